This is an optimization exercise on Yosys and OpenROAD, whose aim is small area, not a production implementation. RTL that was checked went through simulation tests only; none was proved equivalent to the original. The runs stand in the order in which they began. Some may have run side by side, so a run need not build on the results above it, and the first need not be the original design. The series may have gaps, and a smaller design here may also do less where the tests do not look. No functional check of the RTL was part of runs 7 to 12, 15 and 22. No driver is modelled on the clock port, so clocking that relies on it looks cheaper here than on a real chip. No activity file was given, so power comes from the tool's default toggle rates.

==> flow/design.v <==
package pipe_pkg;
    localparam int N_REGS    = 8;
    localparam int MEM_WORDS = 16;
    typedef logic [15:0]                  word_t;
    typedef logic [15:0]                  instr_t;
    typedef logic [$clog2(N_REGS)-1:0]    reg_addr_t;
    typedef logic [$clog2(MEM_WORDS)-1:0] mem_addr_t;
    typedef logic [7:0]                   seq_t;
    typedef logic [15:0]                  cycle_t;
    typedef logic [3:0]                   stall_cnt_t;
    localparam stall_cnt_t STALL_MAX = '1;
    typedef enum logic [3:0] {
        OP_NOP  = 4'd0,
        OP_ADD  = 4'd1,
        OP_SUB  = 4'd2,
        OP_ADDI = 4'd3,
        OP_LD   = 4'd4,
        OP_ST   = 4'd5
    } opcode_e;
    typedef struct packed {
        seq_t       seq;
        cycle_t     fetch_cycle;
        stall_cnt_t stall_cnt;
    } id_info_t;
    typedef struct packed {
        logic     valid;
        instr_t   instr;
        id_info_t id;
    } fd_t;
    typedef struct packed {
        logic      valid;
        instr_t    instr;
        opcode_e   op;
        reg_addr_t rd;
        reg_addr_t rs;
        reg_addr_t rt;
        word_t     a;
        word_t     b;
        word_t     st_data;
        id_info_t  id;
    } dx_t;
    typedef struct packed {
        logic      valid;
        instr_t    instr;
        opcode_e   op;
        reg_addr_t rd;
        word_t     result;
        word_t     st_data;
        id_info_t  id;
    } xm_t;
    typedef struct packed {
        logic      valid;
        instr_t    instr;
        reg_addr_t rd;
        logic      we;
        word_t     result;
        id_info_t  id;
    } mw_t;
    typedef struct packed {
        logic      we;
        reg_addr_t rd;
        word_t     data;
    } wb_t;
    typedef struct packed {
        seq_t       seq;
        instr_t     instr;
        word_t      result;
        cycle_t     fetch_cycle;
        cycle_t     retire_cycle;
        stall_cnt_t stall_cnt;
    } trace_t;
    function automatic logic writes_reg(input opcode_e op);
        writes_reg = (op == pipe_pkg::OP_ADD) || (op == pipe_pkg::OP_SUB) || (op == pipe_pkg::OP_ADDI)
                     || (op == pipe_pkg::OP_LD);
    endfunction
    function automatic logic [3:0] bump_stall(input logic [3:0] cnt);
        bump_stall = cnt;
        if (cnt != pipe_pkg::STALL_MAX) begin
            bump_stall = cnt + 1'b1;
        end
    endfunction
endpackage
`timescale 1ns/10ps
module fetch_stage (
    input  logic             clk,
    input  logic             rst,
    input  logic             in_valid,
    input  pipe_pkg::instr_t in_instr,
    output logic             in_ready,
    input  logic             stall,
    input  logic             hold,
    output pipe_pkg::fd_t    fd,
    output pipe_pkg::cycle_t now
);
    pipe_pkg::seq_t seq;
    assign in_ready = !hold && !stall;
    always_ff @(posedge clk) begin
        if (rst) begin
            now <= '0;
        end else begin
            now <= now + 1'b1;
        end
    end
    always_ff @(posedge clk) begin
        if (rst) begin
            fd.valid <= 1'b0;
            seq      <= '0;
        end else if (in_ready) begin
            fd.valid <= in_valid;
            if (in_valid) begin
                fd.instr          <= in_instr;
                fd.id.seq         <= seq;
                fd.id.fetch_cycle <= now;
                fd.id.stall_cnt   <= '0;
                seq               <= seq + 1'b1;
            end
        end else if (fd.valid) begin
            fd.id.stall_cnt <= pipe_pkg::bump_stall(fd.id.stall_cnt);
        end
    end
endmodule
`timescale 1ns/10ps
module decode_stage (
    input  logic            clk,
    input  logic            rst,
    input  pipe_pkg::fd_t   fd,
    input  logic            hold,
    input  pipe_pkg::wb_t   wb,
    output pipe_pkg::dx_t   dx,
    output logic            stall
);
    pipe_pkg::word_t     regs [pipe_pkg::N_REGS];
    pipe_pkg::opcode_e   op_raw;
    pipe_pkg::opcode_e   op;
    pipe_pkg::reg_addr_t rd;
    pipe_pkg::reg_addr_t rs;
    pipe_pkg::reg_addr_t rt;
    pipe_pkg::word_t     imm;
    logic                uses_rs;
    logic                uses_rt;
    logic                uses_rd;
    function automatic logic [15:0] read_reg(input pipe_pkg::reg_addr_t addr);
        if (addr == '0) begin
            read_reg = '0;
        end else if (wb.we && wb.rd == addr) begin
            read_reg = wb.data;
        end else begin
            read_reg = regs[addr];
        end
    endfunction
    always_comb begin
        op_raw = pipe_pkg::opcode_e'(fd.instr[15:12]);
        case (op_raw)
            pipe_pkg::OP_ADD, pipe_pkg::OP_SUB, pipe_pkg::OP_ADDI,
            pipe_pkg::OP_LD, pipe_pkg::OP_ST: begin
                op = op_raw;
            end
            default: begin
                op = pipe_pkg::OP_NOP;
            end
        endcase
        rd  = fd.instr[11:9];
        rs  = fd.instr[8:6];
        rt  = fd.instr[5:3];
        imm = {{10{fd.instr[5]}}, fd.instr[5:0]};
        uses_rs = (op != pipe_pkg::OP_NOP);
        uses_rt = (op == pipe_pkg::OP_ADD) || (op == pipe_pkg::OP_SUB);
        uses_rd = (op == pipe_pkg::OP_ST);
    end
    assign stall = dx.valid && (dx.op == pipe_pkg::OP_LD) && (dx.rd != '0) && fd.valid
                   && ((uses_rs && rs == dx.rd) || (uses_rt && rt == dx.rd)
                       || (uses_rd && rd == dx.rd));
    always_ff @(posedge clk) begin
        if (rst) begin
            for (int i = 0; i < pipe_pkg::N_REGS; i++) begin
                regs[i] <= '0;
            end
        end else if (wb.we && wb.rd != '0) begin
            regs[wb.rd] <= wb.data;
        end
    end
    always_ff @(posedge clk) begin
        if (rst) begin
            dx.valid <= 1'b0;
        end else if (hold) begin
            if (dx.valid) begin
                dx.id.stall_cnt <= pipe_pkg::bump_stall(dx.id.stall_cnt);
            end
        end else if (stall) begin
            dx.valid <= 1'b0;
        end else begin
            dx.valid   <= fd.valid;
            dx.instr   <= fd.instr;
            dx.op      <= op;
            dx.rd      <= rd;
            dx.rs      <= rs;
            dx.rt      <= rt;
            dx.a       <= read_reg(rs);
            dx.b       <= uses_rt ? read_reg(rt) : imm;
            dx.st_data <= read_reg(rd);
            dx.id      <= fd.id;
        end
    end
endmodule
`timescale 1ns/10ps
module execute_stage (
    input  logic          clk,
    input  logic          rst,
    input  pipe_pkg::dx_t dx,
    input  logic          hold,
    input  pipe_pkg::wb_t wb,
    output pipe_pkg::xm_t xm
);
    pipe_pkg::word_t a_fwd;
    pipe_pkg::word_t b_fwd;
    pipe_pkg::word_t sd_fwd;
    pipe_pkg::word_t result;
    function automatic logic [15:0] fwd(input pipe_pkg::reg_addr_t src,
                                        input pipe_pkg::word_t     val);
        if (src == '0) begin
            fwd = val;
        end else if (xm.valid && xm.op != pipe_pkg::OP_LD && pipe_pkg::writes_reg(xm.op)
                     && xm.rd == src) begin
            fwd = xm.result;
        end else if (wb.we && wb.rd == src) begin
            fwd = wb.data;
        end else begin
            fwd = val;
        end
    endfunction
    always_comb begin
        a_fwd = fwd(dx.rs, dx.a);
        b_fwd = dx.b;
        if (dx.op == pipe_pkg::OP_ADD || dx.op == pipe_pkg::OP_SUB) begin
            b_fwd = fwd(dx.rt, dx.b);
        end
        sd_fwd = fwd(dx.rd, dx.st_data);
        case (dx.op)
            pipe_pkg::OP_ADD, pipe_pkg::OP_ADDI, pipe_pkg::OP_LD, pipe_pkg::OP_ST: begin
                result = a_fwd + b_fwd;
            end
            pipe_pkg::OP_SUB: begin
                result = a_fwd - b_fwd;
            end
            default: begin
                result = '0;
            end
        endcase
    end
    always_ff @(posedge clk) begin
        if (rst) begin
            xm.valid <= 1'b0;
        end else if (hold) begin
            if (xm.valid) begin
                xm.id.stall_cnt <= pipe_pkg::bump_stall(xm.id.stall_cnt);
            end
        end else begin
            xm.valid   <= dx.valid;
            xm.instr   <= dx.instr;
            xm.op      <= dx.op;
            xm.rd      <= dx.rd;
            xm.result  <= result;
            xm.st_data <= sd_fwd;
            xm.id      <= dx.id;
        end
    end
endmodule
`timescale 1ns/10ps
module memory_stage (
    input  logic          clk,
    input  logic          rst,
    input  pipe_pkg::xm_t xm,
    input  logic          hold,
    output pipe_pkg::mw_t mw
);
    pipe_pkg::word_t     mem [pipe_pkg::MEM_WORDS];
    pipe_pkg::mem_addr_t addr;
    assign addr = xm.result[$clog2(pipe_pkg::MEM_WORDS)-1:0];
    always_ff @(posedge clk) begin
        if (rst) begin
            for (int i = 0; i < pipe_pkg::MEM_WORDS; i++) begin
                mem[i] <= '0;
            end
        end else if (!hold && xm.valid && xm.op == pipe_pkg::OP_ST) begin
            mem[addr] <= xm.st_data;
        end
    end
    always_ff @(posedge clk) begin
        if (rst) begin
            mw.valid <= 1'b0;
        end else if (hold) begin
            if (mw.valid) begin
                mw.id.stall_cnt <= pipe_pkg::bump_stall(mw.id.stall_cnt);
            end
        end else begin
            mw.valid <= xm.valid;
            mw.instr <= xm.instr;
            mw.rd    <= xm.rd;
            mw.we    <= pipe_pkg::writes_reg(xm.op);
            mw.id    <= xm.id;
            case (xm.op)
                pipe_pkg::OP_LD: mw.result <= mem[addr];
                pipe_pkg::OP_ST: mw.result <= xm.st_data;
                default:         mw.result <= xm.result;
            endcase
        end
    end
endmodule
`timescale 1ns/10ps
module retire_trace (
    input  logic             clk,
    input  logic             rst,
    input  pipe_pkg::mw_t    mw,
    input  pipe_pkg::cycle_t now,
    input  logic             trace_ready,
    output pipe_pkg::wb_t    wb,
    output logic             hold,
    output logic             trace_valid,
    output pipe_pkg::trace_t trace
);
    assign hold = trace_valid && !trace_ready;
    always_comb begin
        wb.we   = mw.valid && mw.we && !hold;
        wb.rd   = mw.rd;
        wb.data = mw.result;
    end
    always_ff @(posedge clk) begin
        if (rst) begin
            trace_valid <= 1'b0;
        end else if (!hold) begin
            trace_valid <= mw.valid;
        end
    end
    always_ff @(posedge clk) begin
        if (!hold && mw.valid) begin
            trace.seq          <= mw.id.seq;
            trace.instr        <= mw.instr;
            trace.result       <= mw.result;
            trace.fetch_cycle  <= mw.id.fetch_cycle;
            trace.retire_cycle <= now;
            trace.stall_cnt    <= mw.id.stall_cnt;
        end
    end
endmodule
`timescale 1ns/10ps
module pipe_core (
    input  logic             clk,
    input  logic             rst,
    input  logic             in_valid,
    input  pipe_pkg::instr_t in_instr,
    output logic             in_ready,
    output logic             trace_valid,
    output pipe_pkg::trace_t trace,
    input  logic             trace_ready
);
    pipe_pkg::fd_t    fd;
    pipe_pkg::dx_t    dx;
    pipe_pkg::xm_t    xm;
    pipe_pkg::mw_t    mw;
    pipe_pkg::wb_t    wb;
    pipe_pkg::cycle_t now;
    logic             hold;
    logic             stall;
    fetch_stage i_fetch (
        .clk      (clk),
        .rst      (rst),
        .in_valid (in_valid),
        .in_instr (in_instr),
        .in_ready (in_ready),
        .stall    (stall),
        .hold     (hold),
        .fd       (fd),
        .now      (now)
    );
    decode_stage i_decode (
        .clk   (clk),
        .rst   (rst),
        .fd    (fd),
        .hold  (hold),
        .wb    (wb),
        .dx    (dx),
        .stall (stall)
    );
    execute_stage i_execute (
        .clk  (clk),
        .rst  (rst),
        .dx   (dx),
        .hold (hold),
        .wb   (wb),
        .xm   (xm)
    );
    memory_stage i_memory (
        .clk  (clk),
        .rst  (rst),
        .xm   (xm),
        .hold (hold),
        .mw   (mw)
    );
    retire_trace i_retire (
        .clk         (clk),
        .rst         (rst),
        .mw          (mw),
        .now         (now),
        .trace_ready (trace_ready),
        .wb          (wb),
        .hold        (hold),
        .trace_valid (trace_valid),
        .trace       (trace)
    );
endmodule
==> flow/run.sh <==
#!/bin/bash
# synth_recipe.tcl (not shown) runs the flow's synth.tcl, then flattens the netlist and writes it again
# the make line also repeats each setting of config.mk as NAME=value (left out here)
make -C /OpenROAD-flow-scripts/flow DESIGN_CONFIG=/design/flow/config.mk WORK_HOME=/design/flow/orfs CLKGATE_MAP_FILE= SYNTH_SCRIPT=/design/flow/synth_recipe.tcl finish
==> flow/config.mk <==
export PLATFORM = sky130hd
export DESIGN_NAME = pipe_core
export DESIGN_NICKNAME = pipe_core
export VERILOG_FILES = /design/flow/design.v
export SDC_FILE = /design/flow/constraint.sdc
export NUM_CORES = 4
export LEC_CHECK = 0
export CAP_MARGIN = 20
export CORE_MARGIN = 2
export CORE_UTILIZATION = 40
export SLEW_MARGIN = 20
==> flow/constraint.sdc <==
create_clock -name core_clock -period 5.5 [get_ports {clk}]
set_input_delay 1.1000 -clock core_clock [delete_from_list [all_inputs] [get_ports {clk}]]
set_output_delay 1.1000 -clock core_clock [all_outputs]
set_load 0.01 [all_outputs]
==> flow_summary.json, run 1 <==
{
  "drive_gt1_frac": 0.1954,
  "clk_latency_ps": 650,
  "vias": 20010,
  "finalSetupViolations": 0,
  "antenna_found_initial": 6,
  "wl_per_cell_um": 23.66,
  "p_leak_nw": 14.44,
  "avgSynthCellArea_sq_um": 15.13,
  "design.die.area_sq_mm": 0.09026,
  "finalCritPeriodShare": 0.9584,
  "grt_use_total": 0.1944,
  "critPathLaunchType": "input pin",
  "syn_inst": 2323,
  "synth_warnings": 5,
  "finalClockSkew_ps": 22.50,
  "worst_pin_slew_ps": 1064,
  "route.detailed.drc": 0,
  "synth_edf_count": 741,
  "row_count": 108,
  "max_freq_mhz": 189.7,
  "synth-seq-cells": 777,
  "critPathCaptureType": "register",
  "area_delta_synth_final_pct": 15.83,
  "nets": 2523,
  "root_buffer": "clkbuf_16",
  "required_ps": 5860,
  "synth_ff_type": "edfxtp_1",
  "ir_drop_v": 0.0002715,
  "first_iter_violations": 1554,
  "ant_nets": 0,
  "cts_tree": "built",
  "design.portCount": 98,
  "clock_path_buffers": 3,
  "ys_seq_area_frac": 0.6535,
  "dp_hpwl_um": 57550,
  "drv_cap": 0,
  "postLayoutCoreUtil": 0.4686,
  "hp-class": "reg -> reg",
  "finalCriticalPeriod_ps": 5271,
  "yosysUniqueCellTypes": 69,
  "grt_max_degree": 86,
  "arrival_ps": 5630,
  "grt_pass1_wl_um": 130700,
  "grt_pass1_vias": 20380,
  "postCtsHoldBufs": 0,
  "finalMaxSlewViolations": 0,
  "gp_congestion": 0.8299,
  "relSlewSlack": 0.2869,
  "cts_setup_buffers": 0,
  "core_region_area_sq_mm": 0.08689,
  "syn-cell-area_sq_mm": 0.03515,
  "grt-ovfl-total": 0,
  "path_max_fanout": 12,
  "viasPerCell": 5.409,
  "firstDrtPassIters": 5,
  "htree_levels": 3,
  "portBuffers": 97,
  "final_cell_area_sq_mm": 0.04071,
  "finalHoldViolCount": 0,
  "crit_type": "in -> reg",
  "async_reset_ff_frac": 0,
  "wirelength_um": 87500,
  "die_w_um": 300.4,
  "cts.sinks": 777,
  "initial_utilization": 0.4045,
  "tns_ps": 0,
  "power_density_mw_per_mm2": 334.9,
  "path_clk_slew_ps": 60,
  "num_antenna_cells": 0,
  "fp.dieH_um": 300.4,
  "placed_cell_area_sq_mm": 0.03797,
  "cts_buffers": 80,
  "status": "finished clean"
}
-- synthesized netlist by cell type (all sizes together) (18+ instances only) --
cell    count  area share
a211oi     35      0.0075
a21oi      63      0.0090
and2      373       0.066
buf        30      0.0041
clkbuf    133       0.014
dfxtp      36       0.021
edfxtp    741        0.63
ha         26      0.0093
mux2i      64       0.018
mux4      176        0.11
nand2     114       0.012
nand3      21      0.0030
nor2      139       0.015
nor3       18      0.0026
o21ai      73       0.010
o22ai      23      0.0041
or2        27      0.0048
xnor2      39      0.0097
xor2       50       0.012
-- layout by cell type (no fill, tap or decap), types with 16 or more instances in the layout --
cell,netlist,layout
o22ai_1,23,22
clkdlybuf4s50_1,0,96
and2_1,371,369
conb_1,1,17
or2_2,25,25
buf_4,0,120
dfxtp_1,36,32
mux2i_1,64,64
o21ai_0,73,73
clkinv_2,0,17
a211oi_1,35,35
nor2_1,138,136
mux4_2,176,176
xor2_1,50,50
nand3_1,21,21
xnor2_1,39,39
nor3_1,18,16
edfxtp_1,741,741
nand2_1,114,113
a22oi_1,17,17
clkbuf_16,0,80
ha_1,26,26
a21oi_1,63,63
-- logic make-up (layout without fill, tap and decap cells) --
| kind of cell | Yosys count | count (layout) | share of synthesized area |
|---|---|---|---|
| buffers and inverters | 172 | 377 | 0.01951 |
| and+or+nand+nor | 775 | 775 | 0.1207 |
| xor gates and xnor gates | 90 | 90 | 0.02282 |
| other | 1 | 17 | 0.0001067 |
| AOI/OAI and AO/OA | 239 | 239 | 0.04186 |
| adders and majority gates | 27 | 27 | 0.009824 |
| DFF | 777 | 777 | 0.6535 |
| muxes | 242 | 242 | 0.1316 |
-- flip-flops by register name, indices dropped and copies added, names as in the netlist, named ones only --
| name | flops |
|---|---|
| i_fetch.fd | 45 |
| i_decode.regs | 128 |
| i_decode.dx | 97 |
| i_fetch.seq | 8 |
| i_fetch.now | 16 |
| i_retire.trace_valid | 1 |
| i_execute.xm | 81 |
| i_memory.mw | 62 |
| i_memory.mem | 256 |
| i_retire.trace | 76 |
-- power breakdown --
group | internal [mW] | switching (mW)
sequential | 6.76 | 0.291
clock | 3.10 | 2.35
combinational | 0.537 | 0.601
-- final cells by class --
type                            instances  area (sq um)
Fill cell                            7432         46180
Sequential cell                       777         22980
Multi-Input combinational cell       1390         11680
Clock buffer                          104          2202
Timing Repair Buffer                  219          1912
Tap cell                             1155          1445
Clock inverter                         46         461.7
Inverter                                8         35.03
-- final timing paths --
path	start	endpoint	slack (ps)	cells after the start
max	trace_ready	i_execute.xm[59]$_SDFFCE_PN0P_	230	21
max reg2reg	i_execute.xm[83]$_SDFFE_PP0N_	i_execute.xm[59]$_SDFFCE_PN0P_	570	19
min	i_memory.mw[49]$_DFFE_PP_	i_retire.trace[53]$_DFFE_PP_	410	0
min reg2reg	i_memory.mw[49]$_DFFE_PP_	i_retire.trace[53]$_DFFE_PP_	410	0
-- per-layer routing --
metal / vias up / GRT usage / wire length [um] / share of wire
li1: 9076 / - / - / -
met4: 6 / 0.05774 / 2342 / 0.027
met5: - / 0 / 35 / 0.00040
met1: 10230 / 0.2642 / 36960 / 0.42
met3: 136 / 0.03341 / 5077 / 0.058
met2: 565 / 0.3214 / 43090 / 0.49
-- repair_timing --
action,4_1_cts,5_1_grt
hold endpoints to repair,0,0
endpoints found under the setup margin,0,1
resized for setup,0,9
-- stage by stage --
stage | setup slack, ps | hold WS (ps) | std cells | total power [mW]
after floorplan | 45.05 | 400.3 | 2339 | 7.787
after global placement | -463.8 | 401.3 | 3548 | 8.283
after detailed placement | -455.3 | 404.5 | 3548 | 8.309
after CTS | 193.2 | 410.4 | 3698 | 13.75
after global routing | -6.004 | 418.9 | 3699 | 14.09
final | 228.7 | 410.6 | 3699 | 13.64
-- worst max-delay path: stages --
cell             delay [ps]
clkdlybuf4s50_1         540
nand2b_1                150
and3_1                  230
nand4_1                 200
buf_6                   210
nor4_2                  290
a221oi_2                 80
and2_4                  210
and3_1                  190
nor2_1                  110
xnor2_1                  80
ha_1                    220
or4_1                   540
o22ai_2                 160
o21bai_1                 80
a21oi_1                 180
nand2b_1                160
a21oi_1                 100
a211o_2                 300
xnor3_1                 360
nor2b_4                 130
==> run 2, diff against run 1 <==
==> flow/design.v (replaced) <==
package pipe_pkg;
    localparam int N_REGS    = 8;
    localparam int MEM_WORDS = 16;
endpackage
`timescale 1ns/10ps
module pipe_core (
    input  logic        clk,
    input  logic        rst,
    input  logic        in_valid,
    input  logic [15:0] in_instr,
    output logic        in_ready,
    output logic        trace_valid,
    output logic [75:0] trace,
    input  logic        trace_ready
);
    localparam logic [3:0] OP_ADD  = 4'd1;
    localparam logic [3:0] OP_SUB  = 4'd2;
    localparam logic [3:0] OP_ADDI = 4'd3;
    localparam logic [3:0] OP_LD   = 4'd4;
    localparam logic [3:0] OP_ST   = 4'd5;
    function automatic logic [15:0] rreg(input logic [7:1][15:0] r, input logic [2:0] ad);
        case (ad)
            3'd1:    rreg = r[1];
            3'd2:    rreg = r[2];
            3'd3:    rreg = r[3];
            3'd4:    rreg = r[4];
            3'd5:    rreg = r[5];
            3'd6:    rreg = r[6];
            3'd7:    rreg = r[7];
            default: rreg = 16'd0;
        endcase
    endfunction
    function automatic logic [3:0] bump(input logic [3:0] c);
        bump = (c == 4'hf) ? c : c + 4'd1;
    endfunction
    logic [15:0] now;
    logic        hold;
    logic        stall;
    logic        f_v, d_v, x_v, m_v;
    logic [15:0] f_i, d_i, x_i, m_i;
    logic [15:0] f_c, d_c, x_c, m_c;
    logic [3:0]  f_s, d_s, x_s, m_s;
    logic [7:0]  t_seq;
    logic [15:0] t_i, t_res, t_fc, t_rc;
    logic [3:0]  t_s;
    assign trace = {t_seq, t_i, t_res, t_fc, t_rc, t_s};
    assign hold  = trace_valid && !trace_ready;
    logic [3:0] f_op;
    logic       f_rs_use, f_rt_use, f_rd_use;
    always_comb begin
        f_op     = f_i[15:12];
        f_rs_use = (f_op >= OP_ADD) && (f_op <= OP_ST);
        f_rt_use = (f_op == OP_ADD) || (f_op == OP_SUB);
        f_rd_use = (f_op == OP_ST);
    end
    assign stall = d_v && (d_i[15:12] == OP_LD) && (d_i[11:9] != 3'd0) && f_v
                   && ((f_rs_use && f_i[8:6] == d_i[11:9])
                       || (f_rt_use && f_i[5:3] == d_i[11:9])
                       || (f_rd_use && f_i[11:9] == d_i[11:9]));
    assign in_ready = !hold && !stall;
    always_ff @(posedge clk) begin
        if (rst) now <= '0;
        else     now <= now + 16'd1;
    end
    always_ff @(posedge clk) begin
        if (rst) begin
            f_v <= 1'b0;
            d_v <= 1'b0;
            x_v <= 1'b0;
            m_v <= 1'b0;
        end else if (!hold) begin
            f_v <= stall ? f_v : in_valid;
            d_v <= f_v && !stall;
            x_v <= d_v;
            m_v <= x_v;
        end
    end
    always_ff @(posedge clk) begin
        if (in_ready) begin
            f_i <= in_instr;
            f_c <= now;
        end
        f_s <= in_ready ? 4'd0 : bump(f_s);
        if (!hold) begin
            d_i <= f_i;
            d_c <= f_c;
            x_i <= d_i;
            x_c <= d_c;
            m_i <= x_i;
            m_c <= x_c;
        end
        d_s <= hold ? bump(d_s) : f_s;
        x_s <= hold ? bump(x_s) : d_s;
        m_s <= hold ? bump(m_s) : x_s;
    end
    logic [7:1][15:0] regs;
    logic [15:0] mem  [16];
    logic [3:0]  op;
    logic [2:0]  rd, rs, rt, p2;
    logic        is_add, is_sub, is_addi, is_ld, is_st, wr;
    logic [15:0] a, b2, bop, sum, res;
    logic [3:0]  addr;
    always_comb begin
        op      = m_i[15:12];
        rd      = m_i[11:9];
        rs      = m_i[8:6];
        rt      = m_i[5:3];
        is_add  = (op == OP_ADD);
        is_sub  = (op == OP_SUB);
        is_addi = (op == OP_ADDI);
        is_ld   = (op == OP_LD);
        is_st   = (op == OP_ST);
        wr      = is_add || is_sub || is_addi || is_ld;
        p2      = is_st ? rd : rt;
        a       = rreg(regs, rs);
        b2      = rreg(regs, p2);
        bop     = (is_add || is_sub) ? b2 : {{10{m_i[5]}}, m_i[5:0]};
        sum     = is_sub ? a - bop : a + bop;
        addr    = sum[3:0];
        if (is_ld)                        res = mem[addr];
        else if (is_st)                   res = b2;
        else if (is_add || is_sub || is_addi) res = sum;
        else                              res = 16'd0;
    end
    logic        retire;
    logic [15:0] wdata;
    assign retire = m_v && !hold;
    assign wdata  = rst ? 16'd0 : res;
    always_ff @(posedge clk) begin
        for (int i = 1; i < 8; i++) begin
            if (rst || (retire && wr && rd == 3'(i))) regs[i] <= wdata;
        end
    end
    always_ff @(posedge clk) begin
        for (int i = 0; i < 16; i++) begin
            if (rst || (retire && is_st && addr == 4'(i))) mem[i] <= wdata;
        end
    end
    always_ff @(posedge clk) begin
        if (rst) trace_valid <= 1'b0;
        else if (!hold) trace_valid <= m_v;
    end
    always_ff @(posedge clk) begin
        if (rst) t_seq <= 8'hff;
        else if (retire) t_seq <= t_seq + 8'd1;
    end
    always_ff @(posedge clk) begin
        if (!hold) begin
            t_i   <= m_i;
            t_res <= res;
            t_fc  <= m_c;
            t_rc  <= now;
            t_s   <= m_s;
        end
    end
endmodule
==> run 2 against run 1 <==
  * Clock power fell by 22%
  * Count of clock-buffer cells in the layout fell by 19
  * Non-clock buffer count rose by 178
  * Sequential power fell by 19%
  * Worst setup slack got worse by 150 ps
  * First-iteration DRC count rose by 14%
  * Synthesized cell count fell by 26%
  * Flip-flop and latch count fell by 168
  * Clock skew rose by 11 ps
  * Worst hold slack got worse by 14 ps
  * Largest power group unchanged
  * Cell count fell by 19%
==> flow_summary.json, run 2 <==
{
  "cts.sinks": 609,
  "antenna_found_initial": 0,
  "finalCritPeriodShare": 0.9866,
  "gp_congestion": 0.9627,
  "design.portCount": 98,
  "grt_max_degree": 87,
  "fp.dieH_um": 254.6,
  "synth_ff_type": "edfxtp_1",
  "top_register": "mem",
  "firstDrtPassIters": 6,
  "met1_usage": 0.3114,
  "top_usage_layer": "met2",
  "synth-seq-cells": 609,
  "finalCriticalPeriod_ps": 5426,
  "synth_area_leaders": "edfxtp_1, nand2_1, dfxtp_1",
  "yosysUniqueCellTypes": 71,
  "crit_type": "reg -> reg",
  "finalHoldViolCount": 0,
  "ant_nets": 0,
  "grt_use_total": 0.2209,
  "clk_latency_ps": 610,
  "path_max_fanout": 8,
  "finalClockSkew_ps": 33.90,
  "finalMaxSlewViolations": 0,
  "first_iter_violations": 1769,
  "r2r_setup_slack_ps": 70,
  "vias": 16880,
  "yosys.area.top_type": "edfxtp_1",
  "root_buffer": "clkbuf_16",
  "status": "finished clean",
  "avgSynthCellArea_sq_um": 14.56,
  "nets": 2146,
  "cts_buffers": 67,
  "hp-class": "reg -> reg",
  "r2r_end": "mem[0][15]$_DFFE_PP_",
  "drive_gt1_frac": 0.2545,
  "layout_common_cells": "edfxtp_1, buf_4, nand2_1",
  "rsz0062_at_grt": "yes",
  "row_count": 91,
  "largest_register_ff_count": 256,
  "arrival_ps": 5900,
  "grt-ovfl-total": 0,
  "required_ps": 5970,
  "async_reset_ff_frac": 0,
  "synth_warnings": 2,
  "clock_path_buffers": 3,
  "startpoint": "m_i[15]$_DFFE_PN_",
  "num_antenna_cells": 0,
  "synth_common_cells": "edfxtp_1, nand2_1, a21oi_1",
  "worst_setup_path_endpoint": "mem[0][15]$_DFFE_PP_",
  "finalSetupViolations": 0,
  "worst_pin_slew_ps": 1373,
  "met3_usage": 0.04879,
  "wirelength_um": 72660,
  "design.die.area_sq_mm": 0.06480,
  "r2r-start": "m_i[15]$_DFFE_PN_",
  "r2r_cells": 24,
  "drv_cap": 0,
  "dp_hpwl_um": 48230,
  "area_delta_synth_final_pct": 28.61,
  "portBuffers": 97,
  "synth_edf_count": 576,
  "initial_utilization": 0.4054,
  "total_power_mw": 12.98,
  "core_region_area_sq_mm": 0.06194,
  "ir_drop_v": 0.0002976,
  "critPathLaunchType": "register",
  "cts_tree": "built",
  "htree_levels": 3,
  "route.detailed.drc": 0,
  "max_freq_mhz": 184.3,
  "wl_per_cell_um": 24.30,
  "power_density_mw_per_mm2": 401.9,
  "ys_seq_area_frac": 0.7151,
  "largestRegisters": "mem: 256 flops, regs: 112 flops",
  "path_clk_slew_ps": 60,
  "synth_top_area_frac": 0.6888,
  "grt_pass1_wl_um": 105300,
  "p_leak_nw": 12.07,
  "viasPerCell": 5.647,
  "critPathCaptureType": "register",
  "postLayoutCoreUtil": 0.5214,
  "relSlewSlack": 0.07494,
  "min_path_cells": 0,
  "syn_inst": 1725,
  "syn-cell-area_sq_mm": 0.02511,
  "nFillCells": 5216,
  "die_w_um": 254.6,
  "grt_pass1_vias": 16470,
  "synth.most_common_cell": "edfxtp_1",
  "grt_util_met2": 0.3427,
  "final_common_cell": "edfxtp_1"
}
-- run 2: changes by cell type after synthesis, moves of 23 or more --
cell      before  now
nand2b_1      12   38
a22oi_1       17   49
edfxtp_1     741  576
a211oi_1      35   10
xor2_1        50   27
a21oi_1       63   90
nand2_1      114  188
nor2_1       138   75
and2_1       371   21
mux2_2         2   25
mux4_2       176   12
clkbuf_1     133   71
-- run 2: layer usage --
metal,routed length [um],up-vias,share of wire
li1,-,7482,-
met1,30960,8534,0.43
met2,33660,739,0.46
met3,6305,129,0.087
met4,1739,0,0.024
met5,0,-,0
-- run 2: cells by family after synthesis --
logic type	count (synthesis)	synth area share
adders and majority gates	23	0.01176
buffers and inverters	99	0.01634
and+or+nand+nor	475	0.09373
xor gates and xnor gates	55	0.01918
DFF	609	0.7151
AOI/OAI and AO/OA	378	0.1010
muxes	86	0.04290
-- run 2: layout make-up --
type	instances	area, sq um	share of cell area
clock inverter	34	252.7	0.007826
timing repair buffer	397	3824	0.1184
tap	837	1047	0.03243
inverter	11	48.80	0.001511
multi-input combinational	1017	7368	0.2282
sequential	609	17960	0.5561
clock buffer	85	1795	0.05560
-- run 2: per-stage QoR --
stage	instance area (sq um)	worst slack, ps	hold slack, ps	setup TNS, ps	instances
2_1_floorplan	25140	-54.10	400.3	-1244	1725
3_3_place_gp	29230	-198.3	400.9	-30860	2831
3_5_place_dp	29230	-320.7	404.5	-66690	2831
4_1_cts	31520	-6.249	396.9	-42.68	2960
5_1_grt	32290	-158.9	409.8	-17340	2990
6_report	32290	73.85	397.1	0	2990
-- run 2: how the worst min path moves through the flow --
stage	start	to	slack (ps)
2_1_floorplan	f_c[0]$_DFFE_PP_	d_c[0]$_DFFE_PN_	400
3_3_place_gp	x_i[5]$_DFFE_PN_	m_i[5]$_DFFE_PN_	400
3_5_place_dp	f_i[2]$_DFFE_PP_	d_i[2]$_DFFE_PN_	400
4_1_cts	x_i[9]$_DFFE_PN_	m_i[9]$_DFFE_PN_	400
5_1_grt	d_i[6]$_DFFE_PN_	x_i[6]$_DFFE_PN_	410
6_report	x_i[9]$_DFFE_PN_	m_i[9]$_DFFE_PN_	400
-- run 2: what timing repair did --
action | CTS | global route
setup buffers | 9 | 25
pin swaps | 16 | 40
cloned | 1 | 6
hold buffers | 0 | 0
resized for setup | 30 | 111
endpoints found under the setup margin | 374 | 378
-- run 2: worst max-delay path, cell delays in order, from the launching register on --
cell and delay [ps]:
edfxtp_1 440, nand4bb_4 390, buf_12 240, mux2i_4 230
buf_6 180, o21ai_0 110, nand4_1 300, o31a_1 360
buf_4 170, nand4b_1 230, and3b_2 320, a31oi_1 100
xnor2_1 180, a21oi_1 90, ha_1 370, nand3_1 110
nand2_1 70, a41oi_2 160, a21oi_1 80, buf_4 160
nor4b_4 270, buf_4 160, nor3_4 50, a31oi_4 300
clkbuf_16 220
-- run 2: power breakdown --
part           internal, mW  total, mW  switching [mW]
Combinational          1.39       3.06            1.67
Clock                  2.42       4.23            1.82
Sequential             5.53       5.69           0.162
==> run 3, diff against run 2 <==
--- a/flow/config.mk
+++ b/flow/config.mk
@@ -5,6 +5,7 @@
 export SDC_FILE = /design/flow/constraint.sdc
 export NUM_CORES = 4
 export LEC_CHECK = 0
+export ABC_AREA = 1
 export CAP_MARGIN = 20
 export CORE_MARGIN = 2
 export CORE_UTILIZATION = 40
==> run 3 against run 2 <==
  * Cell count is 0.23% lower
  * Still clean
  * Critical path type unchanged
  * Non-clock buffer count is 126 lower
  * Clock power is 3% higher
==> flow_summary.json, run 3 <==
{
  "finalClockSkew_ps": 35.43,
  "grt-ovfl-total": 0,
  "synth_common_cells": "edfxtp_1, nand2_1, inv_1",
  "layout_common_cells": "edfxtp_1, nand2_1, buf_4",
  "portBuffers": 97,
  "grt_max_degree": 117,
  "synth_top_area_frac": 0.7062,
  "design.die.area_sq_mm": 0.06323,
  "internal_power_mw": 9.027,
  "first_iter_violations": 1926,
  "crit_type": "reg -> reg",
  "vias": 16680,
  "grt_pass1_wl_um": 102200,
  "seq_power_share": 0.457,
  "slowest_delay_ps": 600,
  "top_register": "mem",
  "firstDrtPassIters": 5,
  "antenna_found_initial": 2,
  "largestRegisters": "mem: 256 flops, regs: 112 flops",
  "final_common_cell": "edfxtp_1",
  "total_power_mw": 12.59,
  "ir_drop_v": 0.0001997,
  "critPathTopFamily": "buffers and inverters",
  "core_region_area_sq_mm": 0.06047,
  "swShare": 0.2828,
  "finalMaxSlewViolations": 0,
  "placedCellCount": 2860,
  "syn_inst": 1870,
  "viasPerCell": 5.591,
  "synth_warnings": 2,
  "yosys.area.top_type": "edfxtp_1",
  "grt_use_total": 0.2190,
  "synth_ff_type": "edfxtp_1",
  "crit_chain": "inv_1 -> nor3_1 -> inv_1 -> o21ai_0 -> a2111oi_1 -> buf_4 -> ha_1 -> inv_1 -> fa_1 -> xor2_2 -> inv_1 -> nand2_2 -> inv_1 -> nand2_1 -> inv_1 -> buf_12 -> buf_4 -> a22o_1 -> a21oi_1 -> nand4_1 -> o211ai_1 -> a21oi_1 -> buf_4",
  "die_w_um": 251.5,
  "wl_per_cell_um": 23.19,
  "finalHoldViolCount": 0,
  "hp-class": "reg -> reg",
  "largest_register_ff_count": 256,
  "p_leak_nw": 11.72,
  "drv_cap": 0,
  "yosysUniqueCellTypes": 58,
  "gp_congestion": 0.9583,
  "clock_path_buffers": 3,
  "drive_gt1_frac": 0.1541,
  "ys_seq_area_frac": 0.7332,
  "synth-seq-cells": 609,
  "finalCritPeriodShare": 0.9486,
  "ant_nets": 0,
  "cts.sinks": 609,
  "row_count": 90,
  "async_reset_ff_frac": 0,
  "syn-cell-area_sq_mm": 0.02449,
  "root_buffer": "clkbuf_16",
  "relSlewSlack": 0.3589,
  "finalSetupViolations": 0,
  "fp.dieH_um": 251.5,
  "required_ps": 5820,
  "path_buf_inv": 10,
  "finalCriticalPeriod_ps": 5217,
  "critPathLaunchType": "register",
  "worst_pin_slew_ps": 961.6,
  "design.portCount": 98,
  "wirelength_um": 69170,
  "p_comb_frac": 0.198,
  "path_max_fanout": 16,
  "clockPowerShare": 0.345,
  "p_switching_mw": 3.559,
  "area_delta_synth_final_pct": 22.95,
  "clk_latency_ps": 610,
  "path_clk_slew_ps": 60,
  "arrival_ps": 5540,
  "route.detailed.drc": 0,
  "rsz0062_at_grt": "yes",
  "avgSynthCellArea_sq_um": 13.10,
  "power_density_mw_per_mm2": 418.0,
  "nets": 2193,
  "critPathCaptureType": "register",
  "max_freq_mhz": 191.7,
  "dp_hpwl_um": 45440,
  "htree_levels": 3,
  "synth.most_common_cell": "edfxtp_1",
  "synth_edf_count": 576,
  "synth_area_leaders": "edfxtp_1, nand2_1, dfxtp_1",
  "slowest_stage": "a2111oi_1",
  "initial_utilization": 0.4050,
  "cts_buffers": 67,
  "instances_no_fill": 2983,
  "cts_tree": "built",
  "cpMostUsedCell": "inv_1",
  "status": "finished clean",
  "grt_pass1_vias": 16180,
  "postCtsHoldBufs": 0
}
## run 3: cell count changes in the layout (fill, tap and decap cells not counted), moves of 15 or more
| cell | change |
|---|---|
| nor2_1 | +36 |
| nand3_1 | +20 |
| inv_1 | +135 |
| buf_4 | -98 |
| a221oi_1 | +27 |
| o21ai_0 | -15 |
| xnor2_1 | -16 |
| nand2b_1 | -38 |
| a22oi_1 | -34 |
| nand2_1 | +178 |
| nand4_1 | +83 |
| mux2i_1 | -40 |
| mux2_2 | -24 |
| a222oi_1 | -16 |
## run 3: per-layer routing
metal	wire (um)	share of wire	vias up	track usage
met3	6589	0.095	155	0.04777
met4	2715	0.039	2	0.08827
met1	29190	0.42	8199	0.3067
met2	30660	0.44	812	0.3331
li1	-	-	7510	-
met5	13	0.00019	-	0
## run 3: cell type report
cell class | count | area [sq um]
Fill cell | 5197 | 30360
Multi-Input combinational cell | 1052 | 5919
Tap cell | 782 | 978.4
Inverter | 149 | 568.0
Antenna cell | 1 | 2.502
Sequential cell | 609 | 17960
Clock buffer | 81 | 1793
Clock inverter | 38 | 334.1
Timing Repair Buffer | 271 | 2560
## run 3: worst register-to-register path, delay by kind of cell, from the launching register on
kind / cells / cell delay (ps)
XOR/XNOR: 1 / 310
flip-flops: 1 / 480
AO/OA/AOI/OAI: 6 / 1380
buffers and inverters: 10 / 1630
adder cells (fa/ha/maj): 2 / 620
AND/OR/NAND/NOR: 4 / 550
## run 3: path summary, 6_finish.rpt
path                         start              endpoint  slack, ps  depth (start not counted)
setup / recovery  m_i[8]$_DFFE_PN_  mem[4][14]$_DFFE_PP_        280                         23
hold / removal    f_i[1]$_DFFE_PP_      d_i[1]$_DFFE_PN_        400                          0
setup reg to reg  m_i[8]$_DFFE_PN_  mem[4][14]$_DFFE_PP_        280                         23
hold reg to reg   f_i[1]$_DFFE_PP_      d_i[1]$_DFFE_PN_        400                          0
## run 3: logic make-up (layout without fill, tap and decap cells)
family,Yosys count,in the layout,synth area share
AND/OR/NAND/NOR,682,682,0.1230
buffers and inverters,209,539,0.03504
AO/OA/AOI/OAI,319,319,0.08669
flip-flops,609,609,0.7332
other,0,1,0
adder cells (fa/ha/maj),23,23,0.01206
XOR/XNOR,28,28,0.01001
## run 3: what timing repair did
action | CTS | global route
resized for setup | 0 | 28
setup endpoints to repair | 0 | 383
setup buffers | 0 | 3
## run 3: per-stage QoR
stage	setup slack (ps)	area [sq um]	setup TNS, ps	util	hold WS (ps)
floorplan	373.3	24490	0	-	400.3
global route	-17.17	30110	-474.9	0.4979	412.1
detailed placement	59.30	27830	0	0.4602	404.5
finish	282.7	30110	0	0.4980	404.4
CTS	24.03	29960	0	0.4954	397.3
global placement	80.64	27830	0	0.4602	401.0
## run 3: power groups by stage
stage / clock, mW / combinational, mW / sequential (mW)
finish: 4.35 / 2.49 / 5.75
global placement: 0 / 2.38 / 5.83
detailed placement: 0 / 2.39 / 5.84
global route: 4.61 / 2.66 / 5.78
CTS: 4.43 / 2.40 / 5.75
floorplan: 0 / 1.14 / 5.82
==> run 4, diff against run 3 <==
--- a/flow/design.v
+++ b/flow/design.v
@@ -94,11 +94,12 @@
         m_s <= hold ? bump(m_s) : x_s;
     end
     logic [7:1][15:0] regs;
-    logic [15:0] mem  [16];
+    logic [15:0] mem [16];
     logic [3:0]  op;
     logic [2:0]  rd, rs, rt, p2;
-    logic        is_add, is_sub, is_addi, is_ld, is_st, wr;
+    logic        is_add, is_sub, is_addi, is_ld, is_st, is_alu, wr;
     logic [15:0] a, b2, bop, sum, res;
+    logic [16:0] sum_c;
     logic [3:0]  addr;
     always_comb begin
         op      = m_i[15:12];
@@ -110,30 +111,33 @@
         is_addi = (op == OP_ADDI);
         is_ld   = (op == OP_LD);
         is_st   = (op == OP_ST);
-        wr      = is_add || is_sub || is_addi || is_ld;
+        is_alu  = is_add || is_sub || is_addi;
+        wr      = is_alu || is_ld;
         p2      = is_st ? rd : rt;
         a       = rreg(regs, rs);
         b2      = rreg(regs, p2);
+        addr    = a[3:0] + m_i[3:0];
         bop     = (is_add || is_sub) ? b2 : {{10{m_i[5]}}, m_i[5:0]};
-        sum     = is_sub ? a - bop : a + bop;
-        addr    = sum[3:0];
-        if (is_ld)                        res = mem[addr];
-        else if (is_st)                   res = b2;
-        else if (is_add || is_sub || is_addi) res = sum;
-        else                              res = 16'd0;
+        sum_c   = {a, 1'b1} + {bop ^ {16{is_sub}}, is_sub};
+        sum     = sum_c[16:1];
+        if (is_ld)       res = mem[addr];
+        else if (is_st)  res = b2;
+        else if (is_alu) res = sum;
+        else             res = 16'd0;
     end
     logic        retire;
-    logic [15:0] wdata;
-    assign retire = m_v && !hold;
-    assign wdata  = rst ? 16'd0 : res;
+    logic [15:0] r_wdata, m_wdata;
+    assign retire  = m_v && !hold;
+    assign r_wdata = rst ? 16'd0 : res;
+    assign m_wdata = rst ? 16'd0 : b2;
     always_ff @(posedge clk) begin
         for (int i = 1; i < 8; i++) begin
-            if (rst || (retire && wr && rd == 3'(i))) regs[i] <= wdata;
+            if (rst || (retire && wr && rd == 3'(i))) regs[i] <= r_wdata;
         end
     end
     always_ff @(posedge clk) begin
         for (int i = 0; i < 16; i++) begin
-            if (rst || (retire && is_st && addr == 4'(i))) mem[i] <= wdata;
+            if (rst || (retire && is_st && addr == 4'(i))) mem[i] <= m_wdata;
         end
     end
     always_ff @(posedge clk) begin
@@ -142,7 +146,7 @@
     end
     always_ff @(posedge clk) begin
         if (rst) t_seq <= 8'hff;
-        else if (retire) t_seq <= t_seq + 8'd1;
+        else     t_seq <= t_seq + {7'd0, retire};
     end
     always_ff @(posedge clk) begin
         if (!hold) begin
==> run 4 against run 3 <==
  * Synthesized cell count rose by 0.59%
  * Clock power fell by 6.9%
  * Combinational power fell by about 30%
  * Maximum frequency rose by 4.6%
  * Largest power group unchanged
==> flow_summary.json, run 4 <==
{
  "slowest_delay_ps": 510,
  "clock_path_buffers": 3,
  "yosysUniqueCellTypes": 56,
  "synth_xor_area_frac": 0.006416,
  "power_density_mw_per_mm2": 397.7,
  "placedCellCount": 2781,
  "row_count": 90,
  "die_w_um": 251.9,
  "grt-ovfl-total": 0,
  "vias": 15840,
  "finalCritPeriodShare": 0.9072,
  "finalMaxSlewViolations": 0,
  "gp_congestion": 0.8854,
  "largest_register_ff_count": 256,
  "crit_chain": "inv_1 -> nand3_1 -> inv_2 -> a22o_1 -> nor4_1 -> inv_1 -> ha_1 -> fa_1 -> xnor2_1 -> buf_4 -> inv_1 -> nand2_4 -> nor2_4 -> buf_4 -> nand2_1 -> nand4_1 -> nor2_1 -> nand2_1 -> o21ai_0 -> nand2_1 -> nand2_1 -> nor2_1",
  "cpMostUsedCell": "nand2_1",
  "worst_pin_slew_ps": 1124,
  "initial_utilization": 0.4056,
  "firstDrtPassIters": 6,
  "htree_levels": 2,
  "antenna_found_initial": 0,
  "first_iter_violations": 1769,
  "async_reset_ff_frac": 0,
  "num_antenna_cells": 0,
  "p_switching_mw": 3.077,
  "finalCriticalPeriod_ps": 4989,
  "relSlewSlack": 0.2479,
  "cts.sinks": 609,
  "portBuffers": 97,
  "synthAdderAreaFrac": 0.01354,
  "avgSynthCellArea_sq_um": 13.06,
  "viasPerCell": 5.472,
  "area_delta_synth_final_pct": 17.43,
  "synth_top_area_frac": 0.7039,
  "syn-cell-area_sq_mm": 0.02457,
  "synth.most_common_cell": "edfxtp_1",
  "layout_common_cells": "edfxtp_1, nand2_1, inv_1",
  "internal_power_mw": 8.399,
  "finalClockSkew_ps": 25.90,
  "fp.dieH_um": 251.9,
  "synthSimpleGateAreaFrac": 0.1202,
  "dp_hpwl_um": 41140,
  "crit_type": "reg -> reg",
  "synth-compound-area-share": 0.08946,
  "synth_warnings": 2,
  "design.portCount": 98,
  "grt_pass1_vias": 15500,
  "top_register": "mem",
  "max_freq_mhz": 200.4,
  "swShare": 0.2681,
  "clockPowerShare": 0.353,
  "instances_no_fill": 2894,
  "clk_latency_ps": 630,
  "required_ps": 5870,
  "hp-class": "reg -> reg",
  "cts_buffers": 61,
  "synth_edf_count": 576,
  "synth_common_cells": "edfxtp_1, nand2_1, inv_1",
  "synth_ff_type": "edfxtp_1",
  "setup_ws_ps": 510.7,
  "final_common_cell": "edfxtp_1",
  "path_clk_slew_ps": 60,
  "finalSetupViolations": 0,
  "drv_cap": 0,
  "core_region_area_sq_mm": 0.06058,
  "largestRegisters": "mem: 256 flops, regs: 112 flops",
  "yosys.area.top_type": "edfxtp_1",
  "syn_inst": 1881,
  "path_max_fanout": 15,
  "postLayoutCoreUtil": 0.4763,
  "drive_gt1_frac": 0.1146,
  "arrival_ps": 5360,
  "grt_pass1_wl_um": 94490,
  "route.detailed.drc": 0,
  "critPathCaptureType": "register",
  "path_buf_inv": 6,
  "muxShareOfSynthArea": 0,
  "synth_area_leaders": "edfxtp_1, nand2_1, dfxtp_1",
  "critPathLaunchType": "register",
  "status": "finished clean",
  "post-place-ws_ps": 340.3,
  "p_comb_frac": 0.152,
  "ir_drop_v": 0.0002664,
  "synth_comb_area_leader": "simple AND/OR/NAND/NOR gates",
  "finalHoldViolCount": 0,
  "critPathTopFamily": "simple AND/OR/NAND/NOR gates",
  "seq_power_share": 0.495,
  "wirelength_um": 63260,
  "synth-seq-cells": 609,
  "p_leak_nw": 11.11,
  "ant_nets": 0,
  "grt_use_total": 0.1978,
  "design.die.area_sq_mm": 0.06343,
  "grt_max_degree": 84,
  "slowest_stage": "edfxtp_1",
  "ys_seq_area_frac": 0.7308,
  "cts_tree": "built",
  "total_power_mw": 11.48,
  "wl_per_cell_um": 21.86,
  "root_buffer": "clkbuf_16",
  "nets": 2108
}
run 4: cell count changes after synthesis, moves of 12 or more:
cell      delta
a22oi_1     +14
a221oi_1    -20
nand3_1     +12
nand4_1     -49
clkbuf_1    -15
o22ai_1     +47
nor2_1      -30
a22o_1      -19
nand2_1     +22
inv_1       +22
run 4: cell type report:
cell class                      count  area (sq um)
Clock buffer                       85          1647
Clock inverter                     28         316.6
Fill cell                        5303         31730
Inverter                          181         684.4
Multi-Input combinational cell   1039          5758
Sequential cell                   609         17960
Tap cell                          782         978.4
Timing Repair Buffer              170          1514
run 4: final timing paths:
kind / end / cells after the start / slack [ps] / from
hold / removal: t_fc[11]$_DFFE_PN_ / 0 / 410 / m_c[11]$_DFFE_PN_
setup reg to reg: regs[11]$_DFFE_PP_ / 22 / 510 / m_i[7]$_DFFE_PN_
hold reg to reg: t_fc[11]$_DFFE_PN_ / 0 / 410 / m_c[11]$_DFFE_PN_
setup / recovery: regs[11]$_DFFE_PP_ / 22 / 510 / m_i[7]$_DFFE_PN_
run 4: repair_timing:
| action | 4_1_cts | 5_1_grt |
|---|---|---|
| resized for setup | 0 | 5 |
| setup endpoints to repair | 0 | 28 |
| hold buffers | 0 | 0 |
| setup buffers | 0 | 0 |
run 4: metal layers:
layer,vias to the layer above,part of all wire,track usage
met5,-,0,0
met4,0,0.033,0.06864
met3,136,0.080,0.04065
met2,684,0.45,0.3066
met1,7767,0.44,0.2781
li1,7250,-,-
run 4: logic make-up (layout without fill, tap and decap cells):
kind of cell | Yosys count | after routing
xor gates and xnor gates | 18 | 18
adders and majority gates | 26 | 26
buffers and inverters | 233 | 464
DFF | 609 | 609
and+or+nand+nor | 651 | 651
AOI/OAI and AO/OA | 344 | 344
run 4: power groups by stage:
stage	clock (mW)	combinational, mW	sequential [mW]
floorplan	0	1.02	5.75
global placement	0	1.71	5.76
global route	4.30	1.89	5.71
CTS	4.13	1.73	5.68
finish	4.05	1.75	5.68
detailed placement	0	1.73	5.77
run 4: stage by stage:
| stage | setup TNS, ps | cell area (sq um) | hold WS (ps) |
|---|---|---|---|
| finish | 0 | 28860 | 412.9 |
| global route | -2.647 | 28860 | 424.1 |
| CTS | 0 | 28830 | 418.7 |
| detailed placement | 0 | 26870 | 404.5 |
| global placement | 0 | 26860 | 400.3 |
| floorplan | 0 | 24570 | 400.3 |
==> run 5, diff against run 4 <==
==> flow/flow/run.sh (new file) <==
#!/bin/bash
# Standard layout with a leaner clock tree (no dummy loads, smaller
# buffers) and the smallest buffer on the ports.
export CTS_ARGS="-sink_clustering_enable -repair_clock_nets -dont_use_dummy_load -buf_list {sky130_fd_sc_hd__clkbuf_4 sky130_fd_sc_hd__clkbuf_8} -sink_clustering_size 16 -sink_clustering_max_diameter 60"
export BUFFER_PORTS_ARGS="-buffer_cell sky130_fd_sc_hd__buf_1"
bash standard.sh > standard.log 2>&1
==> flow/standard.sh (new file) <==
#!/bin/bash
# synth_recipe.tcl (not shown) runs the flow's synth.tcl, then flattens the netlist and writes it again
# the make line also repeats each setting of config.mk as NAME=value (left out here)
make -C /OpenROAD-flow-scripts/flow DESIGN_CONFIG=/design/flow/config.mk WORK_HOME=/design/flow/orfs CLKGATE_MAP_FILE= SYNTH_SCRIPT=/design/flow/synth_recipe.tcl "${@:-finish}"
--- a/flow/config.mk
+++ b/flow/config.mk
@@ -9,4 +9,5 @@
 export CAP_MARGIN = 20
 export CORE_MARGIN = 2
 export CORE_UTILIZATION = 40
+export GPL_TIMING_DRIVEN = 0
 export SLEW_MARGIN = 20
removed: flow/run.sh
==> run 5 against run 4 <==
  * Still clean on timing, DRC and antenna
  * Maximum frequency is 4.5% lower
  * Die area stayed put
  * Worst setup slack worse by 230 ps
  * Global-route usage is 0.072 points higher
  * Critical path depth stayed put
  * Combinational power hardly changed
  * Area after synthesis stayed put
  * Wire length is 0.24% higher
  * Via count is 0.99% lower
  * Total power is 17% lower
==> flow_summary.json, run 5 <==
{
  "syn-cell-area_sq_mm": 0.02457,
  "finalSetupViolations": 0,
  "finalMaxSlewViolations": 0,
  "hp-class": "reg -> reg",
  "power_density_mw_per_mm2": 349.9,
  "portBuffers": 96,
  "slowest_stage": "fa_1",
  "avgSynthCellArea_sq_um": 13.06,
  "clock_path_buffers": 3,
  "internal_power_mw": 6.780,
  "synth_ff_type": "edfxtp_1",
  "layout_common_cells": "edfxtp_1, nand2_1, inv_1",
  "swShare": 0.2916,
  "p_leak_nw": 10.34,
  "drive_gt1_frac": 0.1149,
  "max_freq_mhz": 191.5,
  "cts_buffers": 47,
  "status": "finished clean",
  "wl_per_cell_um": 22.29,
  "cpMostUsedCell": "nand2_1",
  "synth_edf_count": 576,
  "top_register": "mem",
  "crit_chain": "buf_2 -> nand3_1 -> buf_2 -> clkinvlp_4 -> nand2_1 -> nand2_1 -> nor4_2 -> inv_1 -> ha_1 -> fa_1 -> xnor2_4 -> inv_1 -> nand2_4 -> nor2_4 -> nand2_1 -> nand4_1 -> nor3b_2 -> nand2_1 -> o21ai_0 -> nand2_1 -> nand2_1 -> nor2_1",
  "dp_hpwl_um": 44220,
  "cts.sinks": 609,
  "grt_use_total": 0.1985,
  "fp.dieH_um": 251.9,
  "seq_power_share": 0.591,
  "critPathCaptureType": "register",
  "htree_levels": 2,
  "final_common_cell": "edfxtp_1",
  "root_buffer": "clkbuf_8",
  "ant_nets": 0,
  "critPathLaunchType": "register",
  "ir_drop_v": 0.0002495,
  "p_comb_frac": 0.186,
  "yosys.area.top_type": "edfxtp_1",
  "grt_max_degree": 100,
  "grt-ovfl-total": 0,
  "synth_area_leaders": "edfxtp_1, nand2_1, dfxtp_1",
  "wirelength_um": 63410,
  "path_buf_inv": 5,
  "worst_pin_slew_ps": 1165,
  "nets": 2110,
  "grt_pass1_wl_um": 94150,
  "largestRegisters": "mem: 256 flops, regs: 112 flops",
  "gp_congestion": 0.8666,
  "crit_type": "reg -> reg",
  "grt_pass1_vias": 15210,
  "finalClockSkew_ps": 99.59,
  "arrival_ps": 5480,
  "initial_utilization": 0.4056,
  "synth-seq-cells": 609,
  "final_cell_area_sq_mm": 0.02736,
  "cts_tree": "built",
  "design.portCount": 98,
  "path_max_fanout": 10,
  "p_switching_mw": 2.791,
  "relSlewSlack": 0.2233,
  "design.die.area_sq_mm": 0.06343,
  "drv_cap": 0,
  "viasPerCell": 5.511,
  "synth_warnings": 2,
  "vias": 15680,
  "synth_top_area_frac": 0.7039,
  "area_delta_synth_final_pct": 11.33,
  "syn_inst": 1881,
  "first_iter_violations": 1653,
  "row_count": 90,
  "clk_latency_ps": 680,
  "largest_register_ff_count": 256,
  "route.detailed.drc": 0,
  "critPathTopFamily": "simple AND/OR/NAND/NOR gates",
  "finalCritPeriodShare": 0.9495,
  "path_clk_slew_ps": 100,
  "finalHoldViolCount": 0,
  "antenna_found_initial": 1,
  "placed_cell_area_sq_mm": 0.02655,
  "finalCriticalPeriod_ps": 5222,
  "total_power_mw": 9.571,
  "die_w_um": 251.9,
  "slowest_delay_ps": 480,
  "yosysUniqueCellTypes": 56,
  "firstDrtPassIters": 5,
  "rsz0062_at_grt": "no",
  "synth.most_common_cell": "edfxtp_1",
  "synth_common_cells": "edfxtp_1, nand2_1, inv_1",
  "clockPowerShare": 0.223,
  "core_region_area_sq_mm": 0.06058,
  "required_ps": 5750,
  "async_reset_ff_frac": 0,
  "ys_seq_area_frac": 0.7308
}
## run 5: cell counts after synthesis
Identical to the previous run, type by type.
## run 5: final cells by class
| class | instances | area, sq um |
|---|---|---|
| plain buffers | 52 | 311.5 |
| multi-input cells | 1039 | 6020 |
| well taps | 782 | 978.4 |
| repair buffers | 134 | 757.0 |
| clock buffers | 47 | 646.9 |
| fillers | 5458 | 33230 |
| inverters | 181 | 683.2 |
| diodes | 1 | 2.502 |
| flip-flops and latches | 609 | 17960 |
## run 5: power groups by stage
stage | clock, mW | combinational (mW) | sequential (mW)
2_1_floorplan | 0 | 1.02 | 5.75
3_3_place_gp | 0 | 1.63 | 5.76
3_5_place_dp | 0 | 1.73 | 5.76
4_1_cts | 2.20 | 1.74 | 5.66
5_1_grt | 2.34 | 1.92 | 5.69
6_report | 2.14 | 1.78 | 5.66
## run 5: cell families after synthesis
| kind of cell | after synthesis | share of synthesized area |
|---|---|---|
| AO/OA/AOI/OAI | 344 | 0.08946 |
| adder cells (fa/ha/maj) | 26 | 0.01354 |
| flip-flops | 609 | 0.7308 |
| buffers and inverters | 233 | 0.03956 |
| XOR/XNOR | 18 | 0.006416 |
| AND/OR/NAND/NOR | 651 | 0.1202 |
## run 5: metal layers
| metal | vias to the layer above | part of all wire | global-route usage |
|---|---|---|---|
| met5 | - | 0 | 0 |
| met4 | 0 | 0.024 | 0.05985 |
| met3 | 91 | 0.083 | 0.03693 |
| met2 | 697 | 0.46 | 0.3136 |
| met1 | 7688 | 0.43 | 0.2802 |
| li1 | 7204 | - | - |
## run 5: timing repair
action,4_1_cts,5_1_grt
hold buffers,0,0
setup endpoints to repair,119,117
setup buffers,0,1
resized for setup,4,35
## run 5: worst reg2reg max path: stages, from the launching register on
cell and delay (ps):
edfxtp_1 410, buf_2 190, nand3_1 120, buf_2 340, clkinvlp_4 220, nand2_1 90
nand2_1 60, nor4_2 360, inv_1 140, ha_1 240, fa_1 480, xnor2_4 310
inv_1 150, nand2_4 240, nor2_4 120, nand2_1 90, nand4_1 120, nor3b_2 320
nand2_1 200, o21ai_0 120, nand2_1 70, nand2_1 240, nor2_1 170
## run 5: per-stage QoR
step | setup slack [ps] | utilization | hold slack, ps | setup TNS, ps | instances
after global routing | 7.028 | 0.4515 | 393.7 | 0 | 2845
after floorplan | 824.6 | - | 400.3 | 0 | 1881
after CTS | 19.48 | 0.4493 | 390.5 | 0 | 2842
after global placement | -1270 | 0.4277 | 400.5 | -283320 | 2759
after detailed placement | -198.6 | 0.4383 | 404.5 | -11430 | 2795
final | 277.9 | 0.4515 | 416.0 | 0 | 2845
## run 5: path summary, 6_finish.rpt
check,from,end,slack [ps],cells past startpoint
setup / recovery,m_i[7]$_DFFE_PN_,regs[41]$_DFFE_PP_,280,22
setup reg to reg,m_i[7]$_DFFE_PN_,regs[41]$_DFFE_PP_,280,22
hold / removal,x_i[0]$_DFFE_PN_,m_i[0]$_DFFE_PN_,420,0
hold reg to reg,x_i[0]$_DFFE_PN_,m_i[0]$_DFFE_PN_,420,0
==> run 6, diff against run 5 <==
--- a/flow/config.mk
+++ b/flow/config.mk
@@ -8,6 +8,6 @@
 export ABC_AREA = 1
 export CAP_MARGIN = 20
 export CORE_MARGIN = 2
-export CORE_UTILIZATION = 40
+export CORE_UTILIZATION = 60
 export GPL_TIMING_DRIVEN = 0
 export SLEW_MARGIN = 20
==> run 6 against run 5 <==
  * Clock power down 3%
  * Synthesized cell count is the same
  * Total power fell by 0.73%
  * Wire length shrank 3.0%
  * Sequential power about the same
  * Sequential share of layout area rose by 0.81 points
  * Area after synthesis stayed put
  * Worst hold slack worse by 15 ps
  * Critical endpoint is now regs[35]$_DFFE_PP_
  * Largest power group unchanged
==> flow_summary.json, run 6 <==
{
  "status": "finished clean",
  "finalCritPeriodShare": 0.9586,
  "yosysUniqueCellTypes": 56,
  "setup_ws_ps": 227.9,
  "required_ps": 5870,
  "slowest_delay_ps": 580,
  "clock_path_buffers": 3,
  "placed_cell_area_sq_mm": 0.02627,
  "async_reset_ff_frac": 0,
  "firstDrtPassIters": 5,
  "r2r_cells": 18,
  "critPathCaptureType": "register",
  "clk_latency_ps": 660,
  "avgSynthCellArea_sq_um": 13.06,
  "area_delta_synth_final_pct": 9.980,
  "nets": 2112,
  "critPathLaunchType": "register",
  "fp.dieH_um": 206.4,
  "design.die.area_sq_mm": 0.04259,
  "route.detailed.drc": 0,
  "r2r_end": "regs[35]$_DFFE_PP_",
  "top_register": "mem",
  "r2r-start": "m_i[8]$_DFFE_PN_",
  "initial_utilization": 0.6045,
  "worst_hold_path.endpoint": "x_c[8]$_DFFE_PN_",
  "crit_type": "reg -> reg",
  "yosys.area.top_type": "edfxtp_1",
  "cts.sinks": 609,
  "num_antenna_cells": 0,
  "grt_use_total": 0.2934,
  "worst_pin_slew_ps": 1136,
  "synthAdderAreaFrac": 0.01354,
  "design.portCount": 98,
  "nFillCells": 2964,
  "die_w_um": 206.4,
  "muxShareOfSynthArea": 0,
  "synthSimpleGateAreaFrac": 0.1202,
  "ys_seq_area_frac": 0.7308,
  "ir_drop_v": 0.0002218,
  "total_power_mw": 9.501,
  "power_density_mw_per_mm2": 351.6,
  "largestRegisters": "mem: 256 flops, regs: 112 flops",
  "finalCriticalPeriod_ps": 5272,
  "path_buf_inv": 5,
  "antenna_found_initial": 0,
  "synth-seq-cells": 609,
  "root_buffer": "clkbuf_8",
  "grt_util_met2": 0.4589,
  "relSlewSlack": 0.2429,
  "met1_usage": 0.4177,
  "synth_comb_area_leader": "simple AND/OR/NAND/NOR gates",
  "synth_warnings": 2,
  "row_count": 74,
  "wirelength_um": 61510,
  "top_usage_layer": "met2",
  "crit_chain": "buf_4 -> nor3_4 -> inv_1 -> nor2_1 -> nor4_2 -> inv_1 -> ha_1 -> fa_1 -> nor2_1 -> inv_1 -> nor2_4 -> buf_4 -> nand2_1 -> nand4_1 -> nor3_1 -> a21oi_1 -> o21ai_1 -> a21oi_1",
  "grt_pass1_vias": 14960,
  "post-place-ws_ps": -244.0,
  "arrival_ps": 5640,
  "vias": 15730,
  "r2r_setup_slack_ps": 230,
  "viasPerCell": 6.057,
  "path_max_fanout": 10,
  "synth_top_area_frac": 0.7039,
  "portBuffers": 96,
  "path_clk_slew_ps": 90,
  "synth-compound-area-share": 0.08946,
  "gp_congestion": 0.8879,
  "final_common_cell": "edfxtp_1",
  "slowest_stage": "nor3_4",
  "hp-class": "reg -> reg",
  "htree_levels": 2,
  "grt-ovfl-total": 0,
  "drv_cap": 0,
  "first_iter_violations": 1547,
  "largest_register_ff_count": 256,
  "finalSetupViolations": 0,
  "finalClockSkew_ps": 88.59,
  "final_cell_area_sq_mm": 0.02702,
  "syn-cell-area_sq_mm": 0.02457,
  "min_from": "d_c[8]$_DFFE_PN_",
  "grt_max_degree": 96,
  "finalMaxSlewViolations": 0,
  "synth.most_common_cell": "edfxtp_1",
  "syn_inst": 1881,
  "min_path_cells": 0,
  "synth_ff_type": "edfxtp_1",
  "grt_pass1_wl_um": 90700,
  "wl_per_cell_um": 23.69,
  "layout_common_cells": "edfxtp_1, nand2_1, inv_1",
  "cts_tree": "built",
  "ant_nets": 0,
  "dp_hpwl_um": 43120,
  "met3_usage": 0.05661,
  "max_freq_mhz": 189.7,
  "finalHoldViolCount": 0,
  "core_region_area_sq_mm": 0.04065,
  "p_leak_nw": 10.36,
  "synth_area_leaders": "edfxtp_1, nand2_1, dfxtp_1",
  "cpMostUsedCell": "inv_1",
  "synth_common_cells": "edfxtp_1, nand2_1, inv_1",
  "drive_gt1_frac": 0.1124,
  "synth_edf_count": 576,
  "cts_buffers": 46,
  "critPathTopFamily": "simple AND/OR/NAND/NOR gates",
  "synth_xor_area_frac": 0.006416
}
## run 6: cell families (layout without fill, tap and decap cells)
family / count (synthesis) / count (layout)
buffers and inverters: 233 / 416
adders and majority gates: 26 / 26
DFF: 609 / 609
xor gates and xnor gates: 18 / 18
and+or+nand+nor: 651 / 651
AOI/OAI and AO/OA: 344 / 344
## run 6: area by class of cell
type	instances	area [sq um]	area share
Inverter	181	679.4	0.02514
Multi-Input combinational cell	1039	5988	0.2216
Clock buffer	46	633.1	0.02343
Tap cell	532	665.6	0.02463
Timing Repair Buffer	137	788.3	0.02917
Sequential cell	609	17960	0.6645
Buffer	52	312.8	0.01157
## run 6: metrics by stage
stage | utilization | setup TNS [ps] | hold slack (ps) | cells
CTS | 0.6623 | 0 | 403.8 | 2595
floorplan | - | 0 | 400.3 | 1881
finish | 0.6649 | 0 | 401.0 | 2596
global placement | 0.6298 | -247460 | 400.8 | 2509
global route | 0.6649 | -51.58 | 416.7 | 2596
detailed placement | 0.6463 | -6239 | 404.5 | 2549
## run 6: worst max path at each step
| stage | startpoint | endpoint | slack, ps | cells past startpoint |
|---|---|---|---|---|
| 2_1_floorplan | m_i[7]$_DFFE_PN_ | mem[0][0]$_DFFE_PP_ | 820 | 16 |
| 3_3_place_gp | m_i[8]$_DFFE_PN_ | mem[11][10]$_DFFE_PP_ | -1240 | 12 |
| 3_5_place_dp | m_i[8]$_DFFE_PN_ | regs[96]$_DFFE_PP_ | -240 | 20 |
| 4_1_cts | m_i[8]$_DFFE_PN_ | regs[77]$_DFFE_PP_ | 0.7 | 21 |
| 5_1_grt | m_i[13]$_DFFE_PN_ | regs[28]$_DFFE_PP_ | -9 | 29 |
| 6_report | m_i[8]$_DFFE_PN_ | regs[35]$_DFFE_PP_ | 230 | 18 |
## run 6: where the power goes
group	leakage [nW]	switching [mW]	internal (mW)
clock network	0.331	1.33	0.749
logic	3.58	1.28	0.491
registers	6.45	0.130	5.52
## run 6: routing by layer
metal | share of wire | up-vias
met1 | 0.42 | 7685
met4 | 0.030 | 0
met5 | 0 | -
met3 | 0.089 | 118
li1 | - | 7201
met2 | 0.47 | 721
## run 6: repair_timing
action	in CTS	in global routing
hold buffers	0	0
gates resized for setup	3	28
setup endpoints to repair	87	108
setup buffers	0	1
==> run 7, diff against run 6 <==
--- a/flow/design.v
+++ b/flow/design.v
@@ -94,7 +94,7 @@
         m_s <= hold ? bump(m_s) : x_s;
     end
     logic [7:1][15:0] regs;
-    logic [15:0] mem [16];
+    logic [15:0] mem_n [16];
     logic [3:0]  op;
     logic [2:0]  rd, rs, rt, p2;
     logic        is_add, is_sub, is_addi, is_ld, is_st, is_alu, wr;
@@ -115,21 +115,20 @@
         wr      = is_alu || is_ld;
         p2      = is_st ? rd : rt;
         a       = rreg(regs, rs);
-        b2      = rreg(regs, p2);
+        b2      = rst ? 16'd0 : rreg(regs, p2);
         addr    = a[3:0] + m_i[3:0];
         bop     = (is_add || is_sub) ? b2 : {{10{m_i[5]}}, m_i[5:0]};
         sum_c   = {a, 1'b1} + {bop ^ {16{is_sub}}, is_sub};
         sum     = sum_c[16:1];
-        if (is_ld)       res = mem[addr];
-        else if (is_st)  res = b2;
-        else if (is_alu) res = sum;
-        else             res = 16'd0;
+        res     = ({16{is_ld && !rst}} & ~mem_n[addr])
+                | ({16{is_st}} & b2)
+                | ({16{is_alu && !rst}} & sum);
     end
     logic        retire;
     logic [15:0] r_wdata, m_wdata;
     assign retire  = m_v && !hold;
-    assign r_wdata = rst ? 16'd0 : res;
-    assign m_wdata = rst ? 16'd0 : b2;
+    assign r_wdata = res;
+    assign m_wdata = b2;
     always_ff @(posedge clk) begin
         for (int i = 1; i < 8; i++) begin
             if (rst || (retire && wr && rd == 3'(i))) regs[i] <= r_wdata;
@@ -137,7 +136,7 @@
     end
     always_ff @(posedge clk) begin
         for (int i = 0; i < 16; i++) begin
-            if (rst || (retire && is_st && addr == 4'(i))) mem[i] <= m_wdata;
+            if (rst || (retire && is_st && addr == 4'(i))) mem_n[i] <= ~m_wdata;
         end
     end
     always_ff @(posedge clk) begin
==> flow/flow/run.sh (replaced) <==
#!/bin/bash
# Standard layout with a leaner clock tree (no dummy loads, smaller
# buffers) and the smallest buffer on the ports.
export CTS_ARGS="-sink_clustering_enable -repair_clock_nets -dont_use_dummy_load -buf_list {sky130_fd_sc_hd__clkbuf_16} -sink_clustering_size 30 -sink_clustering_max_diameter 80"
export BUFFER_PORTS_ARGS="-buffer_cell sky130_fd_sc_hd__buf_1"
bash standard.sh > standard.log 2>&1
--- a/flow/config.mk
+++ b/flow/config.mk
@@ -6,8 +6,7 @@
 export NUM_CORES = 4
 export LEC_CHECK = 0
 export ABC_AREA = 1
-export CAP_MARGIN = 20
+export CAP_MARGIN = 0
 export CORE_MARGIN = 2
-export CORE_UTILIZATION = 60
-export GPL_TIMING_DRIVEN = 0
-export SLEW_MARGIN = 20
+export CORE_UTILIZATION = 40
+export SLEW_MARGIN = 0
==> run 7 against run 6 <==
  * Still clean on timing, DRC and antenna
  * Combinational power is essentially flat
  * Global-route usage shrank 10 points
  * Flip-flop and latch count is the same
  * Count of clock-buffer cells in the layout shrank 12
  * Critical path type unchanged
  * Largest power group unchanged
  * Highest routed layer unchanged
==> flow_summary.json, run 7 <==
{
  "status": "finished clean",
  "synth_warnings": 2,
  "synth_common_cells": "edfxtp_1, nand2_1, inv_1",
  "cts.sinks": 609,
  "min_from": "x_i[2]$_DFFE_PN_",
  "async_reset_ff_frac": 0,
  "ys_seq_area_frac": 0.7383,
  "synth_top_area_frac": 0.7111,
  "yosysUniqueCellTypes": 54,
  "synth_ff_type": "edfxtp_1",
  "finalMaxSlewViolations": 0,
  "route.detailed.drc": 0,
  "grt_pass1_vias": 14590,
  "initial_utilization": 0.4037,
  "synth_area_leaders": "edfxtp_1, nand2_1, dfxtp_1",
  "dp_hpwl_um": 39810,
  "total_power_mw": 9.843,
  "required_ps": 5660,
  "grt_use_total": 0.1911,
  "ir_drop_v": 0.0002743,
  "worst_pin_slew_ps": 918.5,
  "largest_register_ff_count": 256,
  "syn_inst": 1871,
  "relSlewSlack": 0.3862,
  "r2r_cells": 17,
  "portBuffers": 97,
  "layout_common_cells": "edfxtp_1, nand2_1, inv_1",
  "cts_buffers": 34,
  "clk_latency_ps": 580,
  "clock_path_buffers": 3,
  "cts_tree": "built",
  "synth_edf_count": 576,
  "slowest_delay_ps": 590,
  "rsz0062_at_grt": "no",
  "area_delta_synth_final_pct": 12.21,
  "grt_pass1_wl_um": 90240,
  "avgSynthCellArea_sq_um": 13.00,
  "design.die.area_sq_mm": 0.06280,
  "cpMostUsedCell": "inv_1",
  "hp-class": "reg -> reg",
  "wl_per_cell_um": 21.43,
  "root_buffer": "clkbuf_16",
  "die_w_um": 250.6,
  "drive_gt1_frac": 0.09995,
  "critPathLaunchType": "register",
  "drv_cap": 0,
  "finalCritPeriodShare": 0.9428,
  "synth-seq-cells": 609,
  "vias": 15180,
  "arrival_ps": 5350,
  "critPathTopFamily": "simple AND/OR/NAND/NOR gates",
  "viasPerCell": 5.357,
  "finalSetupViolations": 0,
  "min_path_cells": 0,
  "row_count": 90,
  "crit_chain": "inv_1 -> nand3_1 -> inv_2 -> a22o_1 -> nor4_1 -> inv_1 -> ha_1 -> fa_1 -> inv_1 -> nor2_1 -> inv_1 -> nor2_4 -> a22oi_1 -> nand3_1 -> nor3_1 -> nor2_1 -> nand2_1",
  "nets": 2099,
  "final_common_cell": "edfxtp_1",
  "fp.dieH_um": 250.6,
  "synth.most_common_cell": "edfxtp_1",
  "path_max_fanout": 16,
  "r2r_end": "regs[41]$_DFFE_PP_",
  "finalCriticalPeriod_ps": 5185,
  "antenna_found_initial": 0,
  "max_freq_mhz": 192.9,
  "r2r_setup_slack_ps": 310,
  "design.portCount": 98,
  "critPathCaptureType": "register",
  "num_antenna_cells": 0,
  "ant_nets": 0,
  "gp_congestion": 0.9107,
  "path_buf_inv": 5,
  "wirelength_um": 60700,
  "syn-cell-area_sq_mm": 0.02432,
  "worst_hold_path.endpoint": "m_i[2]$_DFFE_PN_",
  "power_density_mw_per_mm2": 360.6,
  "largestRegisters": "mem_n: 256 flops, regs: 112 flops",
  "r2r-start": "m_i[6]$_DFFE_PN_",
  "yosys.area.top_type": "edfxtp_1",
  "postCtsHoldBufs": 0,
  "grt-ovfl-total": 0,
  "tns_ps": 0,
  "p_leak_nw": 9.724,
  "slowest_stage": "fa_1",
  "grt_max_degree": 83,
  "crit_type": "reg -> reg",
  "path_clk_slew_ps": 110,
  "top_register": "mem_n",
  "finalHoldViolCount": 0,
  "core_region_area_sq_mm": 0.06025,
  "firstDrtPassIters": 5,
  "htree_levels": 2,
  "first_iter_violations": 1521,
  "finalClockSkew_ps": 96.57
}
==> run 7: report_power, final <==
part | internal (mW) | leakage, nW | switching, mW
logic | 0.536 | 3.41 | 1.22
clock network | 1.11 | 0.419 | 1.36
registers | 5.48 | 5.89 | 0.131
total | 7.13 | 9.72 | 2.72
==> run 7: cell families after synthesis <==
group,count (synthesis),synth area share
flip-flops,609,0.7383
buffers and inverters,201,0.03246
AND/OR/NAND/NOR,756,0.1400
XOR/XNOR,13,0.004681
adder cells (fa/ha/maj),26,0.01368
AO/OA/AOI/OAI,266,0.07094
==> run 7: metal layers <==
metal / up-vias / global-route usage / part of all wire
met4: 0 / 0.05954 / 0.026
li1: 7110 / - / -
met2: 502 / 0.3252 / 0.49
met5: - / 0 / 0
met1: 7464 / 0.2554 / 0.43
met3: 99 / 0.02525 / 0.058
==> run 7: cell type report <==
class                      instances  area [sq um]
clock buffer                      34         850.8
tap                              782         978.4
inverter                         159         604.3
sequential                       609         17960
timing repair buffer             188          1147
fill                            5307         32950
multi-input combinational       1061          5754
==> run 7: how the worst max path moves through the flow <==
stage / from / end / slack, ps / depth (start not counted)
after floorplan: m_i[8]$_DFFE_PN_ / mem_n[0][0]$_DFFE_PP_ / 820 / 10
after global placement: m_i[13]$_DFFE_PN_ / t_res[13]$_DFFE_PN_ / 480 / 18
after detailed placement: m_i[13]$_DFFE_PN_ / regs[111]$_DFFE_PP_ / 350 / 22
after CTS: m_i[13]$_DFFE_PN_ / regs[63]$_DFFE_PP_ / 250 / 22
after global routing: m_i[13]$_DFFE_PN_ / regs[28]$_DFFE_PP_ / 9 / 25
final: m_i[6]$_DFFE_PN_ / regs[41]$_DFFE_PP_ / 310 / 17
==> run 7: through the flow <==
stage	worst slack [ps]	util	area (sq um)	instances	hold slack [ps]
floorplan	820.0	-	24330	1871	400.3
global placement	480.9	0.4378	26370	2796	400.4
detailed placement	346.0	0.4378	26370	2796	404.5
CTS	245.0	0.4519	27220	2830	379.9
global route	9.446	0.4530	27290	2833	380.9
finish	314.8	0.4530	27290	2833	378.9
==> run 7: timing repair <==
item,in CTS,in global routing
setup buffers,0,3
gates resized for setup,0,5
setup endpoints to repair,0,57
==> run 8, diff against run 7 <==
==> flow/flow/run.sh (replaced) <==
#!/bin/bash
# Standard layout with a leaner clock tree (no dummy loads, smaller
# buffers) and the smallest buffer on the ports.
export CTS_ARGS="-sink_clustering_enable -repair_clock_nets -dont_use_dummy_load -buf_list {sky130_fd_sc_hd__clkbuf_4 sky130_fd_sc_hd__clkbuf_8} -sink_clustering_size 16 -sink_clustering_max_diameter 60"
export BUFFER_PORTS_ARGS="-buffer_cell sky130_fd_sc_hd__buf_1"
bash standard.sh > standard.log 2>&1
==> run 8 against run 7 <==
  * Still clean
  * Clock power down 13%
  * Wire length up 0.39%
  * Die area unchanged
  * Count of clock-buffer cells in the layout up 15
  * Sequential power about the same
  * Sequential share of layout area up 0.42 points
  * Core utilization down 0.29 points
  * Combinational power about the same
  * Maximum frequency down 0.32%
  * Critical path depth up 1
  * Flip-flop and latch count unchanged
  * Critical path type unchanged
  * Largest cell class unchanged
==> flow_summary.json, run 8 <==
{
  "worst_hold_path.endpoint": "m_i[2]$_DFFE_PN_",
  "ir_drop_v": 0.0001999,
  "tns_ps": 0,
  "finalClockSkew_ps": 124.5,
  "viasPerCell": 5.331,
  "max_freq_mhz": 192.2,
  "instances_no_fill": 2849,
  "design.portCount": 98,
  "cts_buffers": 49,
  "placed_cell_area_sq_mm": 0.02637,
  "path_clk_slew_ps": 100,
  "synth_ff_type": "edfxtp_1",
  "synth_area_leaders": "edfxtp_1, nand2_1, dfxtp_1",
  "ant_nets": 0,
  "layout_common_cells": "edfxtp_1, nand2_1, inv_1",
  "firstDrtPassIters": 5,
  "synth.most_common_cell": "edfxtp_1",
  "slowest_stage": "nor4_1",
  "grt-ovfl-total": 0,
  "regArea_sq_mm": 0.01796,
  "dp_hpwl_um": 39810,
  "power_density_mw_per_mm2": 351.4,
  "initial_utilization": 0.4037,
  "clock_path_buffers": 3,
  "min_from": "x_i[2]$_DFFE_PN_",
  "r2r_cells": 18,
  "relSlewSlack": 0.3916,
  "met3_usage": 0.02972,
  "nFillCells": 5352,
  "crit_type": "reg -> reg",
  "critPathLaunchType": "register",
  "synth_common_cells": "edfxtp_1, nand2_1, inv_1",
  "p_leak_nw": 9.652,
  "clk_latency_ps": 690,
  "top_usage_layer": "met2",
  "die_w_um": 250.6,
  "cts.sinks": 609,
  "gp_congestion": 0.9107,
  "antenna_found_initial": 1,
  "r2r_setup_slack_ps": 300,
  "top_register": "mem_n",
  "status": "finished clean",
  "crit_chain": "inv_1 -> nand3_1 -> inv_2 -> a22o_1 -> nor4_1 -> inv_1 -> ha_1 -> fa_1 -> inv_1 -> nor2_1 -> inv_1 -> nor2_4 -> buf_12 -> a22oi_1 -> nand3_1 -> nor3_1 -> nor2_1 -> nand2_1",
  "synth-seq-cells": 609,
  "min_path_cells": 0,
  "yosys.area.top_type": "edfxtp_1",
  "postCtsHoldBufs": 0,
  "wl_per_cell_um": 21.39,
  "route.detailed.drc": 0,
  "core_region_area_sq_mm": 0.06025,
  "htree_levels": 2,
  "grt_pass1_wl_um": 90790,
  "cts_tree": "built",
  "synth_edf_count": 576,
  "async_reset_ff_frac": 0,
  "final_common_cell": "edfxtp_1",
  "critPathCaptureType": "register",
  "vias": 15190,
  "r2r_end": "regs[9]$_DFFE_PP_",
  "finalSetupViolations": 0,
  "yosysUniqueCellTypes": 54,
  "portBuffers": 97,
  "largestRegisters": "mem_n: 256 flops, regs: 112 flops",
  "area_delta_synth_final_pct": 11.50,
  "placedCellCount": 2796,
  "design.die.area_sq_mm": 0.06280,
  "syn_inst": 1871,
  "drive_gt1_frac": 0.1065,
  "postLayoutCoreUtil": 0.4502,
  "path_max_fanout": 13,
  "met1_usage": 0.2565,
  "worst_pin_slew_ps": 910.4,
  "synth_top_area_frac": 0.7111,
  "finalHoldViolCount": 0,
  "cpMostUsedCell": "inv_1",
  "drv_cap": 0,
  "nets": 2114,
  "wirelength_um": 60930,
  "finalMaxSlewViolations": 0,
  "root_buffer": "clkbuf_8",
  "largest_register_ff_count": 256,
  "synth_warnings": 2,
  "r2r-start": "m_i[6]$_DFFE_PN_",
  "required_ps": 5850,
  "arrival_ps": 5550,
  "syn-cell-area_sq_mm": 0.02432,
  "grt_max_degree": 83,
  "slowest_delay_ps": 530,
  "avgSynthCellArea_sq_um": 13.00,
  "row_count": 90,
  "grt_util_met2": 0.3221,
  "first_iter_violations": 1456,
  "finalCriticalPeriod_ps": 5202,
  "finalCritPeriodShare": 0.9458,
  "grt_use_total": 0.1932,
  "rsz0062_at_grt": "no",
  "multi_input_comb_area_sq_mm": 0.005752,
  "ys_seq_area_frac": 0.7383,
  "hp-class": "reg -> reg",
  "fp.dieH_um": 250.6,
  "grt_pass1_vias": 14670,
  "final_cell_area_sq_mm": 0.02712
}
-- run 8: power by group --
part	leakage [nW]	switching, mW	internal [mW]	total [mW]
Clock	0.352	1.36	0.796	2.15
Combinational	3.41	1.22	0.537	1.76
Sequential	5.89	0.131	5.48	5.61
-- run 8: metal layers --
layer | up-vias | routed length, um
met2 | 510 | 29560
met4 | 0 | 1904
met5 | - | 0
li1 | 7131 | -
met1 | 7430 | 25990
met3 | 117 | 3479
-- run 8: area by class of cell --
| cell class | instances | share of cell area |
|---|---|---|
| antenna | 1 | 0.00009227 |
| inverter | 159 | 0.02228 |
| multi-input combinational | 1061 | 0.2121 |
| sequential | 609 | 0.6621 |
| clock buffer | 49 | 0.02487 |
| timing repair buffer | 188 | 0.04245 |
| tap | 782 | 0.03608 |
-- run 8: worst max path at each step --
stage | start | endpoint | slack, ps | depth (start not counted)
after detailed placement | m_i[13]$_DFFE_PN_ | regs[111]$_DFFE_PP_ | 350 | 22
final | m_i[6]$_DFFE_PN_ | regs[9]$_DFFE_PP_ | 300 | 18
after floorplan | m_i[8]$_DFFE_PN_ | mem_n[0][0]$_DFFE_PP_ | 820 | 10
after global routing | m_i[7]$_DFFE_PN_ | t_res[6]$_DFFE_PN_ | 8 | 17
after global placement | m_i[13]$_DFFE_PN_ | t_res[13]$_DFFE_PN_ | 480 | 18
after CTS | m_i[13]$_DFFE_PN_ | regs[47]$_DFFE_PP_ | 220 | 22
-- run 8: timing repair --
item,CTS,global route
endpoints found under the setup margin,0,61
hold endpoints to repair,0,0
setup buffers,0,3
resized for setup,0,6
-- run 8: through the flow --
stage / power [mW] / hold WS [ps] / setup slack [ps]
6_report: 9.530 / 376.4 / 298.0
5_1_grt: 9.979 / 387.0 / 7.750
4_1_cts: 9.586 / 382.5 / 217.9
3_5_place_dp: 7.460 / 404.5 / 346.0
3_3_place_gp: 7.431 / 400.4 / 480.9
2_1_floorplan: 6.743 / 400.3 / 820.0
-- run 8: critical path: cells and delay by family (launching register included) --
kind                     cells  cell delay (ps)
AND/OR/NAND/NOR              8             2000
flip-flops                   1              480
AO/OA/AOI/OAI                2              420
buffers and inverters        6             1200
adder cells (fa/ha/maj)      2              780
-- run 8: kinds of logic after synthesis --
kind of cell / count (synthesis) / synth area share
compound gates: 266 / 0.07094
xor+xnor: 13 / 0.004681
fa+ha+maj: 26 / 0.01368
buf+inv: 201 / 0.03246
flops: 609 / 0.7383
simple gates: 756 / 0.1400
==> run 9, diff against run 8 <==
==> flow/flow/run.sh (replaced) <==
#!/bin/bash
# Standard layout (standard.sh), with these changes:
#  - synthesis buffers are removed before global placement,
#  - the clock tree uses clkbuf_4/clkbuf_8, no dummy loads, clusters of 16,
#  - ports get the smallest buffer (buf_1).
export PRE_GLOBAL_PLACE_TCL="$PWD/flow/pre_gpl.tcl"
export CTS_ARGS="-sink_clustering_enable -repair_clock_nets -dont_use_dummy_load -buf_list {sky130_fd_sc_hd__clkbuf_4 sky130_fd_sc_hd__clkbuf_8} -sink_clustering_size 16 -sink_clustering_max_diameter 60"
export BUFFER_PORTS_ARGS="-buffer_cell sky130_fd_sc_hd__buf_1"
bash standard.sh > standard.log 2>&1
==> flow/flow/pre_gpl.tcl (new file) <==
remove_buffers
--- a/flow/config.mk
+++ b/flow/config.mk
@@ -9,4 +9,5 @@
 export CAP_MARGIN = 0
 export CORE_MARGIN = 2
 export CORE_UTILIZATION = 40
+export GPL_TIMING_DRIVEN = 0
 export SLEW_MARGIN = 0
==> run 9 against run 8 <==
  * Maximum frequency fell by 1.1%
  * Count of clock-buffer cells in the layout is 3 lower
  * Flip-flop and latch count did not move
  * Combinational power grew 5%
  * Critical path type unchanged
  * Still clean
  * Register-to-register slack lost 60 ps
==> flow_summary.json, run 9 <==
{
  "status": "finished clean",
  "nets": 2091,
  "postLayoutCoreUtil": 0.4559,
  "power_density_mw_per_mm2": 347.2,
  "layout_common_cells": "edfxtp_1, nand2_1, inv_1",
  "vias": 15180,
  "grt-ovfl-total": 0,
  "area_delta_synth_final_pct": 12.91,
  "path_max_fanout": 10,
  "row_count": 90,
  "wl_per_cell_um": 21.20,
  "placed_cell_area_sq_mm": 0.02625,
  "yosysUniqueCellTypes": 54,
  "p_leak_nw": 9.654,
  "grt_max_degree": 133,
  "htree_levels": 2,
  "crit_type": "reg -> reg",
  "slowest_stage": "edfxtp_1",
  "drive_gt1_frac": 0.1106,
  "route.detailed.drc": 0,
  "firstDrtPassIters": 5,
  "antenna_found_initial": 0,
  "largest_register_ff_count": 256,
  "design.die.area_sq_mm": 0.06280,
  "cts_buffers": 46,
  "fp.dieH_um": 250.6,
  "synth_edf_count": 576,
  "first_iter_violations": 1400,
  "yosys.area.top_type": "edfxtp_1",
  "finalSetupViolations": 0,
  "crit_chain": "nand3_2 -> clkinv_2 -> a22o_1 -> nor4_2 -> inv_1 -> ha_1 -> fa_1 -> xnor2_4 -> inv_1 -> nand2_4 -> nor2_4 -> buf_4 -> nand2_1 -> nand2_1 -> nor2_1 -> nand2_1 -> nor3_1 -> nor2_1 -> nand2_1",
  "viasPerCell": 5.374,
  "ys_seq_area_frac": 0.7383,
  "num_antenna_cells": 0,
  "cts_tree": "built",
  "synth_area_leaders": "edfxtp_1, nand2_1, dfxtp_1",
  "total_power_mw": 9.535,
  "critPathTopFamily": "simple AND/OR/NAND/NOR gates",
  "finalHoldViolCount": 0,
  "tns_ps": 0,
  "finalCriticalPeriod_ps": 5260,
  "root_buffer": "clkbuf_8",
  "final_common_cell": "edfxtp_1",
  "die_w_um": 250.6,
  "grt_use_total": 0.1887,
  "ant_nets": 0,
  "dp_hpwl_um": 39140,
  "hold_ws_ps": 417.4,
  "max_freq_mhz": 190.1,
  "syn_inst": 1871,
  "syn-cell-area_sq_mm": 0.02432,
  "wirelength_um": 59890,
  "core_region_area_sq_mm": 0.06025,
  "critPathLaunchType": "register",
  "slowest_delay_ps": 590,
  "synth_warnings": 2,
  "synth-seq-cells": 609,
  "finalCritPeriodShare": 0.9563,
  "synth_top_area_frac": 0.7111,
  "path_buf_inv": 4,
  "grt_pass1_wl_um": 89530,
  "clk_latency_ps": 650,
  "worst_pin_slew_ps": 1224,
  "avgSynthCellArea_sq_um": 13.00,
  "relSlewSlack": 0.1811,
  "initial_utilization": 0.4037,
  "arrival_ps": 5680,
  "synth_ff_type": "edfxtp_1",
  "hp-class": "reg -> reg",
  "finalMaxSlewViolations": 0,
  "largestRegisters": "mem_n: 256 flops, regs: 112 flops",
  "async_reset_ff_frac": 0,
  "postCtsHoldBufs": 0,
  "critPathCaptureType": "register",
  "path_clk_slew_ps": 100,
  "finalClockSkew_ps": 49.56,
  "design.portCount": 98,
  "synth_common_cells": "edfxtp_1, nand2_1, inv_1",
  "clock_path_buffers": 3,
  "portBuffers": 97,
  "required_ps": 5920,
  "cpMostUsedCell": "nand2_1",
  "final_cell_area_sq_mm": 0.02746,
  "synth.most_common_cell": "edfxtp_1",
  "cts.sinks": 609,
  "gp_congestion": 0.8956,
  "top_register": "mem_n",
  "grt_pass1_vias": 14760,
  "ir_drop_v": 0.0002107,
  "drv_cap": 0
}
## run 9: timing repair
item                       in CTS  in global routing
gates cloned                    1                  0
gates resized for setup        32                 20
setup buffers                  22                 10
pin swaps                       6                  7
setup endpoints to repair     128                 86
## run 9: kinds of logic after synthesis
kind of cell	count (synthesis)	share of synthesized area
AND/OR/NAND/NOR	756	0.1400
XOR/XNOR	13	0.004681
flip-flops	609	0.7383
AO/OA/AOI/OAI	266	0.07094
adder cells (fa/ha/maj)	26	0.01368
buffers and inverters	201	0.03246
## run 9: layout make-up
| class | count | area, sq um |
|---|---|---|
| fill | 5324 | 32780 |
| sequential | 609 | 17960 |
| multi-input combinational | 1062 | 6111 |
| timing repair buffer | 167 | 1145 |
| tap | 782 | 978.4 |
| inverter | 159 | 639.4 |
| clock buffer | 46 | 633.1 |
## run 9: path summary, 6_finish.rpt
kind	start	endpoint	slack [ps]	cells after the start
worst max register to register	m_i[8]$_DFFE_PN_	regs[109]$_DFFE_PP_	240	19
worst min register to register	x_c[3]$_DFFE_PN_	m_c[3]$_DFFE_PN_	420	0
worst min-delay path	x_c[3]$_DFFE_PN_	m_c[3]$_DFFE_PN_	420	0
worst max-delay path	m_i[8]$_DFFE_PN_	regs[109]$_DFFE_PP_	240	19
## run 9: power by group
part	switching, mW	total [mW]	internal, mW
combinational	1.31	1.84	0.534
sequential	0.124	5.61	5.48
clock	1.34	2.09	0.750
## run 9: metal layers
layer	global-route usage	up-vias	share of wire
li1	-	7091	-
met3	0.02816	127	0.062
met2	0.3143	548	0.48
met5	0	-	0
met4	0.07032	0	0.034
met1	0.2511	7416	0.42
## run 9: stage by stage
step	instances	worst slack, ps
floorplan	1871	820.0
global placement	2708	-4015
detailed placement	2745	-1421
CTS	2814	21.33
global route	2825	-62.18
finish	2825	240.4
==> run 10, diff against run 9 <==
--- a/flow/config.mk
+++ b/flow/config.mk
@@ -10,4 +10,5 @@
 export CORE_MARGIN = 2
 export CORE_UTILIZATION = 40
 export GPL_TIMING_DRIVEN = 0
+export PLACE_DENSITY = 0.8
 export SLEW_MARGIN = 0
==> run 10 against run 9 <==
  * Still clean
  * Combinational power is 3% higher
  * Non-clock buffer count is 14 higher
  * Critical path depth shrank 2
  * Total power grew 0.76%
  * Cell count rose by 0.50%
  * Area after synthesis is the same
  * Cell area is 0.28% higher
  * Clock skew increased by 47 ps
  * Critical path type unchanged
  * Largest power group unchanged
  * Highest routed layer unchanged
==> flow_summary.json, run 10 <==
{
  "die_w_um": 250.6,
  "grt_pass1_wl_um": 87840,
  "portBuffers": 97,
  "power_density_mw_per_mm2": 348.9,
  "viasPerCell": 5.604,
  "synth_top_area_frac": 0.7111,
  "finalSetupViolations": 0,
  "drv_cap": 0,
  "ant_nets": 0,
  "wl_per_cell_um": 21.12,
  "wirelength_um": 59950,
  "critPathLaunchType": "register",
  "path_buf_inv": 4,
  "first_iter_violations": 2086,
  "crit_chain": "inv_1 -> nand3_1 -> clkinvlp_4 -> a22o_1 -> nor4_1 -> inv_1 -> ha_1 -> fa_1 -> xnor2_4 -> inv_1 -> nand2_4 -> nor2_4 -> nand2_1 -> nand4_1 -> nor2_1 -> nand3_1 -> o221ai_1",
  "num_antenna_cells": 0,
  "syn-cell-area_sq_mm": 0.02432,
  "slowest_delay_ps": 570,
  "firstDrtPassIters": 6,
  "arrival_ps": 5570,
  "antenna_found_initial": 0,
  "status": "finished clean",
  "synth_warnings": 2,
  "path_clk_slew_ps": 100,
  "yosysUniqueCellTypes": 54,
  "initial_utilization": 0.4037,
  "max_freq_mhz": 187.2,
  "design.die.area_sq_mm": 0.06280,
  "total_power_mw": 9.608,
  "area_delta_synth_final_pct": 13.23,
  "core_region_area_sq_mm": 0.06025,
  "design.portCount": 98,
  "slowest_stage": "edfxtp_1",
  "synth_edf_count": 576,
  "synth.most_common_cell": "edfxtp_1",
  "final_common_cell": "edfxtp_1",
  "ir_drop_v": 0.0001752,
  "cpMostUsedCell": "inv_1",
  "postCtsHoldBufs": 0,
  "async_reset_ff_frac": 0,
  "largest_register_ff_count": 256,
  "synth_ff_type": "edfxtp_1",
  "critPathTopFamily": "simple AND/OR/NAND/NOR gates",
  "largestRegisters": "mem_n: 256 flops, regs: 112 flops",
  "hold_ws_ps": 351.2,
  "crit_type": "reg -> reg",
  "post-place-ws_ps": -1255,
  "htree_levels": 2,
  "route.detailed.drc": 0,
  "path_max_fanout": 16,
  "synth_common_cells": "edfxtp_1, nand2_1, inv_1",
  "setup_ws_ps": 158.6,
  "critPathCaptureType": "register",
  "placed_cell_area_sq_mm": 0.02624,
  "top_register": "mem_n",
  "layout_common_cells": "edfxtp_1, nand2_1, inv_1",
  "gp_congestion": 0.8787,
  "finalHoldViolCount": 0,
  "grt_max_degree": 99,
  "synth-seq-cells": 609,
  "yosys.area.top_type": "edfxtp_1",
  "ys_seq_area_frac": 0.7383,
  "clock_path_buffers": 3,
  "cts_tree": "built",
  "grt-ovfl-total": 0,
  "required_ps": 5720,
  "grt_use_total": 0.1820,
  "root_buffer": "clkbuf_8",
  "finalMaxSlewViolations": 0,
  "finalClockSkew_ps": 96.54,
  "instances_no_fill": 2839,
  "cts.sinks": 609,
  "final_cell_area_sq_mm": 0.02754,
  "finalCritPeriodShare": 0.9712,
  "dp_hpwl_um": 38830,
  "p_leak_nw": 9.721,
  "clk_latency_ps": 670,
  "nets": 2105,
  "hp-class": "reg -> reg",
  "fp.dieH_um": 250.6,
  "vias": 15910,
  "syn_inst": 1871,
  "drive_gt1_frac": 0.1162,
  "row_count": 90,
  "placedCellCount": 2744,
  "worst_pin_slew_ps": 1391,
  "synth_area_leaders": "edfxtp_1, nand2_1, dfxtp_1",
  "grt_pass1_vias": 15260,
  "avgSynthCellArea_sq_um": 13.00,
  "cts_buffers": 47,
  "relSlewSlack": 0.06954,
  "finalCriticalPeriod_ps": 5341
}
[run 10: repair_timing]
| action | 4_1_cts | 5_1_grt |
|---|---|---|
| endpoints found under the hold margin | 0 | 0 |
| setup buffers | 9 | 39 |
| endpoints found under the setup margin | 128 | 120 |
| resized for setup | 24 | 26 |
| pin swaps | 3 | 12 |
[run 10: stage by stage]
stage                 util  setup TNS (ps)
floorplan                -               0
global placement    0.4229         -811420
detailed placement  0.4355          -68400
CTS                 0.4491               0
global route        0.4571           -1086
finish              0.4571               0
[run 10: cells by family (layout without fill, tap and decap cells)]
| group | Yosys count | in the layout | share of synthesized area |
|---|---|---|---|
| buffers and inverters | 201 | 387 | 0.03246 |
| DFF | 609 | 609 | 0.7383 |
| adders and majority gates | 26 | 26 | 0.01368 |
| AOI/OAI and AO/OA | 266 | 266 | 0.07094 |
| and+or+nand+nor | 756 | 756 | 0.1400 |
| xor gates and xnor gates | 13 | 13 | 0.004681 |
[run 10: worst paths after layout]
path,from,end,slack (ps),depth (start not counted)
max,m_i[6]$_DFFE_PN_,regs[19]$_DFFE_PP_,160,17
min,f_i[1]$_DFFE_PP_,d_i[1]$_DFFE_PN_,350,0
max reg2reg,m_i[6]$_DFFE_PN_,regs[19]$_DFFE_PP_,160,17
min reg2reg,f_i[1]$_DFFE_PP_,d_i[1]$_DFFE_PN_,350,0
[run 10: layout make-up]
class                           instances  area [sq um]
Timing Repair Buffer                  181          1242
Sequential cell                       609         17960
Tap cell                              782         978.4
Clock buffer                           47         646.9
Inverter                              159         639.4
Multi-Input combinational cell       1061          6076
Fill cell                            5012         32710
[run 10: power breakdown]
part           switching [mW]  internal, mW  total (mW)
clock network            1.33         0.765        2.10
registers               0.135          5.48        5.62
logic                    1.33         0.560        1.89
total                    2.80          6.81        9.61
[run 10: metal layers]
metal,part of all wire,GRT usage
met2,0.49,0.3130
met4,0.042,0.08127
met1,0.37,0.2268
met3,0.090,0.02889
met5,0,0
==> run 11, diff against run 10 <==
--- a/flow/design.v
+++ b/flow/design.v
@@ -30,18 +30,16 @@
             default: rreg = 16'd0;
         endcase
     endfunction
-    function automatic logic [3:0] bump(input logic [3:0] c);
-        bump = (c == 4'hf) ? c : c + 4'd1;
-    endfunction
     logic [15:0] now;
     logic        hold;
     logic        stall;
     logic        f_v, d_v, x_v, m_v;
     logic [15:0] f_i, d_i, x_i, m_i;
     logic [15:0] f_c, d_c, x_c, m_c;
-    logic [3:0]  f_s, d_s, x_s, m_s;
+    logic        f_l, d_l, x_l, m_l;
     logic [7:0]  t_seq;
     logic [15:0] t_i, t_res, t_fc, t_rc;
+    logic        t_l;
     logic [3:0]  t_s;
     assign trace = {t_seq, t_i, t_res, t_fc, t_rc, t_s};
     assign hold  = trace_valid && !trace_ready;
@@ -62,6 +60,18 @@
         if (rst) now <= '0;
         else     now <= now + 16'd1;
     end
+    logic tick, tick_seen, long_hold;
+    assign tick      = (now[3:0] == 4'd0);
+    assign long_hold = hold && tick_seen && tick;
+    always_ff @(posedge clk) begin
+        tick_seen <= hold && (tick_seen || tick);
+    end
+    logic [7:0] age;
+    assign age = t_rc[7:0] - t_fc[7:0];
+    always_comb begin
+        if (t_l || age[7:5] != 3'd0 || age[4:0] > 5'd18) t_s = 4'hf;
+        else                                            t_s = age[3:0] - 4'd4;
+    end
     always_ff @(posedge clk) begin
         if (rst) begin
             f_v <= 1'b0;
@@ -80,7 +90,7 @@
             f_i <= in_instr;
             f_c <= now;
         end
-        f_s <= in_ready ? 4'd0 : bump(f_s);
+        f_l <= !in_ready && (f_l || long_hold);
         if (!hold) begin
             d_i <= f_i;
             d_c <= f_c;
@@ -89,9 +99,9 @@
             m_i <= x_i;
             m_c <= x_c;
         end
-        d_s <= hold ? bump(d_s) : f_s;
-        x_s <= hold ? bump(x_s) : d_s;
-        m_s <= hold ? bump(m_s) : x_s;
+        d_l <= hold ? (d_l || long_hold) : f_l;
+        x_l <= hold ? (x_l || long_hold) : d_l;
+        m_l <= hold ? (m_l || long_hold) : x_l;
     end
     logic [7:1][15:0] regs;
     logic [15:0] mem_n [16];
@@ -101,6 +111,7 @@
     logic [15:0] a, b2, bop, sum, res;
     logic [16:0] sum_c;
     logic [3:0]  addr;
+    logic [3:0]  m_a;
     always_comb begin
         op      = m_i[15:12];
         rd      = m_i[11:9];
@@ -116,7 +127,7 @@
         p2      = is_st ? rd : rt;
         a       = rreg(regs, rs);
         b2      = rst ? 16'd0 : rreg(regs, p2);
-        addr    = a[3:0] + m_i[3:0];
+        addr    = m_a;
         bop     = (is_add || is_sub) ? b2 : {{10{m_i[5]}}, m_i[5:0]};
         sum_c   = {a, 1'b1} + {bop ^ {16{is_sub}}, is_sub};
         sum     = sum_c[16:1];
@@ -129,6 +140,15 @@
     assign retire  = m_v && !hold;
     assign r_wdata = res;
     assign m_wdata = b2;
+    logic [3:0]  x_base;
+    logic [15:0] x_reg;
+    always_comb begin
+        x_reg  = rreg(regs, x_i[8:6]);
+        x_base = (retire && wr && rd != 3'd0 && rd == x_i[8:6]) ? r_wdata[3:0] : x_reg[3:0];
+    end
+    always_ff @(posedge clk) begin
+        if (!hold) m_a <= x_base + x_i[3:0];
+    end
     always_ff @(posedge clk) begin
         for (int i = 1; i < 8; i++) begin
             if (rst || (retire && wr && rd == 3'(i))) regs[i] <= r_wdata;
@@ -153,7 +173,7 @@
             t_res <= res;
             t_fc  <= m_c;
             t_rc  <= now;
-            t_s   <= m_s;
+            t_l   <= m_l;
         end
     end
 endmodule
==> flow/flow/run.sh (replaced) <==
#!/bin/bash
# Standard layout with a leaner clock tree (no dummy loads, smaller
# buffers) and the smallest buffer on the ports.
export CTS_ARGS="-sink_clustering_enable -repair_clock_nets -dont_use_dummy_load -buf_list {sky130_fd_sc_hd__clkbuf_4 sky130_fd_sc_hd__clkbuf_8} -sink_clustering_size 16 -sink_clustering_max_diameter 60"
export BUFFER_PORTS_ARGS="-buffer_cell sky130_fd_sc_hd__buf_1"
bash standard.sh > standard.log 2>&1
--- a/flow/config.mk
+++ b/flow/config.mk
@@ -9,6 +9,4 @@
 export CAP_MARGIN = 0
 export CORE_MARGIN = 2
 export CORE_UTILIZATION = 40
-export GPL_TIMING_DRIVEN = 0
-export PLACE_DENSITY = 0.8
 export SLEW_MARGIN = 0
removed: flow/flow/pre_gpl.tcl
==> run 11 against run 10 <==
  * Via count is 4.0% lower
  * Maximum frequency up 5.7%
  * Non-clock buffer count down 8
  * Total power shrank 1.2%
  * Cell count shrank 3.0%
  * Clock skew is 9.3 ps lower
  * Clock power about the same
  * Global-route usage grew 1.1 points
  * Register-to-register slack improved by 290 ps
  * Cell area shrank 3.3%
  * Critical endpoint is now regs[58]$_DFFE_PP_
  * Largest cell class unchanged
==> flow_summary.json, run 11 <==
{
  "status": "finished clean",
  "grt_pass1_vias": 14940,
  "worst_hold_path.endpoint": "d_c[15]$_DFFE_PN_",
  "area_delta_synth_final_pct": 10.19,
  "p_leak_nw": 9.352,
  "cts.sinks": 599,
  "worst_pin_slew_ps": 1147,
  "first_iter_violations": 1404,
  "clk_latency_ps": 680,
  "gp_congestion": 0.8733,
  "rsz0062_at_grt": "no",
  "synth_ff_type": "edfxtp_1",
  "relSlewSlack": 0.2328,
  "finalHoldViolCount": 0,
  "finalClockSkew_ps": 87.22,
  "wirelength_um": 60790,
  "r2r-start": "m_i[13]$_DFFE_PN_",
  "min_from": "f_c[15]$_DFFE_PP_",
  "tns_ps": 0,
  "wl_per_cell_um": 22.07,
  "die_w_um": 249.8,
  "syn_inst": 1803,
  "syn-cell-area_sq_mm": 0.02417,
  "final_common_cell": "edfxtp_1",
  "layout_common_cells": "edfxtp_1, nand2_1, inv_1",
  "r2r_cells": 23,
  "route.detailed.drc": 0,
  "grt_use_total": 0.1929,
  "drive_gt1_frac": 0.09736,
  "cts_tree": "built",
  "critPathLaunchType": "register",
  "design.die.area_sq_mm": 0.06242,
  "max_freq_mhz": 197.9,
  "ys_seq_area_frac": 0.7300,
  "htree_levels": 2,
  "vias": 15270,
  "synth_edf_count": 565,
  "grt_pass1_wl_um": 91390,
  "dp_hpwl_um": 40700,
  "power_density_mw_per_mm2": 356.4,
  "min_path_cells": 0,
  "grt_max_degree": 73,
  "synth_top_area_frac": 0.7018,
  "avgSynthCellArea_sq_um": 13.41,
  "placed_cell_area_sq_mm": 0.02597,
  "finalSetupViolations": 0,
  "path_clk_slew_ps": 100,
  "finalCriticalPeriod_ps": 5054,
  "total_power_mw": 9.494,
  "largest_register_ff_count": 256,
  "design.portCount": 98,
  "yosysUniqueCellTypes": 60,
  "ant_nets": 0,
  "arrival_ps": 5320,
  "yosys.area.top_type": "edfxtp_1",
  "clock_path_buffers": 3,
  "largestRegisters": "mem_n: 256 flops, regs: 112 flops",
  "nFillCells": 5385,
  "crit_type": "reg -> reg",
  "nets": 2026,
  "root_buffer": "clkbuf_8",
  "final_cell_area_sq_mm": 0.02664,
  "async_reset_ff_frac": 0,
  "synth-seq-cells": 599,
  "ir_drop_v": 0.0002206,
  "portBuffers": 97,
  "synth.most_common_cell": "edfxtp_1",
  "path_max_fanout": 24,
  "hp-class": "reg -> reg",
  "finalCritPeriodShare": 0.9189,
  "r2r_setup_slack_ps": 450,
  "row_count": 90,
  "core_region_area_sq_mm": 0.06002,
  "required_ps": 5770,
  "initial_utilization": 0.4028,
  "drv_cap": 0,
  "r2r_end": "regs[58]$_DFFE_PP_",
  "finalMaxSlewViolations": 0,
  "firstDrtPassIters": 6,
  "antenna_found_initial": 1,
  "cts_buffers": 46,
  "top_register": "mem_n",
  "critPathCaptureType": "register",
  "synth_common_cells": "edfxtp_1, nand2_1, inv_1",
  "grt-ovfl-total": 0,
  "fp.dieH_um": 249.8,
  "viasPerCell": 5.543,
  "synth_warnings": 2,
  "synth_area_leaders": "edfxtp_1, nand2_1, inv_1"
}
==> run 11: layout make-up <==
cell class	instances	area [sq um]	area share
Sequential cell	599	17650	0.6625
Multi-Input combinational cell	970	5744	0.2156
Tap cell	782	978.4	0.03673
Timing Repair Buffer	173	934.6	0.03509
Inverter	184	698.2	0.02621
Clock buffer	46	633.1	0.02377
Antenna cell	1	2.502	0.00009394
==> run 11: critical path: stages (launching register included) <==
cell and delay, ps:
edfxtp_1 480, nor2_4 220, nand2_4 230, nand2_1 150, nand2_2 170, nand3_2 270
nor2_1 70, a21oi_1 120, o221ai_1 140, o21ai_2 780, o21ai_0 150, o21ai_0 110
inv_1 60, ha_1 340, nand2_1 90, nand2_1 110, nand2_1 100, nand2_1 50
a21oi_1 170, o21a_1 190, o21ai_1 90, or2_2 280, nand2_1 80, o211ai_1 240
==> run 11: worst max path at each step <==
stage | startpoint | endpoint | slack, ps
after detailed placement | m_i[13]$_DFFE_PN_ | regs[106]$_DFFE_PP_ | 520
final | m_i[13]$_DFFE_PN_ | regs[58]$_DFFE_PP_ | 450
after CTS | m_i[13]$_DFFE_PN_ | regs[58]$_DFFE_PP_ | 460
after floorplan | trace_ready | in_ready | -190
after global placement | m_i[13]$_DFFE_PN_ | t_res[10]$_DFFE_PN_ | 620
after global routing | m_i[13]$_DFFE_PN_ | regs[58]$_DFFE_PP_ | 5
==> run 11: what timing repair did <==
action	CTS	global route
setup buffers	0	2
endpoints found under the hold margin	0	0
resized for setup	0	3
setup endpoints to repair	0	8
hold buffers	0	0
==> run 11: cells by family after synthesis <==
| family | Yosys count | share of synthesized area |
|---|---|---|
| flops | 599 | 0.7300 |
| simple gates | 573 | 0.1072 |
| compound gates | 351 | 0.1029 |
| xor+xnor | 14 | 0.005072 |
| fa+ha+maj | 32 | 0.01718 |
| buf+inv | 234 | 0.03763 |
==> run 11: stage by stage <==
stage | std cells | hold slack [ps] | utilization | worst slack, ps
global route | 2755 | 406.2 | 0.4438 | 5.089
CTS | 2752 | 394.6 | 0.4432 | 455.1
global placement | 2706 | 400.4 | 0.4327 | 620.0
finish | 2755 | 395.7 | 0.4438 | 446.0
floorplan | 1803 | 400.3 | - | -186.9
detailed placement | 2706 | 404.5 | 0.4327 | 515.6
==> run 11: report_power, final <==
part           switching, mW  internal, mW
clock                   1.34         0.750
sequential             0.153          5.41
combinational           1.28         0.560
==> run 11: layer usage <==
metal / track usage / up-vias / routed length, um
met1: 0.2637 / 7663 / 26690
met2: 0.3184 / 508 / 28850
met3: 0.03348 / 102 / 3768
met4: 0.05267 / 0 / 1481
met5: 0 / - / 0
li1: - / 6998 / -
==> run 12, diff against run 11 <==
--- a/flow/design.v
+++ b/flow/design.v
@@ -66,11 +66,11 @@
     always_ff @(posedge clk) begin
         tick_seen <= hold && (tick_seen || tick);
     end
-    logic [7:0] age;
-    assign age = t_rc[7:0] - t_fc[7:0];
+    logic [7:0] st;
+    assign st = t_rc[7:0] + ~t_fc[7:0] + 8'd253;
     always_comb begin
-        if (t_l || age[7:5] != 3'd0 || age[4:0] > 5'd18) t_s = 4'hf;
-        else                                            t_s = age[3:0] - 4'd4;
+        if (t_l || st[7:4] != 4'd0) t_s = 4'hf;
+        else                       t_s = st[3:0];
     end
     always_ff @(posedge clk) begin
         if (rst) begin
==> flow/flow/run.sh (replaced) <==
#!/bin/bash
# Standard layout (standard.sh), with these changes:
#  - synthesis buffers are removed before global placement,
#  - the clock tree uses clkbuf_4/clkbuf_8, no dummy loads, clusters of 16,
#  - ports get the smallest buffer (buf_1).
export PRE_GLOBAL_PLACE_TCL="$PWD/flow/pre_gpl.tcl"
export CTS_ARGS="-sink_clustering_enable -repair_clock_nets -dont_use_dummy_load -buf_list {sky130_fd_sc_hd__clkbuf_4 sky130_fd_sc_hd__clkbuf_8} -sink_clustering_size 16 -sink_clustering_max_diameter 60"
export BUFFER_PORTS_ARGS="-buffer_cell sky130_fd_sc_hd__buf_1"
bash standard.sh > standard.log 2>&1
==> flow/flow/pre_gpl.tcl (new file) <==
remove_buffers
--- a/flow/config.mk
+++ b/flow/config.mk
@@ -9,4 +9,5 @@
 export CAP_MARGIN = 0
 export CORE_MARGIN = 2
 export CORE_UTILIZATION = 40
+export GPL_TIMING_DRIVEN = 0
 export SLEW_MARGIN = 0
==> run 12 against run 11 <==
  * Still clean
  * Core utilization increased by 1.3 points
  * Worst hold slack got worse by 2.7 ps
  * First-iteration DRC count increased by 12%
  * Register-to-register slack got worse by 120 ps
  * Critical path depth decreased by 2
  * Total power decreased by 0.51%
  * Sequential share of layout area decreased by 1.1 points
  * Largest cell class unchanged
  * Largest power group unchanged
==> flow_summary.json, run 12 <==
{
  "viasPerCell": 5.498,
  "crit_type": "in -> reg",
  "design.portCount": 98,
  "area_delta_synth_final_pct": 12.38,
  "die_w_um": 249.5,
  "avgSynthCellArea_sq_um": 13.13,
  "post-place-ws_ps": -1137,
  "synth.most_common_cell": "edfxtp_1",
  "finalCritPeriodShare": 0.9497,
  "setup_ws_ps": 276.5,
  "fp.dieH_um": 249.5,
  "grt_pass1_wl_um": 88210,
  "hold_ws_ps": 393.0,
  "first_iter_violations": 1575,
  "worst_hold_path.endpoint": "d_c[0]$_DFFE_PN_",
  "initial_utilization": 0.4068,
  "dp_hpwl_um": 40070,
  "r2r_cells": 27,
  "root_buffer": "clkbuf_8",
  "slowest_delay_ps": 1010,
  "ys_seq_area_frac": 0.7322,
  "r2r_setup_slack_ps": 330,
  "finalSetupViolations": 0,
  "required_ps": 5910,
  "status": "finished clean",
  "antenna_found_initial": 2,
  "htree_levels": 2,
  "yosys.area.top_type": "edfxtp_1",
  "top_register": "mem_n",
  "critPathLaunchType": "input pin",
  "nets": 2060,
  "wirelength_um": 58730,
  "min_path_cells": 0,
  "wl_per_cell_um": 21.16,
  "design.die.area_sq_mm": 0.06224,
  "clk_latency_ps": 680,
  "finalCriticalPeriod_ps": 5223,
  "syn-cell-area_sq_mm": 0.02410,
  "cpMostUsedCell": "nand2_1",
  "largestRegisters": "mem_n: 256 flops, regs: 112 flops",
  "synth_ff_type": "edfxtp_1",
  "synth_edf_count": 565,
  "final_common_cell": "edfxtp_1",
  "cts.sinks": 599,
  "r2r-start": "m_i[13]$_DFFE_PN_",
  "synth_area_leaders": "edfxtp_1, nand2_1, inv_1",
  "nFillCells": 5280,
  "arrival_ps": 5640,
  "yosysUniqueCellTypes": 53,
  "slowest_stage": "buf_1",
  "vias": 15260,
  "grt_use_total": 0.1849,
  "power_density_mw_per_mm2": 348.7,
  "clock_path_buffers": 3,
  "min_from": "f_c[0]$_DFFE_PP_",
  "synth-seq-cells": 599,
  "rsz0062_at_grt": "no",
  "synth_warnings": 2,
  "cts_buffers": 48,
  "grt_pass1_vias": 14660,
  "grt_max_degree": 44,
  "hp-class": "reg -> reg",
  "portBuffers": 97,
  "synth_top_area_frac": 0.7039,
  "path_max_fanout": 27,
  "worst_pin_slew_ps": 1428,
  "relSlewSlack": 0.04826,
  "cts_tree": "built",
  "largest_register_ff_count": 256,
  "critPathCaptureType": "register",
  "ir_drop_v": 0.0001772,
  "gp_congestion": 0.8824,
  "max_freq_mhz": 191.4,
  "async_reset_ff_frac": 0,
  "tns_ps": 0,
  "layout_common_cells": "edfxtp_1, nand2_1, inv_1",
  "core_region_area_sq_mm": 0.05924,
  "grt-ovfl-total": 0,
  "p_leak_nw": 9.554,
  "syn_inst": 1836,
  "synth_common_cells": "edfxtp_1, nand2_1, inv_1",
  "firstDrtPassIters": 6,
  "crit_chain": "buf_1 -> inv_4 -> nand3_1 -> nand3_1 -> o21ai_0 -> inv_1 -> ha_1 -> nand2_1 -> o21ai_1 -> a21oi_1 -> o21ai_0 -> nand3_2 -> nand2_1 -> o21ai_0 -> ha_1 -> a21oi_1 -> nand2_1 -> xor2_1 -> inv_1 -> nand2_1 -> nand2_1",
  "finalMaxSlewViolations": 0,
  "r2r_end": "m_a[3]$_DFFE_PN_",
  "route.detailed.drc": 0,
  "finalClockSkew_ps": 90.88,
  "finalHoldViolCount": 0,
  "ant_nets": 0,
  "row_count": 89,
  "postCtsHoldBufs": 0,
  "path_clk_slew_ps": 100,
  "drive_gt1_frac": 0.09745,
  "drv_cap": 0
}
==> run 12: cell count changes after synthesis, moves of 4 or more <==
| cell | before | now |
|---|---|---|
| o22ai_1 | 35 | 39 |
| inv_1 | 183 | 195 |
| nand2_1 | 296 | 351 |
| nor2_1 | 80 | 85 |
| a22oi_1 | 27 | 16 |
| a221oi_1 | 41 | 35 |
| o211ai_1 | 13 | 9 |
| a211oi_1 | 2 | 8 |
| nand3_1 | 82 | 74 |
| xor2_1 | 6 | 12 |
| nand2_2 | 11 | 6 |
| ha_1 | 30 | 35 |
| nand3_2 | 10 | 2 |
==> run 12: critical path: cells and delay by family <==
family,cells,cell delay [ps]
AOI/OAI and AO/OA,6,860
xor gates and xnor gates,1,190
adders and majority gates,2,660
and+or+nand+nor,8,1080
buffers and inverters,4,1670
==> run 12: worst max-delay path by stage <==
stage,end,cells after the start,startpoint
after floorplan,in_ready,5,trace_ready
after global placement,in_ready,6,trace_ready
after detailed placement,m_a[3]$_DFFE_PN_,25,m_i[13]$_DFFE_PN_
after CTS,m_a[3]$_DFFE_PN_,24,m_i[13]$_DFFE_PN_
after global routing,m_a[3]$_DFFE_PN_,28,m_i[13]$_DFFE_PN_
final,m_a[3]$_DFFE_PN_,21,rst
==> run 12: per-stage QoR <==
step,power [mW],cell area (sq um),cells,utilization
after global routing,9.850,27080,2776,0.4572
after global placement,7.264,25240,2659,0.4261
final,9.445,27080,2776,0.4572
after floorplan,6.662,24110,1836,-
after CTS,9.471,26950,2767,0.4549
after detailed placement,7.368,26080,2704,0.4402
==> run 12: area by class of cell <==
type                       instances  area [sq um]  area share
antenna                            2         5.005   0.0001848
clock buffer                      48         660.6     0.02439
inverter                         198         763.2     0.02818
multi-input combinational        993          5913      0.2183
sequential                       599         17650      0.6515
tap                              773         967.2     0.03571
timing repair buffer             163          1129     0.04167
==> run 12: where the power goes <==
part	total (mW)	leakage [nW]	internal (mW)	switching [mW]
combinational	1.78	3.46	0.547	1.23
sequential	5.56	5.75	5.41	0.150
clock	2.10	0.345	0.780	1.32
==> run 12: layer usage <==
layer / share of wire / track usage / wire length, um
met1: 0.43 / 0.2521 / 25260
met2: 0.47 / 0.3003 / 27770
met3: 0.064 / 0.02837 / 3748
met4: 0.033 / 0.06936 / 1952
met5: 0 / 0 / 0
==> run 12: repair_timing <==
action | 4_1_cts | 5_1_grt
pin swaps | 2 | 6
hold endpoints to repair | 0 | 0
setup buffers | 15 | 6
setup endpoints to repair | 107 | 74
gates resized for setup | 16 | 18
cloned | 0 | 1
==> run 12: logic make-up after synthesis <==
kind of cell / synth area share
fa+ha+maj: 0.01983
simple gates: 0.1050
xor+xnor: 0.007631
buf+inv: 0.03888
compound gates: 0.09645
flops: 0.7322
==> run 13, diff against run 12 <==
--- a/flow/design.v
+++ b/flow/design.v
@@ -66,11 +66,11 @@
     always_ff @(posedge clk) begin
         tick_seen <= hold && (tick_seen || tick);
     end
-    logic [7:0] st;
-    assign st = t_rc[7:0] + ~t_fc[7:0] + 8'd253;
+    logic [7:0] age;
+    assign age = t_rc[7:0] - t_fc[7:0];
     always_comb begin
-        if (t_l || st[7:4] != 4'd0) t_s = 4'hf;
-        else                       t_s = st[3:0];
+        if (t_l || age[7:5] != 3'd0 || age[4:0] > 5'd18) t_s = 4'hf;
+        else                                            t_s = age[3:0] - 4'd4;
     end
     always_ff @(posedge clk) begin
         if (rst) begin
@@ -111,7 +111,6 @@
     logic [15:0] a, b2, bop, sum, res;
     logic [16:0] sum_c;
     logic [3:0]  addr;
-    logic [3:0]  m_a;
     always_comb begin
         op      = m_i[15:12];
         rd      = m_i[11:9];
@@ -127,7 +126,7 @@
         p2      = is_st ? rd : rt;
         a       = rreg(regs, rs);
         b2      = rst ? 16'd0 : rreg(regs, p2);
-        addr    = m_a;
+        addr    = a[3:0] + m_i[3:0];
         bop     = (is_add || is_sub) ? b2 : {{10{m_i[5]}}, m_i[5:0]};
         sum_c   = {a, 1'b1} + {bop ^ {16{is_sub}}, is_sub};
         sum     = sum_c[16:1];
@@ -140,15 +139,6 @@
     assign retire  = m_v && !hold;
     assign r_wdata = res;
     assign m_wdata = b2;
-    logic [3:0]  x_base;
-    logic [15:0] x_reg;
-    always_comb begin
-        x_reg  = rreg(regs, x_i[8:6]);
-        x_base = (retire && wr && rd != 3'd0 && rd == x_i[8:6]) ? r_wdata[3:0] : x_reg[3:0];
-    end
-    always_ff @(posedge clk) begin
-        if (!hold) m_a <= x_base + x_i[3:0];
-    end
     always_ff @(posedge clk) begin
         for (int i = 1; i < 8; i++) begin
             if (rst || (retire && wr && rd == 3'(i))) regs[i] <= r_wdata;
==> run 13 against run 12 <==
  * Combinational power grew about 10%
  * Still clean
  * Critical path type is now reg -> reg
  * Global-route usage grew 0.15 points
  * Clock skew shrank 8.6 ps
==> flow_summary.json, run 13 <==
{
  "finalClockSkew_ps": 82.27,
  "grt_use_total": 0.1864,
  "ant_nets": 0,
  "synth_common_cells": "edfxtp_1, nand2_1, inv_1",
  "largestRegisters": "mem_n: 256 flops, regs: 112 flops",
  "finalMaxSlewViolations": 0,
  "crit_type": "reg -> reg",
  "fp.dieH_um": 249.6,
  "path_clk_slew_ps": 100,
  "clk_latency_ps": 670,
  "layout_common_cells": "edfxtp_1, nand2_1, inv_1",
  "critPathLaunchType": "register",
  "first_iter_violations": 1585,
  "highest_layer": "met4",
  "synth_warnings": 2,
  "antenna_found_initial": 0,
  "synth.most_common_cell": "edfxtp_1",
  "wl_met1_um": 24610,
  "row_count": 90,
  "area_delta_synth_final_pct": 13.66,
  "viasPerCell": 5.347,
  "nets": 2101,
  "largest_register_ff_count": 256,
  "path_buf_inv": 4,
  "root_buffer": "clkbuf_8",
  "clock_path_buffers": 3,
  "yosysUniqueCellTypes": 60,
  "design.portCount": 98,
  "portBuffers": 97,
  "routed-wl-met2_um": 28390,
  "required_ps": 5740,
  "critPathTopFamily": "simple AND/OR/NAND/NOR gates",
  "hp-class": "reg -> reg",
  "drive_gt1_frac": 0.1197,
  "wl_per_cell_um": 20.90,
  "vias": 15140,
  "route.detailed.drc": 0,
  "synth_edf_count": 561,
  "firstDrtPassIters": 7,
  "ys_seq_area_frac": 0.7266,
  "avgSynthCellArea_sq_um": 12.94,
  "slowest_delay_ps": 600,
  "rsz0062_at_grt": "yes",
  "wl_met3_um": 4265,
  "final_common_cell": "edfxtp_1",
  "worst_pin_slew_ps": 1232,
  "critPathCaptureType": "register",
  "cts_buffers": 47,
  "die_w_um": 249.6,
  "syn_inst": 1864,
  "status": "finished clean",
  "max_freq_mhz": 188.7,
  "path_max_fanout": 16,
  "synth-seq-cells": 595,
  "core_region_area_sq_mm": 0.06002,
  "finalCriticalPeriod_ps": 5300,
  "multi_input_comb_area_sq_mm": 0.006123,
  "grt_pass1_wl_um": 87530,
  "ir_drop_v": 0.0001861,
  "final_cell_area_sq_mm": 0.02742,
  "postLayoutCoreUtil": 0.4568,
  "drv_cap": 0,
  "wirelength_um": 59180,
  "arrival_ps": 5540,
  "crit_chain": "inv_2 -> nand3_1 -> inv_1 -> a22o_1 -> nor3_1 -> inv_1 -> ha_1 -> fa_1 -> nor2_1 -> clkinvlp_4 -> nor2_4 -> nand2_1 -> nand4_1 -> nor2_1 -> nand3_1 -> o211ai_1",
  "initial_utilization": 0.4019,
  "htree_levels": 2,
  "grt_pass1_vias": 14550,
  "finalHoldViolCount": 0,
  "syn-cell-area_sq_mm": 0.02412,
  "cts.sinks": 595,
  "relSlewSlack": 0.1785,
  "synth_ff_type": "edfxtp_1",
  "design.die.area_sq_mm": 0.06229,
  "regArea_sq_mm": 0.01753,
  "nFillCells": 5283,
  "postCtsHoldBufs": 0,
  "cts_tree": "built",
  "placed_cell_area_sq_mm": 0.02607,
  "async_reset_ff_frac": 0,
  "yosys.area.top_type": "edfxtp_1",
  "finalCritPeriodShare": 0.9636,
  "p_leak_nw": 9.751,
  "dp_hpwl_um": 38960,
  "finalSetupViolations": 0,
  "gp_congestion": 0.8541,
  "slowest_stage": "nor2_4",
  "synth_top_area_frac": 0.6983,
  "power_density_mw_per_mm2": 347.5,
  "grt_max_degree": 51,
  "top_register": "mem_n",
  "grt-ovfl-total": 0,
  "synth_area_leaders": "edfxtp_1, nand2_1, dfxtp_1"
}
[run 13: cell types whose count changed after synthesis, moves of 8 or more]
cell,before,now
buf_6,1,9
nand2_1,351,437
nand4_1,39,54
inv_1,195,158
clkbuf_1,37,19
a221oi_1,35,15
a22o_1,29,2
a22oi_1,16,33
nor2_1,85,101
o21ai_0,64,51
nor2_4,2,17
[run 13: area by class of cell]
cell class	count	share of cell area
Inverter	165	0.02396
Sequential cell	595	0.6393
Tap cell	782	0.03569
Multi-Input combinational cell	1058	0.2233
Clock buffer	47	0.02359
Timing Repair Buffer	182	0.05399
Antenna cell	2	0.0001825
[run 13: kinds of logic after synthesis]
kind of cell               synth area share
and+or+nand+nor                      0.1376
DFF                                  0.7266
AOI/OAI and AO/OA                   0.07433
buffers and inverters               0.03740
adders and majority gates           0.01722
xor gates and xnor gates           0.006898
[run 13: power breakdown]
group / switching [mW] / internal (mW)
registers: 0.125 / 5.36
logic: 1.34 / 0.615
clock network: 1.32 / 0.764
[run 13: worst paths after layout]
| path | start | to | slack (ps) | cells past startpoint |
|---|---|---|---|---|
| worst max register to register | m_i[7]$_DFFE_PN_ | regs[21]$_DFFE_PP_ | 200 | 16 |
| worst min register to register | x_c[2]$_DFFE_PN_ | m_c[2]$_DFFE_PN_ | 400 | 0 |
| worst min-delay path | x_c[2]$_DFFE_PN_ | m_c[2]$_DFFE_PN_ | 400 | 0 |
| worst max-delay path | m_i[7]$_DFFE_PN_ | regs[21]$_DFFE_PP_ | 200 | 16 |
[run 13: routing by layer]
layer,up-vias,GRT usage
met5,-,0
met4,0,0.06919
met3,120,0.02524
met2,584,0.3085
met1,7391,0.2516
li1,7043,-
[run 13: what timing repair did]
action,CTS,global route
setup buffers,6,40
pin swaps,2,12
resized for setup,18,21
setup endpoints to repair,124,101
[run 13: stage by stage]
step	TNS, ps	setup slack [ps]	instances	power, mW	hold slack, ps
after floorplan	-132.3	-132.3	1864	6.719	400.3
after global placement	-696680	-2185	2697	7.245	400.5
after detailed placement	-47710	-1121	2736	7.379	404.5
after CTS	0	107.4	2789	9.461	401.8
after global routing	-2293	-80.24	2829	9.962	406.6
final	0	200.2	2831	9.528	399.2
==> run 14, diff against run 13 <==
==> flow/flow/run.sh (replaced) <==
#!/bin/bash
# Standard layout with a leaner clock tree (no dummy loads, smaller
# buffers) and the smallest buffer on the ports.
export CTS_ARGS="-sink_clustering_enable -repair_clock_nets -dont_use_dummy_load -buf_list {sky130_fd_sc_hd__clkbuf_4 sky130_fd_sc_hd__clkbuf_8} -sink_clustering_size 16 -sink_clustering_max_diameter 60"
export BUFFER_PORTS_ARGS="-buffer_cell sky130_fd_sc_hd__buf_1"
bash standard.sh > standard.log 2>&1
--- a/flow/config.mk
+++ b/flow/config.mk
@@ -9,5 +9,4 @@
 export CAP_MARGIN = 0
 export CORE_MARGIN = 2
 export CORE_UTILIZATION = 40
-export GPL_TIMING_DRIVEN = 0
 export SLEW_MARGIN = 0
removed: flow/flow/pre_gpl.tcl
==> run 14 against run 13 <==
  * Still clean on timing, DRC and antenna
  * Register-to-register slack gained 410 ps
  * Area after synthesis did not move
  * Synthesized cell count unchanged
  * Clock power about the same
  * Sequential share of layout area is 2.2 points higher
  * Maximum frequency up 8.3%
  * Global-route usage up 0.91 points
  * Critical path depth increased by 3
  * Worst setup slack improved by 410 ps
  * Combinational power shrank 8%
  * Cell count down 0.74%
  * First-iteration DRC count down 14%
  * Critical path type unchanged
  * Largest cell class unchanged
  * Largest power group unchanged
==> flow_summary.json, run 14 <==
{
  "finalHoldViolCount": 0,
  "p_leak_nw": 9.451,
  "largest_register_ff_count": 256,
  "die_w_um": 249.6,
  "htree_levels": 2,
  "antenna_found_initial": 0,
  "design.die.area_sq_mm": 0.06229,
  "tns_ps": 0,
  "required_ps": 5790,
  "synth_xor_area_frac": 0.006898,
  "postCtsHoldBufs": 0,
  "cts_tree": "built",
  "core_region_area_sq_mm": 0.06002,
  "nets": 2082,
  "relSlewSlack": 0.3329,
  "top_register": "mem_n",
  "grt_max_degree": 167,
  "fp.dieH_um": 249.6,
  "critPathLaunchType": "register",
  "slowest_stage": "a41o_1",
  "muxShareOfSynthArea": 0,
  "design.portCount": 98,
  "arrival_ps": 5180,
  "hp-class": "reg -> reg",
  "cts_buffers": 46,
  "ant_nets": 0,
  "yosysUniqueCellTypes": 60,
  "route.detailed.drc": 0,
  "finalSetupViolations": 0,
  "post-place-ws_ps": 722.8,
  "slowest_delay_ps": 560,
  "row_count": 90,
  "finalMaxSlewViolations": 0,
  "largestRegisters": "mem_n: 256 flops, regs: 112 flops",
  "portBuffers": 97,
  "syn-cell-area_sq_mm": 0.02412,
  "path_clk_slew_ps": 100,
  "viasPerCell": 5.356,
  "worst_pin_slew_ps": 998.3,
  "ys_seq_area_frac": 0.7266,
  "crit_type": "reg -> reg",
  "synth_ff_type": "edfxtp_1",
  "grt_pass1_wl_um": 91980,
  "r2r_setup_slack_ps": 610,
  "gp_congestion": 0.9069,
  "root_buffer": "clkbuf_8",
  "dp_hpwl_um": 39420,
  "async_reset_ff_frac": 0,
  "nFillCells": 5471,
  "finalCritPeriodShare": 0.8897,
  "hold_ws_ps": 403.7,
  "area_delta_synth_final_pct": 9.803,
  "wirelength_um": 61300,
  "crit_chain": "nor2_4 -> nand2_2 -> nand2_1 -> nand2_1 -> nand3_1 -> inv_1 -> a22oi_1 -> a41o_1 -> nand2_1 -> nand3_1 -> o21ai_0 -> ha_1 -> a21oi_1 -> inv_1 -> a31oi_1 -> o211a_1 -> nand3_1 -> nand3_1 -> nand2_1",
  "first_iter_violations": 1358,
  "rsz0062_at_grt": "no",
  "final_common_cell": "edfxtp_1",
  "path_max_fanout": 18,
  "ir_drop_v": 0.0001986,
  "num_antenna_cells": 0,
  "synth-compound-area-share": 0.07433,
  "multi_input_comb_area_sq_mm": 0.005844,
  "cts_setup_buffers": 0,
  "clk_latency_ps": 660,
  "synthSimpleGateAreaFrac": 0.1376,
  "yosys.area.top_type": "edfxtp_1",
  "synth_warnings": 2,
  "path_buf_inv": 2,
  "wl_per_cell_um": 21.81,
  "status": "finished clean",
  "clock_path_buffers": 3,
  "critPathCaptureType": "register",
  "synthAdderAreaFrac": 0.01722,
  "finalClockSkew_ps": 74.44,
  "synth.most_common_cell": "edfxtp_1",
  "power_density_mw_per_mm2": 354.0,
  "drv_cap": 0,
  "synth_area_leaders": "edfxtp_1, nand2_1, dfxtp_1",
  "setup_ws_ps": 606.8,
  "regArea_sq_mm": 0.01753,
  "synth_common_cells": "edfxtp_1, nand2_1, inv_1",
  "avgSynthCellArea_sq_um": 12.94,
  "synth_top_area_frac": 0.6983,
  "synth-seq-cells": 595,
  "critPathTopFamily": "compound AO/OA/AOI/OAI gates",
  "grt-ovfl-total": 0,
  "syn_inst": 1864,
  "cts_resized": 0,
  "vias": 15050,
  "grt_pass1_vias": 14860,
  "grt_use_total": 0.1955,
  "drive_gt1_frac": 0.09615,
  "postLayoutCoreUtil": 0.4413,
  "cts.sinks": 595,
  "synth_edf_count": 561,
  "initial_utilization": 0.4019,
  "layout_common_cells": "edfxtp_1, nand2_1, inv_1",
  "finalCriticalPeriod_ps": 4893,
  "firstDrtPassIters": 6,
  "max_freq_mhz": 204.4,
  "synth_comb_area_leader": "simple AND/OR/NAND/NOR gates"
}
-- run 14: cell counts after synthesis --
No cell type changed its count.
-- run 14: layout make-up --
type                            count  area share
Tap cell                          782     0.03694
Inverter                          165     0.02362
Timing Repair Buffer              164     0.03321
Clock buffer                       46     0.02390
Multi-Input combinational cell   1058      0.2206
Sequential cell                   595      0.6617
-- run 14: metal layers --
metal	part of all wire	GRT usage
met5	0	0
met4	0.024	0.06007
met3	0.069	0.03056
met2	0.46	0.3160
met1	0.44	0.2730
-- run 14: final timing paths --
kind              depth (start not counted)         startpoint                  to
setup / recovery                         19  m_i[13]$_DFFE_PN_  regs[95]$_DFFE_PP_
hold / removal                            0   x_c[0]$_DFFE_PN_    m_c[0]$_DFFE_PN_
setup reg to reg                         19  m_i[13]$_DFFE_PN_  regs[95]$_DFFE_PP_
hold reg to reg                           0   x_c[0]$_DFFE_PN_    m_c[0]$_DFFE_PN_
-- run 14: cell families after synthesis --
family / Yosys count
buf+inv: 211
fa+ha+maj: 32
flops: 595
compound gates: 272
xor+xnor: 19
simple gates: 735
-- run 14: stage by stage --
step	std cells	instance area, sq um	power (mW)
final	2810	26490	9.376
after global routing	2810	26490	9.809
after CTS	2810	26490	9.435
after detailed placement	2764	25850	7.385
after global placement	2764	25850	7.348
after floorplan	1864	24130	6.719
-- run 14: where the power goes --
| group | leakage [nW] | internal (mW) | total (mW) | switching, mW |
|---|---|---|---|---|
| logic | 3.41 | 0.515 | 1.81 | 1.29 |
| registers | 5.71 | 5.36 | 5.49 | 0.128 |
| clock network | 0.331 | 0.750 | 2.08 | 1.33 |
| total | 9.45 | 6.63 | 9.38 | 2.75 |
==> run 15, diff against run 14 <==
--- a/flow/design.v
+++ b/flow/design.v
@@ -66,11 +66,11 @@
     always_ff @(posedge clk) begin
         tick_seen <= hold && (tick_seen || tick);
     end
-    logic [7:0] age;
-    assign age = t_rc[7:0] - t_fc[7:0];
+    logic [7:0] st;
+    assign st = t_rc[7:0] + ~t_fc[7:0] + 8'd253;
     always_comb begin
-        if (t_l || age[7:5] != 3'd0 || age[4:0] > 5'd18) t_s = 4'hf;
-        else                                            t_s = age[3:0] - 4'd4;
+        if (t_l || st[7:4] != 4'd0) t_s = 4'hf;
+        else                       t_s = st[3:0];
     end
     always_ff @(posedge clk) begin
         if (rst) begin
@@ -111,6 +111,7 @@
     logic [15:0] a, b2, bop, sum, res;
     logic [16:0] sum_c;
     logic [3:0]  addr;
+    logic [3:0]  m_a;
     always_comb begin
         op      = m_i[15:12];
         rd      = m_i[11:9];
@@ -126,7 +127,7 @@
         p2      = is_st ? rd : rt;
         a       = rreg(regs, rs);
         b2      = rst ? 16'd0 : rreg(regs, p2);
-        addr    = a[3:0] + m_i[3:0];
+        addr    = m_a;
         bop     = (is_add || is_sub) ? b2 : {{10{m_i[5]}}, m_i[5:0]};
         sum_c   = {a, 1'b1} + {bop ^ {16{is_sub}}, is_sub};
         sum     = sum_c[16:1];
@@ -139,6 +140,15 @@
     assign retire  = m_v && !hold;
     assign r_wdata = res;
     assign m_wdata = b2;
+    logic [3:0]  x_base;
+    logic [15:0] x_reg;
+    always_comb begin
+        x_reg  = rreg(regs, x_i[8:6]);
+        x_base = (retire && wr && rd != 3'd0 && rd == x_i[8:6]) ? r_wdata[3:0] : x_reg[3:0];
+    end
+    always_ff @(posedge clk) begin
+        if (!hold) m_a <= x_base + x_i[3:0];
+    end
     always_ff @(posedge clk) begin
         for (int i = 1; i < 8; i++) begin
             if (rst || (retire && wr && rd == 3'(i))) regs[i] <= r_wdata;
==> run 15 against run 14 <==
  * Still clean on timing, DRC and antenna
  * Total power barely moved
  * Synthesized cell count fell by 1.5%
  * Sequential power rose by 1%
  * Via count rose by 0.66%
  * Worst setup slack got worse by 240 ps
  * Die area barely moved
  * Count of clock-buffer cells in the layout rose by 2
  * Sequential share of layout area rose by 0.20 points
  * Largest power group unchanged
==> flow_summary.json, run 15 <==
{
  "status": "finished clean",
  "fp.dieH_um": 249.5,
  "final_cell_area_sq_mm": 0.02659,
  "worst_pin_slew_ps": 1010,
  "design.portCount": 98,
  "area_delta_synth_final_pct": 10.32,
  "max_freq_mhz": 194.9,
  "path_clk_slew_ps": 90,
  "ys_seq_area_frac": 0.7322,
  "critPathCaptureType": "register",
  "r2r-start": "m_i[13]$_DFFE_PN_",
  "regArea_sq_mm": 0.01765,
  "r2r_end": "t_res[10]$_DFFE_PN_",
  "antenna_found_initial": 0,
  "vias": 15150,
  "synth_ff_type": "edfxtp_1",
  "hold_ws_ps": 407.1,
  "viasPerCell": 5.447,
  "synth-seq-cells": 599,
  "grt-ovfl-total": 0,
  "wl_per_cell_um": 21.68,
  "synth_edf_count": 565,
  "grt_pass1_vias": 14680,
  "cts_tree": "built",
  "nFillCells": 5326,
  "relSlewSlack": 0.3094,
  "finalCritPeriodShare": 0.9329,
  "portBuffers": 97,
  "finalMaxSlewViolations": 0,
  "synth_common_cells": "edfxtp_1, nand2_1, inv_1",
  "synth_area_leaders": "edfxtp_1, nand2_1, inv_1",
  "synth_warnings": 2,
  "layout_common_cells": "edfxtp_1, nand2_1, inv_1",
  "finalSetupViolations": 0,
  "htree_levels": 2,
  "finalHoldViolCount": 0,
  "syn_inst": 1836,
  "finalClockSkew_ps": 92.86,
  "initial_utilization": 0.4068,
  "hp-class": "reg -> reg",
  "firstDrtPassIters": 6,
  "first_iter_violations": 1440,
  "grt_max_degree": 171,
  "nets": 2066,
  "ir_drop_v": 0.0001773,
  "root_buffer": "clkbuf_8",
  "async_reset_ff_frac": 0,
  "min_path_cells": 0,
  "yosys.area.top_type": "edfxtp_1",
  "yosysUniqueCellTypes": 53,
  "route.detailed.drc": 0,
  "synth.most_common_cell": "edfxtp_1",
  "r2r_setup_slack_ps": 370,
  "cts.sinks": 599,
  "design.die.area_sq_mm": 0.06224,
  "largest_register_ff_count": 256,
  "largestRegisters": "mem_n: 256 flops, regs: 112 flops",
  "path_max_fanout": 11,
  "power_density_mw_per_mm2": 352.5,
  "p_leak_nw": 9.456,
  "cts_buffers": 48,
  "placed_cell_area_sq_mm": 0.02592,
  "clock_path_buffers": 3,
  "grt_use_total": 0.1913,
  "total_power_mw": 9.372,
  "setup_ws_ps": 369.1,
  "dp_hpwl_um": 40320,
  "avgSynthCellArea_sq_um": 13.13,
  "instances_no_fill": 2781,
  "drive_gt1_frac": 0.08171,
  "cts_setup_buffers": 0,
  "r2r_cells": 26,
  "drv_cap": 0,
  "core_region_area_sq_mm": 0.05924,
  "syn-cell-area_sq_mm": 0.02410,
  "arrival_ps": 5320,
  "synth_top_area_frac": 0.7039,
  "final_common_cell": "edfxtp_1",
  "top_register": "mem_n",
  "clk_latency_ps": 660,
  "critPathLaunchType": "register",
  "post-place-ws_ps": 462.8,
  "rsz0062_at_grt": "no",
  "grt_pass1_wl_um": 90670,
  "tns_ps": 0,
  "required_ps": 5690,
  "postLayoutCoreUtil": 0.4488,
  "ant_nets": 0,
  "finalCriticalPeriod_ps": 5131,
  "wirelength_um": 60290,
  "gp_congestion": 0.8839,
  "die_w_um": 249.5,
  "min_from": "m_c[2]$_DFFE_PN_",
  "crit_type": "reg -> reg",
  "placedCellCount": 2732,
  "row_count": 89,
  "worst_hold_path.endpoint": "t_fc[2]$_DFFE_PN_",
  "multi_input_comb_area_sq_mm": 0.005627
}
## run 15: cell types whose count changed in the layout (fill, tap and decap cells not counted), moves of 7 or more
cell and delta:
nand4_1 -15, a22oi_1 -17, o2111ai_1 +7, o21ai_0 +9, nor2_1 -17, nand3b_1 -7
a22o_1 +27, a21oi_1 +7, a221oi_1 +20, a211oi_1 +7, inv_1 +37, nor2_4 -15
nand2_1 -86
## run 15: worst max-delay path by stage
stage	startpoint	to	slack, ps	depth (start not counted)
global placement	m_i[13]$_DFFE_PN_	regs[91]$_DFFE_PP_	680	18
floorplan	trace_ready	in_ready	-190	5
CTS	m_i[13]$_DFFE_PN_	t_res[14]$_DFFE_PN_	370	21
finish	m_i[13]$_DFFE_PN_	t_res[10]$_DFFE_PN_	370	26
detailed placement	m_i[13]$_DFFE_PN_	regs[78]$_DFFE_PP_	460	21
global route	m_i[13]$_DFFE_PN_	regs[58]$_DFFE_PP_	20	26
## run 15: layout make-up
type                       count  area share
sequential                   599      0.6637
multi-input combinational    992      0.2116
tap                          773     0.03638
timing repair buffer         170     0.03525
inverter                     198     0.02809
clock buffer                  48     0.02485
antenna                        1  0.00009412
## run 15: timing repair
| item | in CTS | in global routing |
|---|---|---|
| hold buffers | 0 | 0 |
| setup endpoints to repair | 0 | 34 |
| resized for setup | 0 | 1 |
| hold endpoints to repair | 0 | 0 |
## run 15: kinds of logic (layout without fill, tap and decap cells)
logic type,count (synthesis),in the layout,share of synthesized area
adder cells (fa/ha/maj),37,37,0.01983
buffers and inverters,245,416,0.03888
AND/OR/NAND/NOR,595,595,0.1050
XOR/XNOR,21,21,0.007631
other,0,1,0
flip-flops,599,599,0.7322
AO/OA/AOI/OAI,339,339,0.09645
## run 15: per-layer routing
metal | track usage | wire [um]
met1 | 0.2689 | 26920
met2 | 0.3100 | 28170
met3 | 0.02722 | 3819
met4 | 0.05645 | 1381
met5 | 0 | 0
## run 15: power breakdown
group | total (mW) | switching, mW | internal [mW]
registers | 5.57 | 0.160 | 5.41
clock network | 2.09 | 1.31 | 0.780
logic | 1.71 | 1.18 | 0.530
## run 15: critical path, cell delays in order (launching register included)
cell      delay (ps)
edfxtp_1         480
nor2_4           210
nand2_2          210
nand2_1          110
nand2_1          160
nand3_1          290
inv_1            180
buf_4            220
a211oi_1         230
o221ai_1         270
nand2_1          180
nor2_1            50
o22ai_1          110
inv_1             60
ha_1             350
nand2_1           90
nand2_1           50
nand2_1           50
nand2_1           80
nand2_1           80
nand2_1           50
a21oi_1          170
o21a_1           170
o21ai_0          120
or2_2            290
nand2_1           80
o211ai_1         310
==> run 16, diff against run 15 <==
--- a/flow/design.v
+++ b/flow/design.v
@@ -66,11 +66,11 @@
     always_ff @(posedge clk) begin
         tick_seen <= hold && (tick_seen || tick);
     end
-    logic [7:0] st;
-    assign st = t_rc[7:0] + ~t_fc[7:0] + 8'd253;
+    logic [7:0] age;
+    assign age = t_rc[7:0] - t_fc[7:0];
     always_comb begin
-        if (t_l || st[7:4] != 4'd0) t_s = 4'hf;
-        else                       t_s = st[3:0];
+        if (t_l || age[7:5] != 3'd0 || age[4:0] > 5'd18) t_s = 4'hf;
+        else                                            t_s = age[3:0] - 4'd4;
     end
     always_ff @(posedge clk) begin
         if (rst) begin
@@ -111,7 +111,6 @@
     logic [15:0] a, b2, bop, sum, res;
     logic [16:0] sum_c;
     logic [3:0]  addr;
-    logic [3:0]  m_a;
     always_comb begin
         op      = m_i[15:12];
         rd      = m_i[11:9];
@@ -127,7 +126,7 @@
         p2      = is_st ? rd : rt;
         a       = rreg(regs, rs);
         b2      = rst ? 16'd0 : rreg(regs, p2);
-        addr    = m_a;
+        addr    = a[3:0] + m_i[3:0];
         bop     = (is_add || is_sub) ? b2 : {{10{m_i[5]}}, m_i[5:0]};
         sum_c   = {a, 1'b1} + {bop ^ {16{is_sub}}, is_sub};
         sum     = sum_c[16:1];
@@ -140,15 +139,6 @@
     assign retire  = m_v && !hold;
     assign r_wdata = res;
     assign m_wdata = b2;
-    logic [3:0]  x_base;
-    logic [15:0] x_reg;
-    always_comb begin
-        x_reg  = rreg(regs, x_i[8:6]);
-        x_base = (retire && wr && rd != 3'd0 && rd == x_i[8:6]) ? r_wdata[3:0] : x_reg[3:0];
-    end
-    always_ff @(posedge clk) begin
-        if (!hold) m_a <= x_base + x_i[3:0];
-    end
     always_ff @(posedge clk) begin
         for (int i = 1; i < 8; i++) begin
             if (rst || (retire && wr && rd == 3'(i))) regs[i] <= r_wdata;
==> flow/flow/run.sh (replaced) <==
#!/bin/bash
# Standard layout with a leaner clock tree (no dummy loads, smaller
# buffers) and the smallest buffer on the ports.
export CTS_ARGS="-sink_clustering_enable -repair_clock_nets -dont_use_dummy_load -buf_list {sky130_fd_sc_hd__clkbuf_4 sky130_fd_sc_hd__clkbuf_8} -sink_clustering_size 16 -sink_clustering_max_diameter 60"
export GPL_KEEP_OVERFLOW=0
export BUFFER_PORTS_ARGS="-buffer_cell sky130_fd_sc_hd__buf_1"
bash standard.sh > standard.log 2>&1
==> run 16 against run 15 <==
  * Still clean on timing, DRC and antenna
  * First-iteration DRC count grew 6.1%
  * Sequential power down 1%
  * Area after synthesis is essentially flat
  * Maximum frequency fell by 3.0%
  * Total power rose by 0.93%
  * Combinational power increased by 11%
  * Via count increased by 1.7%
  * Clock skew grew 15 ps
  * Non-clock buffer count increased by 4
  * Critical path type unchanged
  * Critical endpoint is now t_res[14]$_DFFE_PN_
  * Largest cell class unchanged
==> flow_summary.json, run 16 <==
{
  "status": "finished clean",
  "initial_utilization": 0.4019,
  "worst_pin_slew_ps": 1326,
  "total_power_mw": 9.459,
  "vias": 15400,
  "routed-wl-met2_um": 29180,
  "cts.sinks": 595,
  "drv_cap": 0,
  "min_path_cells": 0,
  "fp.dieH_um": 249.6,
  "synth_ff_type": "edfxtp_1",
  "ys_seq_area_frac": 0.7266,
  "post-place-ws_ps": -870.6,
  "wl_met3_um": 4691,
  "first_iter_violations": 1528,
  "root_buffer": "clkbuf_8",
  "relSlewSlack": 0.1157,
  "grt_use_total": 0.1955,
  "synth.most_common_cell": "edfxtp_1",
  "r2r_end": "t_res[14]$_DFFE_PN_",
  "grt_pass1_vias": 14570,
  "cts_tree": "built",
  "grt_pass1_wl_um": 91810,
  "crit_type": "reg -> reg",
  "r2r_cells": 17,
  "min_from": "f_c[12]$_DFFE_PP_",
  "synth_top_area_frac": 0.6983,
  "clock_path_buffers": 3,
  "syn_inst": 1864,
  "p_leak_nw": 9.665,
  "r2r-start": "m_i[8]$_DFFE_PN_",
  "finalHoldViolCount": 0,
  "grt_max_degree": 55,
  "die_w_um": 249.6,
  "viasPerCell": 5.461,
  "design.portCount": 98,
  "num_antenna_cells": 0,
  "instances_no_fill": 2820,
  "path_clk_slew_ps": 100,
  "portBuffers": 97,
  "synth_common_cells": "edfxtp_1, nand2_1, inv_1",
  "route.detailed.drc": 0,
  "largest_register_ff_count": 256,
  "clk_latency_ps": 680,
  "yosysUniqueCellTypes": 60,
  "worst_hold_path.endpoint": "d_c[12]$_DFFE_PN_",
  "finalMaxSlewViolations": 0,
  "synth-seq-cells": 595,
  "grt-ovfl-total": 0,
  "antenna_found_initial": 0,
  "top_register": "mem_n",
  "avgSynthCellArea_sq_um": 12.94,
  "arrival_ps": 5530,
  "htree_levels": 2,
  "wl_met1_um": 26270,
  "critPathLaunchType": "register",
  "hp-class": "reg -> reg",
  "highest_layer": "met4",
  "row_count": 90,
  "placed_cell_area_sq_mm": 0.02606,
  "synth_warnings": 2,
  "placedCellCount": 2736,
  "final_common_cell": "edfxtp_1",
  "ant_nets": 0,
  "postCtsHoldBufs": 0,
  "final_cell_area_sq_mm": 0.02724,
  "setup_ws_ps": 212.1,
  "largestRegisters": "mem_n: 256 flops, regs: 112 flops",
  "critPathCaptureType": "register",
  "synth_edf_count": 561,
  "max_freq_mhz": 189.1,
  "finalCriticalPeriod_ps": 5288,
  "finalCritPeriodShare": 0.9614,
  "gp_congestion": 0.8715,
  "nets": 2092,
  "syn-cell-area_sq_mm": 0.02412,
  "async_reset_ff_frac": 0,
  "dp_hpwl_um": 40650,
  "r2r_setup_slack_ps": 210,
  "finalSetupViolations": 0,
  "area_delta_synth_final_pct": 12.91,
  "synth_area_leaders": "edfxtp_1, nand2_1, dfxtp_1",
  "postLayoutCoreUtil": 0.4538,
  "wirelength_um": 62050,
  "wl_per_cell_um": 22.00,
  "core_region_area_sq_mm": 0.06002,
  "drive_gt1_frac": 0.1148,
  "required_ps": 5740,
  "path_max_fanout": 16,
  "ir_drop_v": 0.0001944,
  "design.die.area_sq_mm": 0.06229,
  "finalClockSkew_ps": 107.4,
  "layout_common_cells": "edfxtp_1, nand2_1, inv_1",
  "cts_buffers": 46,
  "yosys.area.top_type": "edfxtp_1",
  "power_density_mw_per_mm2": 347.3,
  "firstDrtPassIters": 6
}
## run 16: changes by cell type after synthesis, sizes merged, moves of 20 or more
cell,delta
nor2,+32
a221oi,-20
a22oi,+21
nand2,+90
a22o,-27
inv,-33
## run 16: worst max path at each step
stage,start,endpoint,depth (start not counted)
finish,m_i[8]$_DFFE_PN_,t_res[14]$_DFFE_PN_,17
global route,m_i[13]$_DFFE_PN_,regs[44]$_DFFE_PP_,25
CTS,m_i[13]$_DFFE_PN_,regs[44]$_DFFE_PP_,22
detailed placement,m_i[13]$_DFFE_PN_,regs[90]$_DFFE_PP_,26
global placement,trace_ready,in_ready,6
floorplan,trace_ready,in_ready,5
## run 16: critical path, stage by stage, from the launching register on
cell and delay, ps:
edfxtp_1 540, nand3_2 370, inv_1 260, a21oi_1 200, inv_1 50, nor3_1 370, inv_1 130, ha_1 240
fa_1 580, inv_1 60, nor2_1 180, clkinvlp_4 390, nor2_4 610, nand2_1 100, nand4_1 110, nor2_1 60
nand4_1 220, nand3_1 390
## run 16: routing by layer
| layer | track usage | vias up |
|---|---|---|
| met3 | 0.02743 | 125 |
| met4 | 0.06334 | 0 |
| met2 | 0.3193 | 652 |
| met5 | 0 | - |
| li1 | - | 7033 |
| met1 | 0.2708 | 7590 |
## run 16: kinds of logic after synthesis
family          Yosys count  synth area share
fa+ha+maj                32           0.01722
xor+xnor                 19          0.006898
compound gates          272           0.07433
simple gates            735            0.1376
buf+inv                 211           0.03740
flops                   595            0.7266
## run 16: per-stage QoR
step	setup TNS, ps	hold WS, ps
finish	0	420.5
global route	-65.07	426.0
CTS	0	422.8
detailed placement	-40000	404.5
global placement	-731170	400.5
floorplan	-132.3	400.3
## run 16: what timing repair did
action	in CTS	in global routing
pin swaps	2	10
setup buffers	13	25
endpoints found under the hold margin	0	0
endpoints found under the setup margin	120	104
resized for setup	8	30
## run 16: where the power goes
| part | switching (mW) | internal (mW) | leakage [nW] | total (mW) |
|---|---|---|---|---|
| combinational | 1.31 | 0.579 | 3.63 | 1.89 |
| sequential | 0.135 | 5.36 | 5.71 | 5.50 |
| clock | 1.32 | 0.749 | 0.331 | 2.07 |
## run 16: layout make-up
type / count / area [sq um]
inverters: 165 / 655.6
repair buffers: 174 / 1335
clock buffers: 46 / 633.1
flip-flops and latches: 595 / 17530
fillers: 5367 / 32780
well taps: 782 / 978.4
multi-input cells: 1058 / 6110
==> run 17, diff against run 16 <==
==> flow/flow/run.sh (replaced) <==
#!/bin/bash
# Standard layout with a leaner clock tree (no dummy loads, smaller
# buffers) and the smallest buffer on the ports.
export CTS_ARGS="-sink_clustering_enable -repair_clock_nets -dont_use_dummy_load -buf_list {sky130_fd_sc_hd__clkbuf_4 sky130_fd_sc_hd__clkbuf_8} -sink_clustering_size 20 -sink_clustering_max_diameter 50"
export BUFFER_PORTS_ARGS="-buffer_cell sky130_fd_sc_hd__buf_1"
bash standard.sh > standard.log 2>&1
==> run 17 against run 16 <==
  * Still clean
  * Area after synthesis unchanged
  * Sequential power about the same
  * Non-clock buffer count shrank 10
  * Via count is 3.0% lower
  * Critical path type unchanged
  * Largest cell class unchanged
==> flow_summary.json, run 17 <==
{
  "status": "finished clean",
  "placedCellCount": 2764,
  "grt-ovfl-total": 0,
  "route.detailed.drc": 0,
  "synth_xor_area_frac": 0.006898,
  "path_clk_slew_ps": 110,
  "drive_gt1_frac": 0.09882,
  "drv_cap": 0,
  "postCtsHoldBufs": 0,
  "finalCritPeriodShare": 0.8993,
  "met3_usage": 0.03296,
  "required_ps": 5770,
  "largest_register_ff_count": 256,
  "clockPowerShare": 0.230,
  "vias": 14940,
  "swShare": 0.2909,
  "synth_top_area_frac": 0.6983,
  "final_common_cell": "edfxtp_1",
  "hp-class": "reg -> reg",
  "max_freq_mhz": 202.2,
  "finalSetupViolations": 0,
  "htree_levels": 2,
  "p_switching_mw": 2.756,
  "grt_use_total": 0.1960,
  "portBuffers": 97,
  "yosys.area.top_type": "edfxtp_1",
  "avgSynthCellArea_sq_um": 12.94,
  "met1_usage": 0.2742,
  "p_leak_nw": 9.494,
  "largestRegisters": "mem_n: 256 flops, regs: 112 flops",
  "worst_pin_slew_ps": 991.7,
  "grt_pass1_wl_um": 92210,
  "synthSimpleGateAreaFrac": 0.1376,
  "crit_type": "reg -> reg",
  "syn_inst": 1864,
  "path_max_fanout": 18,
  "rsz0062_at_grt": "no",
  "grt_util_met2": 0.3159,
  "synth_area_leaders": "edfxtp_1, nand2_1, dfxtp_1",
  "cts_tree": "built",
  "top_register": "mem_n",
  "wirelength_um": 61160,
  "p_comb_frac": 0.190,
  "gp_congestion": 0.9069,
  "finalMaxSlewViolations": 0,
  "root_buffer": "clkbuf_8",
  "dp_hpwl_um": 39420,
  "cts_buffers": 52,
  "critPathLaunchType": "register",
  "design.die.area_sq_mm": 0.06229,
  "synth_comb_area_leader": "simple AND/OR/NAND/NOR gates",
  "num_antenna_cells": 0,
  "nets": 2088,
  "grt_max_degree": 167,
  "synth_ff_type": "edfxtp_1",
  "critPathCaptureType": "register",
  "top_usage_layer": "met2",
  "viasPerCell": 5.305,
  "internal_power_mw": 6.720,
  "cts_resized": 0,
  "initial_utilization": 0.4019,
  "async_reset_ff_frac": 0,
  "tns_ps": 0,
  "arrival_ps": 5210,
  "yosysUniqueCellTypes": 60,
  "seq_power_share": 0.580,
  "power_density_mw_per_mm2": 356.6,
  "finalHoldViolCount": 0,
  "ys_seq_area_frac": 0.7266,
  "total_power_mw": 9.476,
  "finalClockSkew_ps": 90.99,
  "synth-compound-area-share": 0.07433,
  "synth_edf_count": 561,
  "layout_common_cells": "edfxtp_1, nand2_1, inv_1",
  "postLayoutCoreUtil": 0.4427,
  "muxShareOfSynthArea": 0,
  "cts_setup_buffers": 0,
  "cts.sinks": 595,
  "ant_nets": 0,
  "relSlewSlack": 0.3359,
  "nFillCells": 5476,
  "final_cell_area_sq_mm": 0.02657,
  "placed_cell_area_sq_mm": 0.02585,
  "die_w_um": 249.6,
  "ir_drop_v": 0.0002065,
  "row_count": 90,
  "antenna_found_initial": 0,
  "synth.most_common_cell": "edfxtp_1",
  "core_region_area_sq_mm": 0.06002,
  "synthAdderAreaFrac": 0.01722,
  "design.portCount": 98,
  "synth_warnings": 2,
  "wl_per_cell_um": 21.72,
  "synth-seq-cells": 595,
  "area_delta_synth_final_pct": 10.15,
  "clock_path_buffers": 3,
  "synth_common_cells": "edfxtp_1, nand2_1, inv_1",
  "grt_pass1_vias": 14900,
  "fp.dieH_um": 249.6,
  "first_iter_violations": 1273,
  "clk_latency_ps": 690,
  "finalCriticalPeriod_ps": 4946,
  "instances_no_fill": 2816,
  "syn-cell-area_sq_mm": 0.02412,
  "firstDrtPassIters": 6
}
run 17: routing by layer:
metal	vias up	part of all wire
li1	7014	-
met1	7306	0.44
met2	526	0.46
met3	93	0.069
met4	0	0.021
met5	-	0
run 17: through the flow:
| step | setup WS (ps) | hold slack, ps |
|---|---|---|
| after floorplan | -132.3 | 400.3 |
| after global placement | 775.5 | 400.9 |
| after detailed placement | 722.8 | 404.5 |
| after CTS | 554.6 | 399.3 |
| after global routing | 128.6 | 412.7 |
| final | 554.0 | 396.9 |
run 17: worst paths after layout:
check / from / end / slack (ps) / depth (start not counted)
worst max-delay path: m_i[13]$_DFFE_PN_ / regs[31]$_DFFE_PP_ / 550 / 19
worst min-delay path: d_c[12]$_DFFE_PN_ / x_c[12]$_DFFE_PN_ / 400 / 0
worst max register to register: m_i[13]$_DFFE_PN_ / regs[31]$_DFFE_PP_ / 550 / 19
worst min register to register: d_c[12]$_DFFE_PN_ / x_c[12]$_DFFE_PN_ / 400 / 0
run 17: critical path, cell delays in order (launching register included):
cell	delay, ps
edfxtp_1	490
nor2_4	200
nand2_2	160
nand2_1	100
nand2_1	180
nand3_1	320
inv_1	340
a22oi_1	270
a41o_1	570
nand2_1	130
nand3_1	90
o21ai_0	90
ha_1	400
a21oi_1	240
inv_1	60
a31oi_1	260
o211a_1	220
nand3_1	80
nand3_1	90
nand2_1	240
run 17: kinds of logic after synthesis:
logic type                 Yosys count
AOI/OAI and AO/OA                  272
xor gates and xnor gates            19
adders and majority gates           32
buffers and inverters              211
DFF                                595
and+or+nand+nor                    735
run 17: cell type report:
class                      count  area (sq um)  share of cell area
clock buffer                  52         715.7             0.02694
sequential                   595         17530              0.6596
timing repair buffer         164         879.6             0.03310
multi-input combinational   1058          5844              0.2200
tap                          782         978.4             0.03682
inverter                     165         625.6             0.02354
run 17: power by group through the flow:
stage	Sequential (mW)	Clock [mW]	Combinational, mW
6_report	5.49	2.18	1.80
2_1_floorplan	5.58	0	1.14
5_1_grt	5.53	2.43	1.99
3_5_place_dp	5.59	0	1.79
3_3_place_gp	5.59	0	1.76
4_1_cts	5.49	2.26	1.80
==> run 18, diff against run 17 <==
==> flow/flow/run.sh (replaced) <==
#!/bin/bash
# Standard layout with a leaner clock tree (no dummy loads, smaller
# buffers) and the smallest buffer on the ports.
export CTS_ARGS="-sink_clustering_enable -repair_clock_nets -dont_use_dummy_load -buf_list {sky130_fd_sc_hd__clkbuf_4 sky130_fd_sc_hd__clkbuf_8} -sink_clustering_size 16 -sink_clustering_max_diameter 60"
export BUFFER_PORTS_ARGS="-buffer_cell sky130_fd_sc_hd__buf_1"
bash standard.sh > standard.log 2>&1
--- a/flow/config.mk
+++ b/flow/config.mk
@@ -8,5 +8,5 @@
 export ABC_AREA = 1
 export CAP_MARGIN = 0
 export CORE_MARGIN = 2
-export CORE_UTILIZATION = 40
+export CORE_UTILIZATION = 55
 export SLEW_MARGIN = 0
==> run 18 against run 17 <==
  * Still clean on timing, DRC and antenna
  * Area after synthesis did not move
  * Worst setup slack better by 120 ps
  * Via count about the same
==> flow_summary.json, run 18 <==
{
  "r2r_end": "t_res[10]$_DFFE_PN_",
  "final_common_cell": "edfxtp_1",
  "finalCriticalPeriod_ps": 4826,
  "syn_inst": 1864,
  "avgSynthCellArea_sq_um": 12.94,
  "design.die.area_sq_mm": 0.04555,
  "yosysUniqueCellTypes": 60,
  "route.detailed.drc": 0,
  "postLayoutCoreUtil": 0.6093,
  "grt_use_total": 0.2656,
  "area_delta_synth_final_pct": 9.046,
  "largestRegisters": "mem_n: 256 flops, regs: 112 flops",
  "cts_tree": "built",
  "max_freq_mhz": 207.2,
  "design.portCount": 98,
  "initial_utilization": 0.5588,
  "core_region_area_sq_mm": 0.04317,
  "ir_drop_v": 0.0002419,
  "die_w_um": 213.4,
  "synth_edf_count": 561,
  "portBuffers": 97,
  "status": "finished clean",
  "grt-ovfl-total": 0,
  "hp-class": "reg -> reg",
  "path_max_fanout": 14,
  "ys_seq_area_frac": 0.7266,
  "firstDrtPassIters": 6,
  "viasPerCell": 5.698,
  "worst_pin_slew_ps": 1080,
  "relSlewSlack": 0.2780,
  "gp_congestion": 0.9372,
  "htree_levels": 2,
  "crit_type": "reg -> reg",
  "finalCritPeriodShare": 0.8774,
  "cts.sinks": 595,
  "synth.most_common_cell": "edfxtp_1",
  "regArea_sq_mm": 0.01753,
  "finalHoldViolCount": 0,
  "root_buffer": "clkbuf_8",
  "synth_top_area_frac": 0.6983,
  "path_clk_slew_ps": 100,
  "synth-seq-cells": 595,
  "drive_gt1_frac": 0.09971,
  "finalClockSkew_ps": 93.35,
  "p_leak_nw": 9.493,
  "largest_register_ff_count": 256,
  "first_iter_violations": 1760,
  "synth_area_leaders": "edfxtp_1, nand2_1, dfxtp_1",
  "clk_latency_ps": 660,
  "min_path_cells": 0,
  "drv_cap": 0,
  "grt_pass1_wl_um": 88780,
  "cts_buffers": 46,
  "critPathCaptureType": "register",
  "required_ps": 5690,
  "startpoint": "m_i[13]$_DFFE_PN_",
  "yosys.area.top_type": "edfxtp_1",
  "cts_resized": 0,
  "clock_path_buffers": 3,
  "arrival_ps": 5020,
  "cts_setup_buffers": 0,
  "ant_nets": 0,
  "grt_max_degree": 167,
  "min_from": "x_c[15]$_DFFE_PN_",
  "postCtsHoldBufs": 0,
  "nets": 2090,
  "synth_warnings": 2,
  "dp_hpwl_um": 39590,
  "rsz0062_at_grt": "no",
  "antenna_found_initial": 0,
  "vias": 14940,
  "worst_setup_path_endpoint": "t_res[10]$_DFFE_PN_",
  "async_reset_ff_frac": 0,
  "syn-cell-area_sq_mm": 0.02412,
  "wirelength_um": 59010,
  "fp.dieH_um": 213.4,
  "nFillCells": 3456,
  "finalMaxSlewViolations": 0,
  "synth_ff_type": "edfxtp_1",
  "multi_input_comb_area_sq_mm": 0.005846,
  "wl_per_cell_um": 22.50,
  "power_density_mw_per_mm2": 355.4,
  "r2r_cells": 25,
  "layout_common_cells": "edfxtp_1, nand2_1, inv_1",
  "critPathLaunchType": "register",
  "r2r_setup_slack_ps": 670,
  "finalSetupViolations": 0,
  "r2r-start": "m_i[13]$_DFFE_PN_",
  "grt_pass1_vias": 14370,
  "synth_common_cells": "edfxtp_1, nand2_1, inv_1",
  "row_count": 76,
  "top_register": "mem_n",
  "hold_ws_ps": 419.5
}
[run 18: final cells by class]
type	instances	share of cell area
tap	585	0.02783
multi-input combinational	1058	0.2222
antenna	1	0.00009513
inverter	165	0.02378
clock buffer	46	0.02407
timing repair buffer	172	0.03572
sequential	595	0.6663
[run 18: metal layers]
layer	up-vias	GRT usage	routed length, um
met5	-	0	0
met4	0	0.07232	1220
met3	86	0.03998	3720
met2	510	0.4234	27700
met1	7325	0.3857	26360
li1	7019	-	-
[run 18: worst max-delay path: stages (launching register included)]
cell	delay, ps
edfxtp_1	480
nor2_4	200
nand2_2	170
nand2_1	100
nand2_1	170
nand3_1	180
buf_4	250
o22ai_1	100
a221oi_1	220
o211ai_1	190
nand2_1	150
o21ai_1	80
xor2_1	130
inv_1	60
ha_1	340
nand2_1	90
nand2_1	70
a21oi_1	80
o21ai_1	290
inv_1	70
o21ai_1	190
nand2_1	100
nand2_1	90
a21boi_0	80
o21ai_0	90
o211ai_1	380
[run 18: worst min path at each step]
| stage | to | slack [ps] |
|---|---|---|
| global placement | d_c[8]$_DFFE_PN_ | 400 |
| detailed placement | d_c[11]$_DFFE_PN_ | 400 |
| floorplan | d_c[0]$_DFFE_PN_ | 400 |
| finish | m_c[15]$_DFFE_PN_ | 420 |
| CTS | m_i[14]$_DFFE_PN_ | 420 |
| global route | m_c[15]$_DFFE_PN_ | 430 |
[run 18: metrics by stage]
step	setup slack (ps)	TNS, ps	std cells	total power [mW]	area (sq um)
after floorplan	-132.3	-132.3	1864	6.719	24130
after global placement	893.0	0	2575	7.363	25670
after detailed placement	875.9	0	2575	7.380	25670
after CTS	780.8	0	2621	9.401	26300
after global routing	180.0	0	2621	9.766	26300
final	674.1	0	2622	9.350	26310
[run 18: kinds of logic after synthesis]
logic type / share of synthesized area
compound gates: 0.07433
fa+ha+maj: 0.01722
buf+inv: 0.03740
flops: 0.7266
xor+xnor: 0.006898
simple gates: 0.1376
[run 18: report_power, final]
group / switching (mW) / internal, mW / total [mW]
Sequential: 0.138 / 5.36 / 5.50
Clock: 1.30 / 0.749 / 2.05
Combinational: 1.28 / 0.521 / 1.80
==> run 19, diff against run 18 <==
==> flow/flow/run.sh (replaced) <==
#!/bin/bash
# Standard layout with a leaner clock tree (no dummy loads, smaller
# buffers) and the smallest buffer on the ports.
export CTS_ARGS="-sink_clustering_enable -repair_clock_nets -dont_use_dummy_load -buf_list {sky130_fd_sc_hd__clkbuf_4 sky130_fd_sc_hd__clkbuf_8} -sink_clustering_size 18 -sink_clustering_max_diameter 60"
export BUFFER_PORTS_ARGS="-buffer_cell sky130_fd_sc_hd__buf_1"
bash standard.sh > standard.log 2>&1
--- a/flow/config.mk
+++ b/flow/config.mk
@@ -8,5 +8,5 @@
 export ABC_AREA = 1
 export CAP_MARGIN = 0
 export CORE_MARGIN = 2
-export CORE_UTILIZATION = 55
+export CORE_UTILIZATION = 40
 export SLEW_MARGIN = 0
==> run 19 against run 18 <==
  * Largest cell class unchanged
  * Via count increased by 0.49%
  * First-iteration DRC count is 18% lower
  * Critical path depth decreased by 5
  * Worst setup slack worse by 96 ps
  * Die area rose by 37%
  * Register-to-register slack got worse by 96 ps
  * Highest routed layer unchanged
==> flow_summary.json, run 19 <==
{
  "status": "finished clean",
  "yosys.area.top_type": "edfxtp_1",
  "viasPerCell": 5.347,
  "r2r_cells": 20,
  "dp_hpwl_um": 39420,
  "hp-class": "reg -> reg",
  "critical_path_depth": 20,
  "largestRegisters": "mem_n: 256 flops, regs: 112 flops",
  "worst_pin_slew_ps": 1014,
  "relSlewSlack": 0.3208,
  "instances_no_fill": 2808,
  "wl_per_cell_um": 21.76,
  "synth.most_common_cell": "edfxtp_1",
  "root_buffer": "clkbuf_8",
  "placedCellCount": 2764,
  "clk_latency_ps": 660,
  "grt_pass1_wl_um": 91850,
  "first_iter_violations": 1439,
  "num_antenna_cells": 0,
  "antenna_found_initial": 0,
  "drv_cap": 0,
  "critPathCaptureType": "register",
  "finalHoldViolCount": 0,
  "hold_ws_ps": 370.4,
  "postCtsHoldBufs": 0,
  "slowest_delay_ps": 480,
  "finalClockSkew_ps": 102.9,
  "postLayoutCoreUtil": 0.4409,
  "path_clk_slew_ps": 100,
  "cts.sinks": 595,
  "clock_path_buffers": 3,
  "critPathLaunchType": "register",
  "r2r-start": "m_i[13]$_DFFE_PN_",
  "core_region_area_sq_mm": 0.06002,
  "cts_resized": 0,
  "finalCritPeriodShare": 0.8949,
  "grt_pass1_vias": 14850,
  "htree_levels": 2,
  "finalMaxSlewViolations": 0,
  "required_ps": 5680,
  "max_freq_mhz": 203.2,
  "power_density_mw_per_mm2": 352.2,
  "wirelength_um": 61090,
  "design.die.area_sq_mm": 0.06229,
  "finalSetupViolations": 0,
  "ant_nets": 0,
  "slowest_stage": "edfxtp_1",
  "largest_register_ff_count": 256,
  "path_max_fanout": 18,
  "yosysUniqueCellTypes": 60,
  "top_register": "mem_n",
  "path_buf_inv": 2,
  "grt_use_total": 0.1951,
  "r2r_end": "t_res[14]$_DFFE_PN_",
  "synth_ff_type": "edfxtp_1",
  "gp_congestion": 0.9069,
  "grt-ovfl-total": 0,
  "die_w_um": 249.6,
  "synth_edf_count": 561,
  "critPathTopFamily": "simple AND/OR/NAND/NOR gates",
  "ys_seq_area_frac": 0.7266,
  "firstDrtPassIters": 5,
  "crit_chain": "nor2_4 -> nand2_2 -> nand2_1 -> nand2_1 -> nand3_1 -> inv_1 -> a22oi_1 -> nand4_1 -> nand2_1 -> buf_4 -> nand2_1 -> nand3_1 -> o21ai_0 -> ha_1 -> a21oi_1 -> o21ai_0 -> nand2_1 -> o2111ai_1 -> o21ai_0 -> nand3_1",
  "vias": 15010,
  "synth_area_leaders": "edfxtp_1, nand2_1, dfxtp_1",
  "synth_top_area_frac": 0.6983,
  "cts_buffers": 44,
  "nets": 2080,
  "cts_setup_buffers": 0,
  "drive_gt1_frac": 0.09526,
  "synth-seq-cells": 595,
  "crit_type": "reg -> reg",
  "p_leak_nw": 9.436,
  "startpoint": "m_i[13]$_DFFE_PN_",
  "finalCriticalPeriod_ps": 4922,
  "fp.dieH_um": 249.6,
  "async_reset_ff_frac": 0,
  "route.detailed.drc": 0,
  "synth_warnings": 2,
  "avgSynthCellArea_sq_um": 12.94,
  "layout_common_cells": "edfxtp_1, nand2_1, inv_1",
  "cts_tree": "built",
  "syn-cell-area_sq_mm": 0.02412,
  "row_count": 90,
  "cpMostUsedCell": "nand2_1",
  "r2r_setup_slack_ps": 580,
  "final_common_cell": "edfxtp_1",
  "initial_utilization": 0.4019,
  "ir_drop_v": 0.0002114,
  "area_delta_synth_final_pct": 9.689,
  "grt_max_degree": 167,
  "synth_common_cells": "edfxtp_1, nand2_1, inv_1",
  "worst_setup_path_endpoint": "t_res[14]$_DFFE_PN_",
  "design.portCount": 98,
  "syn_inst": 1864,
  "rsz0062_at_grt": "no",
  "portBuffers": 97,
  "arrival_ps": 5110
}
-- run 19: cell families (layout without fill, tap and decap cells) --
group	count (synthesis)	after routing	share of synthesized area
DFF	595	595	0.7266
xor gates and xnor gates	19	19	0.006898
adders and majority gates	32	32	0.01722
AOI/OAI and AO/OA	272	272	0.07433
and+or+nand+nor	735	735	0.1376
buffers and inverters	211	373	0.03740
-- run 19: routing by layer --
layer / wire length (um) / vias up / part of all wire / global-route usage
met4: 1254 / 0 / 0.021 / 0.05473
li1: - / 7001 / - / -
met3: 4281 / 97 / 0.070 / 0.03296
met5: 0 / - / 0 / 0
met1: 26990 / 7398 / 0.44 / 0.2734
met2: 28570 / 517 / 0.47 / 0.3148
-- run 19: worst min-delay path by stage --
stage                      startpoint           endpoint  slack (ps)  cells after the start
floorplan            f_c[0]$_DFFE_PP_   d_c[0]$_DFFE_PN_         400                      0
global placement    d_c[14]$_DFFE_PN_  x_c[14]$_DFFE_PN_         400                      0
detailed placement   f_c[6]$_DFFE_PP_   d_c[6]$_DFFE_PN_         400                      0
CTS                  x_c[0]$_DFFE_PN_   m_c[0]$_DFFE_PN_         370                      0
global route         x_c[0]$_DFFE_PN_   m_c[0]$_DFFE_PN_         380                      0
finish               x_c[0]$_DFFE_PN_   m_c[0]$_DFFE_PN_         370                      0
-- run 19: power breakdown --
part           internal [mW]  switching, mW
Sequential              5.36          0.129
Combinational          0.515           1.29
Clock                  0.719           1.30
-- run 19: metrics by stage --
step | instance area, sq um | power, mW | setup WS (ps) | TNS, ps
finish | 26460 | 9.319 | 578.1 | 0
global route | 26460 | 9.769 | 124.1 | 0
CTS | 26460 | 9.390 | 605.0 | 0
detailed placement | 25850 | 7.385 | 722.8 | 0
global placement | 25850 | 7.348 | 775.5 | 0
floorplan | 24130 | 6.719 | -132.3 | -132.3
-- run 19: cell type report --
cell class                 instances  area [sq um]
multi-input combinational       1058          5844
tap                              782         978.4
fill                            5460         33560
timing repair buffer             164         879.6
clock buffer                      44         605.6
inverter                         165         625.6
sequential                       595         17530
==> run 20, diff against run 19 <==
==> flow/flow/run.sh (replaced) <==
#!/bin/bash
# Standard layout with a leaner clock tree (no dummy loads, smaller
# buffers) and the smallest buffer on the ports.
export CTS_ARGS="-sink_clustering_enable -repair_clock_nets -dont_use_dummy_load -buf_list {sky130_fd_sc_hd__clkbuf_4 sky130_fd_sc_hd__clkbuf_8} -sink_clustering_size 16 -sink_clustering_max_diameter 60"
export POST_RESIZE_TCL="$PWD/flow/post_resize.tcl"
export POST_CTS_TCL="$PWD/flow/post_cts.tcl"
export BUFFER_PORTS_ARGS="-buffer_cell sky130_fd_sc_hd__buf_1"
bash standard.sh > standard.log 2>&1
==> flow/flow/post_cts.tcl (new file) <==
# area recovery: downsize cells on paths with slack to spare
estimate_parasitics -placement
repair_timing -recover_power 100 -verbose
detailed_placement
check_placement -verbose
==> flow/flow/post_resize.tcl (new file) <==
# area recovery after placement repair: downsize cells on paths with slack
estimate_parasitics -placement
repair_timing -recover_power 100 -verbose
==> run 20 against run 19 <==
  * Highest routed layer unchanged
  * Maximum frequency decreased by 4.8%
  * First-iteration DRC count up 1.6%
  * Worst hold slack improved by 41 ps
  * Largest power group unchanged
  * Combinational power is 3% lower
  * Sequential power about the same
  * Cell count rose by 0.36%
  * Still clean on timing, DRC and antenna
==> flow_summary.json, run 20 <==
{
  "status": "finished clean",
  "synth_common_cells": "edfxtp_1, nand2_1, inv_1",
  "relSlewSlack": 0.02587,
  "viasPerCell": 5.301,
  "finalCriticalPeriod_ps": 5171,
  "crit_type": "reg -> reg",
  "grt_pass1_wl_um": 92040,
  "synth.most_common_cell": "edfxtp_1",
  "yosysUniqueCellTypes": 60,
  "syn-cell-area_sq_mm": 0.02412,
  "postLayoutCoreUtil": 0.4385,
  "synth_area_leaders": "edfxtp_1, nand2_1, dfxtp_1",
  "ys_seq_area_frac": 0.7266,
  "die_w_um": 249.6,
  "worst_pin_slew_ps": 1461,
  "top_register": "mem_n",
  "finalClockSkew_ps": 72.54,
  "syn_inst": 1864,
  "synth_top_area_frac": 0.6983,
  "clk_latency_ps": 660,
  "arrival_ps": 5400,
  "gp_congestion": 0.9069,
  "first_iter_violations": 1462,
  "grt_use_total": 0.1956,
  "avgSynthCellArea_sq_um": 12.94,
  "grt_pass1_vias": 14850,
  "path_clk_slew_ps": 90,
  "portBuffers": 97,
  "layout_common_cells": "edfxtp_1, nand2_1, inv_1",
  "cts.sinks": 595,
  "critPathCaptureType": "register",
  "synth_edf_count": 561,
  "ir_drop_v": 0.0001631,
  "wirelength_um": 60960,
  "grt_max_degree": 167,
  "design.portCount": 98,
  "path_max_fanout": 14,
  "hp-class": "reg -> reg",
  "setup_ws_ps": 328.6,
  "wl_met3_um": 4283,
  "synth_warnings": 2,
  "rsz0062_at_grt": "no",
  "max_freq_mhz": 193.4,
  "final_cell_area_sq_mm": 0.02632,
  "nets": 2090,
  "core_region_area_sq_mm": 0.06002,
  "largestRegisters": "mem_n: 256 flops, regs: 112 flops",
  "r2r_setup_slack_ps": 330,
  "row_count": 90,
  "final_common_cell": "edfxtp_1",
  "finalHoldViolCount": 0,
  "p_leak_nw": 9.324,
  "tns_ps": 0,
  "power_density_mw_per_mm2": 355.0,
  "ant_nets": 0,
  "initial_utilization": 0.4019,
  "vias": 14940,
  "routed-wl-met2_um": 28370,
  "synth_ff_type": "edfxtp_1",
  "firstDrtPassIters": 5,
  "grt-ovfl-total": 0,
  "largest_register_ff_count": 256,
  "finalCritPeriodShare": 0.9403,
  "wl_per_cell_um": 21.63,
  "route.detailed.drc": 0,
  "cts_tree": "built",
  "antenna_found_initial": 0,
  "finalMaxSlewViolations": 0,
  "synth-seq-cells": 595,
  "critPathLaunchType": "register",
  "async_reset_ff_frac": 0,
  "area_delta_synth_final_pct": 9.092,
  "post-place-ws_ps": 260.9,
  "placed_cell_area_sq_mm": 0.02552,
  "design.die.area_sq_mm": 0.06229,
  "fp.dieH_um": 249.6,
  "highest_layer": "met4",
  "finalSetupViolations": 0,
  "required_ps": 5730,
  "drv_cap": 0,
  "drive_gt1_frac": 0.07367,
  "wl_met1_um": 27000,
  "yosys.area.top_type": "edfxtp_1",
  "dp_hpwl_um": 39300,
  "num_antenna_cells": 0
}
-- run 20: cells by family after synthesis --
group	after synthesis	synth area share
simple gates	735	0.1376
flops	595	0.7266
compound gates	272	0.07433
buf+inv	211	0.03740
fa+ha+maj	32	0.01722
xor+xnor	19	0.006898
-- run 20: through the flow --
step | std cells | hold slack (ps) | power (mW)
2_1_floorplan | 1864 | 400.3 | 6.719
3_3_place_gp | 2764 | 400.9 | 7.348
3_5_place_dp | 2764 | 404.5 | 7.328
5_1_grt | 2818 | 413.8 | 9.788
6_report | 2818 | 411.3 | 9.343
-- run 20: cell type report --
type	count	area (sq um)
fillers	5486	33700
flip-flops and latches	595	17530
multi-input cells	1058	5733
well taps	782	978.4
repair buffers	171	803.3
clock buffers	47	646.9
inverters	165	628.1
-- run 20: final timing paths --
check | to | from | depth (start not counted)
setup / recovery | mem_n[6][1]$_DFFE_PP_ | m_i[6]$_DFFE_PN_ | 14
hold / removal | x_c[2]$_DFFE_PN_ | d_c[2]$_DFFE_PN_ | 0
setup reg to reg | mem_n[6][1]$_DFFE_PP_ | m_i[6]$_DFFE_PN_ | 14
hold reg to reg | x_c[2]$_DFFE_PN_ | d_c[2]$_DFFE_PN_ | 0
-- run 20: metal layers --
| layer | vias up | track usage |
|---|---|---|
| met5 | - | 0 |
| met4 | 0 | 0.05680 |
| met3 | 91 | 0.02889 |
| met2 | 546 | 0.3134 |
| met1 | 7272 | 0.2780 |
| li1 | 7028 | - |
-- run 20: where the power goes --
part / leakage (nW) / internal, mW / switching (mW)
sequential: 5.71 / 5.37 / 0.127
clock: 0.338 / 0.765 / 1.32
combinational: 3.28 / 0.496 / 1.26
-- run 20: worst max-delay path: stages (launching register included) --
cell	delay, ps
edfxtp_1	480
inv_1	150
nand3_1	290
inv_1	150
a221oi_1	330
o2111ai_1	290
ha_1	410
a21oi_1	160
nand2_1	100
xor2_1	180
nand4_1	110
nand2_1	180
nand2_1	320
o31ai_1	570
clkbuf_1	1010
==> run 21, diff against run 20 <==
==> flow/flow/run.sh (replaced) <==
#!/bin/bash
# Standard layout with a leaner clock tree (no dummy loads, smaller
# buffers) and the smallest buffer on the ports.
export CTS_ARGS="-sink_clustering_enable -repair_clock_nets -dont_use_dummy_load -buf_list {sky130_fd_sc_hd__clkbuf_4 sky130_fd_sc_hd__clkbuf_8} -sink_clustering_size 16 -sink_clustering_max_diameter 60"
export POST_CTS_TCL="$PWD/flow/post_cts.tcl"
export BUFFER_PORTS_ARGS="-buffer_cell sky130_fd_sc_hd__buf_1"
bash standard.sh > standard.log 2>&1
removed: flow/flow/post_resize.tcl
==> run 21 against run 20 <==
  * Count of clock-buffer cells in the layout decreased by 1
  * Largest power group unchanged
  * Highest routed layer unchanged
  * Area after synthesis did not move
  * Sequential share of layout area increased by 0.12 points
==> flow_summary.json, run 21 <==
{
  "final_cell_area_sq_mm": 0.02627,
  "required_ps": 5820,
  "critical_path_depth": 16,
  "crit_chain": "inv_2 -> nand3_1 -> inv_1 -> a221oi_1 -> o2111ai_1 -> ha_1 -> a21oi_1 -> nand2_1 -> xor2_1 -> inv_1 -> nand2_1 -> nand2_4 -> inv_4 -> nand2_1 -> o31ai_1 -> clkbuf_2",
  "finalHoldViolCount": 0,
  "wirelength_um": 61330,
  "portBuffers": 97,
  "num_antenna_cells": 0,
  "relSlewSlack": 0.05343,
  "final_common_cell": "edfxtp_1",
  "slowest_delay_ps": 1180,
  "finalMaxSlewViolations": 0,
  "placedCellCount": 2764,
  "core_region_area_sq_mm": 0.06002,
  "placed_cell_area_sq_mm": 0.02585,
  "finalSetupViolations": 0,
  "grt_use_total": 0.1958,
  "design.portCount": 98,
  "finalClockSkew_ps": 72.56,
  "finalCritPeriodShare": 0.9373,
  "grt_pass1_vias": 14900,
  "synth.most_common_cell": "edfxtp_1",
  "yosys.area.top_type": "edfxtp_1",
  "cpMostUsedCell": "nand2_1",
  "critPathCaptureType": "register",
  "nFillCells": 5528,
  "synth-seq-cells": 595,
  "firstDrtPassIters": 8,
  "largest_register_ff_count": 256,
  "power_density_mw_per_mm2": 355.2,
  "grt_pass1_wl_um": 92160,
  "synth_area_leaders": "edfxtp_1, nand2_1, dfxtp_1",
  "total_power_mw": 9.332,
  "critPathTopFamily": "compound AO/OA/AOI/OAI gates",
  "drive_gt1_frac": 0.07185,
  "nets": 2086,
  "hp-class": "reg -> reg",
  "status": "finished clean",
  "wl_per_cell_um": 21.79,
  "top_register": "mem_n",
  "cts.sinks": 595,
  "slowest_stage": "o31ai_1",
  "layout_common_cells": "edfxtp_1, nand2_1, inv_1",
  "ir_drop_v": 0.0001985,
  "avgSynthCellArea_sq_um": 12.94,
  "synth_ff_type": "edfxtp_1",
  "path_clk_slew_ps": 110,
  "gp_congestion": 0.9069,
  "syn-cell-area_sq_mm": 0.02412,
  "synth_warnings": 2,
  "async_reset_ff_frac": 0,
  "first_iter_violations": 1272,
  "r2r_cells": 16,
  "max_freq_mhz": 194.0,
  "largestRegisters": "mem_n: 256 flops, regs: 112 flops",
  "path_buf_inv": 5,
  "r2r_setup_slack_ps": 340,
  "drv_cap": 0,
  "area_delta_synth_final_pct": 8.895,
  "rsz0062_at_grt": "no",
  "cts_tree": "built",
  "multi_input_comb_area_sq_mm": 0.005697,
  "row_count": 90,
  "syn_inst": 1864,
  "worst_pin_slew_ps": 1420,
  "vias": 15110,
  "viasPerCell": 5.371,
  "initial_utilization": 0.4019,
  "design.die.area_sq_mm": 0.06229,
  "instances_no_fill": 2814,
  "critPathLaunchType": "register",
  "clk_latency_ps": 660,
  "synth_edf_count": 561,
  "ant_nets": 0,
  "ys_seq_area_frac": 0.7266,
  "fp.dieH_um": 249.6,
  "crit_type": "reg -> reg",
  "finalCriticalPeriod_ps": 5155,
  "grt-ovfl-total": 0,
  "die_w_um": 249.6,
  "synth_common_cells": "edfxtp_1, nand2_1, inv_1",
  "regArea_sq_mm": 0.01753,
  "antenna_found_initial": 0,
  "arrival_ps": 5480,
  "min_path_cells": 0,
  "dp_hpwl_um": 39420,
  "route.detailed.drc": 0,
  "p_leak_nw": 9.311,
  "grt_max_degree": 167,
  "tns_ps": 0,
  "path_max_fanout": 10,
  "yosysUniqueCellTypes": 60,
  "synth_top_area_frac": 0.6983
}
run 21: cell counts after synthesis:
No cell type changed its count.
run 21: cells by family after synthesis:
family                   synth area share
AND/OR/NAND/NOR                    0.1376
flip-flops                         0.7266
AO/OA/AOI/OAI                     0.07433
buffers and inverters             0.03740
adder cells (fa/ha/maj)           0.01722
XOR/XNOR                         0.006898
run 21: where the power goes:
part | internal [mW] | switching (mW) | total (mW)
combinational | 0.493 | 1.26 | 1.76
clock | 0.750 | 1.33 | 2.08
sequential | 5.37 | 0.128 | 5.49
run 21: cell type report:
class	instances	share of cell area
Inverter	165	0.02410
Tap cell	782	0.03725
Sequential cell	595	0.6672
Multi-Input combinational cell	1058	0.2169
Clock buffer	46	0.02410
Timing Repair Buffer	168	0.03048
run 21: through the flow:
step | hold slack (ps) | worst slack [ps] | utilization
after floorplan | 400.3 | -132.3 | -
after global placement | 400.9 | 775.5 | 0.4308
after detailed placement | 404.5 | 722.8 | 0.4308
after global routing | 424.0 | 14.42 | 0.4377
final | 403.4 | 345.0 | 0.4377
run 21: per-layer routing:
| layer | part of all wire | track usage | up-vias | routed length, um |
|---|---|---|---|---|
| met1 | 0.44 | 0.2748 | 7441 | 26930 |
| met3 | 0.070 | 0.02941 | 113 | 4282 |
| met2 | 0.46 | 0.3144 | 546 | 28480 |
| met4 | 0.027 | 0.06334 | 0 | 1639 |
| li1 | - | - | 7013 | - |
| met5 | 0 | 0 | - | 0 |
run 21: final timing paths:
check | from | to
max | m_i[6]$_DFFE_PN_ | mem_n[12][7]$_DFFE_PP_
min | x_c[0]$_DFFE_PN_ | m_c[0]$_DFFE_PN_
max reg2reg | m_i[6]$_DFFE_PN_ | mem_n[12][7]$_DFFE_PP_
min reg2reg | x_c[0]$_DFFE_PN_ | m_c[0]$_DFFE_PN_
==> run 22, diff against run 21 <==
--- a/flow/design.v
+++ b/flow/design.v
@@ -66,11 +66,11 @@
     always_ff @(posedge clk) begin
         tick_seen <= hold && (tick_seen || tick);
     end
-    logic [7:0] age;
-    assign age = t_rc[7:0] - t_fc[7:0];
+    logic [7:0] st;
+    assign st = t_rc[7:0] + ~t_fc[7:0] + 8'd253;
     always_comb begin
-        if (t_l || age[7:5] != 3'd0 || age[4:0] > 5'd18) t_s = 4'hf;
-        else                                            t_s = age[3:0] - 4'd4;
+        if (t_l || st[7:4] != 4'd0) t_s = 4'hf;
+        else                       t_s = st[3:0];
     end
     always_ff @(posedge clk) begin
         if (rst) begin
@@ -111,6 +111,7 @@
     logic [15:0] a, b2, bop, sum, res;
     logic [16:0] sum_c;
     logic [3:0]  addr;
+    logic [3:0]  m_a;
     always_comb begin
         op      = m_i[15:12];
         rd      = m_i[11:9];
@@ -126,7 +127,7 @@
         p2      = is_st ? rd : rt;
         a       = rreg(regs, rs);
         b2      = rst ? 16'd0 : rreg(regs, p2);
-        addr    = a[3:0] + m_i[3:0];
+        addr    = m_a;
         bop     = (is_add || is_sub) ? b2 : {{10{m_i[5]}}, m_i[5:0]};
         sum_c   = {a, 1'b1} + {bop ^ {16{is_sub}}, is_sub};
         sum     = sum_c[16:1];
@@ -139,6 +140,15 @@
     assign retire  = m_v && !hold;
     assign r_wdata = res;
     assign m_wdata = b2;
+    logic [3:0]  x_base;
+    logic [15:0] x_reg;
+    always_comb begin
+        x_reg  = rreg(regs, x_i[8:6]);
+        x_base = (retire && wr && rd != 3'd0 && rd == x_i[8:6]) ? r_wdata[3:0] : x_reg[3:0];
+    end
+    always_ff @(posedge clk) begin
+        if (!hold) m_a <= x_base + x_i[3:0];
+    end
     always_ff @(posedge clk) begin
         for (int i = 1; i < 8; i++) begin
             if (rst || (retire && wr && rd == 3'(i))) regs[i] <= r_wdata;
==> run 22 against run 21 <==
  * Worst hold slack improved by 3.3 ps
  * Via count rose by 0.37%
  * Cell area rose by 0.43%
  * Clock skew rose by 16 ps
  * First-iteration DRC count rose by 6.8%
  * Sequential power rose by 2%
==> flow_summary.json, run 22 <==
{
  "status": "finished clean",
  "synth_top_area_frac": 0.7039,
  "drive_gt1_frac": 0.05627,
  "largest_register_ff_count": 256,
  "grt_max_degree": 171,
  "row_count": 89,
  "path_max_fanout": 18,
  "num_antenna_cells": 0,
  "design.portCount": 98,
  "ir_drop_v": 0.0001769,
  "synth_area_leaders": "edfxtp_1, nand2_1, inv_1",
  "viasPerCell": 5.455,
  "route.detailed.drc": 0,
  "drv_cap": 0,
  "syn_inst": 1836,
  "layout_common_cells": "edfxtp_1, nand2_1, inv_1",
  "dp_hpwl_um": 40320,
  "yosys.area.top_type": "edfxtp_1",
  "p_leak_nw": 9.316,
  "finalClockSkew_ps": 88.14,
  "r2r_cells": 24,
  "grt_pass1_vias": 14670,
  "finalHoldViolCount": 0,
  "power_density_mw_per_mm2": 354.9,
  "path_clk_slew_ps": 90,
  "finalSetupViolations": 0,
  "path_buf_inv": 2,
  "grt_pass1_wl_um": 90850,
  "crit_chain": "nor2_4 -> nand2_2 -> o21ai_4 -> nand3_1 -> o22ai_1 -> o31ai_2 -> buf_4 -> o21ai_0 -> inv_1 -> ha_1 -> a21oi_1 -> o21ai_0 -> nand2_1 -> nand2_1 -> nand2_1 -> nand2_1 -> nand2_1 -> nand2_1 -> a21oi_1 -> o21a_1 -> o21ai_0 -> or2_2 -> nand2_1 -> o211ai_1",
  "ant_nets": 0,
  "clk_latency_ps": 660,
  "relSlewSlack": 0.06368,
  "ys_seq_area_frac": 0.7322,
  "critPathTopFamily": "compound AO/OA/AOI/OAI gates",
  "rsz0062_at_grt": "no",
  "required_ps": 5690,
  "initial_utilization": 0.4068,
  "nets": 2067,
  "synth_warnings": 2,
  "antenna_found_initial": 0,
  "core_region_area_sq_mm": 0.05924,
  "finalCritPeriodShare": 0.9369,
  "grt_use_total": 0.1914,
  "critPathCaptureType": "register",
  "grt-ovfl-total": 0,
  "finalCriticalPeriod_ps": 5153,
  "slowest_stage": "edfxtp_1",
  "portBuffers": 97,
  "async_reset_ff_frac": 0,
  "cts_tree": "built",
  "largestRegisters": "mem_n: 256 flops, regs: 112 flops",
  "synth_edf_count": 565,
  "design.die.area_sq_mm": 0.06224,
  "top_register": "mem_n",
  "setup_ws_ps": 347.2,
  "syn-cell-area_sq_mm": 0.02410,
  "gp_congestion": 0.8839,
  "postLayoutCoreUtil": 0.4453,
  "cpMostUsedCell": "nand2_1",
  "firstDrtPassIters": 5,
  "synth_common_cells": "edfxtp_1, nand2_1, inv_1",
  "critPathLaunchType": "register",
  "synth.most_common_cell": "edfxtp_1",
  "finalMaxSlewViolations": 0,
  "crit_type": "reg -> reg",
  "min_path_cells": 0,
  "max_freq_mhz": 194.1,
  "yosysUniqueCellTypes": 53,
  "hp-class": "reg -> reg",
  "worst_pin_slew_ps": 1404,
  "post-place-ws_ps": 462.8,
  "synth-seq-cells": 599,
  "arrival_ps": 5350,
  "wl_per_cell_um": 21.71,
  "total_power_mw": 9.364,
  "slowest_delay_ps": 480,
  "tns_ps": 0,
  "final_common_cell": "edfxtp_1",
  "cts.sinks": 599,
  "die_w_um": 249.5,
  "critical_path_depth": 24,
  "fp.dieH_um": 249.5,
  "wirelength_um": 60380,
  "avgSynthCellArea_sq_um": 13.13,
  "vias": 15170,
  "synth_ff_type": "edfxtp_1",
  "area_delta_synth_final_pct": 9.464,
  "first_iter_violations": 1358
}
## run 22: cell types whose count changed in the layout (fill, tap and decap cells not counted), moves of 7 or more
cell	change
a22oi_1	-18
a21oi_1	+7
o21ai_0	+14
clkbuf_1	+7
a22o_1	+27
nand3b_1	-7
o2111ai_1	+7
a211oi_1	+7
nand4_1	-15
a221oi_1	+20
nor2_4	-15
nor2_1	-17
inv_1	+38
nand2_1	-88
## run 22: cell families (layout without fill, tap and decap cells)
| kind of cell | count (synthesis) | after routing | synth area share |
|---|---|---|---|
| flops | 599 | 599 | 0.7322 |
| simple gates | 595 | 595 | 0.1050 |
| compound gates | 339 | 339 | 0.09645 |
| buf+inv | 245 | 417 | 0.03888 |
| fa+ha+maj | 37 | 37 | 0.01983 |
| xor+xnor | 21 | 21 | 0.007631 |
## run 22: worst paths after layout
| kind | from | to | slack, ps |
|---|---|---|---|
| setup reg to reg | m_i[13]$_DFFE_PN_ | t_res[10]$_DFFE_PN_ | 350 |
| hold / removal | m_c[2]$_DFFE_PN_ | t_fc[2]$_DFFE_PN_ | 410 |
| setup / recovery | m_i[13]$_DFFE_PN_ | t_res[10]$_DFFE_PN_ | 350 |
| hold reg to reg | m_c[2]$_DFFE_PN_ | t_fc[2]$_DFFE_PN_ | 410 |
## run 22: layout make-up
cell class	instances	area [sq um]
Tap cell	773	967.2
Timing Repair Buffer	171	808.3
Multi-Input combinational cell	992	5553
Inverter	198	747.0
Clock buffer	48	660.6
Sequential cell	599	17650
Fill cell	5378	32860
## run 22: report_power, final
part | switching, mW | internal [mW]
logic | 1.18 | 0.510
clock network | 1.32 | 0.779
registers | 0.160 | 5.42
total | 2.66 | 6.71
## run 22: through the flow
step / hold WS (ps) / instance area [sq um] / std cells
after floorplan: 400.3 / 24110 / 1836
after global placement: 400.6 / 25920 / 2732
after detailed placement: 404.5 / 25920 / 2732
after global routing: 407.1 / 26380 / 2781
final: 406.8 / 26380 / 2781
## run 22: metal layers
metal | track usage | up-vias | wire [um]
li1 | - | 7042 | -
met1 | 0.2676 | 7523 | 26790
met2 | 0.3119 | 508 | 28250
met3 | 0.03014 | 96 | 4020
met4 | 0.05181 | 0 | 1323
met5 | 0 | - | 0
## run 22: worst register-to-register path: stages, from the launching register on
cell and delay [ps]:
edfxtp_1 480, nor2_4 210, nand2_2 200, o21ai_4 330, nand3_1 360, o22ai_1 340
o31ai_2 110, buf_4 260, o21ai_0 160, inv_1 70, ha_1 350, a21oi_1 140
o21ai_0 150, nand2_1 90, nand2_1 50, nand2_1 50, nand2_1 90, nand2_1 90
nand2_1 60, a21oi_1 180, o21a_1 180, o21ai_0 120, or2_2 290, nand2_1 80
o211ai_1 290
==> run 23, diff against run 22 <==
--- a/flow/design.v
+++ b/flow/design.v
@@ -66,11 +66,11 @@
     always_ff @(posedge clk) begin
         tick_seen <= hold && (tick_seen || tick);
     end
-    logic [7:0] st;
-    assign st = t_rc[7:0] + ~t_fc[7:0] + 8'd253;
+    logic [7:0] age;
+    assign age = t_rc[7:0] - t_fc[7:0];
     always_comb begin
-        if (t_l || st[7:4] != 4'd0) t_s = 4'hf;
-        else                       t_s = st[3:0];
+        if (t_l || age[7:5] != 3'd0 || age[4:0] > 5'd18) t_s = 4'hf;
+        else                                            t_s = age[3:0] - 4'd4;
     end
     always_ff @(posedge clk) begin
         if (rst) begin
@@ -111,7 +111,6 @@
     logic [15:0] a, b2, bop, sum, res;
     logic [16:0] sum_c;
     logic [3:0]  addr;
-    logic [3:0]  m_a;
     always_comb begin
         op      = m_i[15:12];
         rd      = m_i[11:9];
@@ -127,7 +126,7 @@
         p2      = is_st ? rd : rt;
         a       = rreg(regs, rs);
         b2      = rst ? 16'd0 : rreg(regs, p2);
-        addr    = m_a;
+        addr    = a[3:0] + m_i[3:0];
         bop     = (is_add || is_sub) ? b2 : {{10{m_i[5]}}, m_i[5:0]};
         sum_c   = {a, 1'b1} + {bop ^ {16{is_sub}}, is_sub};
         sum     = sum_c[16:1];
@@ -140,15 +139,6 @@
     assign retire  = m_v && !hold;
     assign r_wdata = res;
     assign m_wdata = b2;
-    logic [3:0]  x_base;
-    logic [15:0] x_reg;
-    always_comb begin
-        x_reg  = rreg(regs, x_i[8:6]);
-        x_base = (retire && wr && rd != 3'd0 && rd == x_i[8:6]) ? r_wdata[3:0] : x_reg[3:0];
-    end
-    always_ff @(posedge clk) begin
-        if (!hold) m_a <= x_base + x_i[3:0];
-    end
     always_ff @(posedge clk) begin
         for (int i = 1; i < 8; i++) begin
             if (rst || (retire && wr && rd == 3'(i))) regs[i] <= r_wdata;
--- a/flow/config.mk
+++ b/flow/config.mk
@@ -6,7 +6,7 @@
 export NUM_CORES = 4
 export LEC_CHECK = 0
 export ABC_AREA = 1
-export CAP_MARGIN = 0
+export CAP_MARGIN = 20
 export CORE_MARGIN = 2
 export CORE_UTILIZATION = 40
-export SLEW_MARGIN = 0
+export SLEW_MARGIN = 20
==> run 23 against run 22 <==
  * Largest power group unchanged
  * First-iteration DRC count increased by 3.5%
  * Register-to-register slack about the same
  * Sequential power decreased by 2%
  * Critical path depth decreased by 5
  * Highest routed layer unchanged
  * Flip-flop and latch count decreased by 4
  * Core utilization decreased by 0.67 points
  * Critical path type unchanged
  * Clock power about the same
  * Worst hold slack got worse by 3.4 ps
  * Count of clock-buffer cells in the layout decreased by 2
  * Wire length increased by 1.6%
==> flow_summary.json, run 23 <==
{
  "largestRegisters": "mem_n: 256 flops, regs: 112 flops",
  "max_freq_mhz": 193.6,
  "drive_gt1_frac": 0.08063,
  "tns_ps": 0,
  "post-place-ws_ps": 722.8,
  "r2r_end": "t_res[14]$_DFFE_PN_",
  "r2r_cells": 19,
  "route.detailed.drc": 0,
  "synth-seq-cells": 595,
  "area_delta_synth_final_pct": 9.128,
  "worst_setup_path_endpoint": "t_res[14]$_DFFE_PN_",
  "setup_ws_ps": 335.0,
  "avgSynthCellArea_sq_um": 12.94,
  "rsz0062_at_grt": "no",
  "relSlewSlack": 0.2526,
  "cpMostUsedCell": "nand2_1",
  "synth_area_leaders": "edfxtp_1, nand2_1, dfxtp_1",
  "cts_tree": "built",
  "finalClockSkew_ps": 73.60,
  "first_iter_violations": 1406,
  "yosysUniqueCellTypes": 60,
  "fp.dieH_um": 249.6,
  "multi_input_comb_area_sq_mm": 0.005707,
  "layout_common_cells": "edfxtp_1, nand2_1, inv_1",
  "nFillCells": 5517,
  "final_common_cell": "edfxtp_1",
  "wirelength_um": 61370,
  "routed-wl-met2_um": 28400,
  "antenna_found_initial": 0,
  "hp-class": "reg -> reg",
  "synth_ff_type": "edfxtp_1",
  "r2r-start": "m_i[6]$_DFFE_PN_",
  "synth_top_area_frac": 0.6983,
  "path_clk_slew_ps": 100,
  "slowest_stage": "edfxtp_1",
  "async_reset_ff_frac": 0,
  "ir_drop_v": 0.0001985,
  "wl_met1_um": 27060,
  "design.portCount": 98,
  "finalHoldViolCount": 0,
  "row_count": 90,
  "num_antenna_cells": 0,
  "crit_type": "reg -> reg",
  "largest_register_ff_count": 256,
  "status": "finished clean",
  "regArea_sq_mm": 0.01753,
  "p_leak_nw": 9.371,
  "clk_latency_ps": 660,
  "power_density_mw_per_mm2": 354.6,
  "grt_pass1_wl_um": 92160,
  "initial_utilization": 0.4019,
  "crit_chain": "inv_2 -> nand3_1 -> inv_1 -> a221oi_1 -> o2111ai_1 -> ha_1 -> a21oi_1 -> nand2_1 -> xor2_1 -> nand4_1 -> nand2_4 -> nand2_1 -> nor2_4 -> buf_4 -> a22oi_1 -> nand2_1 -> nor2_1 -> nand4_1 -> nand3_1",
  "cts.sinks": 595,
  "portBuffers": 97,
  "firstDrtPassIters": 7,
  "grt-ovfl-total": 0,
  "nets": 2088,
  "startpoint": "m_i[6]$_DFFE_PN_",
  "grt_use_total": 0.1958,
  "top_register": "mem_n",
  "worst_pin_slew_ps": 1112,
  "core_region_area_sq_mm": 0.06002,
  "critPathCaptureType": "register",
  "design.die.area_sq_mm": 0.06229,
  "wl_per_cell_um": 21.79,
  "finalCritPeriodShare": 0.9391,
  "ys_seq_area_frac": 0.7266,
  "ant_nets": 0,
  "synth.most_common_cell": "edfxtp_1",
  "viasPerCell": 5.382,
  "critPathLaunchType": "register",
  "grt_pass1_vias": 14900,
  "highest_layer": "met4",
  "grt_max_degree": 167,
  "synth_warnings": 2,
  "finalSetupViolations": 0,
  "r2r_setup_slack_ps": 330,
  "slowest_delay_ps": 510,
  "drv_cap": 0,
  "gp_congestion": 0.9069,
  "synth_edf_count": 561,
  "finalCriticalPeriod_ps": 5165,
  "yosys.area.top_type": "edfxtp_1",
  "synth_common_cells": "edfxtp_1, nand2_1, inv_1",
  "path_max_fanout": 11,
  "arrival_ps": 5390,
  "vias": 15160,
  "syn_inst": 1864,
  "die_w_um": 249.6,
  "wl_met3_um": 4229,
  "dp_hpwl_um": 39420,
  "finalMaxSlewViolations": 0,
  "required_ps": 5730,
  "syn-cell-area_sq_mm": 0.02412
}
-- run 23: cell count changes after synthesis, sizes merged, moves of 7 or more --
cell     before  now
a21oi        68   61
o2111ai      14    7
nand2       357  447
o21ai        72   60
a221oi       35   15
nor2         87  119
a22oi        16   37
a22o         29    2
a211oi        8    1
clkbuf       37   19
buf          10   27
nand4        39   54
inv         198  165
nand3b        1    8
-- run 23: kinds of logic (layout without fill, tap and decap cells) --
group                      Yosys count  count (layout)  share of synthesized area
xor gates and xnor gates            19              19                   0.006898
buffers and inverters              211             381                    0.03740
adders and majority gates           32              32                    0.01722
AOI/OAI and AO/OA                  272             272                    0.07433
and+or+nand+nor                    735             735                     0.1376
DFF                                595             595                     0.7266
-- run 23: how the worst min path moves through the flow --
stage	from	end	slack (ps)	cells past startpoint
5_1_grt	x_c[0]$_DFFE_PN_	m_c[0]$_DFFE_PN_	420	0
3_3_place_gp	d_c[14]$_DFFE_PN_	x_c[14]$_DFFE_PN_	400	0
3_5_place_dp	f_c[6]$_DFFE_PP_	d_c[6]$_DFFE_PN_	400	0
2_1_floorplan	f_c[0]$_DFFE_PP_	d_c[0]$_DFFE_PN_	400	0
6_report	x_c[0]$_DFFE_PN_	m_c[0]$_DFFE_PN_	400	0
-- run 23: stage by stage --
stage	total power, mW	cells	utilization	hold slack (ps)	area (sq um)
floorplan	6.719	1864	-	400.3	24130
global placement	7.348	2764	0.4308	400.9	25850
detailed placement	7.385	2764	0.4308	404.5	25850
global route	9.768	2816	0.4386	424.0	26330
finish	9.335	2816	0.4386	403.4	26330
-- run 23: power breakdown --
part	switching, mW	internal, mW
registers	0.128	5.36
logic	1.27	0.495
clock network	1.33	0.750
-- run 23: layout make-up --
| cell class | instances | share of cell area |
|---|---|---|
| Clock buffer | 46 | 0.02405 |
| Sequential cell | 595 | 0.6658 |
| Tap cell | 782 | 0.03717 |
| Inverter | 165 | 0.02405 |
| Multi-Input combinational cell | 1058 | 0.2168 |
| Timing Repair Buffer | 170 | 0.03218 |
-- run 23: layer usage --
metal | track usage | vias to the layer above
li1 | - | 7016
met1 | 0.2748 | 7475
met2 | 0.3144 | 551
met3 | 0.02941 | 114
met4 | 0.06334 | 0
met5 | 0 | -
-- run 23: critical path, delay by kind of cell (launching register included) --
family          cells  cell delay [ps]
fa+ha+maj           1              410
flops               1              510
simple gates       10             2180
buf+inv             3              540
xor+xnor            1              180
compound gates      4              900
==> run 24, diff against run 23 <==
==> flow/flow/run.sh (replaced) <==
#!/bin/bash
# Standard layout with a leaner clock tree (no dummy loads, smaller
# buffers) and the smallest buffer on the ports.
export CTS_ARGS="-sink_clustering_enable -repair_clock_nets -dont_use_dummy_load -buf_list {sky130_fd_sc_hd__clkbuf_4 sky130_fd_sc_hd__clkbuf_8} -sink_clustering_size 18 -sink_clustering_max_diameter 60"
export POST_CTS_TCL="$PWD/flow/post_cts.tcl"
export BUFFER_PORTS_ARGS="-buffer_cell sky130_fd_sc_hd__buf_1"
bash standard.sh > standard.log 2>&1
--- a/flow/config.mk
+++ b/flow/config.mk
@@ -6,7 +6,7 @@
 export NUM_CORES = 4
 export LEC_CHECK = 0
 export ABC_AREA = 1
-export CAP_MARGIN = 20
+export CAP_MARGIN = 0
 export CORE_MARGIN = 2
 export CORE_UTILIZATION = 40
-export SLEW_MARGIN = 20
+export SLEW_MARGIN = 0
==> run 24 against run 23 <==
  * Cell count shrank 0.11%
  * Sequential share of layout area grew 0.19 points
  * Clock power shrank 2%
  * Cell area shrank 0.28%
  * Largest cell class unchanged
  * Largest power group unchanged
==> flow_summary.json, run 24 <==
{
  "status": "finished clean",
  "wl_per_cell_um": 21.71,
  "viasPerCell": 5.324,
  "synth_ff_type": "edfxtp_1",
  "critPathCaptureType": "register",
  "dp_hpwl_um": 39420,
  "synth_common_cells": "edfxtp_1, nand2_1, inv_1",
  "cts.sinks": 595,
  "fp.dieH_um": 249.6,
  "path_buf_inv": 3,
  "synth.most_common_cell": "edfxtp_1",
  "drive_gt1_frac": 0.07090,
  "largest_register_ff_count": 256,
  "clk_latency_ps": 660,
  "arrival_ps": 5550,
  "r2r_cells": 14,
  "critPathTopFamily": "compound AO/OA/AOI/OAI gates",
  "grt_pass1_wl_um": 92060,
  "min_path_cells": 0,
  "top_register": "mem_n",
  "power_density_mw_per_mm2": 353.7,
  "path_max_fanout": 9,
  "rsz0062_at_grt": "no",
  "clockPowerShare": 0.218,
  "ys_seq_area_frac": 0.7266,
  "p_leak_nw": 9.308,
  "initial_utilization": 0.4019,
  "antenna_found_initial": 0,
  "wirelength_um": 61080,
  "swShare": 0.2910,
  "nFillCells": 5509,
  "synth_warnings": 2,
  "grt_max_degree": 167,
  "synth_top_area_frac": 0.6983,
  "avgSynthCellArea_sq_um": 12.94,
  "final_common_cell": "edfxtp_1",
  "grt_pass1_vias": 14880,
  "finalSetupViolations": 0,
  "yosys.area.top_type": "edfxtp_1",
  "tns_ps": 0,
  "die_w_um": 249.6,
  "cts_tree": "built",
  "layout_common_cells": "edfxtp_1, nand2_1, inv_1",
  "synth_area_leaders": "edfxtp_1, nand2_1, dfxtp_1",
  "path_clk_slew_ps": 110,
  "design.portCount": 98,
  "syn_inst": 1864,
  "syn-cell-area_sq_mm": 0.02412,
  "async_reset_ff_frac": 0,
  "grt_use_total": 0.1954,
  "cpMostUsedCell": "nand2_1",
  "synth_comb_area_leader": "simple AND/OR/NAND/NOR gates",
  "drv_cap": 0,
  "synth_xor_area_frac": 0.006898,
  "area_delta_synth_final_pct": 8.818,
  "slowest_delay_ps": 1090,
  "seq_power_share": 0.592,
  "synthSimpleGateAreaFrac": 0.1376,
  "row_count": 90,
  "num_antenna_cells": 0,
  "internal_power_mw": 6.581,
  "slowest_stage": "o31ai_1",
  "gp_congestion": 0.9069,
  "muxShareOfSynthArea": 0,
  "route.detailed.drc": 0,
  "crit_type": "reg -> reg",
  "p_switching_mw": 2.702,
  "vias": 14980,
  "synth-seq-cells": 595,
  "finalClockSkew_ps": 104.9,
  "required_ps": 5790,
  "design.die.area_sq_mm": 0.06229,
  "ir_drop_v": 0.0002127,
  "critical_path_depth": 14,
  "synth_edf_count": 561,
  "hp-class": "reg -> reg",
  "yosysUniqueCellTypes": 60,
  "critPathLaunchType": "register",
  "hold_ws_ps": 369.9,
  "first_iter_violations": 1467,
  "grt-ovfl-total": 0,
  "core_region_area_sq_mm": 0.06002,
  "crit_chain": "inv_1 -> nand3_1 -> inv_1 -> a221oi_1 -> o2111ai_1 -> ha_1 -> a21oi_1 -> nand2_1 -> xor2_1 -> nand4_1 -> nand2_1 -> nand2_1 -> o31ai_1 -> clkbuf_2",
  "finalMaxSlewViolations": 0,
  "largestRegisters": "mem_n: 256 flops, regs: 112 flops",
  "finalCritPeriodShare": 0.9571,
  "synth-compound-area-share": 0.07433,
  "firstDrtPassIters": 5,
  "worst_pin_slew_ps": 1407,
  "max_freq_mhz": 190.0,
  "relSlewSlack": 0.06168,
  "p_comb_frac": 0.190,
  "finalCriticalPeriod_ps": 5264,
  "finalHoldViolCount": 0,
  "ant_nets": 0,
  "portBuffers": 97,
  "synthAdderAreaFrac": 0.01722,
  "nets": 2085
}
==> run 24: cell type report <==
class                           count  area [sq um]  share of cell area
Clock buffer                       44         605.6             0.02307
Sequential cell                   595         17530              0.6677
Multi-Input combinational cell   1058          5698              0.2171
Inverter                          165         633.1             0.02412
Timing Repair Buffer              169         808.3             0.03079
Tap cell                          782         978.4             0.03727
==> run 24: through the flow <==
stage               area, sq um  power [mW]  worst slack, ps    util  cells
floorplan                 24130       6.719           -132.3       -   1864
global placement          25850       7.348            775.5  0.4308   2764
detailed placement        25850       7.385            722.8  0.4308   2764
global route              26250       9.730            2.445  0.4374   2813
finish                    26250       9.283            235.9  0.4374   2813
==> run 24: logic make-up after synthesis <==
kind of cell / after synthesis
AOI/OAI and AO/OA: 272
xor gates and xnor gates: 19
adders and majority gates: 32
buffers and inverters: 211
DFF: 595
and+or+nand+nor: 735
==> run 24: final timing paths <==
check / from / to / slack, ps
setup / recovery: m_i[6]$_DFFE_PN_ / mem_n[5][4]$_DFFE_PP_ / 240
hold / removal: x_c[0]$_DFFE_PN_ / m_c[0]$_DFFE_PN_ / 370
setup reg to reg: m_i[6]$_DFFE_PN_ / mem_n[5][4]$_DFFE_PP_ / 240
hold reg to reg: x_c[0]$_DFFE_PN_ / m_c[0]$_DFFE_PN_ / 370
==> run 24: power by group through the flow <==
stage / combinational, mW / clock, mW / sequential (mW)
floorplan: 1.14 / 0 / 5.58
global placement: 1.76 / 0 / 5.59
detailed placement: 1.79 / 0 / 5.59
global route: 1.95 / 2.25 / 5.53
finish: 1.76 / 2.03 / 5.49
==> run 24: metal layers <==
layer / vias to the layer above / global-route usage / wire length [um]
li1: 6996 / - / -
met1: 7374 / 0.2735 / 27040
met2: 513 / 0.3150 / 28520
met3: 94 / 0.03244 / 4191
met4: 0 / 0.05663 / 1317
met5: - / 0 / 0
==> run 25, diff against run 24 <==
==> flow/flow/run.sh (replaced) <==
#!/bin/bash
# Standard layout with a leaner clock tree (no dummy loads, smaller
# buffers) and the smallest buffer on the ports.
export CTS_ARGS="-sink_clustering_enable -repair_clock_nets -dont_use_dummy_load -buf_list {sky130_fd_sc_hd__clkbuf_4 sky130_fd_sc_hd__clkbuf_8} -sink_clustering_size 16 -sink_clustering_max_diameter 90"
export POST_CTS_TCL="$PWD/flow/post_cts.tcl"
export BUFFER_PORTS_ARGS="-buffer_cell sky130_fd_sc_hd__buf_1"
bash standard.sh > standard.log 2>&1
==> run 25 against run 24 <==
  * Still clean on timing, DRC and antenna
  * Wire length increased by 0.71%
  * Clock skew decreased by 61 ps
  * Maximum frequency increased by 0.36%
  * Core utilization about the same
  * Clock power about the same
  * Worst setup slack improved by 19 ps
  * Flip-flop and latch count unchanged
  * Highest routed layer unchanged
==> flow_summary.json, run 25 <==
{
  "status": "finished clean",
  "placedCellCount": 2764,
  "initial_utilization": 0.4019,
  "max_freq_mhz": 190.7,
  "muxShareOfSynthArea": 0,
  "r2r_cells": 19,
  "portBuffers": 97,
  "power_density_mw_per_mm2": 354.0,
  "vias": 15080,
  "async_reset_ff_frac": 0,
  "num_antenna_cells": 0,
  "yosys.area.top_type": "edfxtp_1",
  "design.die.area_sq_mm": 0.06229,
  "r2r_end": "regs[37]$_DFFE_PP_",
  "grt_pass1_wl_um": 92270,
  "instances_no_fill": 2811,
  "grt-ovfl-total": 0,
  "ir_drop_v": 0.0002002,
  "rsz0062_at_grt": "no",
  "design.portCount": 98,
  "gp_congestion": 0.9069,
  "synth_xor_area_frac": 0.006898,
  "worst_setup_path_endpoint": "regs[37]$_DFFE_PP_",
  "antenna_found_initial": 0,
  "synth-seq-cells": 595,
  "viasPerCell": 5.363,
  "synth_area_leaders": "edfxtp_1, nand2_1, dfxtp_1",
  "top_usage_layer": "met2",
  "relSlewSlack": 0.03699,
  "synth.most_common_cell": "edfxtp_1",
  "finalCritPeriodShare": 0.9537,
  "synth_edf_count": 561,
  "wirelength_um": 61510,
  "firstDrtPassIters": 5,
  "top_register": "mem_n",
  "arrival_ps": 5440,
  "p_leak_nw": 9.289,
  "r2r-start": "m_i[6]$_DFFE_PN_",
  "nets": 2083,
  "ant_nets": 0,
  "tns_ps": 0,
  "yosysUniqueCellTypes": 60,
  "finalHoldViolCount": 0,
  "core_region_area_sq_mm": 0.06002,
  "route.detailed.drc": 0,
  "dp_hpwl_um": 39420,
  "drv_cap": 0,
  "grt_pass1_vias": 14880,
  "startpoint": "m_i[6]$_DFFE_PN_",
  "crit_type": "reg -> reg",
  "required_ps": 5690,
  "clk_latency_ps": 650,
  "grt_max_degree": 167,
  "synth_ff_type": "edfxtp_1",
  "nFillCells": 5536,
  "syn-cell-area_sq_mm": 0.02412,
  "finalMaxSlewViolations": 0,
  "grt_use_total": 0.1961,
  "synth-compound-area-share": 0.07433,
  "path_clk_slew_ps": 100,
  "critPathLaunchType": "register",
  "avgSynthCellArea_sq_um": 12.94,
  "crit_chain": "inv_1 -> nand3_1 -> inv_1 -> a221oi_1 -> o2111ai_1 -> ha_1 -> a21oi_1 -> nand2_1 -> xor2_1 -> nand4_1 -> nand2_4 -> nand2_1 -> nor2_4 -> buf_4 -> nand2_1 -> nand3_1 -> nor2_1 -> nand3_1 -> o211ai_1",
  "grt_util_met2": 0.3150,
  "largest_register_ff_count": 256,
  "r2r_setup_slack_ps": 250,
  "cts_tree": "built",
  "hp-class": "reg -> reg",
  "synth_warnings": 2,
  "total_power_mw": 9.287,
  "cts.sinks": 595,
  "met1_usage": 0.2770,
  "row_count": 90,
  "syn_inst": 1864,
  "die_w_um": 249.6,
  "finalCriticalPeriod_ps": 5245,
  "synth_top_area_frac": 0.6983,
  "largestRegisters": "mem_n: 256 flops, regs: 112 flops",
  "final_common_cell": "edfxtp_1",
  "synth_comb_area_leader": "simple AND/OR/NAND/NOR gates",
  "worst_pin_slew_ps": 1445,
  "area_delta_synth_final_pct": 8.750,
  "slowest_delay_ps": 500,
  "layout_common_cells": "edfxtp_1, nand2_1, inv_1",
  "finalSetupViolations": 0,
  "drive_gt1_frac": 0.06949,
  "critPathCaptureType": "register",
  "path_max_fanout": 9,
  "synthAdderAreaFrac": 0.01722,
  "first_iter_violations": 1386,
  "wl_per_cell_um": 21.88,
  "slowest_stage": "edfxtp_1",
  "fp.dieH_um": 249.6,
  "finalClockSkew_ps": 43.68,
  "ys_seq_area_frac": 0.7266,
  "met3_usage": 0.02972,
  "synth_common_cells": "edfxtp_1, nand2_1, inv_1",
  "synthSimpleGateAreaFrac": 0.1376
}
run 25: layer usage:
metal,up-vias,routed length [um]
li1,6997,-
met1,7454,27310
met2,520,28350
met3,104,4312
met4,0,1536
met5,-,0
run 25: kinds of logic after synthesis:
| group | count (synthesis) |
|---|---|
| and+or+nand+nor | 735 |
| DFF | 595 |
| AOI/OAI and AO/OA | 272 |
| buffers and inverters | 211 |
| adders and majority gates | 32 |
| xor gates and xnor gates | 19 |
run 25: worst min path at each step:
stage / startpoint / end / slack [ps] / depth (start not counted)
2_1_floorplan: f_c[0]$_DFFE_PP_ / d_c[0]$_DFFE_PN_ / 400 / 0
6_report: x_c[0]$_DFFE_PN_ / m_c[0]$_DFFE_PN_ / 400 / 0
3_3_place_gp: d_c[14]$_DFFE_PN_ / x_c[14]$_DFFE_PN_ / 400 / 0
5_1_grt: x_c[1]$_DFFE_PN_ / m_c[1]$_DFFE_PN_ / 400 / 0
3_5_place_dp: f_c[6]$_DFFE_PP_ / d_c[6]$_DFFE_PN_ / 400 / 0
run 25: power breakdown:
part	internal, mW	switching (mW)	leakage [nW]
Clock	0.705	1.33	0.309
Combinational	0.494	1.27	3.27
Sequential	5.37	0.128	5.71
run 25: cell type report:
cell class	count	area, sq um	share of cell area
Clock buffer	43	591.8	0.02256
Sequential cell	595	17530	0.6681
Tap cell	782	978.4	0.03730
Inverter	165	633.1	0.02413
Timing Repair Buffer	168	807.0	0.03076
Multi-Input combinational cell	1058	5697	0.2172
run 25: metrics by stage:
step | hold WS [ps] | worst slack (ps) | area (sq um) | utilization
2_1_floorplan | 400.3 | -132.3 | 24130 | -
3_3_place_gp | 400.9 | 775.5 | 25850 | 0.4308
3_5_place_dp | 404.5 | 722.8 | 25850 | 0.4308
5_1_grt | 403.2 | 6.535 | 26230 | 0.4371
6_report | 401.5 | 254.9 | 26230 | 0.4371
run 25: worst max-delay path: cells and delay by family (launching register included):
family	cells	cell delay, ps
flip-flops	1	500
AO/OA/AOI/OAI	4	1210
buffers and inverters	3	570
adder cells (fa/ha/maj)	1	420
AND/OR/NAND/NOR	10	1910
XOR/XNOR	1	180

## static timing again, ports no longer ideal
The flow's constraints put no driver on any port. The routed layouts listed below were extracted and timed again, unchanged, in two steps.
Step 1: set_driving_cell puts a clkbuf_16 on clk and a buf_2 on each other input, an assumption about the parent block.
Step 2 adds t to the input delays and takes it off the output delays; t is the mean of the earliest and latest rising clock arrival at the registers after step 1. Input paths then give back, and output paths get back, about the clock's delay inside the block.
Three values: no drivers, after step 1, after step 2; two values: the first two.
| run | t (ns) | setup WS [ns] | worst setup path after step 2 | worst register clock-pin slew, ns |
|---|---|---|---|---|
| run 1 | 0.697 | 0.229 / 0.268 / -0.428 | input to register | 0.07 / 0.07 |
| run 2 | 0.651 | 0.074 / 0.074 / 0.074 | register to register | 0.06 / 0.06 |
| run 3 | 0.652 | 0.283 / 0.283 / 0.283 | register to register | 0.07 / 0.07 |
| run 4 | 0.676 | 0.511 / 0.511 / 0.511 | register to register | 0.06 / 0.06 |
| run 5 | 0.689 | 0.278 / 0.278 / 0.278 | register to register | 0.10 / 0.10 |
| run 6 | 0.675 | 0.228 / 0.228 / 0.228 | register to register | 0.11 / 0.11 |
| run 7 | 0.589 | 0.315 / 0.315 / 0.315 | register to register | 0.11 / 0.11 |
| run 8 | 0.683 | 0.298 / 0.298 / 0.298 | register to register | 0.10 / 0.10 |
| run 9 | 0.679 | 0.240 / 0.240 / -0.188 | input to register | 0.10 / 0.10 |
| run 10 | 0.676 | 0.159 / 0.159 / -0.125 | input to register | 0.10 / 0.10 |
| run 11 | 0.692 | 0.446 / 0.446 / 0.446 | register to register | 0.11 / 0.11 |
| run 12 | 0.676 | 0.277 / 0.294 / -0.382 | input to register | 0.10 / 0.10 |
| run 13 | 0.676 | 0.200 / 0.200 / 0.056 | input to register | 0.11 / 0.11 |
| run 14 | 0.682 | 0.607 / 0.607 / 0.607 | register to register | 0.10 / 0.10 |
| run 15 | 0.662 | 0.369 / 0.369 / 0.369 | register to register | 0.10 / 0.10 |
| run 16 | 0.683 | 0.212 / 0.212 / -0.098 | input to register | 0.10 / 0.10 |
| run 17 | 0.692 | 0.554 / 0.554 / 0.554 | register to register | 0.11 / 0.11 |
| run 18 | 0.668 | 0.674 / 0.674 / 0.674 | register to register | 0.10 / 0.10 |
| run 19 | 0.664 | 0.578 / 0.578 / 0.578 | register to register | 0.12 / 0.12 |
| run 20 | 0.678 | 0.329 / 0.329 / 0.282 | input to register | 0.10 / 0.10 |
| run 21 | 0.677 | 0.345 / 0.345 / 0.345 | register to register | 0.11 / 0.11 |
| run 22 | 0.666 | 0.347 / 0.347 / 0.271 | input to register | 0.10 / 0.10 |
| run 23 | 0.679 | 0.335 / 0.335 / 0.335 | register to register | 0.11 / 0.11 |
| run 24 | 0.669 | 0.236 / 0.236 / 0.236 | register to register | 0.12 / 0.12 |
| run 25 | 0.679 | 0.255 / 0.255 / 0.255 | register to register | 0.11 / 0.11 |
With both steps, setup timing fails in 5 of these runs, where it was met with ideal ports. For run 12, which loses most, drivers alone change the setup slack by +0.017 ns; drivers and shift together by -0.659 ns.
